Context: an optimization exercise on an open-source flow, tuned for small area and few clock cycles. The choices shown serve that exercise and are no tape-out recipe.
At most, simulation tests tie the RTL to the original design; equivalence was not proved.
Runs are listed by start time; runs that overlapped did not see each other's results, and the first one shown may already differ from the original design.
Some runs may be left out. An edit can pass the tests and still lose a function that they never use.
The RTL of runs 4, 5 and 11 was laid out without a check of its function.

<file path="run.sh">
#!/bin/bash
# synth_recipe.tcl (not shown) runs the flow's synth.tcl, then flattens the netlist and writes it again
# the make line also repeats each setting of config.mk as NAME=value (left out here)
make -C /OpenROAD-flow-scripts/flow DESIGN_CONFIG=/design/flow/config.mk WORK_HOME=/design/flow/orfs CLKGATE_MAP_FILE= SYNTH_SCRIPT=/design/flow/synth_recipe.tcl finish
</file>
<file path="design.v">
package cedec_pkg;
    typedef enum logic [2:0] {
        KIND_LABEL     = 3'd0,
        KIND_WEIGHT    = 3'd1,
        KIND_TAG       = 3'd2,
        KIND_NS_HEADER = 3'd3,
        KIND_FEATURE   = 3'd4,
        KIND_TRUNCATED = 3'd5,
        KIND_OVERRUN   = 3'd6
    } kind_t;
    typedef struct packed {
        logic        valid;
        kind_t       kind;
        logic [7:0]  namespace_id;
        logic [31:0] feature_index;
        logic [31:0] value_bits;
        logic        last_of_example;
    } result_t;
endpackage
module cedec_core
#(
    parameter int INDEX_BITS         = 32,
    parameter int LENGTH_FIELD_BYTES = 8
)
(
    input  logic    clk,
    input  logic    rst_n,
    input  logic    step,
    input  logic [7:0] data_byte,
    input  logic    stream_end,
    output cedec_pkg::result_t res
);
    localparam logic [31:0] VAL_NEG_ONE = 32'hBF80_0000;
    localparam logic [31:0] VAL_POS_ONE = 32'h3F80_0000;
    localparam logic [3:0]  LEN_BYTES   = 4'(LENGTH_FIELD_BYTES);
    typedef enum logic [3:0] {
        PH_LABEL   = 4'd0,
        PH_WEIGHT  = 4'd1,
        PH_NSCOUNT = 4'd2,
        PH_TAGLEN  = 4'd3,
        PH_TAG     = 4'd4,
        PH_NSID    = 4'd5,
        PH_NSLEN   = 4'd6,
        PH_FEAT    = 4'd7,
        PH_FVAL    = 4'd8
    } phase_t;
    typedef struct packed {
        logic [63:0] value;
        logic [6:0]  shift;
        logic        done;
    } varint_t;
    function automatic logic [31:0] index_low(input logic [INDEX_BITS-1:0] x);
        logic [63:0] ext;
        ext = 64'(x);
        index_low = ext[31:0];
    endfunction
    phase_t                  phase_reg, phase_next;
    logic [3:0]              byte_count_reg, byte_count_next;
    logic [63:0]             assembly_reg, assembly_next;
    logic [63:0]             varint_value_reg, varint_value_next;
    logic [6:0]              varint_shift_reg, varint_shift_next;
    logic [63:0]             namespaces_left_reg, namespaces_left_next;
    logic [63:0]             tag_left_reg, tag_left_next;
    logic [63:0]             storage_left_reg, storage_left_next;
    logic [INDEX_BITS-1:0]   previous_index_reg, previous_index_next;
    logic [7:0]              current_namespace_reg, current_namespace_next;
    logic [INDEX_BITS-1:0]   pending_index_reg, pending_index_next;
    varint_t                 vi;
    logic [63:0]             vi_part;
    logic [63:0]             col_asm;
    logic [3:0]              col_cnt;
    logic [63:0]             storage_dec;
    logic [63:0]             ns_dec;
    logic [63:0]             tag_dec;
    logic [63:0]             delta;
    logic [INDEX_BITS-1:0]   idx_sum;
    logic                    example_done;
    logic                    overrun;
    logic                    bad_phase;
    logic                    end_ns;
    always_comb
    begin
        vi_part     = 64'(data_byte[6:0]) << varint_shift_reg[5:0];
        vi.value    = varint_shift_reg[6] ? varint_value_reg : (varint_value_reg | vi_part);
        vi.shift    = (varint_shift_reg >= 7'd57) ? 7'd64 : varint_shift_reg + 7'd7;
        vi.done     = !data_byte[7];
        col_asm     = assembly_reg | (64'(data_byte) << {byte_count_reg[2:0], 3'b000});
        col_cnt     = byte_count_reg + 4'd1;
        storage_dec = (storage_left_reg != 64'd0) ? storage_left_reg - 64'd1 : 64'd0;
        ns_dec      = (namespaces_left_reg != 64'd0) ? namespaces_left_reg - 64'd1 : 64'd0;
        tag_dec     = (tag_left_reg != 64'd0) ? tag_left_reg - 64'd1 : 64'd0;
        delta       = vi.value >> 2;
        idx_sum     = previous_index_reg + delta[INDEX_BITS-1:0];
        phase_next             = phase_reg;
        byte_count_next        = byte_count_reg;
        assembly_next          = assembly_reg;
        varint_value_next      = varint_value_reg;
        varint_shift_next      = varint_shift_reg;
        namespaces_left_next   = namespaces_left_reg;
        tag_left_next          = tag_left_reg;
        storage_left_next      = storage_left_reg;
        previous_index_next    = previous_index_reg;
        current_namespace_next = current_namespace_reg;
        pending_index_next     = pending_index_reg;
        res          = '0;
        res.kind     = cedec_pkg::KIND_LABEL;
        example_done = 1'b0;
        overrun      = 1'b0;
        bad_phase    = 1'b0;
        end_ns       = 1'b0;
        case (phase_reg)
            PH_LABEL, PH_WEIGHT:
            begin
                assembly_next   = col_asm;
                byte_count_next = col_cnt;
                if (col_cnt >= 4'd4)
                begin
                    res.valid       = 1'b1;
                    res.kind        = (phase_reg == PH_LABEL) ? cedec_pkg::KIND_LABEL : cedec_pkg::KIND_WEIGHT;
                    res.value_bits  = col_asm[31:0];
                    assembly_next   = '0;
                    byte_count_next = '0;
                    phase_next      = (phase_reg == PH_LABEL) ? PH_WEIGHT : PH_NSCOUNT;
                end
            end
            PH_NSCOUNT:
            begin
                varint_value_next = vi.value;
                varint_shift_next = vi.shift;
                if (vi.done)
                begin
                    namespaces_left_next = vi.value;
                    varint_value_next    = '0;
                    varint_shift_next    = '0;
                    phase_next           = PH_TAGLEN;
                end
            end
            PH_TAGLEN:
            begin
                varint_value_next = vi.value;
                varint_shift_next = vi.shift;
                if (vi.done)
                begin
                    tag_left_next     = vi.value;
                    varint_value_next = '0;
                    varint_shift_next = '0;
                    if (vi.value != 64'd0)
                        phase_next = PH_TAG;
                    else if (namespaces_left_reg != 64'd0)
                        phase_next = PH_NSID;
                    else
                    begin
                        phase_next   = PH_LABEL;
                        example_done = 1'b1;
                    end
                end
            end
            PH_TAG:
            begin
                tag_left_next       = tag_dec;
                res.valid           = 1'b1;
                res.kind            = cedec_pkg::KIND_TAG;
                res.value_bits      = 32'(data_byte);
                res.last_of_example = (tag_dec == 64'd0) && (namespaces_left_reg == 64'd0);
                if (tag_dec == 64'd0)
                begin
                    if (namespaces_left_reg != 64'd0)
                        phase_next = PH_NSID;
                    else
                    begin
                        phase_next   = PH_LABEL;
                        example_done = 1'b1;
                    end
                end
            end
            PH_NSID:
            begin
                varint_value_next = vi.value;
                varint_shift_next = vi.shift;
                if (vi.done)
                begin
                    current_namespace_next = vi.value[7:0];
                    varint_value_next      = '0;
                    varint_shift_next      = '0;
                    assembly_next          = '0;
                    byte_count_next        = '0;
                    phase_next             = PH_NSLEN;
                end
            end
            PH_NSLEN:
            begin
                assembly_next   = col_asm;
                byte_count_next = col_cnt;
                if (col_cnt >= LEN_BYTES)
                begin
                    storage_left_next   = col_asm;
                    assembly_next       = '0;
                    byte_count_next     = '0;
                    previous_index_next = '0;
                    res.valid           = 1'b1;
                    res.kind            = cedec_pkg::KIND_NS_HEADER;
                    res.namespace_id    = current_namespace_reg;
                    res.last_of_example = (col_asm == 64'd0) && (namespaces_left_reg <= 64'd1);
                    if (col_asm == 64'd0)
                        end_ns = 1'b1;
                    else
                        phase_next = PH_FEAT;
                end
            end
            PH_FEAT:
            begin
                storage_left_next = storage_dec;
                varint_value_next = vi.value;
                varint_shift_next = vi.shift;
                if (vi.done)
                begin
                    varint_value_next   = '0;
                    varint_shift_next   = '0;
                    previous_index_next = idx_sum;
                    if (vi.value[0] || !vi.value[1])
                    begin
                        res.valid           = 1'b1;
                        res.kind            = cedec_pkg::KIND_FEATURE;
                        res.namespace_id    = current_namespace_reg;
                        res.feature_index   = index_low(idx_sum);
                        res.value_bits      = vi.value[0] ? VAL_NEG_ONE : VAL_POS_ONE;
                        res.last_of_example = (storage_dec == 64'd0) &&
                                              (namespaces_left_reg <= 64'd1);
                        if (storage_dec == 64'd0)
                            end_ns = 1'b1;
                        else
                            phase_next = PH_FEAT;
                    end
                    else if (storage_dec < 64'd4)
                        overrun = 1'b1;
                    else
                    begin
                        pending_index_next = idx_sum;
                        assembly_next      = '0;
                        byte_count_next    = '0;
                        phase_next         = PH_FVAL;
                    end
                end
                else if (storage_dec == 64'd0)
                    overrun = 1'b1;
            end
            PH_FVAL:
            begin
                storage_left_next = storage_dec;
                assembly_next     = col_asm;
                byte_count_next   = col_cnt;
                if (col_cnt >= 4'd4)
                begin
                    assembly_next       = '0;
                    byte_count_next     = '0;
                    res.valid           = 1'b1;
                    res.kind            = cedec_pkg::KIND_FEATURE;
                    res.namespace_id    = current_namespace_reg;
                    res.feature_index   = index_low(pending_index_reg);
                    res.value_bits      = col_asm[31:0];
                    res.last_of_example = (storage_dec == 64'd0) &&
                                          (namespaces_left_reg <= 64'd1);
                    if (storage_dec == 64'd0)
                        end_ns = 1'b1;
                    else
                        phase_next = PH_FEAT;
                end
            end
            default:
            begin
                bad_phase = 1'b1;
            end
        endcase
        if (end_ns)
        begin
            namespaces_left_next = ns_dec;
            if (ns_dec == 64'd0)
            begin
                phase_next   = PH_LABEL;
                example_done = 1'b1;
            end
            else
                phase_next = PH_NSID;
        end
        if (overrun)
        begin
            res                 = '0;
            res.valid           = 1'b1;
            res.kind            = cedec_pkg::KIND_OVERRUN;
            res.namespace_id    = current_namespace_next;
            res.last_of_example = 1'b1;
        end
        else if (stream_end && !example_done && !bad_phase)
        begin
            res                 = '0;
            res.valid           = 1'b1;
            res.kind            = cedec_pkg::KIND_TRUNCATED;
            res.namespace_id    = current_namespace_next;
            res.last_of_example = 1'b1;
        end
        if (overrun || bad_phase || example_done || stream_end)
        begin
            phase_next           = PH_LABEL;
            byte_count_next      = '0;
            assembly_next        = '0;
            varint_value_next    = '0;
            varint_shift_next    = '0;
            namespaces_left_next = '0;
            tag_left_next        = '0;
            storage_left_next    = '0;
            previous_index_next  = '0;
            pending_index_next   = '0;
            if (overrun || bad_phase || !example_done)
                current_namespace_next = '0;
        end
    end
    always_ff @(posedge clk or negedge rst_n)
    begin
        if (!rst_n)
        begin
            phase_reg             <= PH_LABEL;
            byte_count_reg        <= '0;
            assembly_reg          <= '0;
            varint_value_reg      <= '0;
            varint_shift_reg      <= '0;
            namespaces_left_reg   <= '0;
            tag_left_reg          <= '0;
            storage_left_reg      <= '0;
            previous_index_reg    <= '0;
            current_namespace_reg <= '0;
            pending_index_reg     <= '0;
        end
        else if (step)
        begin
            phase_reg             <= phase_next;
            byte_count_reg        <= byte_count_next;
            assembly_reg          <= assembly_next;
            varint_value_reg      <= varint_value_next;
            varint_shift_reg      <= varint_shift_next;
            namespaces_left_reg   <= namespaces_left_next;
            tag_left_reg          <= tag_left_next;
            storage_left_reg      <= storage_left_next;
            previous_index_reg    <= previous_index_next;
            current_namespace_reg <= current_namespace_next;
            pending_index_reg     <= pending_index_next;
        end
    end
endmodule
module cached_example_decoder
#(
    parameter int INDEX_BITS         = 32,
    parameter int LENGTH_FIELD_BYTES = 8
)
(
    input  logic        clk,
    input  logic        rst_n,
    input  logic        in_valid,
    output logic        in_ready,
    input  logic [7:0]  data_byte,
    input  logic        stream_end,
    output logic        out_valid,
    input  logic        out_ready,
    output logic [2:0]  kind,
    output logic [7:0]  namespace_id,
    output logic [31:0] feature_index,
    output logic [31:0] value_bits,
    output logic        last_of_example
);
    logic       in_valid_reg;
    logic [7:0] data_reg;
    logic       end_reg;
    logic       out_valid_reg;
    cedec_pkg::result_t    out_reg;
    cedec_pkg::result_t    res;
    logic       advance;
    assign advance  = in_valid_reg && (!out_valid_reg || out_ready);
    assign in_ready = !in_valid_reg || advance;
    cedec_core #(
        .INDEX_BITS        (INDEX_BITS),
        .LENGTH_FIELD_BYTES(LENGTH_FIELD_BYTES)
    ) u_core (
        .clk       (clk),
        .rst_n     (rst_n),
        .step      (advance),
        .data_byte (data_reg),
        .stream_end(end_reg),
        .res       (res)
    );
    always_ff @(posedge clk or negedge rst_n)
    begin
        if (!rst_n)
        begin
            in_valid_reg  <= 1'b0;
            out_valid_reg <= 1'b0;
        end
        else
        begin
            if (in_ready)
                in_valid_reg <= in_valid;
            if (advance)
                out_valid_reg <= res.valid;
            else if (out_ready)
                out_valid_reg <= 1'b0;
        end
    end
    always_ff @(posedge clk)
    begin
        if (in_ready && in_valid)
        begin
            data_reg <= data_byte;
            end_reg  <= stream_end;
        end
        if (advance && res.valid)
            out_reg <= res;
    end
    assign out_valid       = out_valid_reg;
    assign kind            = out_reg.kind;
    assign namespace_id    = out_reg.namespace_id;
    assign feature_index   = out_reg.feature_index;
    assign value_bits      = out_reg.value_bits;
    assign last_of_example = out_reg.last_of_example;
endmodule
</file>
<file path="config.mk">
export PLATFORM = sky130hd
export DESIGN_NAME = cached_example_decoder
export DESIGN_NICKNAME = cached_example_decoder
export VERILOG_FILES = /design/flow/design.v
export SDC_FILE = /design/flow/constraint.sdc
export NUM_CORES = 4
export LEC_CHECK = 0
export CAP_MARGIN = 20
export CORE_MARGIN = 2
export CORE_UTILIZATION = 40
export SLEW_MARGIN = 20
</file>
<file path="constraint.sdc">
create_clock -name core_clock -period 9.0 [get_ports {clk}]
set_input_delay 1.8000 -clock core_clock [delete_from_list [all_inputs] [get_ports {clk}]]
set_output_delay 1.8000 -clock core_clock [all_outputs]
set_load 0.01 [all_outputs]
</file>
==> reports/qor.yml, run 1 <==
status: "no timing/DRC/antenna violations"
syn-cell-area_sq_um: 31800
mostFrequentLayoutCell: "dfrtp_1"
ys_top_cells_by_area: "dfrtp_1 32%, edfxtp_1 8.0%, a22o_1 4.8%"
cts_tree: "built"
layout.nets: 3720
post_cts_buffers: 0
initial_core_util: 0.403
ys_warn_count: 2
antenna_cells: 0
crit_required_ns: 9.31
synthMuxAreaShare: 0.00893
overflow: 0
gp_congestion: 0.999
r2r_slack_ns: 1.83
drv_cap: 0
period_share: 0.797
fin_cells: 4764
synth_fa_ha_area_frac: 0.0168
coreArea_sq_um: 78900
cts-htree-levels: 2
grt_pass1_vias: 28398
grt_usage: 0.299
worstPathMaxFanout: 45
synth_simple_gate_area_frac: 0.239
dr.pass1.iters: 6
synth_cell_types: 104
largest_register_ffs: 76
clk_path_buf_depth: 3
grt_max_degree: 151
syn2layout_area_growth_pct: 12.0
drive_above_1_share: 0.0797
worst_clock_skew_ns: 0.0205
drt_iter0_markers: 4226
cts_buffers: 58
die_w_um: 286
worst_ep_arrival_time_ns: 7.48
yosysTopAreaCellShare: 0.322
cts_root_buf: "clkbuf_16"
synth_comb_area_leader: "simple AND/OR/NAND/NOR gates"
start_kind: "flip-flop"
hpwl_mm: 88.8
wl_per_cell_um: 26.2
rsz0062_at_grt: "false"
ys_seq_elements: 494
synth.avg_cell_area_sq_um: 8.56
postRouteAntennaNets: 0
yosysTopAreaCell: "dfrtp_1"
setup_viol: 0
clock_sinks: 494
placed_cell_area_sq_um: 33600
grt_pass1_wl_mm: 188
worst_hold_path_type: "flip-flop to flip-flop"
maxSlewHeadroom: 0.135
stdcell_area_sq_um: 35600
ioPinCount: 91
fp.dieH_um: 286
syn_nets: 3770
drcViolationCount: 0
synth_edf_count: 85
clock_latency_ns: 0.65
synth-compound-area-share: 0.238
cts_hold_buf: 0
rows: 103
slew_violations: 0
cts_resized: 0
nFillCells: 7798
clk_pin_slew_worst_paths_ns: 0.06
tns_ns: 0
totalWireLength_mm: 125
hold_viol: 0
min_period_ns: 7.17
critPathCaptureType: "flip-flop"
die-area_sq_um: 81800
portBuffers: 90
tightest_slew_ns: 1.28
vias_per_cell: 6.52
antenna_found_initial: 7
vias: 31056
max_freq_ghz: 0.139
crit_type: "flip-flop to flip-flop"
synth_seq_area_share: 0.402
layout_common_cells: "409 x dfrtp_1, 402 x nand2_1, 322 x nor2_1, 221 x o21ai_0, 220 x a21oi_1"
synthArstFlopShare: 0.828
placed_cells: 4655
synth_xor_area_frac: 0.0466
synthFlopType: "dfrtp_1"
synthesis.instances: 3715
==> worst max-delay path: stages, from the launching register on <==
cell      delay (ns)
dfrtp_1         0.65
or3_1           0.51
nor3_1          0.56
a21oi_1         0.44
nor2_1          0.47
nor3_2          0.27
nor2_1          0.67
o221a_4         0.61
o211ai_4        0.12
buf_4           0.26
o31ai_4         0.85
nor3_1          0.18
nor2_4          0.76
buf_12          0.33
==> metrics by stage <==
| step | util | setup WS (ns) | hold slack, ns |
|---|---|---|---|
| 2_1_floorplan | - | 1.43 | 0.441 |
| 3_3_place_gp | 0.426 | 2.13 | 0.456 |
| 3_5_place_dp | 0.426 | 2.10 | 0.467 |
| 4_1_cts | 0.452 | 2.06 | 0.480 |
| 5_1_grt | 0.452 | 1.52 | 0.500 |
| 6_report | 0.452 | 1.83 | 0.477 |
==> final cells by class <==
class,instances,area [sq um],share of cell area
clock buffer,74,1590,0.0447
tap,1050,1310,0.0369
multi-input combinational,2839,17600,0.493
sequential,494,12800,0.359
timing repair buffer,173,1570,0.0440
inverter,99,372,0.0104
clock inverter,35,409,0.0115
==> final timing paths <==
kind	endpoint	startpoint	depth (start not counted)
max	out_reg[49]$_SDFFCE_PP0P_	u_core.varint_shift_reg[4]$_DFFE_PN0P_	13
min	u_core.assembly_reg[4]$_DFFE_PN0P_	u_core.assembly_reg[4]$_DFFE_PN0P_	2
max reg2reg	out_reg[49]$_SDFFCE_PP0P_	u_core.varint_shift_reg[4]$_DFFE_PN0P_	13
min reg2reg	u_core.assembly_reg[4]$_DFFE_PN0P_	u_core.assembly_reg[4]$_DFFE_PN0P_	2
max in group asynchronous	u_core.pending_index_reg[18]$_DFFE_PN0P_	rst_n	3
min in group asynchronous	u_core.storage_left_reg[9]$_DFFE_PN0P_	rst_n	1
==> synthesized netlist by cell type, drive strengths merged, types with 13 or more instances <==
cell / number
a21o: 38
a21oi: 221
a22o: 175
a22oi: 41
a31oi: 63
and2: 36
buf: 73
clkbuf: 210
dfrtp: 409
edfxtp: 85
ha: 41
inv: 98
mux2i: 16
nand2: 404
nand2b: 25
nand3: 95
nand3b: 17
nand4: 67
nand4b: 15
nor2: 329
nor2b: 33
nor3: 163
nor4: 106
nor4b: 15
o21ai: 235
o21ba: 14
o22ai: 71
o31ai: 83
o41ai: 13
or2: 26
or3: 63
or4: 45
xnor2: 106
xor2: 63
==> cells by family (layout without fill, tap and decap cells) <==
logic type,Yosys count,count (layout)
XOR/XNOR,169,169
buffers and inverters,382,381
AO/OA/AOI/OAI,1108,1108
adder cells (fa/ha/maj),42,42
multiplexers,25,25
flip-flops,494,494
AND/OR/NAND/NOR,1495,1495
==> per-layer routing <==
metal / vias up / track usage / part of all wire
met2: 1757 / 0.419 / 0.41
met5: - / 0 / 0.00010
li1: 13734 / - / -
met3: 196 / 0.0743 / 0.12
met4: 2 / 0.0792 / 0.028
met1: 15367 / 0.453 / 0.45
Testbench counts, summed over its fixed seeds: cycles 28,567.
Power of run 1 is not shown: the default activity estimate is doubtful for this run.
==> inputs of run 2 (changes only) <==
==> design.v (replaced) <==
package cedec_pkg;
    typedef enum logic [2:0] {
        KIND_LABEL     = 3'd0,
        KIND_WEIGHT    = 3'd1,
        KIND_TAG       = 3'd2,
        KIND_NS_HEADER = 3'd3,
        KIND_FEATURE   = 3'd4,
        KIND_TRUNCATED = 3'd5,
        KIND_OVERRUN   = 3'd6
    } kind_t;
endpackage
module cached_example_decoder
#(
    parameter int INDEX_BITS         = 32,
    parameter int LENGTH_FIELD_BYTES = 8
)
(
    input  logic        clk,
    input  logic        rst_n,
    input  logic        in_valid,
    output logic        in_ready,
    input  logic [7:0]  data_byte,
    input  logic        stream_end,
    output logic        out_valid,
    input  logic        out_ready,
    output logic [2:0]  kind,
    output logic [7:0]  namespace_id,
    output logic [31:0] feature_index,
    output logic [31:0] value_bits,
    output logic        last_of_example
);
    typedef enum logic [3:0] {
        PH_LABEL   = 4'd0,
        PH_WEIGHT  = 4'd1,
        PH_NSCOUNT = 4'd2,
        PH_TAGLEN  = 4'd3,
        PH_TAG     = 4'd4,
        PH_NSID    = 4'd5,
        PH_NSLEN   = 4'd6,
        PH_FEAT    = 4'd7,
        PH_FVAL    = 4'd8
    } phase_t;
    phase_t      ph_q, ph_d;
    logic [3:0]  cnt_q, cnt_d;         
    logic [31:0] acc_q, acc_d;         
    logic [63:0] nsl_q, nsl_d;         
    logic [63:0] tls_q, tls_d;         
    logic [31:0] idx_q, idx_d;         
    logic [7:0]  ns_q, ns_d;           
    logic        nsclr_q, nsclr_d;     
    logic [1:0]  fl_q, fl_d;           
    logic        ov_q;
    logic [2:0]  ok_q, ok_d;
    logic        olast_q, olast_d;
    logic        oshow_q, oshow_d;
    logic        step;
    logic        rv;                   
    logic [6:0]  d7;
    logic        vdone;
    logic [3:0]  cnt_sat;
    logic [3:0]  cnt_inc;
    logic [63:0] tls_dec, nsl_dec;
    logic        tls_zero, tls_one, tls_le4;
    logic        nsl_zero, nsl_le1;
    logic [31:0] contrib;
    logic [31:0] idx_sum;
    logic [1:0]  fl_cur;
    logic        example_done, overrun, end_ns, err, ns_new;
    logic [63:0] vi64;                 
    logic [63:0] by64;                 
    assign in_ready = !ov_q || out_ready;
    assign step     = in_valid && in_ready;
    always_comb
    begin
        d7       = data_byte[6:0];
        vdone    = !data_byte[7];
        cnt_inc  = cnt_q + 4'd1;
        cnt_sat  = (cnt_q >= 4'd10) ? 4'd10 : cnt_inc;
        tls_dec  = tls_q - 64'd1;
        nsl_dec  = nsl_q - 64'd1;
        tls_zero = (tls_q == 64'd0);
        tls_one  = (tls_q == 64'd1);
        tls_le4  = (tls_q[63:3] == 61'd0) && (tls_q[2:0] <= 3'd4);
        nsl_zero = (nsl_q == 64'd0);
        nsl_le1  = (nsl_q[63:1] == 63'd0);
        vi64 = '0;
        for (int i = 0; i < 64; i++)
            if (int'(cnt_q) == i / 7)
                vi64[i] = d7[i % 7];
        by64 = '0;
        for (int i = 0; i < 64; i++)
            if (int'(cnt_q[2:0]) == i / 8)
                by64[i] = data_byte[i % 8];
        contrib = '0;
        for (int i = 0; i < 32; i++)
            if (int'(cnt_q) == (i + 2) / 7)
                contrib[i] = d7[(i + 2) % 7];
        idx_sum = idx_q + contrib;
        fl_cur  = (cnt_q == 4'd0) ? data_byte[1:0] : fl_q;
        ph_d    = ph_q;
        cnt_d   = cnt_q;
        acc_d   = acc_q;
        nsl_d   = nsl_q;
        tls_d   = tls_q;
        idx_d   = idx_q;
        ns_d    = ns_q;
        nsclr_d = nsclr_q;
        fl_d    = fl_q;
        rv           = 1'b0;
        ok_d         = cedec_pkg::KIND_LABEL;
        olast_d      = 1'b0;
        oshow_d      = 1'b0;
        example_done = 1'b0;
        overrun      = 1'b0;
        end_ns       = 1'b0;
        ns_new       = 1'b0;
        case (ph_q)
            PH_LABEL, PH_WEIGHT:
            begin
                for (int b = 0; b < 4; b++)
                    if (cnt_q[1:0] == 2'(b))
                        acc_d[8*b +: 8] = data_byte;
                cnt_d = cnt_inc;
                if (cnt_q[1:0] == 2'd3)
                begin
                    rv    = 1'b1;
                    ok_d  = (ph_q == PH_LABEL) ? cedec_pkg::KIND_LABEL : cedec_pkg::KIND_WEIGHT;
                    cnt_d = '0;
                    ph_d  = (ph_q == PH_LABEL) ? PH_WEIGHT : PH_NSCOUNT;
                end
            end
            PH_NSCOUNT:
            begin
                nsl_d = (cnt_q == 4'd0) ? vi64 : (nsl_q | vi64);
                cnt_d = cnt_sat;
                if (vdone)
                begin
                    cnt_d = '0;
                    ph_d  = PH_TAGLEN;
                end
            end
            PH_TAGLEN:
            begin
                tls_d = (cnt_q == 4'd0) ? vi64 : (tls_q | vi64);
                cnt_d = cnt_sat;
                if (vdone)
                begin
                    cnt_d = '0;
                    if (tls_d != 64'd0)
                        ph_d = PH_TAG;
                    else if (!nsl_zero)
                        ph_d = PH_NSID;
                    else
                        example_done = 1'b1;
                end
            end
            PH_TAG:
            begin
                tls_d      = tls_dec;
                acc_d[7:0] = data_byte;
                rv         = 1'b1;
                ok_d       = cedec_pkg::KIND_TAG;
                olast_d    = tls_one && nsl_zero;
                if (tls_one)
                begin
                    if (!nsl_zero)
                        ph_d = PH_NSID;
                    else
                        example_done = 1'b1;
                end
            end
            PH_NSID:
            begin
                if (cnt_q == 4'd0)
                    acc_d[7:0] = {1'b0, d7};
                else if (cnt_q == 4'd1)
                    acc_d[7] = data_byte[0];
                cnt_d = cnt_sat;
                if (vdone)
                begin
                    ns_d    = acc_d[7:0];
                    nsclr_d = 1'b0;
                    ns_new  = 1'b1;
                    cnt_d   = '0;
                    ph_d    = PH_NSLEN;
                end
            end
            PH_NSLEN:
            begin
                tls_d = (cnt_q == 4'd0) ? by64 : (tls_q | by64);
                cnt_d = cnt_inc;
                if (cnt_q[2:0] == 3'd7)
                begin
                    idx_d   = '0;
                    cnt_d   = '0;
                    rv      = 1'b1;
                    ok_d    = cedec_pkg::KIND_NS_HEADER;
                    oshow_d = 1'b1;
                    olast_d = tls_zero && (data_byte == 8'd0) && nsl_le1;
                    if (tls_zero && (data_byte == 8'd0))
                        end_ns = 1'b1;
                    else
                        ph_d = PH_FEAT;
                end
            end
            PH_FEAT:
            begin
                tls_d = tls_dec;
                idx_d = idx_sum;
                fl_d  = fl_cur;
                cnt_d = cnt_sat;
                if (vdone)
                begin
                    cnt_d = '0;
                    if (fl_cur[0] || !fl_cur[1])
                    begin
                        rv      = 1'b1;
                        ok_d    = cedec_pkg::KIND_FEATURE;
                        oshow_d = 1'b1;
                        olast_d = tls_one && nsl_le1;
                        if (tls_one)
                            end_ns = 1'b1;
                    end
                    else if (tls_le4)
                        overrun = 1'b1;
                    else
                        ph_d = PH_FVAL;
                end
                else if (tls_one)
                    overrun = 1'b1;
            end
            PH_FVAL:
            begin
                tls_d = tls_dec;
                for (int b = 0; b < 4; b++)
                    if (cnt_q[1:0] == 2'(b))
                        acc_d[8*b +: 8] = data_byte;
                cnt_d = cnt_inc;
                if (cnt_q[1:0] == 2'd3)
                begin
                    cnt_d   = '0;
                    rv      = 1'b1;
                    ok_d    = cedec_pkg::KIND_FEATURE;
                    oshow_d = 1'b1;
                    olast_d = tls_one && nsl_le1;
                    if (tls_one)
                        end_ns = 1'b1;
                    else
                        ph_d = PH_FEAT;
                end
            end
            default: ;
        endcase
        if (end_ns)
        begin
            nsl_d = nsl_dec;
            if (nsl_le1)
                example_done = 1'b1;
            else
                ph_d = PH_NSID;
        end
        err = overrun || (stream_end && !example_done);
        if (err)
        begin
            rv      = 1'b1;
            ok_d    = overrun ? cedec_pkg::KIND_OVERRUN : cedec_pkg::KIND_TRUNCATED;
            olast_d = 1'b1;
            oshow_d = ns_new || !nsclr_q;
            nsclr_d = 1'b1;
        end
        if (err || example_done)
        begin
            ph_d  = PH_LABEL;
            cnt_d = '0;
        end
    end
    always_ff @(posedge clk or negedge rst_n)
    begin
        if (!rst_n)
        begin
            ph_q    <= PH_LABEL;
            cnt_q   <= '0;
            nsclr_q <= 1'b1;
            ov_q    <= 1'b0;
        end
        else
        begin
            if (step)
            begin
                ph_q    <= ph_d;
                cnt_q   <= cnt_d;
                nsclr_q <= nsclr_d;
            end
            if (step && rv)
                ov_q <= 1'b1;
            else if (out_ready)
                ov_q <= 1'b0;
        end
    end
    always_ff @(posedge clk)
    begin
        if (step)
        begin
            acc_q <= acc_d;
            nsl_q <= nsl_d;
            tls_q <= tls_d;
            idx_q <= idx_d;
            ns_q  <= ns_d;
            fl_q  <= fl_d;
        end
        if (step && rv)
        begin
            ok_q    <= ok_d;
            olast_q <= olast_d;
            oshow_q <= oshow_d;
        end
    end
    logic is_feat;
    logic wide;
    assign is_feat = (ok_q == cedec_pkg::KIND_FEATURE);
    assign wide    = (ok_q == cedec_pkg::KIND_LABEL) || (ok_q == cedec_pkg::KIND_WEIGHT) ||
                     (is_feat && fl_q == 2'b10);
    assign out_valid       = ov_q;
    assign kind            = ok_q;
    assign last_of_example = olast_q;
    assign namespace_id    = oshow_q ? ns_q : 8'd0;
    assign feature_index   = is_feat ? idx_q : 32'd0;
    always_comb
    begin
        value_bits = '0;
        if (wide)
            value_bits = acc_q;
        else if (ok_q == cedec_pkg::KIND_TAG)
            value_bits[7:0] = acc_q[7:0];
        else if (is_feat)
            value_bits = fl_q[0] ? 32'hBF80_0000 : 32'h3F80_0000;
    end
endmodule
==> run 2 against run 1 <==
- still clean
- setup slack better by 1.5 ns
- sequential share of layout area is 0.74 points lower
- first-iteration DRC count fell by 57%
- die area is 49% lower
- area after synthesis decreased by 50%
- cell count down 50%
- synthesized cell count down 51%
- critical endpoint is now idx_q[31]$_SDFFCE_PN0P_
- largest cell class unchanged
==> reports/qor.yml, run 2 <==
status: "no timing/DRC/antenna violations"
syn2layout_area_growth_pct: 14.9
syn_nets: 1864
worst_hold_path_type: "flip-flop to flip-flop"
synth.avg_cell_area_sq_um: 8.85
clk_path_buf_depth: 3
ioPinCount: 91
drt_iter0_markers: 1837
grt_pass1_wl_mm: 88.7
synth_edf_count: 207
crit_required_ns: 9.41
worstPathMaxFanout: 27
setup_viol: 0
post_cts_buffers: 0
yosysTopAreaCellShare: 0.388
largest_register_ffs: 64
synthFlopType: "edfxtp_1"
syn-cell-area_sq_um: 16000
antenna_found_initial: 0
coreArea_sq_um: 39600
fp.dieH_um: 204
rr_endpoint: "nsl_q[58]$_DFFE_PP_"
synthesis.instances: 1808
min_period_ns: 5.63
min_from: "nsclr_q$_DFFE_PN1P_"
r2r_cells: 11
totalWireLength_mm: 58.3
ys_warn_count: 1
die-area_sq_um: 41600
tightest_slew_ns: 1.20
min_to: "nsclr_q$_DFFE_PN1P_"
worst_ep_arrival_time_ns: 6.04
cts_resized: 0
synthArstFlopShare: 0.0461
tns_ns: 0
reg_top3: "tls_q x64, nsl_q x57"
max_freq_ghz: 0.178
critPathCaptureType: "flip-flop"
synth_cell_types: 92
synth_seq_area_share: 0.404
wl_per_cell_um: 24.4
crit_type: "input port to flip-flop"
cts-htree-levels: 1
die_w_um: 204
grt_max_degree: 69
mostFrequentLayoutCell: "edfxtp_1"
drive_above_1_share: 0.0703
rows: 73
postRouteAntennaNets: 0
period_share: 0.626
clock_latency_ns: 0.57
worst_clock_skew_ns: 0.0179
clock_sinks: 217
initial_core_util: 0.404
gp_congestion: 0.936
vias_per_cell: 6.45
hpwl_mm: 39.2
clk_pin_slew_worst_paths_ns: 0.06
cts_buffers: 27
synth.most_common_cell: "edfxtp_1"
grt_pass1_vias: 14628
cts_hold_buf: 0
portBuffers: 90
grt_usage: 0.275
r2r_start: "cnt_q[0]$_DFFE_PN0P_"
drcViolationCount: 0
layout_common_cells: "207 x edfxtp_1, 182 x nand2_1, 152 x nor2_1, 127 x a21oi_1, 110 x and2_1"
ys_top_cells_by_area: "edfxtp_1 39%, and2_1 4.3%, nand2_1 4.3%"
start_kind: "input port"
ys_seq_elements: 217
r2r_slack_ns: 3.84
cts_tree: "built"
antenna_cells: 0
hold_viol: 0
maxSlewHeadroom: 0.200
overflow: 0
slew_violations: 0
hold_depth: 2
synthTopCellsByCount: "207 x edfxtp_1, 182 x nand2_1, 152 x nor2_1, 131 x a21oi_1, 110 x and2_1"
cts_root_buf: "clkbuf_16"
dr.pass1.iters: 5
layout.nets: 1898
vias: 15413
drv_cap: 0
rsz0062_at_grt: "false"
yosysTopAreaCell: "edfxtp_1"
## run 2: changes by cell type after synthesis, sizes merged, moves of 75 or more
cell    before  now
a21oi      221  132
a22o       175   13
and2        36  111
clkbuf     210  104
dfrtp      409    9
edfxtp      85  207
nand2      404  184
nor2       329  154
nor3       163   60
o21ai      235  110
## run 2: per-stage QoR
step	instances	hold slack, ns	util	setup slack, ns	instance area, sq um
3_3_place_gp	2337	0.472	0.440	2.61	17400
4_1_cts	2387	0.487	0.463	3.49	18400
5_1_grt	2388	0.510	0.464	3.18	18400
2_1_floorplan	1808	0.457	-	2.13	16000
6_report	2388	0.489	0.464	3.37	18400
3_5_place_dp	2337	0.477	0.440	2.89	17400
## run 2: final cells by class
class / instances / area, sq um
Multi-Input combinational cell: 1438 / 9040
Fill cell: 3822 / 21300
Inverter: 30 / 113
Timing Repair Buffer: 128 / 1190
Tap cell: 525 / 657
Sequential cell: 217 / 6470
Clock inverter: 18 / 231
Clock buffer: 32 / 694
## run 2: worst max-delay path, cell delays in order
cell and delay [ns]:
clkdlybuf4s50_1 0.46, buf_4 0.45, nand2_1 0.21, nor2_1 0.48, ha_1 0.37, o21ai_0 0.09, nor2_1 0.09, o31ai_1 0.57
o211ai_1 0.26, and3_1 0.20, a211oi_1 0.31, o21ai_0 0.17, a2111oi_0 0.40, o21bai_1 0.17
## run 2: how the worst max path moves through the flow
| stage | start | end | cells after the start |
|---|---|---|---|
| CTS | data_byte[0] | idx_q[30]$_SDFFCE_PN0P_ | 13 |
| global route | data_byte[2] | nsl_q[60]$_DFFE_PP_ | 9 |
| global placement | data_byte[0] | idx_q[30]$_SDFFCE_PN0P_ | 13 |
| detailed placement | data_byte[0] | idx_q[30]$_SDFFCE_PN0P_ | 13 |
| floorplan | data_byte[3] | flip-flop | 8 |
| finish | data_byte[5] | idx_q[31]$_SDFFCE_PN0P_ | 14 |
## run 2: cells by family (layout without fill, tap and decap cells)
group | after synthesis | after routing | synth area share
and+or+nand+nor | 776 | 776 | 0.252
xor gates and xnor gates | 68 | 68 | 0.0372
DFF | 217 | 217 | 0.404
muxes | 9 | 9 | 0.00617
AOI/OAI and AO/OA | 542 | 542 | 0.228
adders and majority gates | 43 | 43 | 0.0341
buffers and inverters | 153 | 208 | 0.0383
## run 2: per-layer routing
| layer | wire, um | global-route usage | vias to the layer above |
|---|---|---|---|
| met5 | 0 | 0 | - |
| met1 | 24500 | 0.377 | 7476 |
| met4 | 2510 | 0.109 | 0 |
| met2 | 25900 | 0.430 | 796 |
| li1 | - | - | 6953 |
| met3 | 5400 | 0.0482 | 188 |
Testbench counts for the RTL of run 2, summed over its fixed seeds: cycles 28,575.
Power of run 2 is not shown: the default activity estimate is doubtful for this run.
==> inputs of run 3 (changes only) <==
--- a/design.v
+++ b/design.v
@@ -49,6 +49,8 @@
     logic [7:0]  ns_q, ns_d;           
     logic        nsclr_q, nsclr_d;     
     logic [1:0]  fl_q, fl_d;           
+    logic        act_q, act_d;         
+    logic        hb_q, hb_d;           
     logic        ov_q;
     logic [2:0]  ok_q, ok_d;
     logic        olast_q, olast_d;
@@ -57,17 +59,19 @@
     logic        rv;                   
     logic [6:0]  d7;
     logic        vdone;
-    logic [3:0]  cnt_sat;
     logic [3:0]  cnt_inc;
-    logic [63:0] tls_dec, nsl_dec;
-    logic        tls_zero, tls_one, tls_le4;
-    logic        nsl_zero, nsl_le1;
+    logic [3:0]  cnt_sat;
+    logic        hi_zero;              
+    logic        tls_one, tls_le4, len_zero;
+    logic        nsl_hz, nsl_zero, nsl_new_zero;
+    logic        nb;
+    logic [7:0]  nsl_lo_dec, hb_dec;
+    logic [63:0] tls_step;             
     logic [31:0] contrib;
     logic [31:0] idx_sum;
     logic [1:0]  fl_cur;
     logic        example_done, overrun, end_ns, err, ns_new;
     logic [63:0] vi64;                 
-    logic [63:0] by64;                 
     assign in_ready = !ov_q || out_ready;
     assign step     = in_valid && in_ready;
     always_comb
@@ -76,21 +80,36 @@
         vdone    = !data_byte[7];
         cnt_inc  = cnt_q + 4'd1;
         cnt_sat  = (cnt_q >= 4'd10) ? 4'd10 : cnt_inc;
-        tls_dec  = tls_q - 64'd1;
-        nsl_dec  = nsl_q - 64'd1;
-        tls_zero = (tls_q == 64'd0);
-        tls_one  = (tls_q == 64'd1);
-        tls_le4  = (tls_q[63:3] == 61'd0) && (tls_q[2:0] <= 3'd4);
-        nsl_zero = (nsl_q == 64'd0);
-        nsl_le1  = (nsl_q[63:1] == 63'd0);
+        hi_zero  = (tls_q[63:8] == 56'd0);
+        tls_one  = hi_zero && (tls_q[7:0] == 8'd1);
+        tls_le4  = hi_zero && (tls_q[7:0] <= 8'd4);
+        len_zero = hi_zero && (data_byte == 8'd0);
+        hb_dec      = tls_q[15:8] - {7'd0, hb_q};
+        tls_step    = tls_q;
+        tls_step[7:0] = tls_q[7:0] - 8'd1;
+        act_d       = act_q;
+        hb_d        = hb_q;
+        if (act_q)
+        begin
+            tls_step[63:8] = {hb_dec, tls_q[63:16]};
+            hb_d           = hb_q && (tls_q[15:8] == 8'd0);
+            if (tls_q[7:0] == 8'd249)
+                act_d = 1'b0;
+        end
+        else if (tls_q[7:0] == 8'd0)
+        begin
+            act_d = 1'b1;
+            hb_d  = 1'b1;
+        end
+        nb           = (cnt_q[2:0] == 3'd0) || fl_q[0];
+        nsl_lo_dec   = nsl_q[7:0] - {7'd0, nb};
+        nsl_hz       = (nsl_q[63:8] == 56'd0);
+        nsl_zero     = nsl_hz && (nsl_q[7:0] == 8'd0);
+        nsl_new_zero = nsl_hz && (nsl_lo_dec == 8'd0);
         vi64 = '0;
         for (int i = 0; i < 64; i++)
             if (int'(cnt_q) == i / 7)
                 vi64[i] = d7[i % 7];
-        by64 = '0;
-        for (int i = 0; i < 64; i++)
-            if (int'(cnt_q[2:0]) == i / 8)
-                by64[i] = data_byte[i % 8];
         contrib = '0;
         for (int i = 0; i < 32; i++)
             if (int'(cnt_q) == (i + 2) / 7)
@@ -117,9 +136,7 @@
         case (ph_q)
             PH_LABEL, PH_WEIGHT:
             begin
-                for (int b = 0; b < 4; b++)
-                    if (cnt_q[1:0] == 2'(b))
-                        acc_d[8*b +: 8] = data_byte;
+                acc_d = {data_byte, acc_q[31:8]};
                 cnt_d = cnt_inc;
                 if (cnt_q[1:0] == 2'd3)
                 begin
@@ -142,6 +159,7 @@
             PH_TAGLEN:
             begin
                 tls_d = (cnt_q == 4'd0) ? vi64 : (tls_q | vi64);
+                act_d = 1'b0;
                 cnt_d = cnt_sat;
                 if (vdone)
                 begin
@@ -156,11 +174,11 @@
             end
             PH_TAG:
             begin
-                tls_d      = tls_dec;
-                acc_d[7:0] = data_byte;
-                rv         = 1'b1;
-                ok_d       = cedec_pkg::KIND_TAG;
-                olast_d    = tls_one && nsl_zero;
+                tls_d   = tls_step;
+                acc_d   = {24'd0, data_byte};
+                rv      = 1'b1;
+                ok_d    = cedec_pkg::KIND_TAG;
+                olast_d = tls_one && nsl_zero;
                 if (tls_one)
                 begin
                     if (!nsl_zero)
@@ -187,8 +205,11 @@
             end
             PH_NSLEN:
             begin
-                tls_d = (cnt_q == 4'd0) ? by64 : (tls_q | by64);
-                cnt_d = cnt_inc;
+                tls_d    = {data_byte, tls_q[63:8]};
+                act_d    = 1'b0;
+                nsl_d    = {nsl_lo_dec, nsl_q[63:8]};
+                fl_d[0]  = nb && (nsl_q[7:0] == 8'd0);
+                cnt_d    = cnt_inc;
                 if (cnt_q[2:0] == 3'd7)
                 begin
                     idx_d   = '0;
@@ -196,8 +217,8 @@
                     rv      = 1'b1;
                     ok_d    = cedec_pkg::KIND_NS_HEADER;
                     oshow_d = 1'b1;
-                    olast_d = tls_zero && (data_byte == 8'd0) && nsl_le1;
-                    if (tls_zero && (data_byte == 8'd0))
+                    olast_d = len_zero && nsl_new_zero;
+                    if (len_zero)
                         end_ns = 1'b1;
                     else
                         ph_d = PH_FEAT;
@@ -205,7 +226,7 @@
             end
             PH_FEAT:
             begin
-                tls_d = tls_dec;
+                tls_d = tls_step;
                 idx_d = idx_sum;
                 fl_d  = fl_cur;
                 cnt_d = cnt_sat;
@@ -217,7 +238,8 @@
                         rv      = 1'b1;
                         ok_d    = cedec_pkg::KIND_FEATURE;
                         oshow_d = 1'b1;
-                        olast_d = tls_one && nsl_le1;
+                        acc_d   = fl_cur[0] ? 32'hBF80_0000 : 32'h3F80_0000;
+                        olast_d = tls_one && nsl_zero;
                         if (tls_one)
                             end_ns = 1'b1;
                     end
@@ -231,10 +253,8 @@
             end
             PH_FVAL:
             begin
-                tls_d = tls_dec;
-                for (int b = 0; b < 4; b++)
-                    if (cnt_q[1:0] == 2'(b))
-                        acc_d[8*b +: 8] = data_byte;
+                tls_d = tls_step;
+                acc_d = {data_byte, acc_q[31:8]};
                 cnt_d = cnt_inc;
                 if (cnt_q[1:0] == 2'd3)
                 begin
@@ -242,7 +262,7 @@
                     rv      = 1'b1;
                     ok_d    = cedec_pkg::KIND_FEATURE;
                     oshow_d = 1'b1;
-                    olast_d = tls_one && nsl_le1;
+                    olast_d = tls_one && nsl_zero;
                     if (tls_one)
                         end_ns = 1'b1;
                     else
@@ -253,8 +273,7 @@
         endcase
         if (end_ns)
         begin
-            nsl_d = nsl_dec;
-            if (nsl_le1)
+            if ((ph_q == PH_NSLEN) ? nsl_new_zero : nsl_zero)
                 example_done = 1'b1;
             else
                 ph_d = PH_NSID;
@@ -307,6 +326,8 @@
             idx_q <= idx_d;
             ns_q  <= ns_d;
             fl_q  <= fl_d;
+            act_q <= act_d;
+            hb_q  <= hb_d;
         end
         if (step && rv)
         begin
@@ -316,23 +337,11 @@
         end
     end
     logic is_feat;
-    logic wide;
     assign is_feat = (ok_q == cedec_pkg::KIND_FEATURE);
-    assign wide    = (ok_q == cedec_pkg::KIND_LABEL) || (ok_q == cedec_pkg::KIND_WEIGHT) ||
-                     (is_feat && fl_q == 2'b10);
     assign out_valid       = ov_q;
     assign kind            = ok_q;
     assign last_of_example = olast_q;
     assign namespace_id    = oshow_q ? ns_q : 8'd0;
     assign feature_index   = is_feat ? idx_q : 32'd0;
-    always_comb
-    begin
-        value_bits = '0;
-        if (wide)
-            value_bits = acc_q;
-        else if (ok_q == cedec_pkg::KIND_TAG)
-            value_bits[7:0] = acc_q[7:0];
-        else if (is_feat)
-            value_bits = fl_q[0] ? 32'hBF80_0000 : 32'h3F80_0000;
-    end
+    assign value_bits      = (ok_q <= cedec_pkg::KIND_TAG || is_feat) ? acc_q : 32'd0;
 endmodule
==> run 3 against run 2 <==
- still clean
- synthesized cell count decreased by 17%
- utilization increased by 0.57 points
- cell count decreased by 15%
- non-clock buffer count decreased by 10
- count of clock-buffer cells in the layout unchanged
- via count decreased by 20%
- global-route usage decreased by 3.2 points
- hold slack got worse by 0.018 ns
- sequential share of layout area increased by 5.2 points
- final area decreased by 12%
- critical path type unchanged
==> reports/qor.yml, run 3 <==
grt_pass1_vias: 11551
worst_hold_path_type: "flip-flop to flip-flop"
worst_clock_skew_ns: 0.0155
totalWireLength_mm: 44.7
rr_endpoint: "idx_q[31]$_SDFFCE_PN0P_"
drive_above_1_share: 0.0642
fin_util: 0.470
rows: 68
drcViolationCount: 0
hold_viol: 0
synthArstFlopShare: 0.0457
min_period_ns: 5.68
critPathCaptureType: "flip-flop"
cts_resized: 0
portBuffers: 90
synth.avg_cell_area_sq_um: 9.28
gp_congestion: 0.913
synth_comb_area_leader: "simple AND/OR/NAND/NOR gates"
worst_ep_arrival_time_ns: 5.97
ys_top_cells_by_area: "edfxtp_1 45%, a21oi_1 5.4%, nand2_1 5.3%"
ioPinCount: 91
overflow: 0
cts_buffers: 27
cts_tree: "built"
synthFlopType: "edfxtp_1"
setup_viol: 0
crit_start: "data_byte[3]"
worstPathMaxFanout: 15
r2r_cells: 12
rsz0062_at_grt: "false"
start_kind: "input port"
syn_nets: 1565
layout_common_cells: "209 x edfxtp_1, 197 x nand2_1, 150 x a21oi_1, 118 x o21ai_0"
grt_max_degree: 124
synthTopCellsByCount: "209 x edfxtp_1, 197 x nand2_1, 152 x a21oi_1, 118 x o21ai_0"
yosysTopAreaCell: "edfxtp_1"
nFillCells: 3251
synthMuxAreaShare: 0.00465
wl_per_cell_um: 22.0
multi_input_area_sq_um: 7010
fin_ws_ns: 3.32
synthesis.instances: 1507
largest_register_ffs: 64
crit_end: "idx_q[31]$_SDFFCE_PN0P_"
tns_ns: 0
dr.pass1.iters: 6
ys_seq_elements: 219
syn2layout_area_growth_pct: 15.8
synth_simple_gate_area_frac: 0.221
place_ws_ns: 2.79
maxSlewHeadroom: 0.256
layout.nets: 1609
ys_warn_count: 1
postRouteAntennaNets: 0
cts_hold_buf: 0
status: "no timing/DRC/antenna violations"
fp.dieH_um: 191
clock_latency_ns: 0.56
coreArea_sq_um: 34500
clock_sinks: 219
die_w_um: 191
synth-compound-area-share: 0.205
mostFrequentLayoutCell: "edfxtp_1"
syn-cell-area_sq_um: 14000
crit_required_ns: 9.30
vias: 12366
synth_fa_ha_area_frac: 0.0415
synth.most_common_cell: "edfxtp_1"
drv_cap: 0
clk_pin_slew_worst_paths_ns: 0.06
tightest_slew_ns: 1.11
synth_edf_count: 209
cts_root_buf: "clkbuf_16"
antenna_cells: 0
die-area_sq_um: 36500
grt_usage: 0.243
synth_seq_area_share: 0.467
antenna_found_initial: 0
r2r_slack_ns: 4.11
drt_iter0_markers: 1439
yosysTopAreaCellShare: 0.449
crit_type: "input port to flip-flop"
synth_xor_area_frac: 0.0219
cts-htree-levels: 1
final-seq-area_sq_um: 6530
synth_cell_types: 77
initial_core_util: 0.406
post_cts_buffers: 0
clk_path_buf_depth: 3
r2r_start: "cnt_q[1]$_DFFE_PN0P_"
hpwl_mm: 30.8
period_share: 0.631
slew_violations: 0
reg_top3: "tls_q x64, nsl_q x57"
grt_pass1_wl_mm: 69.3
vias_per_cell: 6.10
max_freq_ghz: 0.176
-- run 3: worst min-delay path by stage --
stage | from | cells after the start | endpoint
finish | nsclr_q$_DFFE_PN1P_ | 2 | nsclr_q$_DFFE_PN1P_
global route | nsclr_q$_DFFE_PN1P_ | 2 | nsclr_q$_DFFE_PN1P_
CTS | nsclr_q$_DFFE_PN1P_ | 2 | nsclr_q$_DFFE_PN1P_
detailed placement | nsclr_q$_DFFE_PN1P_ | 2 | nsclr_q$_DFFE_PN1P_
global placement | nsclr_q$_DFFE_PN1P_ | 2 | nsclr_q$_DFFE_PN1P_
floorplan | nsclr_q$_DFFE_PN1P_ | 2 | nsclr_q$_DFFE_PN1P_
-- run 3: kinds of logic after synthesis --
| family | Yosys count |
|---|---|
| flip-flops | 219 |
| multiplexers | 6 |
| AO/OA/AOI/OAI | 455 |
| adder cells (fa/ha/maj) | 46 |
| buffers and inverters | 141 |
| AND/OR/NAND/NOR | 605 |
| XOR/XNOR | 35 |
-- run 3: per-layer routing --
| layer | vias up | wire length [um] | GRT usage |
|---|---|---|---|
| li1 | 5718 | - | - |
| met1 | 6003 | 20600 | 0.371 |
| met2 | 568 | 19700 | 0.361 |
| met3 | 77 | 3490 | 0.0307 |
| met4 | 0 | 953 | 0.0614 |
| met5 | - | 0 | 0 |
-- run 3: layout make-up --
cell class,count,area share
Sequential cell,219,0.403
Clock inverter,18,0.00789
Timing Repair Buffer,118,0.0687
Tap cell,455,0.0352
Clock buffer,32,0.0429
Multi-Input combinational cell,1147,0.433
Inverter,38,0.00881
-- run 3: metrics by stage --
step                cell area (sq um)  cells  hold WS (ns)
floorplan                       14000   1507         0.442
global placement                15300   1977         0.452
CTS                             16200   2027         0.464
detailed placement              15400   1977         0.454
finish                          16200   2027         0.471
global route                    16200   2027         0.503
-- run 3: critical path, cell delays in order --
cell and delay (ns):
clkdlybuf4s50_1 0.46, buf_4 0.28, nor4bb_1 0.53, ha_1 0.39, a21o_1 0.21, a221o_1 0.33, or4_1 0.46, o21ai_1 0.30
a211oi_1 0.18, a2111oi_1 0.70, o31ai_1 0.19, mux2i_1 0.15
Testbench counts for the RTL of run 3, summed over its fixed seeds: cycles 28,575.
Power of run 3 is not shown: the default activity estimate is doubtful for this run.
==> inputs of run 4 (changes only) <==
--- a/design.v
+++ b/design.v
@@ -136,6 +136,8 @@
         case (ph_q)
             PH_LABEL, PH_WEIGHT:
             begin
+                if (ph_q == PH_LABEL)
+                    idx_d = '0;
                 acc_d = {data_byte, acc_q[31:8]};
                 cnt_d = cnt_inc;
                 if (cnt_q[1:0] == 2'd3)
@@ -206,6 +208,7 @@
             PH_NSLEN:
             begin
                 tls_d    = {data_byte, tls_q[63:8]};
+                acc_d    = '0;
                 act_d    = 1'b0;
                 nsl_d    = {nsl_lo_dec, nsl_q[63:8]};
                 fl_d[0]  = nb && (nsl_q[7:0] == 8'd0);
@@ -286,6 +289,8 @@
             olast_d = 1'b1;
             oshow_d = ns_new || !nsclr_q;
             nsclr_d = 1'b1;
+            idx_d   = '0;
+            acc_d   = '0;
         end
         if (err || example_done)
         begin
@@ -336,12 +341,10 @@
             oshow_q <= oshow_d;
         end
     end
-    logic is_feat;
-    assign is_feat = (ok_q == cedec_pkg::KIND_FEATURE);
     assign out_valid       = ov_q;
     assign kind            = ok_q;
     assign last_of_example = olast_q;
     assign namespace_id    = oshow_q ? ns_q : 8'd0;
-    assign feature_index   = is_feat ? idx_q : 32'd0;
-    assign value_bits      = (ok_q <= cedec_pkg::KIND_TAG || is_feat) ? acc_q : 32'd0;
+    assign feature_index   = idx_q;
+    assign value_bits      = acc_q;
 endmodule
--- a/config.mk
+++ b/config.mk
@@ -7,5 +7,7 @@
 export LEC_CHECK = 0
 export CAP_MARGIN = 20
 export CORE_MARGIN = 2
-export CORE_UTILIZATION = 40
+export CORE_UTILIZATION = 60
+export CTS_BUF_LIST = sky130_fd_sc_hd__clkbuf_4
+export CTS_CLUSTER_SIZE = 30
 export SLEW_MARGIN = 20
==> run 4 against run 3 <==
- critical path depth is 1 lower
- largest cell class is now registers
- sequential share of layout area is 2.2 points higher
- die area decreased by 35%
- count of clock-buffer cells in the layout up 52
- wire length fell by 5.4%
- still clean on timing, DRC and antenna
- non-clock buffer count shrank 7
==> reports/qor.yml, run 4 <==
vias_per_cell: 6.63
grt_pass1_vias: 11543
vias: 12304
cts_root_buf: "clkbuf_4"
clk_pin_slew_worst_paths_ns: 0.06
postRouteAntennaNets: 0
fp.dieH_um: 154
cts-htree-levels: 2
cts_tree: "built"
critPathCaptureType: "flip-flop"
coreArea_sq_um: 22000
worstPathMaxFanout: 20
gp_congestion: 0.964
synth.most_common_cell: "nand2_1"
wl_per_cell_um: 22.8
layout.nets: 1588
crit_family: "simple AND/OR/NAND/NOR gates"
dr.pass1.iters: 6
final-seq-area_sq_um: 6530
drcViolationCount: 0
min_period_ns: 5.26
ys_seq_elements: 219
hold_viol: 0
synth-compound-area-share: 0.201
yosysTopAreaCell: "edfxtp_1"
worst_hold_path_type: "flip-flop to flip-flop"
tns_ns: 0
slew_violations: 0
worst_clock_skew_ns: 0.0566
crit_type: "input port to flip-flop"
slowest_stage: "clkdlybuf4s50_1"
portBuffers: 90
overflow: 0
path_buf_inv: 3
tightest_slew_ns: 1.08
totalWireLength_mm: 42.3
maxSlewHeadroom: 0.277
drv_cap: 0
synth.avg_cell_area_sq_um: 9.32
initial_core_util: 0.615
cts_hold_buf: 0
post_cts_buffers: 0
synth_simple_gate_area_frac: 0.202
synth_fa_ha_area_frac: 0.0421
clock_latency_ns: 0.73
setup_viol: 0
ys_top_cells_by_area: "edfxtp_1 46%, nand2_1 6.2%, a21oi_1 5.3%"
clock_sinks: 219
hpwl_mm: 28.5
antenna_found_initial: 1
max_stage_delay_ns: 0.72
ioPinCount: 91
synthFlopType: "edfxtp_1"
synthMuxAreaShare: 0.00378
rsz0062_at_grt: "false"
crit_required_ns: 9.38
status: "no timing/DRC/antenna violations"
syn-cell-area_sq_um: 13600
placed_cell_area_sq_um: 14600
syn2layout_area_growth_pct: 13.3
drt_iter0_markers: 1624
synth_cell_types: 77
grt_pass1_wl_mm: 65.7
rows: 54
mostFrequentLayoutCell: "nand2_1"
multi_input_area_sq_um: 6520
synth_comb_area_leader: "simple AND/OR/NAND/NOR gates"
synthesis.instances: 1454
grt_max_degree: 96
nFillCells: 1784
start_kind: "input port"
cts_resized: 0
max_freq_ghz: 0.190
stdcell_area_sq_um: 15400
period_share: 0.584
layout_common_cells: "225 x nand2_1, 209 x edfxtp_1, 144 x a21oi_1, 138 x o21ai_0, 101 x nor2_1"
largest_register_ffs: 64
clk_path_buf_depth: 3
synth_seq_area_share: 0.481
drive_above_1_share: 0.0895
syn_nets: 1512
die_w_um: 154
synthArstFlopShare: 0.0457
ys_warn_count: 1
synth_xor_area_frac: 0.0291
path_cells: "clkdlybuf4s50_1 -> buf_4 -> nor4_2 -> a22oi_1 -> nor4_1 -> or4b_4 -> nor4_4 -> o31ai_2 -> buf_4 -> nor4_1 -> nor2_1"
grt_usage: 0.352
reg_top3: "tls_q x64, nsl_q x57"
die-area_sq_um: 23800
yosysTopAreaCellShare: 0.463
worst_ep_arrival_time_ns: 5.64
synthTopCellsByCount: "225 x nand2_1, 209 x edfxtp_1, 144 x a21oi_1, 139 x o21ai_0, 103 x nor2_1"
cts_buffers: 59
synth_edf_count: 209
[run 4: changes by cell type after synthesis, moves of 12 or more]
cell      change
o21ai_0      +21
nor2_1       +13
and2_1       -56
a211oi_1     -12
a21o_1       +18
nor2b_1      -28
nand2_1      +28
[run 4: layout make-up]
| type | instances | area share |
|---|---|---|
| clock buffers | 84 | 0.0410 |
| multi-input cells | 1098 | 0.424 |
| flip-flops and latches | 219 | 0.425 |
| clock inverters | 22 | 0.00774 |
| well taps | 280 | 0.0228 |
| diodes | 1 | 0.000163 |
| inverters | 41 | 0.0100 |
| repair buffers | 111 | 0.0689 |
[run 4: cell families after synthesis]
group / count (synthesis)
XOR/XNOR: 45
AND/OR/NAND/NOR: 555
buffers and inverters: 137
adder cells (fa/ha/maj): 45
flip-flops: 219
AO/OA/AOI/OAI: 448
multiplexers: 5
[run 4: through the flow]
step | std cells | setup slack (ns) | hold slack (ns) | util
3_5_place_dp | 1749 | 2.96 | 0.503 | 0.663
3_3_place_gp | 1749 | 2.89 | 0.505 | 0.663
4_1_cts | 1855 | 3.75 | 0.516 | 0.697
2_1_floorplan | 1454 | 1.54 | 0.475 | -
6_report | 1856 | 3.74 | 0.520 | 0.698
5_1_grt | 1856 | 3.58 | 0.555 | 0.698
[run 4: metal layers]
metal | wire length [um] | GRT usage | vias to the layer above
met5 | 0 | 0 | -
met4 | 1330 | 0.125 | 0
met3 | 4920 | 0.0818 | 106
met2 | 18400 | 0.514 | 816
met1 | 17700 | 0.517 | 5787
li1 | - | - | 5595
[run 4: worst paths after layout]
check / to / depth (start not counted) / startpoint / slack [ns]
max: oshow_q$_DFFE_PP_ / 11 / data_byte[1] / 3.74
min: nsclr_q$_DFFE_PN1P_ / 2 / nsclr_q$_DFFE_PN1P_ / 0.52
max reg2reg: oshow_q$_DFFE_PP_ / 12 / cnt_q[0]$_DFFE_PN0P_ / 4.13
min reg2reg: nsclr_q$_DFFE_PN1P_ / 2 / nsclr_q$_DFFE_PN1P_ / 0.52
max in group asynchronous: nsclr_q$_DFFE_PN1P_ / 1 / rst_n / 7.19
min in group asynchronous: ph_q[3]$_DFFE_PN0P_ / 1 / rst_n / 1.45
[run 4: worst min-delay path, stage by stage (launching register included)]
cell and delay [ns]:
dfstp_2 0.36, inv_1 0.06, o21ai_0 0.09
Power of run 4 is not shown: the default activity estimate is doubtful for this run.
==> inputs of run 5 (changes only) <==
--- a/design.v
+++ b/design.v
@@ -69,9 +69,10 @@
     logic [63:0] tls_step;             
     logic [31:0] contrib;
     logic [31:0] idx_sum;
+    logic [5:0]  seg_c;
+    logic        c, ones;
     logic [1:0]  fl_cur;
     logic        example_done, overrun, end_ns, err, ns_new;
-    logic [63:0] vi64;                 
     assign in_ready = !ov_q || out_ready;
     assign step     = in_valid && in_ready;
     always_comb
@@ -106,15 +107,23 @@
         nsl_hz       = (nsl_q[63:8] == 56'd0);
         nsl_zero     = nsl_hz && (nsl_q[7:0] == 8'd0);
         nsl_new_zero = nsl_hz && (nsl_lo_dec == 8'd0);
-        vi64 = '0;
-        for (int i = 0; i < 64; i++)
-            if (int'(cnt_q) == i / 7)
-                vi64[i] = d7[i % 7];
         contrib = '0;
         for (int i = 0; i < 32; i++)
             if (int'(cnt_q) == (i + 2) / 7)
                 contrib[i] = d7[(i + 2) % 7];
-        idx_sum = idx_q + contrib;
+        seg_c[0] = 1'b0;
+        for (int k = 0; k < 5; k++)
+        begin
+            c        = seg_c[k];
+            ones     = 1'b1;
+            for (int i = (k == 0) ? 0 : 7 * k - 2; i <= ((k == 4) ? 31 : 7 * k + 4); i++)
+            begin
+                idx_sum[i] = idx_q[i] ^ contrib[i] ^ c;
+                c          = (idx_q[i] & contrib[i]) | (c & (idx_q[i] ^ contrib[i]));
+                ones       = ones & idx_q[i];
+            end
+            seg_c[k+1] = (int'(cnt_q) == k) ? c : (seg_c[k] & ones);
+        end
         fl_cur  = (cnt_q == 4'd0) ? data_byte[1:0] : fl_q;
         ph_d    = ph_q;
         cnt_d   = cnt_q;
@@ -150,7 +159,11 @@
             end
             PH_NSCOUNT:
             begin
-                nsl_d = (cnt_q == 4'd0) ? vi64 : (nsl_q | vi64);
+                for (int i = 0; i < 64; i++)
+                    if (int'(cnt_q) == i / 7)
+                        nsl_d[i] = d7[i % 7];
+                    else if (cnt_q == 4'd0)
+                        nsl_d[i] = 1'b0;
                 cnt_d = cnt_sat;
                 if (vdone)
                 begin
@@ -160,13 +173,18 @@
             end
             PH_TAGLEN:
             begin
-                tls_d = (cnt_q == 4'd0) ? vi64 : (tls_q | vi64);
+                for (int i = 0; i < 64; i++)
+                    if (int'(cnt_q) == i / 7)
+                        tls_d[i] = d7[i % 7];
+                    else if (cnt_q == 4'd0)
+                        tls_d[i] = 1'b0;
                 act_d = 1'b0;
                 cnt_d = cnt_sat;
                 if (vdone)
                 begin
                     cnt_d = '0;
-                    if (tls_d != 64'd0)
+                    if (((cnt_q != 4'd0) && !(hi_zero && (tls_q[7:0] == 8'd0))) ||
+                        ((cnt_q < 4'd10) && (d7 != 7'd0)))
                         ph_d = PH_TAG;
                     else if (!nsl_zero)
                         ph_d = PH_NSID;
--- a/config.mk
+++ b/config.mk
@@ -7,7 +7,5 @@
 export LEC_CHECK = 0
 export CAP_MARGIN = 20
 export CORE_MARGIN = 2
-export CORE_UTILIZATION = 60
-export CTS_BUF_LIST = sky130_fd_sc_hd__clkbuf_4
-export CTS_CLUSTER_SIZE = 30
+export CORE_UTILIZATION = 40
 export SLEW_MARGIN = 20
==> run 5 against run 4 <==
- now fails the layout checks on setup timing
- register-to-register slack got worse by 7.7 ns
- utilization fell by 21 points
- maximum frequency fell by 60%
- via count fell by 24%
- non-clock buffer count rose by 41
- cell count fell by 11%
- first-iteration DRC count fell by 38%
- critical path depth rose by 33
- final area fell by 5.8%
- clock skew fell by 0.027 ns
- global-route usage fell by 12 points
==> reports/qor.yml, run 5 <==
status: "complete, but fails checks"
so.violations: "setup timing"
worst_hold_path_type: "flip-flop to flip-flop"
clk_pin_slew_worst_paths_ns: 0.06
totalWireLength_mm: 35.5
r2r_cells: 46
clk_path_buf_depth: 3
rows: 63
yosysTopAreaCell: "edfxtp_1"
fin_cells: 1653
layout_common_cells: "226 x nand2_1, 209 x edfxtp_1, 131 x o21ai_0, 87 x clkdlybuf4s50_1, 61 x buf_4"
grt_pass1_wl_mm: 54.5
grt_pass1_vias: 8983
critPathCaptureType: "flip-flop"
wl_per_cell_um: 21.5
drive_above_1_share: 0.147
clock_sinks: 219
slowest_stage: "fa_2"
drcViolationCount: 0
cts-htree-levels: 1
tns_ns: -27.25
clock_latency_ns: 0.53
overflow: 0
crit_type: "input port to flip-flop"
crit_required_ns: 9.29
hpwl_mm: 24.7
drv_cap: 0
setup_viol: 12
tightest_slew_ns: 1.05
antenna_found_initial: 0
period_share: 1.46
synth-compound-area-share: 0.135
worst_clock_skew_ns: 0.0300
ioPinCount: 91
cts_buffers: 24
synth_xor_area_frac: 0.0140
cts_tree: "built"
ys_top_cells_by_area: "edfxtp_1 53%, nand2_1 7.3%, o21ai_0 5.5%"
worst_path_most_repeated_cell: "fa_2"
yosysTopAreaCellShare: 0.527
syn-cell-area_sq_um: 11900
max_stage_delay_ns: 0.36
layout.nets: 1302
r2r_start: "cnt_q[0]$_DFFE_PN0P_"
placed_cells: 1605
ys_warn_count: 1
synthArstFlopShare: 0.0457
antenna_cells: 0
synth_simple_gate_area_frac: 0.195
coreArea_sq_um: 29500
worst_ep_arrival_time_ns: 13.44
dr.pass1.iters: 7
fin_ws_ns: -4.16
rr_endpoint: "idx_q[31]$_SDFFCE_PP0P_"
synth_fa_ha_area_frac: 0.0652
fp.dieH_um: 177
maxSlewHeadroom: 0.297
ys_seq_elements: 219
r2r_slack_ns: -3.57
synth_edf_count: 209
vias: 9293
start_kind: "input port"
synthMuxAreaShare: 0.00273
crit_start: "data_byte[2]"
synth.avg_cell_area_sq_um: 10.4
syn_nets: 1197
synth_comb_area_leader: "simple AND/OR/NAND/NOR gates"
hold_viol: 0
min_period_ns: 13.16
drt_iter0_markers: 1010
die-area_sq_um: 31200
synthTopCellsByCount: "231 x nand2_1, 209 x edfxtp_1, 131 x o21ai_0, 57 x clkbuf_1, 54 x and2_1"
max_freq_ghz: 0.0760
postRouteAntennaNets: 0
slew_violations: 0
synth_cell_types: 79
cts_root_buf: "clkbuf_16"
synth_seq_area_share: 0.548
initial_core_util: 0.404
reg_top3: "nsl_q x64, tls_q x64"
die_w_um: 177
vias_per_cell: 5.62
synth.most_common_cell: "nand2_1"
place_ws_ns: -5.06
crit_end: "idx_q[31]$_SDFFCE_PP0P_"
synthFlopType: "edfxtp_1"
grt_max_degree: 118
rsz0062_at_grt: "true"
gp_congestion: 0.899
portBuffers: 90
grt_usage: 0.229
synthesis.instances: 1140
mostFrequentLayoutCell: "nand2_1"
syn2layout_area_growth_pct: 21.5
worstPathMaxFanout: 2
run 5: how the worst min path moves through the flow:
stage | startpoint | to | slack [ns] | cells past startpoint
after floorplan | nsclr_q$_DFFE_PN1P_ | nsclr_q$_DFFE_PN1P_ | 0.44 | 2
after global placement | nsclr_q$_DFFE_PN1P_ | nsclr_q$_DFFE_PN1P_ | 0.45 | 2
after detailed placement | nsclr_q$_DFFE_PN1P_ | nsclr_q$_DFFE_PN1P_ | 0.46 | 2
after CTS | nsclr_q$_DFFE_PN1P_ | nsclr_q$_DFFE_PN1P_ | 0.47 | 2
after global routing | nsclr_q$_DFFE_PN1P_ | nsclr_q$_DFFE_PN1P_ | 0.49 | 2
final | nsclr_q$_DFFE_PN1P_ | nsclr_q$_DFFE_PN1P_ | 0.46 | 2
run 5: final cells by class:
| type | instances | area (sq um) |
|---|---|---|
| clock buffers | 28 | 637 |
| repair buffers | 152 | 1390 |
| clock inverters | 16 | 189 |
| multi-input cells | 804 | 5070 |
| flip-flops and latches | 219 | 6530 |
| fillers | 2775 | 15000 |
| inverters | 44 | 165 |
| well taps | 390 | 488 |
run 5: kinds of logic (layout without fill, tap and decap cells):
| family | count (synthesis) | after routing |
|---|---|---|
| adder cells (fa/ha/maj) | 44 | 44 |
| buffers and inverters | 117 | 240 |
| XOR/XNOR | 19 | 19 |
| AND/OR/NAND/NOR | 477 | 477 |
| AO/OA/AOI/OAI | 261 | 261 |
| multiplexers | 3 | 3 |
| flip-flops | 219 | 219 |
run 5: critical path, delay by kind of cell:
kind,cells,cell delay (ns)
xor gates and xnor gates,2,0.30
and+or+nand+nor,7,0.70
AOI/OAI and AO/OA,1,0.17
adders and majority gates,31,10.29
buffers and inverters,3,0.19
run 5: metrics by stage:
| step | hold slack [ns] | cell area, sq um | utilization |
|---|---|---|---|
| 5_1_grt | 0.488 | 14500 | 0.491 |
| 3_5_place_dp | 0.456 | 13600 | 0.460 |
| 2_1_floorplan | 0.442 | 12000 | - |
| 6_report | 0.465 | 14500 | 0.491 |
| 4_1_cts | 0.466 | 14400 | 0.489 |
| 3_3_place_gp | 0.454 | 13600 | 0.460 |
run 5: timing repair:
action	CTS	global route
hold buffers	0	0
endpoints found under the setup margin	13	13
setup buffers	2	1
gates resized for setup	14	6
run 5: layer usage:
layer,vias to the layer above,wire length [um],part of all wire,track usage
li1,4332,-,-,-
met1,4530,16100,0.45,0.347
met2,389,16200,0.46,0.350
met3,42,2530,0.071,0.0295
met4,0,601,0.017,0.0506
met5,-,0,0,0
Power of run 5 is not shown: the default activity estimate is doubtful for this run.
==> inputs of run 6 (changes only) <==
--- a/design.v
+++ b/design.v
@@ -56,6 +56,7 @@
     logic        olast_q, olast_d;
     logic        oshow_q, oshow_d;
     logic        step;
+    logic        safe;
     logic        rv;                   
     logic [6:0]  d7;
     logic        vdone;
@@ -69,11 +70,13 @@
     logic [63:0] tls_step;             
     logic [31:0] contrib;
     logic [31:0] idx_sum;
-    logic [5:0]  seg_c;
-    logic        c, ones;
     logic [1:0]  fl_cur;
     logic        example_done, overrun, end_ns, err, ns_new;
-    assign in_ready = !ov_q || out_ready;
+    assign in_ready = !ov_q || out_ready || safe;
+    assign safe     = !stream_end &&
+                      ((ph_q == PH_NSCOUNT) || (ph_q == PH_TAGLEN) ||
+                       ((ph_q == PH_NSID) && (data_byte[7] || !oshow_q)) ||
+                       ((ph_q == PH_NSLEN) && (cnt_q[2:0] != 3'd7)));
     assign step     = in_valid && in_ready;
     always_comb
     begin
@@ -111,19 +114,7 @@
         for (int i = 0; i < 32; i++)
             if (int'(cnt_q) == (i + 2) / 7)
                 contrib[i] = d7[(i + 2) % 7];
-        seg_c[0] = 1'b0;
-        for (int k = 0; k < 5; k++)
-        begin
-            c        = seg_c[k];
-            ones     = 1'b1;
-            for (int i = (k == 0) ? 0 : 7 * k - 2; i <= ((k == 4) ? 31 : 7 * k + 4); i++)
-            begin
-                idx_sum[i] = idx_q[i] ^ contrib[i] ^ c;
-                c          = (idx_q[i] & contrib[i]) | (c & (idx_q[i] ^ contrib[i]));
-                ones       = ones & idx_q[i];
-            end
-            seg_c[k+1] = (int'(cnt_q) == k) ? c : (seg_c[k] & ones);
-        end
+        idx_sum = idx_q + contrib;
         fl_cur  = (cnt_q == 4'd0) ? data_byte[1:0] : fl_q;
         ph_d    = ph_q;
         cnt_d   = cnt_q;
@@ -210,13 +201,13 @@
             PH_NSID:
             begin
                 if (cnt_q == 4'd0)
-                    acc_d[7:0] = {1'b0, d7};
+                    tls_d[7:0] = {1'b0, d7};
                 else if (cnt_q == 4'd1)
-                    acc_d[7] = data_byte[0];
+                    tls_d[7] = data_byte[0];
                 cnt_d = cnt_sat;
                 if (vdone)
                 begin
-                    ns_d    = acc_d[7:0];
+                    ns_d    = tls_d[7:0];
                     nsclr_d = 1'b0;
                     ns_new  = 1'b1;
                     cnt_d   = '0;
@@ -226,7 +217,6 @@
             PH_NSLEN:
             begin
                 tls_d    = {data_byte, tls_q[63:8]};
-                acc_d    = '0;
                 act_d    = 1'b0;
                 nsl_d    = {nsl_lo_dec, nsl_q[63:8]};
                 fl_d[0]  = nb && (nsl_q[7:0] == 8'd0);
@@ -234,6 +224,7 @@
                 if (cnt_q[2:0] == 3'd7)
                 begin
                     idx_d   = '0;
+                    acc_d   = '0;
                     cnt_d   = '0;
                     rv      = 1'b1;
                     ok_d    = cedec_pkg::KIND_NS_HEADER;
==> run 6 against run 5 <==
- the run now finishes clean
- utilization fell by 1.8 points
- cell count is 9.1% higher
- hold slack improved by 0.013 ns
- setup slack gained 7.3 ns
- largest cell class unchanged
==> reports/qor.yml, run 6 <==
r2r_slack_ns: 3.83
synth_comb_area_leader: "simple AND/OR/NAND/NOR gates"
drt_iter0_markers: 967
start_kind: "input port"
synth_fa_ha_area_frac: 0.0452
drive_above_1_share: 0.0649
clk_path_buf_depth: 3
postRouteAntennaNets: 0
rows: 65
grt_pass1_vias: 9936
multi_input_area_sq_um: 5600
period_share: 0.654
synth-compound-area-share: 0.164
worst_path_most_repeated_cell: "clkdlybuf4s50_1"
antenna_found_initial: 0
cts_root_buf: "clkbuf_16"
synth_cell_types: 79
die-area_sq_um: 33000
overflow: 0
synth.most_common_cell: "nand2_1"
hpwl_mm: 26.4
cts_hold_buf: 0
fin_cells: 1804
ys_warn_count: 1
clk_pin_slew_worst_paths_ns: 0.06
vias_per_cell: 5.79
worst_clock_skew_ns: 0.0106
grt_pass1_wl_mm: 56.9
hold_viol: 0
antenna_cells: 0
portBuffers: 90
synthTopCellsByCount: "260 x nand2_1, 209 x edfxtp_1, 145 x o21ai_0, 91 x nor2_1, 76 x a21oi_1"
final-seq-area_sq_um: 6530
drcViolationCount: 0
ioPinCount: 91
synth_seq_area_share: 0.517
worst_hold_path_type: "flip-flop to flip-flop"
syn_nets: 1375
critPathCaptureType: "output pin"
worstPathMaxFanout: 20
place_ws_ns: 2.96
totalWireLength_mm: 37.1
fp.dieH_um: 182
grt_use_met2: 0.346
ys_seq_elements: 219
grt_busiest_layer: "met2"
rr_endpoint: "idx_q[5]$_SDFFCE_PP0P_"
cts_tree: "built"
syn2layout_area_growth_pct: 17.2
setup_viol: 0
layout_common_cells: "259 x nand2_1, 209 x edfxtp_1, 145 x o21ai_0, 90 x clkdlybuf4s50_1, 89 x nor2_1"
status: "no timing/DRC/antenna violations"
coreArea_sq_um: 31300
fin_ws_ns: 3.11
clock_sinks: 219
crit_type: "input port to output pin"
crit_required_ns: 7.20
cts-htree-levels: 1
slowest_stage: "clkdlybuf4s50_1"
min_to: "nsclr_q$_DFFE_PN1P_"
drv_cap: 0
synthArstFlopShare: 0.0457
synthesis.instances: 1317
grt_use_met1: 0.308
yosysTopAreaCell: "edfxtp_1"
tns_ns: 0
r2r_cells: 14
max_freq_ghz: 0.170
cts_buffers: 26
worst_ep_arrival_time_ns: 4.09
synth_simple_gate_area_frac: 0.203
grt_usage: 0.222
synthFlopType: "edfxtp_1"
die_w_um: 182
min_from: "nsclr_q$_DFFE_PN1P_"
r2r_start: "cnt_q[0]$_DFFE_PN0P_"
path_cells: "clkdlybuf4s50_1 -> nand2b_1 -> a32oi_1 -> o311ai_0 -> clkdlybuf4s50_1"
synth.avg_cell_area_sq_um: 9.58
ys_top_cells_by_area: "edfxtp_1 50%, nand2_1 7.7%, o21ai_0 5.7%"
fin_util: 0.472
initial_core_util: 0.403
reg_top3: "nsl_q x64, tls_q x64"
post_cts_buffers: 0
tightest_slew_ns: 1.01
dr.pass1.iters: 6
grt_max_degree: 123
layout.nets: 1441
synth_xor_area_frac: 0.0236
yosysTopAreaCellShare: 0.497
mostFrequentLayoutCell: "nand2_1"
min_period_ns: 5.89
hold_depth: 2
syn-cell-area_sq_um: 12600
grt_use_met3: 0.0453
max_stage_delay_ns: 0.95
slew_violations: 0
placed_cells: 1755
crit_family: "buffers and inverters"
gp_congestion: 0.964
cts_resized: 0
nFillCells: 2936
rsz0062_at_grt: "false"
maxSlewHeadroom: 0.323
path_buf_inv: 2
clock_latency_ns: 0.54
synth_edf_count: 209
vias: 10446
synthMuxAreaShare: 0.00575
wl_per_cell_um: 20.6
==> run 6: routing by layer <==
layer / vias to the layer above / part of all wire
li1: 4909 / -
met4: 0 / 0.035
met5: - / 0
met1: 4992 / 0.44
met3: 81 / 0.076
met2: 464 / 0.45
==> run 6: worst reg2reg max path: stages, from the launching register on <==
cell and delay [ns]:
dfrtp_1 0.46, inv_1 0.13, ha_1 0.36, nand2b_1 0.18, nand2b_1 0.13, ha_1 0.18, nor3b_1 0.28, xor2_1 0.31
nor3_1 0.08, o21ai_0 0.48, o22ai_2 0.19, a221oi_2 0.69, nand2b_4 0.40, nor2_1 0.12, nor2_4 0.76
==> run 6: worst max-delay path by stage <==
| stage | startpoint | end | depth (start not counted) |
|---|---|---|---|
| 3_5_place_dp | data_byte[4] | idx_q[29]$_SDFFCE_PP0P_ | 12 |
| 5_1_grt | data_byte[7] | in_ready | 5 |
| 4_1_cts | data_byte[7] | in_ready | 5 |
| 3_3_place_gp | data_byte[4] | idx_q[29]$_SDFFCE_PP0P_ | 12 |
| 6_report | data_byte[7] | in_ready | 5 |
| 2_1_floorplan | data_byte[0] | acc_q[0]$_SDFFCE_PP0P_ | 11 |
==> run 6: cell families after synthesis <==
kind of cell / Yosys count
and+or+nand+nor: 545
AOI/OAI and AO/OA: 338
DFF: 219
buffers and inverters: 129
adders and majority gates: 45
xor gates and xnor gates: 34
muxes: 7
==> run 6: final cells by class <==
cell class	instances	share of cell area
clock buffer	33	0.0472
clock inverter	14	0.0129
inverter	59	0.0150
multi-input combinational	969	0.379
sequential	219	0.441
tap	402	0.0340
timing repair buffer	108	0.0707
==> run 6: stage by stage <==
stage / area, sq um / hold WS, ns
floorplan: 12600 / 0.442
global placement: 13900 / 0.462
detailed placement: 13900 / 0.479
CTS: 14800 / 0.485
global route: 14800 / 0.494
finish: 14800 / 0.478
Testbench counts for the RTL of run 6, summed over its fixed seeds: cycles 28,388.
Power of run 6 is not shown: the default activity estimate is doubtful for this run.
==> inputs of run 7 (changes only) <==
==> flow/run.sh (new file) <==
#!/bin/bash
# The standard layout (standard.sh: the standard flow's own synthesis and ORFS flow, unchanged scripts), with
# two settings changed through ORFS's own variables:
#  - the port buffers that placement inserts are buf_1 cells instead of the default choice;
#  - clock tree synthesis builds from clkbuf_4 / clkbuf_8 and inserts no dummy loads.
# Each tool's full output is in the ORFS logs under orfs/logs/; make's output is in
# standard_flow.log in this folder.
set -euo pipefail
export BUFFER_PORTS_ARGS="-buffer_cell sky130_fd_sc_hd__buf_1"
export CTS_ARGS="-sink_clustering_enable -repair_clock_nets -dont_use_dummy_load -buf_list {sky130_fd_sc_hd__clkbuf_4 sky130_fd_sc_hd__clkbuf_8}"
bash standard.sh > standard_flow.log 2>&1
==> standard.sh (new file) <==
#!/bin/bash
# synth_recipe.tcl (not shown) runs the flow's synth.tcl, then flattens the netlist and writes it again
# the make line also repeats each setting of config.mk as NAME=value (left out here)
make -C /OpenROAD-flow-scripts/flow DESIGN_CONFIG=/design/flow/config.mk WORK_HOME=/design/flow/orfs CLKGATE_MAP_FILE= SYNTH_SCRIPT=/design/flow/synth_recipe.tcl "${@:-finish}"
--- a/config.mk
+++ b/config.mk
@@ -7,5 +7,5 @@
 export LEC_CHECK = 0
 export CAP_MARGIN = 20
 export CORE_MARGIN = 2
-export CORE_UTILIZATION = 40
+export CORE_UTILIZATION = 55
 export SLEW_MARGIN = 20
removed: run.sh
==> run 7 against run 6 <==
- largest cell class unchanged
- area after synthesis unchanged
- cell count fell by 6.6%
- critical path depth did not move
- sequential share of layout area up 3.3 points
==> reports/qor.yml, run 7 <==
syn_nets: 1375
crit_type: "input port to output pin"
status: "no timing/DRC/antenna violations"
syn-cell-area_sq_um: 12600
antenna_cells: 0
synth_seq_area_share: 0.517
worst_ep_arrival_time_ns: 3.39
die-area_sq_um: 24200
hold_viol: 0
vias_per_cell: 6.21
synth.avg_cell_area_sq_um: 9.58
maxSlewHeadroom: 0.242
worst_clock_skew_ns: 0.0717
synthesis.instances: 1317
synthFlopType: "edfxtp_1"
layout.nets: 1460
clk_path_buf_depth: 3
synth_edf_count: 209
synth_xor_area_frac: 0.0236
overflow: 0
wl_met3_mm: 2.83
slew_violations: 0
cts_root_buf: "clkbuf_8"
highest_layer: "met4"
max_stage_delay_ns: 0.67
drcViolationCount: 0
synthTopCellsByCount: "260 x nand2_1, 209 x edfxtp_1, 145 x o21ai_0, 91 x nor2_1, 76 x a21oi_1"
synthArstFlopShare: 0.0457
dr.pass1.iters: 5
yosysTopAreaCell: "edfxtp_1"
postRouteAntennaNets: 0
rows: 55
cts_hold_buf: 0
nFillCells: 1954
ys_warn_count: 1
grt_usage: 0.301
synth_comb_area_leader: "simple AND/OR/NAND/NOR gates"
synthMuxAreaShare: 0.00575
mostFrequentLayoutCell: "nand2_1"
ys_top_cells_by_area: "edfxtp_1 50%, nand2_1 7.7%, o21ai_0 5.7%"
coreArea_sq_um: 22600
synth.most_common_cell: "nand2_1"
drive_above_1_share: 0.0679
drv_cap: 0
worst_path_most_repeated_cell: "buf_1"
wl_per_cell_um: 21.7
die_w_um: 155
wl_met2_mm: 16.9
worst_hold_path_type: "flip-flop to flip-flop"
path_cells: "buf_1 -> nand2b_1 -> a32oi_1 -> o311ai_0 -> buf_1"
max_freq_ghz: 0.193
tightest_slew_ns: 1.13
start_kind: "input port"
ys_seq_elements: 219
initial_core_util: 0.559
gp_congestion: 0.968
grt_max_degree: 98
drt_iter0_markers: 896
clock_latency_ns: 0.55
grt_pass1_vias: 9895
crit_required_ns: 7.20
worstPathMaxFanout: 20
synth-compound-area-share: 0.164
cts_resized: 0
synth_fa_ha_area_frac: 0.0452
antenna_found_initial: 0
fp.dieH_um: 155
slowest_stage: "buf_1"
vias: 10471
totalWireLength_mm: 36.5
critPathCaptureType: "output pin"
min_period_ns: 5.19
setup_viol: 0
cts-htree-levels: 2
clock_sinks: 219
wirelength_met1_mm: 16.0
reg_top3: "nsl_q x64, tls_q x64"
final-seq-area_sq_um: 6530
multi_input_area_sq_um: 5600
layout_common_cells: "259 x nand2_1, 209 x edfxtp_1, 145 x o21ai_0, 90 x buf_1, 89 x nor2_1"
portBuffers: 90
yosysTopAreaCellShare: 0.497
tns_ns: 0
period_share: 0.577
synth_simple_gate_area_frac: 0.203
hpwl_mm: 25.9
ioPinCount: 91
clk_pin_slew_worst_paths_ns: 0.04
grt_pass1_wl_mm: 55.8
synth_cell_types: 79
cts_tree: "built"
rsz0062_at_grt: "false"
cts_buffers: 39
post_cts_buffers: 0
syn2layout_area_growth_pct: 9.05
==> run 7: path summary, 6_finish.rpt <==
path	startpoint	to	slack [ns]	cells after the start
max	data_byte[7]	in_ready	3.81	5
min	nsclr_q$_DFFE_PN1P_	nsclr_q$_DFFE_PN1P_	0.46	2
min in group asynchronous	rst_n	cnt_q[3]$_DFFE_PN0P_	1.26	1
max in group asynchronous	rst_n	nsclr_q$_DFFE_PN1P_	7.36	1
min reg2reg	nsclr_q$_DFFE_PN1P_	nsclr_q$_DFFE_PN1P_	0.46	2
max reg2reg	cnt_q[0]$_DFFE_PN0P_	idx_q[13]$_SDFFCE_PP0P_	3.99	14
==> run 7: area by class of cell <==
class | count | area share
sequential | 219 | 0.474
multi-input combinational | 969 | 0.407
clock buffer | 39 | 0.0390
tap | 285 | 0.0259
timing repair buffer | 114 | 0.0376
inverter | 59 | 0.0161
==> run 7: per-layer routing <==
layer | global-route usage | vias to the layer above
met3 | 0.0482 | 75
met5 | 0 | -
met4 | 0.0804 | 0
met2 | 0.485 | 483
li1 | - | 4917
met1 | 0.426 | 4996
==> run 7: through the flow <==
| stage | hold WS (ns) | utilization | area [sq um] | worst slack [ns] | instances |
|---|---|---|---|---|---|
| floorplan | 0.442 | - | 12600 | 3.66 | 1317 |
| CTS | 0.466 | 0.610 | 13800 | 3.83 | 1685 |
| global placement | 0.451 | 0.586 | 13200 | 3.72 | 1646 |
| finish | 0.463 | 0.610 | 13800 | 3.81 | 1685 |
| detailed placement | 0.460 | 0.586 | 13200 | 3.57 | 1646 |
| global route | 0.487 | 0.610 | 13800 | 3.62 | 1685 |
==> run 7: worst max-delay path: cells and delay by family <==
family,cells,cell delay (ns)
AND/OR/NAND/NOR,1,0.20
buffers and inverters,2,0.87
AO/OA/AOI/OAI,2,0.52
==> run 7: cell families after synthesis <==
group / count (synthesis)
AOI/OAI and AO/OA: 338
xor gates and xnor gates: 34
adders and majority gates: 45
buffers and inverters: 129
DFF: 219
muxes: 7
and+or+nand+nor: 545
Power of run 7 is not shown: the default activity estimate is doubtful for this run.
==> inputs of run 8 (changes only) <==
==> flow/run.sh (replaced) <==
#!/bin/bash
# The standard layout (standard.sh: the standard flow's synthesis script and the ORFS flow), with three
# changes made through ORFS's own variables:
#  - synthesis maps the logic with an area-oriented ABC script (flow/abc_area.script, used in
#    place of ORFS's abc_speed.script in a copy of ORFS's scripts folder; nothing else in the
#    copy differs, and registers are mapped before ABC runs, so they are the standard ones);
#  - the port buffers that placement inserts are buf_1 cells instead of the default choice;
#  - clock tree synthesis builds from clkbuf_4 / clkbuf_8 and inserts no dummy loads.
# Each tool's full output is in the ORFS logs under orfs/logs/; make's output is in
# standard_flow.log in this folder.
set -euo pipefail
rm -rf scripts_abc
cp -r "$FLOW_HOME/scripts" scripts_abc
cp flow/abc_area.script scripts_abc/abc_speed.script
export SCRIPTS_DIR="$PWD/scripts_abc"
export BUFFER_PORTS_ARGS="-buffer_cell sky130_fd_sc_hd__buf_1"
export CTS_ARGS="-sink_clustering_enable -repair_clock_nets -dont_use_dummy_load -buf_list {sky130_fd_sc_hd__clkbuf_4 sky130_fd_sc_hd__clkbuf_8}"
bash standard.sh > standard_flow.log 2>&1
==> flow/abc_area.script (new file) <==
&get -n
&st
&dch
&nf
&st
&syn2
&dch
&nf
&st
&dch
&nf
&put
topo
dnsize -c
==> run 8 against run 7 <==
- global-route usage increased by 0.57 points
- count of clock-buffer cells in the layout decreased by 2
- setup slack got worse by 0.84 ns
- wire length decreased by 5.9%
- critical path depth increased by 16
- die area decreased by 7.1%
- register-to-register slack got worse by 0.85 ns
- maximum frequency decreased by 14%
- critical endpoint is now idx_q[30]$_SDFFCE_PP0P_
==> reports/qor.yml, run 8 <==
worst_clock_skew_ns: 0.0305
grt_usage: 0.306
synthesis.instances: 1173
totalWireLength_mm: 34.3
rsz0062_at_grt: "false"
mostFrequentLayoutCell: "nand2_1"
drive_above_1_share: 0.0433
maxSlewHeadroom: 0.280
tns_ns: 0
drt_iter0_markers: 1003
vias_per_cell: 6.26
max_stage_delay_ns: 0.39
synthTopCellsByCount: "260 x nand2_1, 209 x edfxtp_1, 143 x o21ai_0, 85 x a21oi_1, 73 x nor2_1"
status: "no timing/DRC/antenna violations"
cts_tree: "built"
hold_viol: 0
synth.most_common_cell: "nand2_1"
drv_cap: 0
worst_path_most_repeated_cell: "o21ai_0"
multi_input_area_sq_um: 5020
vias: 9958
die_w_um: 150
syn-cell-area_sq_um: 11700
syn2layout_area_growth_pct: 11.4
slowest_stage: "o21ai_0"
wl_per_cell_um: 21.6
die-area_sq_um: 22500
clk_path_buf_depth: 3
grt_max_degree: 118
crit_type: "input port to flip-flop"
max_freq_ghz: 0.166
fp.dieH_um: 150
grt_pass1_wl_mm: 52.6
critPathCaptureType: "flip-flop"
grt_pass1_vias: 9346
coreArea_sq_um: 21000
cts_buffers: 37
drcViolationCount: 0
dr.pass1.iters: 5
ioPinCount: 91
cts-htree-levels: 2
cts_hold_buf: 0
period_share: 0.670
syn_nets: 1231
portBuffers: 90
clock_sinks: 219
ys_top_cells_by_area: "edfxtp_1 54%, nand2_1 8.3%, o21ai_0 6.1%"
worst_ep_arrival_time_ns: 6.36
cts_root_buf: "clkbuf_8"
synthArstFlopShare: 0.0457
clk_pin_slew_worst_paths_ns: 0.05
final-seq-area_sq_um: 6530
worst_hold_path_type: "flip-flop to flip-flop"
synth_seq_area_share: 0.558
rows: 53
worstPathMaxFanout: 14
cts_resized: 0
path_cells: "buf_1 -> buf_4 -> and3_1 -> ha_1 -> clkinv_1 -> fa_1 -> nor2b_1 -> o21ai_0 -> a21boi_0 -> o21a_1 -> o21ai_0 -> a211oi_1 -> o211ai_1 -> a31o_1 -> o31ai_1 -> a31o_1 -> a31oi_1 -> o21ai_0 -> a21o_1 -> a21oi_1 -> a311oi_1"
layout.nets: 1375
nFillCells: 1794
antenna_found_initial: 1
hpwl_mm: 24.2
synthFlopType: "edfxtp_1"
overflow: 0
start_kind: "input port"
min_period_ns: 6.03
slew_violations: 0
synth_edf_count: 209
crit_required_ns: 9.33
tightest_slew_ns: 1.07
setup_viol: 0
ys_seq_elements: 219
layout_common_cells: "259 x nand2_1, 209 x edfxtp_1, 143 x o21ai_0, 90 x buf_1, 84 x a21oi_1"
synth.avg_cell_area_sq_um: 9.98
gp_congestion: 0.980
synth_cell_types: 52
initial_core_util: 0.559
yosysTopAreaCell: "edfxtp_1"
reg_top3: "nsl_q x64, tls_q x64"
postRouteAntennaNets: 0
yosysTopAreaCellShare: 0.536
antenna_cells: 0
clock_latency_ns: 0.53
post_cts_buffers: 0
ys_warn_count: 1
[run 8: changes by cell type in the layout (fill, tap and decap cells not counted), sizes merged, moves of 7 or more]
cell    previous run  this run
xnor2             21        12
buf              114       105
nor2              91        73
nor3b             11         4
and3               5        28
nand3             11        21
and2              42        14
a21oi             76        85
clkinv             0        52
inv               59         0
o22ai              3        14
a22oi             11         2
[run 8: per-stage QoR]
step / utilization / setup WS, ns / area (sq um) / hold WS, ns / std cells
after global routing: 0.622 / 2.43 / 13000 / 0.553 / 1590
final: 0.622 / 2.97 / 13000 / 0.505 / 1590
after global placement: 0.598 / 2.62 / 12500 / 0.486 / 1553
after floorplan: - / 1.39 / 11700 / 0.458 / 1173
after detailed placement: 0.598 / 2.51 / 12500 / 0.496 / 1553
after CTS: 0.622 / 3.00 / 13000 / 0.510 / 1590
[run 8: logic make-up (layout without fill, tap and decap cells)]
kind of cell | after synthesis | after routing | synth area share
flops | 219 | 219 | 0.558
compound gates | 337 | 337 | 0.169
xor+xnor | 19 | 19 | 0.0142
fa+ha+maj | 45 | 45 | 0.0487
simple gates | 500 | 500 | 0.193
buf+inv | 52 | 194 | 0.0167
mux | 1 | 1 | 0.000855
[run 8: critical path, delay by kind of cell]
family          cells  cell delay [ns]
compound gates     14             3.15
fa+ha+maj           2             0.56
buf+inv             3             0.43
simple gates        2             0.40
[run 8: path summary, 6_finish.rpt]
path / slack [ns] / cells past startpoint / start / endpoint
min in group asynchronous: 1.27 / 1 / rst_n / ph_q[0]$_DFFE_PN0P_
max in group asynchronous: 7.33 / 1 / rst_n / cnt_q[2]$_DFFE_PN0P_
max reg2reg: 3.14 / 21 / cnt_q[1]$_DFFE_PN0P_ / idx_q[30]$_SDFFCE_PP0P_
max: 2.97 / 21 / data_byte[2] / idx_q[30]$_SDFFCE_PP0P_
min reg2reg: 0.50 / 1 / ov_q$_DFFE_PN0P_ / ov_q$_DFFE_PN0P_
min: 0.50 / 1 / ov_q$_DFFE_PN0P_ / ov_q$_DFFE_PN0P_
[run 8: final cells by class]
cell class / count / area share
inverter: 52 / 0.0150
clock buffer: 37 / 0.0390
tap: 275 / 0.0264
multi-input combinational: 902 / 0.385
timing repair buffer: 105 / 0.0345
sequential: 219 / 0.500
[run 8: per-layer routing]
metal / GRT usage / vias up / share of wire
met5: 0 / - / 0
li1: - / 4665 / -
met2: 0.458 / 483 / 0.44
met3: 0.0534 / 78 / 0.092
met4: 0.0882 / 0 / 0.024
met1: 0.460 / 4732 / 0.44
Power of run 8 is not shown: the default activity estimate is doubtful for this run.
==> inputs of run 9 (changes only) <==
--- a/design.v
+++ b/design.v
@@ -49,6 +49,7 @@
     logic [7:0]  ns_q, ns_d;           
     logic        nsclr_q, nsclr_d;     
     logic [1:0]  fl_q, fl_d;           
+    logic [4:0]  stg_q, stg_d;         
     logic        act_q, act_d;         
     logic        hb_q, hb_d;           
     logic        ov_q;
@@ -76,7 +77,8 @@
     assign safe     = !stream_end &&
                       ((ph_q == PH_NSCOUNT) || (ph_q == PH_TAGLEN) ||
                        ((ph_q == PH_NSID) && (data_byte[7] || !oshow_q)) ||
-                       ((ph_q == PH_NSLEN) && (cnt_q[2:0] != 3'd7)));
+                       ((ph_q == PH_NSLEN) && (cnt_q[2:0] != 3'd7)) ||
+                       ((ph_q == PH_FEAT) && (cnt_q == 4'd0) && data_byte[7] && !tls_one));
     assign step     = in_valid && in_ready;
     always_comb
     begin
@@ -114,6 +116,8 @@
         for (int i = 0; i < 32; i++)
             if (int'(cnt_q) == (i + 2) / 7)
                 contrib[i] = d7[(i + 2) % 7];
+        if (cnt_q == 4'd1)
+            contrib[4:0] = stg_q;
         idx_sum = idx_q + contrib;
         fl_cur  = (cnt_q == 4'd0) ? data_byte[1:0] : fl_q;
         ph_d    = ph_q;
@@ -125,6 +129,7 @@
         ns_d    = ns_q;
         nsclr_d = nsclr_q;
         fl_d    = fl_q;
+        stg_d   = stg_q;
         rv           = 1'b0;
         ok_d         = cedec_pkg::KIND_LABEL;
         olast_d      = 1'b0;
@@ -239,7 +244,10 @@
             PH_FEAT:
             begin
                 tls_d = tls_step;
-                idx_d = idx_sum;
+                if (cnt_q != 4'd0 || vdone)
+                    idx_d = idx_sum;
+                if (cnt_q == 4'd0)
+                    stg_d = d7[6:2];
                 fl_d  = fl_cur;
                 cnt_d = cnt_sat;
                 if (vdone)
@@ -340,6 +348,7 @@
             idx_q <= idx_d;
             ns_q  <= ns_d;
             fl_q  <= fl_d;
+            stg_q <= stg_d;
             act_q <= act_d;
             hb_q  <= hb_d;
         end
==> run 9 against run 8 <==
- first-iteration DRC count decreased by 9.9%
- register-to-register slack worse by 0.13 ns
- flip-flop and latch count grew 5
- area after synthesis rose by 2.2%
- still clean
- sequential share of layout area down 0.11 points
- cell count rose by 1.8%
- critical path type is now flip-flop to flip-flop
- final area increased by 2.5%
- synthesized cell count increased by 2.0%
- critical endpoint is now idx_q[31]$_SDFFCE_PP0P_
==> reports/qor.yml, run 9 <==
status: "no timing/DRC/antenna violations"
min_to: "nsclr_q$_DFFE_PN1P_"
cts_hold_buf: 0
die-area_sq_um: 22900
synthMuxAreaShare: 0.000837
wl_met3_mm: 2.78
crit_required_ns: 9.25
synth.avg_cell_area_sq_um: 9.99
ys_top_cells_by_area: "edfxtp_1 54%, nand2_1 8.1%, o21ai_0 6.4%"
synthesis.instances: 1197
yosysTopAreaCell: "edfxtp_1"
synth_xor_area_frac: 0.0198
worst_hold_path_type: "flip-flop to flip-flop"
synth_edf_count: 214
postRouteAntennaNets: 0
crit_type: "flip-flop to flip-flop"
worst_ep_arrival_time_ns: 6.24
wl_met2_mm: 15.8
fp.dieH_um: 151
cts_tree: "built"
totalWireLength_mm: 34.4
dr.pass1.iters: 6
synth-compound-area-share: 0.161
ys_warn_count: 1
path_cells: "nor2_1 -> nand2_1 -> nor2_1 -> a22o_1 -> ha_1 -> a21o_1 -> a21oi_1 -> o21ai_0 -> a31o_1 -> a221o_1 -> a21oi_1 -> o31a_1 -> o21ai_0 -> a31o_1 -> a221o_1 -> a31oi_1 -> o21ai_0 -> a221oi_1 -> a311oi_1"
highest_layer: "met4"
clk_path_buf_depth: 3
clk_pin_slew_worst_paths_ns: 0.05
synth_cell_types: 53
syn_nets: 1255
synthFlopType: "edfxtp_1"
drcViolationCount: 0
place_ws_ns: 2.58
grt_pass1_wl_mm: 52.8
ioPinCount: 91
layout_common_cells: "256 x nand2_1, 214 x edfxtp_1, 154 x o21ai_0, 90 x buf_1, 89 x nor2_1"
drv_cap: 0
maxSlewHeadroom: 0.182
synthArstFlopShare: 0.0446
synth_seq_area_share: 0.558
initial_core_util: 0.565
hold_depth: 2
clock_latency_ns: 0.55
grt_pass1_vias: 9566
mostFrequentLayoutCell: "nand2_1"
gp_congestion: 0.958
hpwl_mm: 23.7
vias_per_cell: 6.21
worstPathMaxFanout: 12
drive_above_1_share: 0.0461
cts-htree-levels: 2
yosysTopAreaCellShare: 0.537
post_cts_buffers: 0
overflow: 0
syn2layout_area_growth_pct: 11.8
cts_buffers: 40
worst_clock_skew_ns: 0.0581
worst_path_most_repeated_cell: "o21ai_0"
setup_viol: 0
min_period_ns: 5.99
hold_viol: 0
drt_iter0_markers: 904
rr_endpoint: "idx_q[31]$_SDFFCE_PP0P_"
clock_sinks: 224
synth.most_common_cell: "nand2_1"
r2r_cells: 19
max_stage_delay_ns: 0.50
layout.nets: 1404
max_freq_ghz: 0.167
grt_usage: 0.304
critPathCaptureType: "flip-flop"
cts_resized: 0
die_w_um: 151
r2r_slack_ns: 3.01
slew_violations: 0
vias: 10061
ys_seq_elements: 224
nFillCells: 1850
tightest_slew_ns: 1.23
min_from: "nsclr_q$_DFFE_PN1P_"
synthTopCellsByCount: "257 x nand2_1, 214 x edfxtp_1, 154 x o21ai_0, 90 x nor2_1, 75 x a21oi_1"
start_kind: "flip-flop"
r2r_start: "cnt_q[2]$_DFFE_PN0P_"
period_share: 0.666
coreArea_sq_um: 21200
synth_fa_ha_area_frac: 0.0477
cts_root_buf: "clkbuf_8"
antenna_found_initial: 0
synth_comb_area_leader: "simple AND/OR/NAND/NOR gates"
synth_simple_gate_area_frac: 0.196
tns_ns: 0
slowest_stage: "dfrtp_1"
syn-cell-area_sq_um: 12000
wl_per_cell_um: 21.2
reg_top3: "nsl_q x64, tls_q x64"
rows: 53
grt_max_degree: 118
fin_ws_ns: 3.01
portBuffers: 90
rsz0062_at_grt: "false"
antenna_cells: 0
wirelength_met1_mm: 14.4
-- run 9: cell type report --
type / count / area, sq um / share of cell area
flip-flops and latches: 224 / 6680 / 0.499
multi-input cells: 922 / 5120 / 0.383
inverters: 51 / 191 / 0.0143
well taps: 275 / 344 / 0.0257
repair buffers: 107 / 485 / 0.0363
clock buffers: 40 / 551 / 0.0412
-- run 9: per-stage QoR --
stage                     utilization  instances  hold slack, ns  cell area, sq um
after floorplan                     -       1197           0.437             12000
after global placement          0.605       1578           0.450             12800
after detailed placement        0.605       1578           0.459             12800
after CTS                       0.631       1618           0.463             13300
after global routing            0.632       1619           0.475             13400
final                           0.632       1619           0.460             13400
-- run 9: logic make-up (layout without fill, tap and decap cells) --
group | after synthesis | count (layout)
AND/OR/NAND/NOR | 521 | 521
AO/OA/AOI/OAI | 328 | 328
flip-flops | 224 | 224
buffers and inverters | 51 | 198
adder cells (fa/ha/maj) | 45 | 45
XOR/XNOR | 27 | 27
multiplexers | 1 | 1
-- run 9: worst max path at each step --
stage	end	cells past startpoint	start	slack (ns)
floorplan	acc_q[0]$_SDFFCE_PP0P_	11	ph_q[2]$_DFFE_PN0P_	1.65
detailed placement	idx_q[31]$_SDFFCE_PP0P_	18	data_byte[3]	2.58
global route	idx_q[31]$_SDFFCE_PP0P_	19	cnt_q[2]$_DFFE_PN0P_	2.55
CTS	idx_q[31]$_SDFFCE_PP0P_	19	cnt_q[2]$_DFFE_PN0P_	3.04
finish	idx_q[31]$_SDFFCE_PP0P_	19	cnt_q[2]$_DFFE_PN0P_	3.01
global placement	idx_q[31]$_SDFFCE_PP0P_	18	data_byte[3]	2.70
-- run 9: worst max-delay path, delay by kind of cell (launching register included) --
family	cells	cell delay [ns]
AO/OA/AOI/OAI	15	3.71
AND/OR/NAND/NOR	3	1.25
flip-flops	1	0.50
adder cells (fa/ha/maj)	1	0.24
-- run 9: layer usage --
metal,up-vias,track usage
met2,462,0.482
met5,-,0
met3,94,0.0533
met1,4764,0.414
li1,4741,-
met4,0,0.133
Testbench counts for the RTL of run 9, summed over its fixed seeds: cycles 27,931.
Power of run 9 is not shown: the default activity estimate is doubtful for this run.
==> inputs of run 10 (changes only) <==
--- a/design.v
+++ b/design.v
@@ -49,7 +49,6 @@
     logic [7:0]  ns_q, ns_d;           
     logic        nsclr_q, nsclr_d;     
     logic [1:0]  fl_q, fl_d;           
-    logic [4:0]  stg_q, stg_d;         
     logic        act_q, act_d;         
     logic        hb_q, hb_d;           
     logic        ov_q;
@@ -77,8 +76,7 @@
     assign safe     = !stream_end &&
                       ((ph_q == PH_NSCOUNT) || (ph_q == PH_TAGLEN) ||
                        ((ph_q == PH_NSID) && (data_byte[7] || !oshow_q)) ||
-                       ((ph_q == PH_NSLEN) && (cnt_q[2:0] != 3'd7)) ||
-                       ((ph_q == PH_FEAT) && (cnt_q == 4'd0) && data_byte[7] && !tls_one));
+                       ((ph_q == PH_NSLEN) && (cnt_q[2:0] != 3'd7)));
     assign step     = in_valid && in_ready;
     always_comb
     begin
@@ -116,8 +114,6 @@
         for (int i = 0; i < 32; i++)
             if (int'(cnt_q) == (i + 2) / 7)
                 contrib[i] = d7[(i + 2) % 7];
-        if (cnt_q == 4'd1)
-            contrib[4:0] = stg_q;
         idx_sum = idx_q + contrib;
         fl_cur  = (cnt_q == 4'd0) ? data_byte[1:0] : fl_q;
         ph_d    = ph_q;
@@ -129,7 +125,6 @@
         ns_d    = ns_q;
         nsclr_d = nsclr_q;
         fl_d    = fl_q;
-        stg_d   = stg_q;
         rv           = 1'b0;
         ok_d         = cedec_pkg::KIND_LABEL;
         olast_d      = 1'b0;
@@ -244,10 +239,7 @@
             PH_FEAT:
             begin
                 tls_d = tls_step;
-                if (cnt_q != 4'd0 || vdone)
-                    idx_d = idx_sum;
-                if (cnt_q == 4'd0)
-                    stg_d = d7[6:2];
+                idx_d = idx_sum;
                 fl_d  = fl_cur;
                 cnt_d = cnt_sat;
                 if (vdone)
@@ -348,7 +340,6 @@
             idx_q <= idx_d;
             ns_q  <= ns_d;
             fl_q  <= fl_d;
-            stg_q <= stg_d;
             act_q <= act_d;
             hb_q  <= hb_d;
         end
--- a/flow/run.sh
+++ b/flow/run.sh
@@ -14,5 +14,5 @@
 cp flow/abc_area.script scripts_abc/abc_speed.script
 export SCRIPTS_DIR="$PWD/scripts_abc"
 export BUFFER_PORTS_ARGS="-buffer_cell sky130_fd_sc_hd__buf_1"
-export CTS_ARGS="-sink_clustering_enable -repair_clock_nets -dont_use_dummy_load -buf_list {sky130_fd_sc_hd__clkbuf_4 sky130_fd_sc_hd__clkbuf_8}"
+export CTS_ARGS="-sink_clustering_enable -repair_clock_nets -dont_use_dummy_load -buf_list {sky130_fd_sc_hd__clkbuf_2 sky130_fd_sc_hd__clkbuf_4}"
 bash standard.sh > standard_flow.log 2>&1
--- a/config.mk
+++ b/config.mk
@@ -7,5 +7,5 @@
 export LEC_CHECK = 0
 export CAP_MARGIN = 20
 export CORE_MARGIN = 2
-export CORE_UTILIZATION = 55
+export CORE_UTILIZATION = 65
 export SLEW_MARGIN = 20
==> run 10 against run 9 <==
- critical path type unchanged
- via count is 2.9% higher
- sequential share of layout area is 0.68 points higher
- die area is 17% lower
- largest cell class unchanged
- critical path depth is 2 higher
- highest routed layer unchanged
- setup slack better by 0.15 ns
- area after synthesis is 2.1% lower
- global-route usage is 4.1 points higher
- utilization is 9.1 points higher
- count of clock-buffer cells in the layout is 16 higher
==> reports/qor.yml, run 10 <==
cts-htree-levels: 2
cts_resized: 0
drive_above_1_share: 0.0570
synth.avg_cell_area_sq_um: 9.98
grt_usage: 0.345
synthTopCellsByCount: "260 x nand2_1, 209 x edfxtp_1, 143 x o21ai_0, 85 x a21oi_1, 73 x nor2_1"
mostFrequentLayoutCell: "nand2_1"
clock_sinks: 219
ioPinCount: 91
coreArea_sq_um: 17800
initial_core_util: 0.656
crit_required_ns: 9.48
clk_path_buf_depth: 3
worst_ep_arrival_time_ns: 6.32
postRouteAntennaNets: 0
hold_viol: 0
worstPathMaxFanout: 9
drt_iter0_markers: 1195
post_cts_buffers: 0
layout.nets: 1394
start_kind: "flip-flop"
tns_ns: 0
portBuffers: 90
grt_max_degree: 98
drcViolationCount: 0
cts_hold_buf: 0
synth_cell_types: 52
ys_seq_elements: 219
worst_hold_path_type: "flip-flop to flip-flop"
tightest_slew_ns: 1.03
synth_seq_area_share: 0.558
yosysTopAreaCellShare: 0.536
syn_nets: 1231
drv_cap: 0
overflow: 0
hpwl_mm: 23.6
grt_pass1_wl_mm: 51.6
ys_warn_count: 1
wl_per_cell_um: 21.5
cts_root_buf: "clkbuf_4"
critPathCaptureType: "flip-flop"
dr.pass1.iters: 6
setup_viol: 0
synthesis.instances: 1173
max_freq_ghz: 0.171
rsz0062_at_grt: "false"
cts_buffers: 56
gp_congestion: 1.05
worst_clock_skew_ns: 0.0965
synth.most_common_cell: "nand2_1"
fp.dieH_um: 138
syn2layout_area_growth_pct: 10.2
yosysTopAreaCell: "edfxtp_1"
period_share: 0.649
totalWireLength_mm: 33.7
synthFlopType: "edfxtp_1"
crit_type: "flip-flop to flip-flop"
syn-cell-area_sq_um: 11700
synthArstFlopShare: 0.0457
grt_pass1_vias: 9666
vias_per_cell: 6.62
status: "no timing/DRC/antenna violations"
vias: 10348
die_w_um: 138
rows: 49
maxSlewHeadroom: 0.312
clock_latency_ns: 0.70
antenna_found_initial: 1
ys_top_cells_by_area: "edfxtp_1 54%, nand2_1 8.3%, o21ai_0 6.1%"
slew_violations: 0
die-area_sq_um: 19100
nFillCells: 1350
synth_edf_count: 209
cts_tree: "built"
min_period_ns: 5.84
reg_top3: "nsl_q x64, tls_q x64"
clk_pin_slew_worst_paths_ns: 0.06
layout_common_cells: "259 x nand2_1, 209 x edfxtp_1, 143 x o21ai_0, 90 x buf_1, 84 x a21oi_1"
==> run 10: final cells by class <==
| cell class | instances | area (sq um) | share of cell area |
|---|---|---|---|
| Antenna cell | 1 | 2.50 | 0.000194 |
| Clock buffer | 56 | 420 | 0.0326 |
| Inverter | 52 | 195 | 0.0151 |
| Multi-Input combinational cell | 902 | 5020 | 0.389 |
| Sequential cell | 219 | 6530 | 0.506 |
| Tap cell | 229 | 287 | 0.0222 |
| Timing Repair Buffer | 105 | 448 | 0.0347 |
==> run 10: per-stage QoR <==
stage	std cells	util	instance area, sq um	hold slack [ns]	setup WS [ns]
4_1_cts	1562	0.722	12900	0.507	3.23
6_report	1564	0.723	12900	0.503	3.16
3_3_place_gp	1506	0.699	12500	0.480	2.70
3_5_place_dp	1506	0.699	12500	0.492	2.54
5_1_grt	1564	0.723	12900	0.526	2.61
2_1_floorplan	1173	-	11700	0.458	1.39
==> run 10: logic make-up (layout without fill, tap and decap cells) <==
| group | Yosys count | count (layout) | synth area share |
|---|---|---|---|
| adders and majority gates | 45 | 45 | 0.0487 |
| muxes | 1 | 1 | 0.000855 |
| DFF | 219 | 219 | 0.558 |
| and+or+nand+nor | 500 | 500 | 0.193 |
| other | 0 | 1 | 0 |
| AOI/OAI and AO/OA | 337 | 337 | 0.169 |
| buffers and inverters | 52 | 213 | 0.0167 |
| xor gates and xnor gates | 19 | 19 | 0.0142 |
==> run 10: worst paths after layout <==
check                                startpoint  slack [ns]  depth (start not counted)                       to
min in group asynchronous                 rst_n        1.17                          1         ov_q$_DFFE_PN0P_
max reg2reg                cnt_q[0]$_DFFE_PN0P_        3.16                         21  idx_q[30]$_SDFFCE_PP0P_
min reg2reg                    ov_q$_DFFE_PN0P_        0.50                          1         ov_q$_DFFE_PN0P_
max in group asynchronous                 rst_n        7.36                          1     cnt_q[3]$_DFFE_PN0P_
min                            ov_q$_DFFE_PN0P_        0.50                          1         ov_q$_DFFE_PN0P_
max                        cnt_q[0]$_DFFE_PN0P_        3.16                         21  idx_q[30]$_SDFFCE_PP0P_
==> run 10: layer usage <==
layer,global-route usage,share of wire
met5,0,0
met4,0.146,0.033
met3,0.0963,0.12
met2,0.504,0.44
met1,0.492,0.41
==> run 10: critical path, stage by stage (launching register included) <==
cell,delay (ns)
dfrtp_1,0.42
clkinv_1,0.10
ha_1,0.38
nand2b_1,0.18
nor2_1,0.59
nand2_1,0.26
fa_1,0.47
nor2b_1,0.18
o21ai_0,0.12
a21boi_0,0.24
o21a_1,0.16
o21ai_0,0.12
a211oi_1,0.36
o211ai_1,0.20
a31o_1,0.24
o31ai_1,0.38
a31o_1,0.24
a31oi_1,0.14
o21ai_0,0.40
a21o_1,0.20
a21oi_1,0.07
a311oi_1,0.24
Testbench counts for the RTL of run 10, summed over its fixed seeds: cycles 28,388.
Power of run 10 is not shown: the default activity estimate is doubtful for this run.
==> inputs of run 11 (changes only) <==
--- a/design.v
+++ b/design.v
@@ -70,6 +70,9 @@
     logic [63:0] tls_step;             
     logic [31:0] contrib;
     logic [31:0] idx_sum;
+    logic [6:0]  seg_a, seg_b;
+    logic [7:0]  seg_s;
+    logic        seg_co, run;
     logic [1:0]  fl_cur;
     logic        example_done, overrun, end_ns, err, ns_new;
     assign in_ready = !ov_q || out_ready || safe;
@@ -114,7 +117,30 @@
         for (int i = 0; i < 32; i++)
             if (int'(cnt_q) == (i + 2) / 7)
                 contrib[i] = d7[(i + 2) % 7];
-        idx_sum = idx_q + contrib;
+        seg_a = '0;
+        seg_b = '0;
+        case (cnt_q)
+            4'd0:    begin seg_a[4:0] = idx_q[4:0];   seg_b[4:0] = d7[6:2]; end
+            4'd1:    begin seg_a      = idx_q[11:5];  seg_b      = d7;      end
+            4'd2:    begin seg_a      = idx_q[18:12]; seg_b      = d7;      end
+            4'd3:    begin seg_a      = idx_q[25:19]; seg_b      = d7;      end
+            4'd4:    begin seg_a[5:0] = idx_q[31:26]; seg_b[5:0] = d7[5:0]; end
+            default: ;
+        endcase
+        seg_s  = {1'b0, seg_a} + {1'b0, seg_b};
+        seg_co = (cnt_q == 4'd0) ? seg_s[5] : seg_s[7];
+        idx_sum = idx_q;
+        run     = 1'b0;
+        for (int i = 0; i < 32; i++)
+        begin
+            if (i == 5 || i == 12 || i == 19 || i == 26)
+                run = (int'(cnt_q) == (i + 2) / 7 - 1) ? seg_co : run;
+            if (int'(cnt_q) == (i + 2) / 7)
+                idx_sum[i] = seg_s[(i + 2) % 7 - ((cnt_q == 4'd0) ? 2 : 0)];
+            else
+                idx_sum[i] = idx_q[i] ^ run;
+            run = run & idx_q[i];
+        end
         fl_cur  = (cnt_q == 4'd0) ? data_byte[1:0] : fl_q;
         ph_d    = ph_q;
         cnt_d   = cnt_q;
--- a/flow/run.sh
+++ b/flow/run.sh
@@ -14,5 +14,5 @@
 cp flow/abc_area.script scripts_abc/abc_speed.script
 export SCRIPTS_DIR="$PWD/scripts_abc"
 export BUFFER_PORTS_ARGS="-buffer_cell sky130_fd_sc_hd__buf_1"
-export CTS_ARGS="-sink_clustering_enable -repair_clock_nets -dont_use_dummy_load -buf_list {sky130_fd_sc_hd__clkbuf_2 sky130_fd_sc_hd__clkbuf_4}"
+export CTS_ARGS="-sink_clustering_enable -repair_clock_nets -dont_use_dummy_load -buf_list {sky130_fd_sc_hd__clkbuf_4} -sink_clustering_size 10 -sink_clustering_max_diameter 60"
 bash standard.sh > standard_flow.log 2>&1
--- a/config.mk
+++ b/config.mk
@@ -5,7 +5,7 @@
 export SDC_FILE = /design/flow/constraint.sdc
 export NUM_CORES = 4
 export LEC_CHECK = 0
-export CAP_MARGIN = 20
+export CAP_MARGIN = 0
 export CORE_MARGIN = 2
-export CORE_UTILIZATION = 65
-export SLEW_MARGIN = 20
+export CORE_UTILIZATION = 55
+export SLEW_MARGIN = 0
==> run 11 against run 10 <==
- still clean
- cell count fell by 0.38%
- setup slack got worse by 2.8 ns
- count of clock-buffer cells in the layout fell by 30
- first-iteration DRC count fell by 17%
- flip-flop and latch count did not move
- register-to-register slack got worse by 2.7 ns
- final area fell by 0.79%
- critical path depth rose by 25
==> reports/qor.yml, run 11 <==
syn-cell-area_sq_um: 11500
ys_top_cells_by_area: "edfxtp_1 54%, nand2_1 8.8%, o21ai_0 5.6%"
clock_latency_ns: 0.69
yosysTopAreaCellShare: 0.545
tightest_slew_ns: 1.15
synth.most_common_cell: "nand2_1"
clk_path_buf_depth: 3
path_buf_inv: 2
dr.pass1.iters: 6
max_freq_ghz: 0.116
overflow: 0
tns_ns: 0
totalWireLength_mm: 34.5
syn2layout_area_growth_pct: 11.1
drcViolationCount: 0
period_share: 0.955
synth_seq_area_share: 0.567
fp.dieH_um: 149
hpwl_mm: 24.4
worst_clock_skew_ns: 0.0632
reg_top3: "nsl_q x64, tls_q x64"
synth_fa_ha_area_frac: 0.0517
drv_cap: 0
min_period_ns: 8.60
layout_common_cells: "267 x nand2_1, 209 x edfxtp_1, 130 x o21ai_0, 105 x nor2_1, 90 x buf_1"
crit_family: "adder cells"
max_stage_delay_ns: 0.30
hold_ws_ns: 0.494
synth_simple_gate_area_frac: 0.206
drt_iter0_markers: 989
synthesis.instances: 1133
die_w_um: 149
clk_pin_slew_worst_paths_ns: 0.12
synth_xor_area_frac: 0.0152
mostFrequentLayoutCell: "nand2_1"
slowest_stage: "ha_1"
synth_cell_types: 54
min_from: "nsclr_q$_DFFE_PN1P_"
synthFlopType: "edfxtp_1"
r2r_start: "cnt_q[3]$_DFFE_PN0P_"
initial_core_util: 0.566
die-area_sq_um: 22100
critPathCaptureType: "flip-flop"
wl_per_cell_um: 22.1
drive_above_1_share: 0.0653
yosysTopAreaCell: "edfxtp_1"
cts_root_buf: "clkbuf_4"
cts_buffers: 26
portBuffers: 90
grt_max_degree: 117
synthTopCellsByCount: "269 x nand2_1, 209 x edfxtp_1, 130 x o21ai_0, 106 x nor2_1, 60 x a21oi_1"
synth.avg_cell_area_sq_um: 10.2
ys_warn_count: 1
slew_violations: 0
cts-htree-levels: 1
ioPinCount: 91
setup_viol: 0
status: "no timing/DRC/antenna violations"
cts_hold_buf: 0
clock_sinks: 219
start_kind: "input port"
synth-compound-area-share: 0.150
maxSlewHeadroom: 0.234
fin_util: 0.628
crit_type: "input port to flip-flop"
hold_viol: 0
grt_pass1_wl_mm: 51.9
synth_comb_area_leader: "simple AND/OR/NAND/NOR gates"
crit_start: "data_byte[3]"
vias: 9743
cts_tree: "built"
worstPathMaxFanout: 2
worst_hold_path_type: "flip-flop to flip-flop"
postRouteAntennaNets: 0
gp_congestion: 0.921
fin_ws_ns: 0.403
crit_required_ns: 9.37
syn_nets: 1193
antenna_found_initial: 1
layout.nets: 1349
rows: 52
synth_edf_count: 209
coreArea_sq_um: 20400
grt_pass1_vias: 9059
worst_path_most_repeated_cell: "ha_1"
worst_ep_arrival_time_ns: 8.97
synthMuxAreaShare: 0.00196
ys_seq_elements: 219
synthArstFlopShare: 0.0457
vias_per_cell: 6.25
grt_usage: 0.307
place_ws_ns: -0.389
run 11: cell families after synthesis:
| group | after synthesis |
|---|---|
| xor gates and xnor gates | 20 |
| AOI/OAI and AO/OA | 288 |
| DFF | 219 |
| buffers and inverters | 24 |
| muxes | 2 |
| and+or+nand+nor | 533 |
| adders and majority gates | 47 |
run 11: final timing paths:
path | endpoint | slack, ns | cells past startpoint
min in group asynchronous | ph_q[2]$_DFFE_PN0P_ | 1.13 | 1
worst min-delay path | nsclr_q$_DFFE_PN1P_ | 0.49 | 2
worst min register to register | nsclr_q$_DFFE_PN1P_ | 0.49 | 2
worst max register to register | idx_q[31]$_SDFFCE_PP0P_ | 0.48 | 47
max in group asynchronous | cnt_q[1]$_DFFE_PN0P_ | 7.35 | 1
worst max-delay path | idx_q[31]$_SDFFCE_PP0P_ | 0.40 | 46
run 11: worst register-to-register path, delay by kind of cell, from the launching register on:
family	cells	cell delay, ns
compound gates	8	1.09
simple gates	8	1.00
flops	1	0.39
fa+ha+maj	27	5.07
buf+inv	2	0.33
xor+xnor	2	0.35
run 11: timing repair:
action	in CTS	in global routing
gates resized for setup	0	25
endpoints found under the setup margin	0	3
setup buffers	0	2
run 11: final cells by class:
| type | count | area [sq um] |
|---|---|---|
| fillers | 1746 | 7570 |
| flip-flops and latches | 219 | 6530 |
| multi-input cells | 890 | 4990 |
| repair buffers | 128 | 651 |
| well taps | 270 | 338 |
| clock buffers | 26 | 195 |
| inverters | 24 | 90.1 |
| diodes | 1 | 2.50 |
run 11: stage by stage:
stage / std cells / cell area [sq um]
2_1_floorplan: 1133 / 11500
3_3_place_gp: 1529 / 12500
3_5_place_dp: 1529 / 12500
4_1_cts: 1555 / 12700
5_1_grt: 1558 / 12800
6_report: 1558 / 12800
run 11: layer usage:
layer,share of wire,vias up,track usage
met1,0.42,4645,0.439
met4,0.023,0,0.0743
li1,-,4547,-
met3,0.088,59,0.0540
met5,0,-,0
met2,0.47,492,0.494
Power of run 11 is not shown: the default activity estimate is doubtful for this run.
==> inputs of run 12 (changes only) <==
--- a/design.v
+++ b/design.v
@@ -73,6 +73,7 @@
     logic [6:0]  seg_a, seg_b;
     logic [7:0]  seg_s;
     logic        seg_co, run;
+    logic [4:0]  seg_ci, seg_one;
     logic [1:0]  fl_cur;
     logic        example_done, overrun, end_ns, err, ns_new;
     assign in_ready = !ov_q || out_ready || safe;
@@ -129,17 +130,27 @@
         endcase
         seg_s  = {1'b0, seg_a} + {1'b0, seg_b};
         seg_co = (cnt_q == 4'd0) ? seg_s[5] : seg_s[7];
+        for (int k = 0; k < 5; k++)
+        begin
+            seg_one[k] = 1'b1;
+            for (int i = ((k == 0) ? 0 : 7 * k - 2); i <= ((k == 4) ? 31 : 7 * k + 4); i++)
+                seg_one[k] = seg_one[k] & idx_q[i];
+        end
+        seg_ci = '0;
+        for (int k = 1; k < 5; k++)
+            seg_ci[k] = (int'(cnt_q) == k - 1) ? seg_co : (seg_ci[k-1] && seg_one[k-1]);
         idx_sum = idx_q;
-        run     = 1'b0;
-        for (int i = 0; i < 32; i++)
+        for (int k = 0; k < 5; k++)
         begin
-            if (i == 5 || i == 12 || i == 19 || i == 26)
-                run = (int'(cnt_q) == (i + 2) / 7 - 1) ? seg_co : run;
-            if (int'(cnt_q) == (i + 2) / 7)
-                idx_sum[i] = seg_s[(i + 2) % 7 - ((cnt_q == 4'd0) ? 2 : 0)];
-            else
-                idx_sum[i] = idx_q[i] ^ run;
-            run = run & idx_q[i];
+            run = seg_ci[k];
+            for (int i = ((k == 0) ? 0 : 7 * k - 2); i <= ((k == 4) ? 31 : 7 * k + 4); i++)
+            begin
+                if (int'(cnt_q) == k)
+                    idx_sum[i] = seg_s[(i + 2) % 7 - ((k == 0) ? 2 : 0)];
+                else
+                    idx_sum[i] = idx_q[i] ^ run;
+                run = run & idx_q[i];
+            end
         end
         fl_cur  = (cnt_q == 4'd0) ? data_byte[1:0] : fl_q;
         ph_d    = ph_q;
==> flow/run.sh (replaced) <==
#!/bin/bash
# The standard layout (standard.sh: the standard flow's synthesis script and the ORFS flow), with three
# changes made through ORFS's own variables:
#  - synthesis maps the logic with an area-oriented ABC script (flow/abc_area.script, used in
#    place of ORFS's abc_speed.script in a copy of ORFS's scripts folder; nothing else in the
#    copy differs, and registers are mapped before ABC runs, so they are the standard ones);
#  - the port buffers that placement inserts are buf_1 cells instead of the default choice;
#  - clock tree synthesis builds from clkbuf_4 only, in clusters of at most 8 sinks within
#    50 um, and inserts no dummy loads.
# Each tool's full output is in the ORFS logs under orfs/logs/; make's output is in
# standard_flow.log in this folder.
set -euo pipefail
rm -rf scripts_abc
cp -r "$FLOW_HOME/scripts" scripts_abc
cp flow/abc_area.script scripts_abc/abc_speed.script
export SCRIPTS_DIR="$PWD/scripts_abc"
export BUFFER_PORTS_ARGS="-buffer_cell sky130_fd_sc_hd__buf_1"
export CTS_ARGS="-sink_clustering_enable -repair_clock_nets -dont_use_dummy_load -buf_list {sky130_fd_sc_hd__clkbuf_4} -sink_clustering_size 8 -sink_clustering_max_diameter 50"
bash standard.sh > standard_flow.log 2>&1
--- a/config.mk
+++ b/config.mk
@@ -5,7 +5,7 @@
 export SDC_FILE = /design/flow/constraint.sdc
 export NUM_CORES = 4
 export LEC_CHECK = 0
-export CAP_MARGIN = 0
+export CAP_MARGIN = 20
 export CORE_MARGIN = 2
 export CORE_UTILIZATION = 55
-export SLEW_MARGIN = 0
+export SLEW_MARGIN = 20
==> run 12 against run 11 <==
- still clean
- global-route usage grew 0.87 points
- synthesized cell count fell by 2.6%
- register-to-register slack better by 2.9 ns
- wire length is 0.42% lower
- maximum frequency increased by 52%
- utilization decreased by 0.91 points
- final area shrank 1.4%
- via count down 1.4%
- cell count down 2.4%
- count of clock-buffer cells in the layout increased by 8
- critical endpoint is now idx_q[24]$_SDFFCE_PP0P_
==> reports/qor.yml, run 12 <==
crit_type: "flip-flop to flip-flop"
grt_max_degree: 119
die-area_sq_um: 22000
yosysTopAreaCellShare: 0.548
synthTopCellsByCount: "254 x nand2_1, 209 x edfxtp_1, 132 x o21ai_0, 90 x nor2_1, 43 x ha_1"
path_buf_inv: 2
slowest_stage: "ha_1"
tightest_slew_ns: 1.10
worst_hold_path_type: "flip-flop to flip-flop"
critPathCaptureType: "flip-flop"
portBuffers: 90
drive_above_1_share: 0.0512
drcViolationCount: 0
clk_path_buf_depth: 3
postRouteAntennaNets: 0
rsz0062_at_grt: "false"
period_share: 0.629
worst_path_most_repeated_cell: "ha_1"
ioPinCount: 91
grt_pass1_vias: 9148
setup_viol: 0
synthArstFlopShare: 0.0457
rows: 52
yosysTopAreaCell: "edfxtp_1"
synth.avg_cell_area_sq_um: 10.4
synth.most_common_cell: "nand2_1"
grt_pass1_wl_mm: 52.9
overflow: 0
coreArea_sq_um: 20400
worst_ep_arrival_time_ns: 6.04
worst_clock_skew_ns: 0.0724
syn2layout_area_growth_pct: 10.0
hold_viol: 0
synth_seq_area_share: 0.570
layout.nets: 1308
die_w_um: 148
start_kind: "flip-flop"
gp_congestion: 0.893
cts_buffers: 34
cts_hold_buf: 0
antenna_found_initial: 1
initial_core_util: 0.563
nFillCells: 1791
worstPathMaxFanout: 26
crit_required_ns: 9.38
cts_resized: 0
cts_root_buf: "clkbuf_4"
min_period_ns: 5.66
synthesis.instances: 1104
post_cts_buffers: 0
hpwl_mm: 24.1
clock_latency_ns: 0.65
layout_common_cells: "253 x nand2_1, 209 x edfxtp_1, 128 x o21ai_0, 90 x buf_1, 89 x nor2_1"
vias: 9607
synth_edf_count: 209
syn-cell-area_sq_um: 11500
crit_family: "adder cells"
synth_cell_types: 56
tns_ns: 0
drv_cap: 0
synthFlopType: "edfxtp_1"
syn_nets: 1161
vias_per_cell: 6.32
cts-htree-levels: 2
ys_top_cells_by_area: "edfxtp_1 55%, nand2_1 8.3%, o21ai_0 5.8%"
totalWireLength_mm: 34.3
fp.dieH_um: 148
max_stage_delay_ns: 0.47
cts_tree: "built"
clock_sinks: 219
reg_top3: "nsl_q x64, tls_q x64"
slew_violations: 0
status: "no timing/DRC/antenna violations"
maxSlewHeadroom: 0.269
drt_iter0_markers: 971
ys_seq_elements: 219
wl_per_cell_um: 22.6
max_freq_ghz: 0.177
grt_usage: 0.316
mostFrequentLayoutCell: "nand2_1"
clk_pin_slew_worst_paths_ns: 0.10
dr.pass1.iters: 6
ys_warn_count: 1
-- run 12: cell types whose count changed after synthesis, sizes merged, moves of 5 or more --
cell	delta
nor2	-16
a211oi	-8
nand2	-15
nor3	-10
xnor2	+7
a21oi	-19
xor2	-5
nor4	+8
a22o	+11
nand3	-5
and2	+7
-- run 12: final cells by class --
class / instances / area [sq um] / area share
Tap cell: 270 / 338 / 0.0268
Sequential cell: 219 / 6530 / 0.518
Inverter: 25 / 93.8 / 0.00744
Multi-Input combinational cell: 860 / 4880 / 0.387
Clock buffer: 34 / 255 / 0.0202
Timing Repair Buffer: 111 / 515 / 0.0409
Antenna cell: 1 / 2.50 / 0.000198
-- run 12: metrics by stage --
step                      setup WS, ns  utilization  cells  area [sq um]  hold WS [ns]
after floorplan                   2.37            -   1104         11500         0.458
final                             3.34        0.619   1520         12600         0.485
after global routing              3.03        0.619   1520         12600         0.510
after CTS                         3.39        0.619   1519         12600         0.485
after detailed placement          3.06        0.607   1485         12400         0.469
after global placement            3.11        0.605   1484         12300         0.468
-- run 12: logic make-up after synthesis --
kind of cell | after synthesis | synth area share
AO/OA/AOI/OAI | 291 | 0.158
XOR/XNOR | 22 | 0.0168
adder cells (fa/ha/maj) | 44 | 0.0487
buffers and inverters | 25 | 0.00819
flip-flops | 219 | 0.570
multiplexers | 1 | 0.000873
AND/OR/NAND/NOR | 502 | 0.198
-- run 12: worst register-to-register path, cell delays in order, from the launching register on --
cell and delay, ns:
dfrtp_1 0.45, ha_1 0.47, clkinv_1 0.24, nor3_2 0.15, buf_4 0.34, nor3_1 0.14, nand2_1 0.19, nand2_1 0.08
nand2_1 0.12, ha_1 0.24, a21o_1 0.19, a21oi_1 0.22, o21bai_1 0.09, a21oi_1 0.22, xor2_1 0.47, o31a_1 0.23
o31ai_1 0.09, nor2b_1 0.16, ha_1 0.18, ha_1 0.18, ha_1 0.18, ha_1 0.18, ha_1 0.19, ha_1 0.27
nor2_1 0.11, a211oi_1 0.05
-- run 12: routing by layer --
metal	vias to the layer above	routed length, um	GRT usage
li1	4455	-	-
met1	4606	14500	0.446
met2	469	16200	0.506
met3	77	2840	0.0577
met4	0	809	0.0910
met5	-	0	0
-- run 12: worst paths after layout --
check,cells past startpoint,endpoint,slack (ns),startpoint
setup reg to reg,25,idx_q[24]$_SDFFCE_PP0P_,3.34,cnt_q[1]$_DFFE_PN0P_
setup / recovery,25,idx_q[24]$_SDFFCE_PP0P_,3.34,cnt_q[1]$_DFFE_PN0P_
hold / removal,2,nsclr_q$_DFFE_PN1P_,0.49,nsclr_q$_DFFE_PN1P_
max in group asynchronous,1,ph_q[3]$_DFFE_PN0P_,7.43,rst_n
hold reg to reg,2,nsclr_q$_DFFE_PN1P_,0.49,nsclr_q$_DFFE_PN1P_
min in group asynchronous,1,ov_q$_DFFE_PN0P_,1.16,rst_n
Testbench counts for the RTL of run 12, summed over its fixed seeds: cycles 28,388.
Power of run 12 is not shown: the default activity estimate is doubtful for this run.
==> inputs of run 13 (changes only) <==
--- a/design.v
+++ b/design.v
@@ -49,7 +49,8 @@
     logic [7:0]  ns_q, ns_d;           
     logic        nsclr_q, nsclr_d;     
     logic [1:0]  fl_q, fl_d;           
-    logic        act_q, act_d;         
+    logic        act_q, act_d;
+    logic        nz_q, nz_d;           
     logic        hb_q, hb_d;           
     logic        ov_q;
     logic [2:0]  ok_q, ok_d;
@@ -64,7 +65,7 @@
     logic [3:0]  cnt_sat;
     logic        hi_zero;              
     logic        tls_one, tls_le4, len_zero;
-    logic        nsl_hz, nsl_zero, nsl_new_zero;
+    logic        nsl_zero, nsl_new_zero;
     logic        nb;
     logic [7:0]  nsl_lo_dec, hb_dec;
     logic [63:0] tls_step;             
@@ -111,9 +112,8 @@
         end
         nb           = (cnt_q[2:0] == 3'd0) || fl_q[0];
         nsl_lo_dec   = nsl_q[7:0] - {7'd0, nb};
-        nsl_hz       = (nsl_q[63:8] == 56'd0);
-        nsl_zero     = nsl_hz && (nsl_q[7:0] == 8'd0);
-        nsl_new_zero = nsl_hz && (nsl_lo_dec == 8'd0);
+        nsl_zero     = !nz_q;
+        nsl_new_zero = !nz_q && (nsl_lo_dec == 8'd0);
         contrib = '0;
         for (int i = 0; i < 32; i++)
             if (int'(cnt_q) == (i + 2) / 7)
@@ -162,6 +162,7 @@
         ns_d    = ns_q;
         nsclr_d = nsclr_q;
         fl_d    = fl_q;
+        nz_d    = nz_q;
         rv           = 1'b0;
         ok_d         = cedec_pkg::KIND_LABEL;
         olast_d      = 1'b0;
@@ -192,6 +193,8 @@
                         nsl_d[i] = d7[i % 7];
                     else if (cnt_q == 4'd0)
                         nsl_d[i] = 1'b0;
+                nz_d = ((cnt_q != 4'd0) && nz_q) ||
+                       ((cnt_q < 4'd9) && (d7 != 7'd0)) || ((cnt_q == 4'd9) && d7[0]);
                 cnt_d = cnt_sat;
                 if (vdone)
                 begin
@@ -256,6 +259,7 @@
                 tls_d    = {data_byte, tls_q[63:8]};
                 act_d    = 1'b0;
                 nsl_d    = {nsl_lo_dec, nsl_q[63:8]};
+                nz_d     = ((cnt_q[2:0] != 3'd0) && nz_q) || (nsl_lo_dec != 8'd0);
                 fl_d[0]  = nb && (nsl_q[7:0] == 8'd0);
                 cnt_d    = cnt_inc;
                 if (cnt_q[2:0] == 3'd7)
@@ -377,6 +381,7 @@
             idx_q <= idx_d;
             ns_q  <= ns_d;
             fl_q  <= fl_d;
+            nz_q  <= nz_d;
             act_q <= act_d;
             hb_q  <= hb_d;
         end
==> run 13 against run 12 <==
- register-to-register slack lost 0.19 ns
- area after synthesis down 0.44%
- via count down 1.1%
- highest routed layer unchanged
==> reports/qor.yml, run 13 <==
gp_congestion: 0.923
wl_per_cell_um: 21.9
portBuffers: 90
tns_ns: 0
cts_hold_buf: 0
r2r_start: "cnt_q[1]$_DFFE_PN0P_"
worst_hold_path_type: "flip-flop to flip-flop"
cts_root_buf: "clkbuf_4"
min_period_ns: 5.85
crit_required_ns: 9.47
critPathCaptureType: "flip-flop"
drcViolationCount: 0
reg_top3: "nsl_q x64, tls_q x64"
syn2layout_area_growth_pct: 10.0
layout.nets: 1300
period_share: 0.650
coreArea_sq_um: 20300
hold_ws_ns: 0.467
synth_edf_count: 210
slowest_stage: "ha_1"
grt_usage: 0.305
drt_iter0_markers: 1100
slew_violations: 0
synthesis.instances: 1094
cts_tree: "built"
status: "no timing/DRC/antenna violations"
drive_above_1_share: 0.0516
ys_top_cells_by_area: "edfxtp_1 55%, nand2_1 8.6%, o21ai_0 5.7%"
syn_nets: 1152
syn-cell-area_sq_um: 11400
grt_pass1_wl_mm: 51.3
synth_seq_area_share: 0.575
vias: 9502
max_stage_delay_ns: 0.55
setup_viol: 0
clk_path_buf_depth: 3
synthTopCellsByCount: "260 x nand2_1, 210 x edfxtp_1, 130 x o21ai_0, 87 x nor2_1, 46 x a21oi_1"
crit_type: "flip-flop to flip-flop"
yosysTopAreaCell: "edfxtp_1"
grt_pass1_vias: 9027
dr.pass1.iters: 6
synth_cell_types: 54
layout_common_cells: "259 x nand2_1, 210 x edfxtp_1, 129 x o21ai_0, 90 x buf_1, 86 x nor2_1"
fp.dieH_um: 148
cts_resized: 0
die-area_sq_um: 21900
yosysTopAreaCellShare: 0.553
wirelength_met1_mm: 14.2
max_freq_ghz: 0.171
hpwl_mm: 22.7
clock_sinks: 220
postRouteAntennaNets: 0
min_from: "nsclr_q$_DFFE_PN1P_"
antenna_found_initial: 1
tightest_slew_ns: 1.16
highest_layer: "met4"
crit_start: "cnt_q[1]$_DFFE_PN0P_"
maxSlewHeadroom: 0.227
totalWireLength_mm: 33.1
ys_seq_elements: 220
overflow: 0
rows: 52
clk_pin_slew_worst_paths_ns: 0.09
die_w_um: 148
clock_latency_ns: 0.64
vias_per_cell: 6.29
hold_viol: 0
start_kind: "flip-flop"
drv_cap: 0
worst_ep_arrival_time_ns: 6.32
synthFlopType: "edfxtp_1"
synth.most_common_cell: "nand2_1"
cts-htree-levels: 2
synthArstFlopShare: 0.0455
wl_met2_mm: 15.1
worst_clock_skew_ns: 0.0596
worst_path_most_repeated_cell: "ha_1"
initial_core_util: 0.562
ys_warn_count: 1
rsz0062_at_grt: "false"
mostFrequentLayoutCell: "nand2_1"
synth.avg_cell_area_sq_um: 10.4
ioPinCount: 91
grt_max_degree: 100
wl_met3_mm: 2.84
cts_buffers: 34
post_cts_buffers: 0
worstPathMaxFanout: 25
==> run 13: through the flow <==
stage                     cell area [sq um]  worst slack, ns  utilization  cells
after floorplan                       11400             2.74            -   1094
after global placement                12300             3.13        0.606   1476
after detailed placement              12300             2.96        0.606   1476
after CTS                             12600             3.21        0.618   1510
after global routing                  12600             2.54        0.619   1511
final                                 12600             3.15        0.619   1511
==> run 13: worst max-delay path, delay by kind of cell (launching register included) <==
kind / cells / cell delay, ns
compound gates: 8 / 1.59
xor+xnor: 2 / 0.40
fa+ha+maj: 7 / 1.60
buf+inv: 2 / 0.59
flops: 1 / 0.47
simple gates: 7 / 1.06
==> run 13: worst paths after layout <==
check,slack (ns),cells past startpoint,end
min reg2reg,0.47,2,nsclr_q$_DFFE_PN1P_
max,3.15,26,idx_q[31]$_SDFFCE_PP0P_
max reg2reg,3.15,26,idx_q[31]$_SDFFCE_PP0P_
max in group asynchronous,7.42,1,ov_q$_DFFE_PN0P_
min,0.47,2,nsclr_q$_DFFE_PN1P_
min in group asynchronous,1.18,1,cnt_q[0]$_DFFE_PN0P_
==> run 13: final cells by class <==
cell class	count	area (sq um)
fill	1769	7740
timing repair buffer	112	503
sequential	220	6560
inverter	25	93.8
tap	270	338
multi-input combinational	849	4810
clock buffer	34	255
antenna	1	2.50
==> run 13: cell families after synthesis <==
group	Yosys count	synth area share
compound gates	282	0.152
xor+xnor	25	0.0192
fa+ha+maj	45	0.0500
buf+inv	25	0.00822
flops	220	0.575
mux	1	0.000877
simple gates	496	0.195
==> run 13: layer usage <==
layer / vias to the layer above / GRT usage
met5: - / 0
met4: 0 / 0.105
met3: 67 / 0.0463
met2: 511 / 0.470
met1: 4528 / 0.445
li1: 4396 / -
Testbench counts for the RTL of run 13, summed over its fixed seeds: cycles 28,388.
Power of run 13 is not shown: the default activity estimate is doubtful for this run.
==> inputs of run 14 (changes only) <==
--- a/config.mk
+++ b/config.mk
@@ -8,4 +8,5 @@
 export CAP_MARGIN = 20
 export CORE_MARGIN = 2
 export CORE_UTILIZATION = 55
+export GPL_TIMING_DRIVEN = 0
 export SLEW_MARGIN = 20
==> run 14 against run 13 <==
- die area is the same
- critical path depth down 1
- via count shrank 1.4%
- utilization increased by 0.65 points
- register-to-register slack worse by 0.51 ns
- final area rose by 1.1%
- wire length decreased by 1.7%
- critical path type unchanged
- critical endpoint unchanged
- highest routed layer unchanged
==> reports/qor.yml, run 14 <==
status: "no timing/DRC/antenna violations"
start_kind: "flip-flop"
clock_sinks: 220
max_stage_delay_ns: 0.62
stdcell_area_sq_um: 12700
postRouteAntennaNets: 0
post_cts_buffers: 0
mostFrequentLayoutCell: "nand2_1"
drt_iter0_markers: 1071
cts_resized: 0
worst_hold_path_type: "flip-flop to flip-flop"
drv_cap: 0
ys_warn_count: 1
synthTopCellsByCount: "260 x nand2_1, 210 x edfxtp_1, 130 x o21ai_0, 87 x nor2_1, 46 x a21oi_1"
fp.dieH_um: 148
syn-cell-area_sq_um: 11400
die-area_sq_um: 21900
cts_hold_buf: 0
drive_above_1_share: 0.0550
crit_type: "flip-flop to flip-flop"
worst_clock_skew_ns: 0.0739
vias_per_cell: 6.22
ioPinCount: 91
gp_congestion: 0.942
drcViolationCount: 0
r2r_slack_ns: 2.64
critPathCaptureType: "flip-flop"
maxSlewHeadroom: 0.226
ys_top_cells_by_area: "edfxtp_1 55%, nand2_1 8.6%, o21ai_0 5.7%"
totalWireLength_mm: 32.5
grt_max_degree: 54
initial_core_util: 0.562
worst_path_most_repeated_cell: "ha_1"
grt_pass1_wl_mm: 50.1
slowest_stage: "ha_1"
slew_violations: 0
grt_usage: 0.299
syn_nets: 1152
grt_pass1_vias: 8805
synth.most_common_cell: "nand2_1"
setup_viol: 0
dr.pass1.iters: 6
min_period_ns: 6.36
clk_pin_slew_worst_paths_ns: 0.08
coreArea_sq_um: 20300
cts-htree-levels: 2
synth_cell_types: 54
wl_per_cell_um: 21.6
overflow: 0
syn2layout_area_growth_pct: 11.2
synthArstFlopShare: 0.0455
cts_root_buf: "clkbuf_4"
crit_required_ns: 9.43
hpwl_mm: 22.7
rows: 52
placed_cell_area_sq_um: 12400
hold_viol: 0
die_w_um: 148
rsz0062_at_grt: "false"
tightest_slew_ns: 1.16
synthFlopType: "edfxtp_1"
synth.avg_cell_area_sq_um: 10.4
clock_latency_ns: 0.65
layout.nets: 1296
ys_seq_elements: 220
placed_cells: 1470
period_share: 0.707
max_freq_ghz: 0.157
cts_tree: "built"
worstPathMaxFanout: 11
reg_top3: "nsl_q x64, tls_q x64"
antenna_found_initial: 1
yosysTopAreaCellShare: 0.553
clk_path_buf_depth: 3
portBuffers: 90
synth_seq_area_share: 0.575
worst_ep_arrival_time_ns: 6.79
cts_buffers: 36
layout_common_cells: "258 x nand2_1, 210 x edfxtp_1, 129 x o21ai_0, 86 x nor2_1, 86 x buf_1"
synthesis.instances: 1094
fin_cells: 1507
yosysTopAreaCell: "edfxtp_1"
vias: 9372
synth_edf_count: 210
==> run 14: cell counts after synthesis <==
No cell type changed its count.
==> run 14: cell families after synthesis <==
kind of cell | count (synthesis) | synth area share
AOI/OAI and AO/OA | 282 | 0.152
xor gates and xnor gates | 25 | 0.0192
adders and majority gates | 45 | 0.0500
and+or+nand+nor | 496 | 0.195
DFF | 220 | 0.575
muxes | 1 | 0.000877
buffers and inverters | 25 | 0.00822
==> run 14: layout make-up <==
type                    instances  area [sq um]
well taps                     270           338
fillers                      1739          7610
repair buffers                106           589
diodes                          1          2.50
clock buffers                  36           270
flip-flops and latches        220          6560
inverters                      25          93.8
multi-input cells             849          4840
==> run 14: metal layers <==
metal,share of wire,vias to the layer above,GRT usage
li1,-,4387,-
met1,0.43,4444,0.438
met2,0.45,464,0.457
met3,0.088,77,0.0485
met4,0.031,0,0.106
met5,0,-,0
==> run 14: per-stage QoR <==
step / TNS, ns / utilization / setup WS (ns) / hold slack, ns
floorplan: 0 / - / 2.74 / 0.435
global placement: -10.06 / 0.595 / -0.446 / 0.450
detailed placement: 0 / 0.612 / 2.67 / 0.460
CTS: 0 / 0.625 / 2.65 / 0.463
global route: 0 / 0.625 / 2.24 / 0.475
finish: 0 / 0.625 / 2.64 / 0.464
==> run 14: final timing paths <==
check,from,cells after the start,end
setup / recovery,cnt_q[1]$_DFFE_PN0P_,25,idx_q[31]$_SDFFCE_PP0P_
hold / removal,nsclr_q$_DFFE_PN1P_,2,nsclr_q$_DFFE_PN1P_
setup reg to reg,cnt_q[1]$_DFFE_PN0P_,25,idx_q[31]$_SDFFCE_PP0P_
hold reg to reg,nsclr_q$_DFFE_PN1P_,2,nsclr_q$_DFFE_PN1P_
max in group asynchronous,rst_n,1,nsclr_q$_DFFE_PN1P_
min in group asynchronous,rst_n,1,cnt_q[0]$_DFFE_PN0P_
==> run 14: worst max-delay path, delay by kind of cell, from the launching register on <==
family,cells,cell delay (ns)
DFF,1,0.48
adders and majority gates,7,1.73
AOI/OAI and AO/OA,8,1.66
xor gates and xnor gates,2,0.39
buffers and inverters,1,0.29
and+or+nand+nor,7,1.65
Power of run 14 is not shown: the default activity estimate is doubtful for this run.

[static timing again, ports no longer ideal]
How much do the figures lean on ideal ports? The routed layouts below were timed once more, with nothing changed but the port constraints. Step 1 sets driving cells, clkbuf_16 on the clock port and buf_2 on the other inputs (assumed; they add their load-dependent delay and slew). Step 2 also shifts input and output timing later by t, the mid clock arrival at the registers, as if the neighbouring blocks saw the same clock. a / b / c = ideal / step 1 / step 2; a / b = the first two.
run	t (ns)	setup WS [ns]	latest minus earliest clock arrival (ns)	worst data-port slew with drivers (ns)	cell pins on the clock port's net
run 1	0.708	1.830 / 1.830 / 1.830	0.021 / 0.021	0.05	1
run 2	0.613	3.369 / 3.398 / 2.785	0.018 / 0.018	0.04	1
run 3	0.603	3.323 / 3.345 / 2.742	0.016 / 0.016	0.03	1
run 4	0.740	3.745 / 3.762 / 3.023	0.057 / 0.057	0.03	1
run 5	0.566	-4.157 / -4.154 / -4.720	0.030 / 0.030	0.06	1
run 6	0.580	3.113 / 3.085 / 2.876	0.011 / 0.012	0.04	1
run 7	0.561	3.811 / 3.785 / 3.462	0.072 / 0.072	0.04	1
run 8	0.556	2.971 / 2.991 / 2.435	0.031 / 0.031	0.03	1
run 9	0.560	3.007 / 3.007 / 2.551	0.058 / 0.058	0.03	1
run 10	0.695	3.156 / 3.156 / 2.485	0.096 / 0.097	0.03	1
run 11	0.708	0.403 / 0.422 / -0.286	0.063 / 0.063	0.04	1
run 12	0.656	3.341 / 3.341 / 3.038	0.073 / 0.072	0.03	1
run 13	0.651	3.149 / 3.149 / 2.943	0.060 / 0.059	0.03	1
run 14	0.652	2.638 / 2.638 / 2.638	0.074 / 0.074	0.03	1
Met with ideal ports but missed after step 2: setup timing in run 11. The setup slack of run 4, which loses most, moves by +0.017 ns with the drivers and by -0.722 ns with both steps.
